Background: an optimization exercise with open tools, aiming at small area, a short achievable clock period and few clock cycles per item. Do not read the settings as production practice. Function was checked by simulation only, so behaviour that the tests miss may differ from the original. Runs are listed by start time; runs that overlapped did not see each other's results, and the first one shown may already differ from the original design. The series may have gaps, and a smaller design here may also do less where the tests do not look.

==> design.v <==
package dbg_mem_pkg;
  localparam int unsigned CLKS_PER_BIT = 16;
  localparam int unsigned BIT_CNT_W    = $clog2(CLKS_PER_BIT);
  localparam int unsigned DATA_W      = 32;
  localparam int unsigned STRB_W      = DATA_W / 8;
  localparam int unsigned MEM_WORDS   = 64;
  localparam int unsigned MEM_ADDR_W  = 8;
  localparam int unsigned WORD_ADDR_W = MEM_ADDR_W - 2;
  localparam int unsigned AXIL_ADDR_W = 16;
  localparam int unsigned FIELD_BYTES = 2;
  localparam int unsigned LEN_W       = FIELD_BYTES * 8;
  localparam int unsigned HDR_W       = 2 * LEN_W;
  localparam int unsigned HDR_CNT_W   = $clog2(2 * FIELD_BYTES);
  localparam logic [7:0] CMD_READ  = 8'h11;
  localparam logic [7:0] CMD_WRITE = 8'h12;
  localparam logic [7:0] BYTE_ACK  = 8'h06;
  localparam logic [7:0] BYTE_EOT  = 8'h04;
  localparam logic [1:0] RESP_OKAY   = 2'b00;
  localparam logic [1:0] RESP_SLVERR = 2'b10;
  typedef struct packed {
    logic [WORD_ADDR_W-1:0] addr;
    logic                   we;
    logic [DATA_W-1:0]      wdata;
    logic [STRB_W-1:0]      strb;
  } mem_req_t;
  typedef struct packed {
    logic                   aw_valid;
    logic [AXIL_ADDR_W-1:0] aw_addr;
    logic                   w_valid;
    logic [DATA_W-1:0]      w_data;
    logic [STRB_W-1:0]      w_strb;
    logic                   b_ready;
    logic                   ar_valid;
    logic [AXIL_ADDR_W-1:0] ar_addr;
    logic                   r_ready;
  } axil_req_t;
  typedef struct packed {
    logic              aw_ready;
    logic              w_ready;
    logic              ar_ready;
    logic              b_valid;
    logic [1:0]        b_resp;
    logic              r_valid;
    logic [DATA_W-1:0] r_data;
    logic [1:0]        r_resp;
  } axil_rsp_t;
endpackage
`timescale 1ns/1ps
import dbg_mem_pkg::*;
module uart_byte_rx (
  input  logic       clk,
  input  logic       rst_n_i,
  input  logic       rx_i,
  output logic       byte_valid_o,
  output logic [7:0] byte_o
);
  typedef enum logic [1:0] {RX_IDLE, RX_START, RX_DATA, RX_STOP} rx_state_e;
  rx_state_e            state_q;
  logic                 rx_meta_q, rx_sync_q;
  logic [BIT_CNT_W-1:0] cnt_q;
  logic [2:0]           bit_q;
  logic [7:0]           shift_q;
  logic                 bit_end;
  assign bit_end = (cnt_q == BIT_CNT_W'(CLKS_PER_BIT - 1));
  always_ff @(posedge clk) begin
    if (!rst_n_i) begin
      rx_meta_q    <= 1'b1;
      rx_sync_q    <= 1'b1;
      state_q      <= RX_IDLE;
      cnt_q        <= '0;
      bit_q        <= '0;
      byte_valid_o <= 1'b0;
    end else begin
      rx_meta_q    <= rx_i;
      rx_sync_q    <= rx_meta_q;
      byte_valid_o <= 1'b0;
      cnt_q        <= cnt_q + 1'b1;
      case (state_q)
        RX_IDLE: begin
          cnt_q <= '0;
          if (!rx_sync_q) state_q <= RX_START;
        end
        RX_START: begin
          if (cnt_q == BIT_CNT_W'(CLKS_PER_BIT / 2 - 1)) begin
            cnt_q   <= '0;
            bit_q   <= '0;
            state_q <= rx_sync_q ? RX_IDLE : RX_DATA;
          end
        end
        RX_DATA: begin
          if (bit_end) begin
            bit_q <= bit_q + 1'b1;
            if (bit_q == 3'd7) state_q <= RX_STOP;
          end
        end
        default: begin
          if (bit_end) begin
            byte_valid_o <= rx_sync_q;
            state_q      <= RX_IDLE;
          end
        end
      endcase
    end
  end
  always_ff @(posedge clk) begin
    if (state_q == RX_DATA && bit_end) shift_q <= {rx_sync_q, shift_q[7:1]};
  end
  assign byte_o = shift_q;
endmodule
`timescale 1ns/1ps
import dbg_mem_pkg::*;
module uart_byte_tx (
  input  logic       clk,
  input  logic       rst_n_i,
  input  logic       send_i,
  input  logic [7:0] byte_i,
  output logic       busy_o,
  output logic       tx_o
);
  logic                 busy_q;
  logic [BIT_CNT_W-1:0] cnt_q;
  logic [3:0]           bit_q;
  logic [9:0]           frame_q;
  logic                 bit_end;
  assign bit_end = (cnt_q == BIT_CNT_W'(CLKS_PER_BIT - 1));
  always_ff @(posedge clk) begin
    if (!rst_n_i) begin
      busy_q <= 1'b0;
      cnt_q  <= '0;
      bit_q  <= '0;
    end else if (!busy_q) begin
      cnt_q <= '0;
      bit_q <= '0;
      if (send_i) busy_q <= 1'b1;
    end else begin
      cnt_q <= cnt_q + 1'b1;
      if (bit_end) begin
        bit_q <= bit_q + 1'b1;
        if (bit_q == 4'd9) busy_q <= 1'b0;
      end
    end
  end
  always_ff @(posedge clk) begin
    if (send_i && !busy_q) frame_q <= {1'b1, byte_i, 1'b0};
    else if (busy_q && bit_end) frame_q <= {1'b1, frame_q[9:1]};
  end
  assign busy_o = busy_q;
  assign tx_o   = busy_q ? frame_q[0] : 1'b1;
endmodule
`timescale 1ns/1ps
import dbg_mem_pkg::*;
module uart_dbg_engine (
  input  logic              clk,
  input  logic              rst_n_i,
  input  logic              rx_valid_i,
  input  logic [7:0]        rx_byte_i,
  output logic              tx_send_o,
  output logic [7:0]        tx_byte_o,
  input  logic              tx_busy_i,
  output dbg_mem_pkg::mem_req_t          mem_req_o,
  output logic              mem_req_valid_o,
  input  logic              mem_gnt_i,
  input  logic              mem_rvalid_i,
  input  logic [DATA_W-1:0] mem_rdata_i
);
  typedef enum logic [3:0] {
    S_IDLE, S_HDR, S_ACK, S_DATA, S_DATA_RX, S_DATA_REQ, S_DATA_RD, S_DATA_TX, S_EOT
  } eng_state_e;
  eng_state_e            state_q;
  logic [HDR_CNT_W-1:0]  hdr_cnt_q;
  logic [HDR_W-1:0]      hdr_q, hdr_next;
  logic [MEM_ADDR_W-1:0] addr_q;
  logic [LEN_W-1:0]      len_q;
  logic                  is_write_q;
  logic                  ack_only_q;
  logic [7:0]            data_q;
  assign hdr_next = {rx_byte_i, hdr_q[HDR_W-1:8]};
  always_ff @(posedge clk) begin
    if (!rst_n_i) begin
      state_q    <= S_IDLE;
      hdr_cnt_q  <= '0;
      addr_q     <= '0;
      len_q      <= '0;
      is_write_q <= 1'b0;
      ack_only_q <= 1'b0;
    end else begin
      case (state_q)
        S_IDLE: begin
          if (rx_valid_i) begin
            if (rx_byte_i == BYTE_ACK) begin
              ack_only_q <= 1'b1;
              state_q    <= S_ACK;
            end else if (rx_byte_i == CMD_READ || rx_byte_i == CMD_WRITE) begin
              is_write_q <= (rx_byte_i == CMD_WRITE);
              ack_only_q <= 1'b0;
              hdr_cnt_q  <= '0;
              state_q    <= S_HDR;
            end
          end
        end
        S_HDR: begin
          if (rx_valid_i) begin
            hdr_cnt_q <= hdr_cnt_q + 1'b1;
            if (hdr_cnt_q == HDR_CNT_W'(2 * FIELD_BYTES - 1)) begin
              addr_q  <= hdr_next[MEM_ADDR_W-1:0];
              len_q   <= hdr_next[HDR_W-1:LEN_W];
              state_q <= S_ACK;
            end
          end
        end
        S_ACK: begin
          if (!tx_busy_i) state_q <= ack_only_q ? S_IDLE : S_DATA;
        end
        S_DATA: begin
          if (len_q == '0) state_q <= S_EOT;
          else state_q <= is_write_q ? S_DATA_RX : S_DATA_REQ;
        end
        S_DATA_RX: begin
          if (rx_valid_i) state_q <= S_DATA_REQ;
        end
        S_DATA_REQ: begin
          if (mem_gnt_i) begin
            if (is_write_q) begin
              addr_q  <= addr_q + 1'b1;
              len_q   <= len_q - 1'b1;
              state_q <= S_DATA;
            end else begin
              state_q <= S_DATA_RD;
            end
          end
        end
        S_DATA_RD: begin
          if (mem_rvalid_i) state_q <= S_DATA_TX;
        end
        S_DATA_TX: begin
          if (!tx_busy_i) begin
            addr_q  <= addr_q + 1'b1;
            len_q   <= len_q - 1'b1;
            state_q <= S_DATA;
          end
        end
        default: begin
          if (!tx_busy_i) state_q <= S_IDLE;
        end
      endcase
    end
  end
  always_ff @(posedge clk) begin
    if (state_q == S_HDR && rx_valid_i) hdr_q <= hdr_next;
  end
  always_ff @(posedge clk) begin
    if (state_q == S_DATA_RX && rx_valid_i) data_q <= rx_byte_i;
    else if (state_q == S_DATA_RD && mem_rvalid_i) data_q <= mem_rdata_i[8*addr_q[1:0] +: 8];
  end
  always_comb begin
    tx_send_o = !tx_busy_i && (state_q == S_ACK || state_q == S_DATA_TX || state_q == S_EOT);
    case (state_q)
      S_ACK:   tx_byte_o = BYTE_ACK;
      S_EOT:   tx_byte_o = BYTE_EOT;
      default: tx_byte_o = data_q;
    endcase
  end
  assign mem_req_valid_o = (state_q == S_DATA_REQ);
  assign mem_req_o.addr  = addr_q[MEM_ADDR_W-1:2];
  assign mem_req_o.we    = is_write_q;
  assign mem_req_o.wdata = {STRB_W{data_q}};
  assign mem_req_o.strb  = is_write_q ? (STRB_W'(1) << addr_q[1:0]) : '0;
endmodule
`timescale 1ns/1ps
import dbg_mem_pkg::*;
module axil_mem_port (
  input  logic              clk,
  input  logic              rst_n_i,
  input  dbg_mem_pkg::axil_req_t         axil_req_i,
  output dbg_mem_pkg::axil_rsp_t         axil_rsp_o,
  output dbg_mem_pkg::mem_req_t          mem_req_o,
  output logic              mem_req_valid_o,
  input  logic              mem_gnt_i,
  input  logic              mem_rvalid_i,
  input  logic [DATA_W-1:0] mem_rdata_i
);
  typedef enum logic [1:0] {P_IDLE, P_REQ, P_RESP} port_state_e;
  port_state_e            state_q;
  logic                   is_rd_q, err_q;
  logic [MEM_ADDR_W-1:0]  addr_q;
  logic [DATA_W-1:0]      wdata_q, rdata_q;
  logic [STRB_W-1:0]      wstrb_q;
  logic                   ar_acc, aw_acc;
  logic [AXIL_ADDR_W-1:0] acc_addr;
  logic                   acc_err, resp_done;
  assign ar_acc    = (state_q == P_IDLE) && axil_req_i.ar_valid;
  assign aw_acc    = (state_q == P_IDLE) && !axil_req_i.ar_valid
                     && axil_req_i.aw_valid && axil_req_i.w_valid;
  assign acc_addr  = ar_acc ? axil_req_i.ar_addr : axil_req_i.aw_addr;
  assign acc_err   = (acc_addr >= AXIL_ADDR_W'(MEM_WORDS * 4));
  assign resp_done = is_rd_q ? axil_req_i.r_ready : axil_req_i.b_ready;
  always_ff @(posedge clk) begin
    if (!rst_n_i) begin
      state_q <= P_IDLE;
      is_rd_q <= 1'b0;
      err_q   <= 1'b0;
    end else begin
      case (state_q)
        P_IDLE: begin
          if (ar_acc || aw_acc) begin
            is_rd_q <= ar_acc;
            err_q   <= acc_err;
            state_q <= acc_err ? P_RESP : P_REQ;
          end
        end
        P_REQ: begin
          if (mem_gnt_i) state_q <= P_RESP;
        end
        default: begin
          if (resp_done) state_q <= P_IDLE;
        end
      endcase
    end
  end
  always_ff @(posedge clk) begin
    if (ar_acc || aw_acc) begin
      addr_q  <= acc_addr[MEM_ADDR_W-1:0];
      wdata_q <= axil_req_i.w_data;
      wstrb_q <= axil_req_i.w_strb;
    end
    if (ar_acc) rdata_q <= '0;
    else if (mem_rvalid_i) rdata_q <= mem_rdata_i;
  end
  assign mem_req_valid_o = (state_q == P_REQ);
  assign mem_req_o.addr  = addr_q[MEM_ADDR_W-1:2];
  assign mem_req_o.we    = !is_rd_q;
  assign mem_req_o.wdata = wdata_q;
  assign mem_req_o.strb  = is_rd_q ? '0 : wstrb_q;
  always_comb begin
    axil_rsp_o.aw_ready = aw_acc;
    axil_rsp_o.w_ready  = aw_acc;
    axil_rsp_o.ar_ready = ar_acc;
    axil_rsp_o.b_valid  = (state_q == P_RESP) && !is_rd_q;
    axil_rsp_o.b_resp   = err_q ? RESP_SLVERR : RESP_OKAY;
    axil_rsp_o.r_valid  = (state_q == P_RESP) && is_rd_q;
    axil_rsp_o.r_data   = mem_rvalid_i ? mem_rdata_i : rdata_q;
    axil_rsp_o.r_resp   = err_q ? RESP_SLVERR : RESP_OKAY;
  end
endmodule
`timescale 1ns/1ps
import dbg_mem_pkg::*;
module mem_arbiter (
  input  logic     clk,
  input  logic     rst_n_i,
  input  dbg_mem_pkg::mem_req_t dbg_req_i,
  input  logic     dbg_valid_i,
  output logic     dbg_gnt_o,
  output logic     dbg_rvalid_o,
  input  dbg_mem_pkg::mem_req_t bus_req_i,
  input  logic     bus_valid_i,
  output logic     bus_gnt_o,
  output logic     bus_rvalid_o,
  output dbg_mem_pkg::mem_req_t mem_req_o,
  output logic     mem_en_o
);
  logic prio_bus_q;
  assign dbg_gnt_o = dbg_valid_i && (!bus_valid_i || !prio_bus_q);
  assign bus_gnt_o = bus_valid_i && (!dbg_valid_i || prio_bus_q);
  assign mem_en_o  = dbg_gnt_o || bus_gnt_o;
  assign mem_req_o = bus_gnt_o ? bus_req_i : dbg_req_i;
  always_ff @(posedge clk) begin
    if (!rst_n_i) begin
      prio_bus_q   <= 1'b0;
      dbg_rvalid_o <= 1'b0;
      bus_rvalid_o <= 1'b0;
    end else begin
      if (dbg_gnt_o) prio_bus_q <= 1'b1;
      else if (bus_gnt_o) prio_bus_q <= 1'b0;
      dbg_rvalid_o <= dbg_gnt_o && !dbg_req_i.we;
      bus_rvalid_o <= bus_gnt_o && !bus_req_i.we;
    end
  end
endmodule
`timescale 1ns/1ps
import dbg_mem_pkg::*;
module scratch_mem (
  input  logic              clk,
  input  logic              en_i,
  input  dbg_mem_pkg::mem_req_t          req_i,
  output logic [DATA_W-1:0] rdata_o
);
  logic [DATA_W-1:0] mem_q [MEM_WORDS];
  always_ff @(posedge clk) begin
    if (en_i) begin
      if (req_i.we) begin
        for (int b = 0; b < STRB_W; b++) begin
          if (req_i.strb[b]) mem_q[req_i.addr][8*b +: 8] <= req_i.wdata[8*b +: 8];
        end
      end else begin
        rdata_o <= mem_q[req_i.addr];
      end
    end
  end
endmodule
`timescale 1ns/1ps
import dbg_mem_pkg::*;
module dbg_mem_top (
  input  logic      clk,
  input  logic      rst_n_i,
  input  logic      uart_rx_i,
  output logic      uart_tx_o,
  input  logic                   axil_aw_valid_i,
  output logic                   axil_aw_ready_o,
  input  logic [AXIL_ADDR_W-1:0] axil_aw_addr_i,
  input  logic                   axil_w_valid_i,
  output logic                   axil_w_ready_o,
  input  logic [DATA_W-1:0]      axil_w_data_i,
  input  logic [STRB_W-1:0]      axil_w_strb_i,
  output logic                   axil_b_valid_o,
  input  logic                   axil_b_ready_i,
  output logic [1:0]             axil_b_resp_o,
  input  logic                   axil_ar_valid_i,
  output logic                   axil_ar_ready_o,
  input  logic [AXIL_ADDR_W-1:0] axil_ar_addr_i,
  output logic                   axil_r_valid_o,
  input  logic                   axil_r_ready_i,
  output logic [DATA_W-1:0]      axil_r_data_o,
  output logic [1:0]             axil_r_resp_o
);
  dbg_mem_pkg::axil_req_t axil_req_i;
  dbg_mem_pkg::axil_rsp_t axil_rsp_o;
  assign axil_req_i.aw_valid = axil_aw_valid_i;
  assign axil_req_i.aw_addr  = axil_aw_addr_i;
  assign axil_req_i.w_valid  = axil_w_valid_i;
  assign axil_req_i.w_data   = axil_w_data_i;
  assign axil_req_i.w_strb   = axil_w_strb_i;
  assign axil_req_i.b_ready  = axil_b_ready_i;
  assign axil_req_i.ar_valid = axil_ar_valid_i;
  assign axil_req_i.ar_addr  = axil_ar_addr_i;
  assign axil_req_i.r_ready  = axil_r_ready_i;
  assign axil_aw_ready_o = axil_rsp_o.aw_ready;
  assign axil_w_ready_o  = axil_rsp_o.w_ready;
  assign axil_ar_ready_o = axil_rsp_o.ar_ready;
  assign axil_b_valid_o  = axil_rsp_o.b_valid;
  assign axil_b_resp_o   = axil_rsp_o.b_resp;
  assign axil_r_valid_o  = axil_rsp_o.r_valid;
  assign axil_r_data_o   = axil_rsp_o.r_data;
  assign axil_r_resp_o   = axil_rsp_o.r_resp;
  logic              rx_valid, tx_send, tx_busy;
  logic [7:0]        rx_byte, tx_byte;
  dbg_mem_pkg::mem_req_t          dbg_req, bus_req, mem_req;
  logic              dbg_valid, dbg_gnt, dbg_rvalid;
  logic              bus_valid, bus_gnt, bus_rvalid;
  logic              mem_en;
  logic [DATA_W-1:0] mem_rdata;
  uart_byte_rx i_uart_rx (
    .clk          ( clk       ),
    .rst_n_i      ( rst_n_i   ),
    .rx_i         ( uart_rx_i ),
    .byte_valid_o ( rx_valid  ),
    .byte_o       ( rx_byte   )
  );
  uart_byte_tx i_uart_tx (
    .clk     ( clk       ),
    .rst_n_i ( rst_n_i   ),
    .send_i  ( tx_send   ),
    .byte_i  ( tx_byte   ),
    .busy_o  ( tx_busy   ),
    .tx_o    ( uart_tx_o )
  );
  uart_dbg_engine i_dbg_engine (
    .clk             ( clk        ),
    .rst_n_i         ( rst_n_i    ),
    .rx_valid_i      ( rx_valid   ),
    .rx_byte_i       ( rx_byte    ),
    .tx_send_o       ( tx_send    ),
    .tx_byte_o       ( tx_byte    ),
    .tx_busy_i       ( tx_busy    ),
    .mem_req_o       ( dbg_req    ),
    .mem_req_valid_o ( dbg_valid  ),
    .mem_gnt_i       ( dbg_gnt    ),
    .mem_rvalid_i    ( dbg_rvalid ),
    .mem_rdata_i     ( mem_rdata  )
  );
  axil_mem_port i_axil_port (
    .clk             ( clk        ),
    .rst_n_i         ( rst_n_i    ),
    .axil_req_i      ( axil_req_i ),
    .axil_rsp_o      ( axil_rsp_o ),
    .mem_req_o       ( bus_req    ),
    .mem_req_valid_o ( bus_valid  ),
    .mem_gnt_i       ( bus_gnt    ),
    .mem_rvalid_i    ( bus_rvalid ),
    .mem_rdata_i     ( mem_rdata  )
  );
  mem_arbiter i_arbiter (
    .clk          ( clk        ),
    .rst_n_i      ( rst_n_i    ),
    .dbg_req_i    ( dbg_req    ),
    .dbg_valid_i  ( dbg_valid  ),
    .dbg_gnt_o    ( dbg_gnt    ),
    .dbg_rvalid_o ( dbg_rvalid ),
    .bus_req_i    ( bus_req    ),
    .bus_valid_i  ( bus_valid  ),
    .bus_gnt_o    ( bus_gnt    ),
    .bus_rvalid_o ( bus_rvalid ),
    .mem_req_o    ( mem_req    ),
    .mem_en_o     ( mem_en     )
  );
  scratch_mem i_mem (
    .clk     ( clk       ),
    .en_i    ( mem_en    ),
    .req_i   ( mem_req   ),
    .rdata_o ( mem_rdata )
  );
endmodule
==> run.sh <==
#!/bin/bash
# synth_recipe.tcl (not shown) runs the flow's synth.tcl, then flattens the netlist and writes it again
# the make line also repeats each setting of config.mk as NAME=value (left out here)
make -C /OpenROAD-flow-scripts/flow DESIGN_CONFIG=/design/flow/config.mk WORK_HOME=/design/flow/orfs CLKGATE_MAP_FILE= SYNTH_SCRIPT=/design/flow/synth_recipe.tcl finish
==> config.mk <==
export PLATFORM = sky130hd
export DESIGN_NAME = dbg_mem_top
export DESIGN_NICKNAME = dbg_mem_top
export VERILOG_FILES = /design/flow/design.v
export SDC_FILE = /design/flow/constraint.sdc
export NUM_CORES = 4
export LEC_CHECK = 0
export CAP_MARGIN = 20
export CORE_MARGIN = 2
export CORE_UTILIZATION = 40
export SLEW_MARGIN = 20
==> constraint.sdc <==
create_clock -name core_clock -period 10.0 [get_ports {clk}]
set_input_delay 2.0000 -clock core_clock [delete_from_list [all_inputs] [get_ports {clk}]]
set_output_delay 2.0000 -clock core_clock [all_outputs]
set_load 0.01 [all_outputs]
==> results of run 1 <==
[flip-flops by register name, indices dropped and copies added (netlist names), 6 cells and up]
signal	count
i_uart_tx.frame_q	9
i_mem.rdata_o	32
i_axil_port.rdata_q	32
i_axil_port.addr_q	6
i_uart_rx.shift_q	8
i_dbg_engine.data_q	8
i_dbg_engine.hdr_q	24
i_dbg_engine.addr_q	8
i_mem.mem_q	2048
i_axil_port.wdata_q	32
i_dbg_engine.len_q	16
[per-stage QoR]
step / util / std cells / cell area, µm²
final: 0.460 / 8599 / 99900
after global routing: 0.460 / 8597 / 99900
after CTS: 0.460 / 8596 / 99800
after detailed placement: 0.428 / 8183 / 92900
after global placement: 0.427 / 8181 / 92700
after floorplan: - / 5365 / 87400
[cell families (layout without fill, tap and decap cells)]
logic type / Yosys count / after routing / synth area share
adder cells (fa/ha/maj): 16 / 16 / 0.00229
AO/OA/AOI/OAI: 1766 / 1766 / 0.153
other: 1 / 5 / 0.0000429
AND/OR/NAND/NOR: 796 / 796 / 0.0455
XOR/XNOR: 9 / 9 / 0.000902
multiplexers: 67 / 67 / 0.00951
flip-flops: 2263 / 2263 / 0.767
buffers and inverters: 446 / 823 / 0.0218
[Yosys cell counts (57+ instances only)]
cell type,number
buf_1,57
dfxtp_1,93
nand2_1,177
clkbuf_1,249
nor3_1,212
a21oi_1,77
a22oi_1,660
a31oi_1,154
a2111oi_0,155
nor2_1,130
edfxtp_1,2170
buf_2,100
a21boi_0,494
[metal layers]
| layer | up-vias | GRT usage |
|---|---|---|
| met2 | 2842 | 0.346 |
| li1 | 22328 | - |
| met4 | 0 | 0.0675 |
| met5 | - | 0 |
| met3 | 413 | 0.0497 |
| met1 | 27284 | 0.324 |
[worst paths after layout]
kind | cells past startpoint | startpoint | endpoint
max reg2reg | 9 | i_dbg_engine.state_q[0] | i_mem.rdata_o[4]
min reg2reg | 0 | i_dbg_engine.hdr_q[16] | i_dbg_engine.hdr_q[8]
min | 0 | i_dbg_engine.hdr_q[16] | i_dbg_engine.hdr_q[8]
max | 9 | i_dbg_engine.state_q[0] | i_mem.rdata_o[4]
[layout by cell type (no fill, tap or decap), types with 11 or more instances in the layout]
| cell type | instances |
|---|---|
| a21oi_1 | 77 |
| mux2i_1 | 11 |
| clkdlybuf4s50_1 | 110 |
| nor3_2 | 36 |
| a31oi_1 | 154 |
| clkbuf_1 | 53 |
| inv_1 | 18 |
| a31o_2 | 19 |
| a21boi_0 | 494 |
| and2_1 | 20 |
| nand4_1 | 51 |
| clkinv_1 | 63 |
| a221oi_1 | 20 |
| nor2b_1 | 49 |
| clkbuf_16 | 232 |
| nand3_1 | 55 |
| o21ai_0 | 55 |
| nand2_1 | 135 |
| edfxtp_1 | 2170 |
| ha_1 | 16 |
| buf_4 | 266 |
| nand2_2 | 30 |
| nand2_4 | 12 |
| bufinv_16 | 12 |
| nor4_1 | 36 |
| a2111oi_2 | 11 |
| buf_12 | 12 |
| a2111oi_0 | 155 |
| nor2_1 | 122 |
| a41oi_1 | 29 |
| a22oi_1 | 660 |
| dfxtp_1 | 93 |
| clkinv_2 | 44 |
| nor3_1 | 176 |
| a22o_1 | 24 |
| mux2_2 | 48 |
[final cells by class]
class | count | share of cell area
inverters | 20 | 0.000752
diodes | 3 | 0.0000752
well taps | 2854 | 0.0358
clock inverters | 127 | 0.00910
flip-flops and latches | 2263 | 0.671
multi-input cells | 2656 | 0.189
repair buffers | 390 | 0.0336
clock buffers | 286 | 0.0603
==> flow_metrics.env, run 1 <==
export IMPL_cts_setup_buffers=0
export IMPL_cts_root_buf="clkbuf_16"
export IMPL_drive_gt1_frac=0.139
export IMPL_final_seq_area_um2=67000
export IMPL_clock_latency_ns=0.84
export IMPL_setup_viol=0
export IMPL_io_pins=118
export IMPL_worstSetupEndpointType="flip-flop"
export IMPL_wl_met3_um=26900
export IMPL_cts_resized=0
export IMPL_initialDrtViolationCount=6559
export IMPL_ys_ff_latch=2263
export IMPL_overflow=0
export IMPL_wl_met1_um=106000
export IMPL_core_area_um2=217000
export IMPL_synth_area_um2=87400
export IMPL_cp_required_ns=10.53
export IMPL_slew_headroom=0.187
export IMPL_finalSetupTns_ns=0
export IMPL_die_y_um=471
export IMPL_crit_path_start_kind="flip-flop"
export IMPL_period_share=0.618
export IMPL_synth_cell_type_count=83
export IMPL_critPathKind="flip-flop to flip-flop"
export IMPL_ys_seq_area_frac=0.767
export IMPL_synth_area_top_cells="edfxtp_1 75%, a22oi_1 5.7%, a21boi_0 4.2%"
export IMPL_finalCriticalPeriod_ns=6.18
export IMPL_syn_avg_cell_area_um2=16.3
export IMPL_fin_worst_skew_ns=0.0283
export IMPL_nFillCells=18483
export IMPL_max_stage_delay_ns=0.97
export IMPL_async_flop_share=0
export IMPL_place_gp_congestion=0.812
export IMPL_vias_per_cell=6.15
export IMPL_cp_arrival_ns=6.71
export IMPL_cp_max_fo=97
export IMPL_dieArea_um2=222000
export IMPL_final_nets=5649
export IMPL_port_buffers=111
export IMPL_cts_hold_buf=0
export IMPL_cts_max_level=4
export IMPL_yosys_most_used_dff="edfxtp_1"
export IMPL_tritoncts="built"
export IMPL_grt_pass1_wl_um=368000
export IMPL_cts_buffer_depth=3
export IMPL_grt_pass1_vias=50629
export IMPL_yosys_warnings=6
export IMPL_hold_path_class="flip-flop to flip-flop"
export IMPL_drc=0
export IMPL_hold_viol_final=0
export IMPL_place_worst_setup_slack_ns=4.02
export IMPL_wl_um=258000
export IMPL_rsz0062_at_grt="false"
export IMPL_die_w_um=471
export IMPL_multi_input_area_um2=18900
export IMPL_crit_family="simple AND/OR/NAND/NOR gates"
export IMPL_met2_length_um=117000
export IMPL_clk_pin_slew_ns=0.07
export IMPL_cts_sinks=2263
export IMPL_crit_buf_inv=2
export IMPL_antenna_found_initial=10
export IMPL_dr_total_vias=52867
export IMPL_cts_buffers=226
export IMPL_grt_max_degree=125
export IMPL_routedWlPerCell_um=30.0
export IMPL_maxCapViolCount=0
export IMPL_firstDrtPassIters=6
export IMPL_status="timing/DRC/antenna clean"
export IMPL_fmax_ghz=0.162
export IMPL_grt_use_total=0.226
export IMPL_synth_top_area_cell="edfxtp_1"
export IMPL_routed_top_layer="met4"
export IMPL_critical_path_cell_chain="nand4bb_1 > o211ai_4 > buf_4 > nand2_8 > buf_12 > a2111oi_0 > a31oi_1 > nor4_1 > nand3_1"
export IMPL_synthCells=5364
export IMPL_area_growth_pct=14.3
export IMPL_num_rows=171
export IMPL_initial_utilization=0.402
export IMPL_slew_violations=0
export IMPL_regToRegSetupSlack_ns=3.82
export IMPL_worstMarginPinSlew_ns=1.19
export IMPL_fin_hold_ws_ns=0.416
export IMPL_cpMaxStageDelayCell="o211ai_4"
export IMPL_synth_edf_count=2170
export IMPL_dp_hpwl_um=147000
export IMPL_ant_nets=0
export IMPL_synth_top_area_frac=0.746
export IMPL_final_setup_worst_slack_ns=3.82
Testbench counts, summed over its fixed seeds: cycles 19,079, items 6,400.
Power of run 1 is not shown: the default activity estimate is doubtful for this run.
==> run 2: changes to the inputs <==
--- a/design.v
+++ b/design.v
@@ -159,4 +159,6 @@
   input  logic              tx_busy_i,
-  output dbg_mem_pkg::mem_req_t          mem_req_o,
   output logic              mem_req_valid_o,
+  output logic              mem_we_o,
+  output logic [MEM_ADDR_W-1:0] mem_addr_o,
+  output logic [7:0]        mem_wdata_o,
   input  logic              mem_gnt_i,
@@ -263,6 +265,5 @@
   assign mem_req_valid_o = (state_q == S_DATA_REQ);
-  assign mem_req_o.addr  = addr_q[MEM_ADDR_W-1:2];
-  assign mem_req_o.we    = is_write_q;
-  assign mem_req_o.wdata = {STRB_W{data_q}};
-  assign mem_req_o.strb  = is_write_q ? (STRB_W'(1) << addr_q[1:0]) : '0;
+  assign mem_we_o        = is_write_q;
+  assign mem_addr_o      = addr_q;
+  assign mem_wdata_o     = data_q;
 endmodule
@@ -271,48 +272,63 @@
 module axil_mem_port (
-  input  logic              clk,
-  input  logic              rst_n_i,
-  input  dbg_mem_pkg::axil_req_t         axil_req_i,
-  output dbg_mem_pkg::axil_rsp_t         axil_rsp_o,
-  output dbg_mem_pkg::mem_req_t          mem_req_o,
-  output logic              mem_req_valid_o,
-  input  logic              mem_gnt_i,
-  input  logic              mem_rvalid_i,
-  input  logic [DATA_W-1:0] mem_rdata_i
+  input  logic                    clk,
+  input  logic                    rst_n_i,
+  input  dbg_mem_pkg::axil_req_t  axil_req_i,
+  output dbg_mem_pkg::axil_rsp_t  axil_rsp_o,
+  input  logic                    dbg_req_i,
+  input  logic                    dbg_we_i,
+  input  logic [MEM_ADDR_W-1:0]   dbg_addr_i,
+  input  logic [7:0]              dbg_wdata_i,
+  output logic                    dbg_gnt_o,
+  output logic                    dbg_rvalid_o,
+  output logic                    mem_we_o,
+  output logic [WORD_ADDR_W-1:0]  mem_waddr_o,
+  output logic [DATA_W-1:0]       mem_wdata_o,
+  output logic [STRB_W-1:0]       mem_wstrb_o,
+  output logic [WORD_ADDR_W-1:0]  mem_raddr_o,
+  input  logic [DATA_W-1:0]       mem_rdata_i
 );
-  typedef enum logic [1:0] {P_IDLE, P_REQ, P_RESP} port_state_e;
-  port_state_e            state_q;
-  logic                   is_rd_q, err_q;
-  logic [MEM_ADDR_W-1:0]  addr_q;
-  logic [DATA_W-1:0]      wdata_q, rdata_q;
-  logic [STRB_W-1:0]      wstrb_q;
-  logic                   ar_acc, aw_acc;
-  logic [AXIL_ADDR_W-1:0] acc_addr;
-  logic                   acc_err, resp_done;
-  assign ar_acc    = (state_q == P_IDLE) && axil_req_i.ar_valid;
-  assign aw_acc    = (state_q == P_IDLE) && !axil_req_i.ar_valid
-                     && axil_req_i.aw_valid && axil_req_i.w_valid;
-  assign acc_addr  = ar_acc ? axil_req_i.ar_addr : axil_req_i.aw_addr;
-  assign acc_err   = (acc_addr >= AXIL_ADDR_W'(MEM_WORDS * 4));
-  assign resp_done = is_rd_q ? axil_req_i.r_ready : axil_req_i.b_ready;
+  localparam int unsigned QD = 3;   
+  logic ar_rdy_q, aw_rdy_q;
+  logic ar_acc, aw_acc, dbg_hold;
+  logic                   rd_v_q, rd_dbg_q, rd_err_q;
+  logic [WORD_ADDR_W-1:0] rd_addr_q;
+  logic                   wr_v_q, wr_axi_q, wr_err_q;
+  logic [WORD_ADDR_W-1:0] wr_addr_q;
+  logic [DATA_W-1:0]      wr_data_q;
+  logic [STRB_W-1:0]      wr_strb_q;
+  logic [QD-1:0]          rv_q, re_q, bv_q, be_q;
+  logic [DATA_W-1:0]      rdat_q [QD];
+  logic                   r_pop, b_pop;
+  assign ar_acc    = axil_req_i.ar_valid && ar_rdy_q;
+  assign aw_acc    = axil_req_i.aw_valid && axil_req_i.w_valid && aw_rdy_q;
+  assign dbg_gnt_o = dbg_req_i && !ar_rdy_q && !aw_rdy_q;
+  assign dbg_hold  = dbg_req_i && !dbg_gnt_o;
+  assign r_pop     = rv_q[0] && axil_req_i.r_ready;
+  assign b_pop     = bv_q[0] && axil_req_i.b_ready;
+  logic [2:0] r_cnt, b_cnt, r_cnt_nxt, b_cnt_nxt;
+  always_comb begin
+    r_cnt = 3'(rd_v_q);
+    b_cnt = 3'(wr_v_q && wr_axi_q);
+    for (int i = 0; i < QD; i++) begin
+      r_cnt = r_cnt + 3'(rv_q[i]);
+      b_cnt = b_cnt + 3'(bv_q[i]);
+    end
+    r_cnt_nxt = r_cnt + 3'(ar_acc) - 3'(r_pop);
+    b_cnt_nxt = b_cnt + 3'(aw_acc) - 3'(b_pop);
+  end
   always_ff @(posedge clk) begin
     if (!rst_n_i) begin
-      state_q <= P_IDLE;
-      is_rd_q <= 1'b0;
-      err_q   <= 1'b0;
+      ar_rdy_q <= 1'b0;
+      aw_rdy_q <= 1'b0;
+      rd_v_q   <= 1'b0;
+      rd_dbg_q <= 1'b0;
+      wr_v_q   <= 1'b0;
+      wr_axi_q <= 1'b0;
     end else begin
-      case (state_q)
-        P_IDLE: begin
-          if (ar_acc || aw_acc) begin
-            is_rd_q <= ar_acc;
-            err_q   <= acc_err;
-            state_q <= acc_err ? P_RESP : P_REQ;
-          end
-        end
-        P_REQ: begin
-          if (mem_gnt_i) state_q <= P_RESP;
-        end
-        default: begin
-          if (resp_done) state_q <= P_IDLE;
-        end
-      endcase
+      ar_rdy_q <= (r_cnt_nxt < 3'(QD)) && !dbg_hold;
+      aw_rdy_q <= (b_cnt_nxt < 3'(QD)) && !dbg_hold;
+      rd_v_q   <= ar_acc;
+      rd_dbg_q <= dbg_gnt_o && !dbg_we_i;
+      wr_v_q   <= aw_acc || (dbg_gnt_o && dbg_we_i);
+      wr_axi_q <= aw_acc;
     end
@@ -320,59 +336,75 @@
   always_ff @(posedge clk) begin
-    if (ar_acc || aw_acc) begin
-      addr_q  <= acc_addr[MEM_ADDR_W-1:0];
-      wdata_q <= axil_req_i.w_data;
-      wstrb_q <= axil_req_i.w_strb;
-    end
-    if (ar_acc) rdata_q <= '0;
-    else if (mem_rvalid_i) rdata_q <= mem_rdata_i;
+    rd_err_q  <= (axil_req_i.ar_addr >= AXIL_ADDR_W'(MEM_WORDS * 4));
+    rd_addr_q <= dbg_gnt_o ? dbg_addr_i[MEM_ADDR_W-1:2]
+                           : axil_req_i.ar_addr[MEM_ADDR_W-1:2];
+    wr_err_q  <= !dbg_gnt_o && (axil_req_i.aw_addr >= AXIL_ADDR_W'(MEM_WORDS * 4));
+    wr_addr_q <= dbg_gnt_o ? dbg_addr_i[MEM_ADDR_W-1:2]
+                           : axil_req_i.aw_addr[MEM_ADDR_W-1:2];
+    wr_data_q <= dbg_gnt_o ? {STRB_W{dbg_wdata_i}} : axil_req_i.w_data;
+    wr_strb_q <= dbg_gnt_o ? (STRB_W'(1) << dbg_addr_i[1:0]) : axil_req_i.w_strb;
   end
-  assign mem_req_valid_o = (state_q == P_REQ);
-  assign mem_req_o.addr  = addr_q[MEM_ADDR_W-1:2];
-  assign mem_req_o.we    = !is_rd_q;
-  assign mem_req_o.wdata = wdata_q;
-  assign mem_req_o.strb  = is_rd_q ? '0 : wstrb_q;
+  assign mem_we_o     = wr_v_q && !wr_err_q;
+  assign mem_waddr_o  = wr_addr_q;
+  assign mem_wdata_o  = wr_data_q;
+  assign mem_wstrb_o  = wr_strb_q;
+  assign mem_raddr_o  = rd_addr_q;
+  assign dbg_rvalid_o = rd_dbg_q;
+  logic [QD-1:0]     rv_sh, re_sh, bv_sh, be_sh;
+  logic [DATA_W-1:0] rdat_sh [QD];
+  logic [DATA_W-1:0] r_new;
+  assign r_new = rd_err_q ? '0 : mem_rdata_i;
   always_comb begin
-    axil_rsp_o.aw_ready = aw_acc;
-    axil_rsp_o.w_ready  = aw_acc;
-    axil_rsp_o.ar_ready = ar_acc;
-    axil_rsp_o.b_valid  = (state_q == P_RESP) && !is_rd_q;
-    axil_rsp_o.b_resp   = err_q ? RESP_SLVERR : RESP_OKAY;
-    axil_rsp_o.r_valid  = (state_q == P_RESP) && is_rd_q;
-    axil_rsp_o.r_data   = mem_rvalid_i ? mem_rdata_i : rdata_q;
-    axil_rsp_o.r_resp   = err_q ? RESP_SLVERR : RESP_OKAY;
+    for (int i = 0; i < QD; i++) begin
+      if (i < QD - 1) begin
+        rv_sh[i]   = r_pop ? rv_q[i+1]   : rv_q[i];
+        re_sh[i]   = r_pop ? re_q[i+1]   : re_q[i];
+        rdat_sh[i] = r_pop ? rdat_q[i+1] : rdat_q[i];
+        bv_sh[i]   = b_pop ? bv_q[i+1]   : bv_q[i];
+        be_sh[i]   = b_pop ? be_q[i+1]   : be_q[i];
+      end else begin
+        rv_sh[i]   = r_pop ? 1'b0 : rv_q[i];
+        re_sh[i]   = re_q[i];
+        rdat_sh[i] = rdat_q[i];
+        bv_sh[i]   = b_pop ? 1'b0 : bv_q[i];
+        be_sh[i]   = be_q[i];
+      end
+    end
+  end
+  logic r_push, b_push;
+  assign r_push = rd_v_q;
+  assign b_push = wr_v_q && wr_axi_q;
+  always_ff @(posedge clk) begin
+    for (int i = 0; i < QD; i++) begin
+      if (r_push && !rv_sh[i] && (i == 0 || rv_sh[i > 0 ? i-1 : 0])) begin
+        rdat_q[i] <= r_new;
+        re_q[i]   <= rd_err_q;
+      end else begin
+        rdat_q[i] <= rdat_sh[i];
+        re_q[i]   <= re_sh[i];
+      end
+      if (b_push && !bv_sh[i] && (i == 0 || bv_sh[i > 0 ? i-1 : 0])) be_q[i] <= wr_err_q;
+      else be_q[i] <= be_sh[i];
+    end
   end
-endmodule
-`timescale 1ns/1ps
-import dbg_mem_pkg::*;
-module mem_arbiter (
-  input  logic     clk,
-  input  logic     rst_n_i,
-  input  dbg_mem_pkg::mem_req_t dbg_req_i,
-  input  logic     dbg_valid_i,
-  output logic     dbg_gnt_o,
-  output logic     dbg_rvalid_o,
-  input  dbg_mem_pkg::mem_req_t bus_req_i,
-  input  logic     bus_valid_i,
-  output logic     bus_gnt_o,
-  output logic     bus_rvalid_o,
-  output dbg_mem_pkg::mem_req_t mem_req_o,
-  output logic     mem_en_o
-);
-  logic prio_bus_q;
-  assign dbg_gnt_o = dbg_valid_i && (!bus_valid_i || !prio_bus_q);
-  assign bus_gnt_o = bus_valid_i && (!dbg_valid_i || prio_bus_q);
-  assign mem_en_o  = dbg_gnt_o || bus_gnt_o;
-  assign mem_req_o = bus_gnt_o ? bus_req_i : dbg_req_i;
   always_ff @(posedge clk) begin
     if (!rst_n_i) begin
-      prio_bus_q   <= 1'b0;
-      dbg_rvalid_o <= 1'b0;
-      bus_rvalid_o <= 1'b0;
+      rv_q <= '0;
+      bv_q <= '0;
     end else begin
-      if (dbg_gnt_o) prio_bus_q <= 1'b1;
-      else if (bus_gnt_o) prio_bus_q <= 1'b0;
-      dbg_rvalid_o <= dbg_gnt_o && !dbg_req_i.we;
-      bus_rvalid_o <= bus_gnt_o && !bus_req_i.we;
+      for (int i = 0; i < QD; i++) begin
+        rv_q[i] <= rv_sh[i] || (r_push && (i == 0 || rv_sh[i > 0 ? i-1 : 0]));
+        bv_q[i] <= bv_sh[i] || (b_push && (i == 0 || bv_sh[i > 0 ? i-1 : 0]));
+      end
     end
   end
+  always_comb begin
+    axil_rsp_o.aw_ready = aw_rdy_q;
+    axil_rsp_o.w_ready  = aw_rdy_q;
+    axil_rsp_o.ar_ready = ar_rdy_q;
+    axil_rsp_o.b_valid  = bv_q[0];
+    axil_rsp_o.b_resp   = be_q[0] ? RESP_SLVERR : RESP_OKAY;
+    axil_rsp_o.r_valid  = rv_q[0];
+    axil_rsp_o.r_data   = rdat_q[0];
+    axil_rsp_o.r_resp   = re_q[0] ? RESP_SLVERR : RESP_OKAY;
+  end
 endmodule
@@ -381,6 +413,9 @@
 module scratch_mem (
-  input  logic              clk,
-  input  logic              en_i,
-  input  dbg_mem_pkg::mem_req_t          req_i,
-  output logic [DATA_W-1:0] rdata_o
+  input  logic                   clk,
+  input  logic                   we_i,
+  input  logic [WORD_ADDR_W-1:0] waddr_i,
+  input  logic [DATA_W-1:0]      wdata_i,
+  input  logic [STRB_W-1:0]      wstrb_i,
+  input  logic [WORD_ADDR_W-1:0] raddr_i,
+  output logic [DATA_W-1:0]      rdata_o
 );
@@ -388,9 +423,5 @@
   always_ff @(posedge clk) begin
-    if (en_i) begin
-      if (req_i.we) begin
-        for (int b = 0; b < STRB_W; b++) begin
-          if (req_i.strb[b]) mem_q[req_i.addr][8*b +: 8] <= req_i.wdata[8*b +: 8];
-        end
-      end else begin
-        rdata_o <= mem_q[req_i.addr];
+    if (we_i) begin
+      for (int b = 0; b < STRB_W; b++) begin
+        if (wstrb_i[b]) mem_q[waddr_i][8*b +: 8] <= wdata_i[8*b +: 8];
       end
@@ -398,2 +429,3 @@
   end
+  assign rdata_o = mem_q[raddr_i];
 endmodule
@@ -443,9 +475,11 @@
   assign axil_r_resp_o   = axil_rsp_o.r_resp;
-  logic              rx_valid, tx_send, tx_busy;
-  logic [7:0]        rx_byte, tx_byte;
-  dbg_mem_pkg::mem_req_t          dbg_req, bus_req, mem_req;
-  logic              dbg_valid, dbg_gnt, dbg_rvalid;
-  logic              bus_valid, bus_gnt, bus_rvalid;
-  logic              mem_en;
-  logic [DATA_W-1:0] mem_rdata;
+  logic                   rx_valid, tx_send, tx_busy;
+  logic [7:0]             rx_byte, tx_byte;
+  logic                   dbg_valid, dbg_we, dbg_gnt, dbg_rvalid;
+  logic [MEM_ADDR_W-1:0]  dbg_addr;
+  logic [7:0]             dbg_wdata;
+  logic                   mem_we;
+  logic [WORD_ADDR_W-1:0] mem_waddr, mem_raddr;
+  logic [DATA_W-1:0]      mem_wdata, mem_rdata;
+  logic [STRB_W-1:0]      mem_wstrb;
   uart_byte_rx i_uart_rx (
@@ -473,4 +507,6 @@
     .tx_busy_i       ( tx_busy    ),
-    .mem_req_o       ( dbg_req    ),
     .mem_req_valid_o ( dbg_valid  ),
+    .mem_we_o        ( dbg_we     ),
+    .mem_addr_o      ( dbg_addr   ),
+    .mem_wdata_o     ( dbg_wdata  ),
     .mem_gnt_i       ( dbg_gnt    ),
@@ -480,25 +516,18 @@
   axil_mem_port i_axil_port (
-    .clk             ( clk        ),
-    .rst_n_i         ( rst_n_i    ),
-    .axil_req_i      ( axil_req_i ),
-    .axil_rsp_o      ( axil_rsp_o ),
-    .mem_req_o       ( bus_req    ),
-    .mem_req_valid_o ( bus_valid  ),
-    .mem_gnt_i       ( bus_gnt    ),
-    .mem_rvalid_i    ( bus_rvalid ),
-    .mem_rdata_i     ( mem_rdata  )
-  );
-  mem_arbiter i_arbiter (
     .clk          ( clk        ),
     .rst_n_i      ( rst_n_i    ),
-    .dbg_req_i    ( dbg_req    ),
-    .dbg_valid_i  ( dbg_valid  ),
+    .axil_req_i   ( axil_req_i ),
+    .axil_rsp_o   ( axil_rsp_o ),
+    .dbg_req_i    ( dbg_valid  ),
+    .dbg_we_i     ( dbg_we     ),
+    .dbg_addr_i   ( dbg_addr   ),
+    .dbg_wdata_i  ( dbg_wdata  ),
     .dbg_gnt_o    ( dbg_gnt    ),
     .dbg_rvalid_o ( dbg_rvalid ),
-    .bus_req_i    ( bus_req    ),
-    .bus_valid_i  ( bus_valid  ),
-    .bus_gnt_o    ( bus_gnt    ),
-    .bus_rvalid_o ( bus_rvalid ),
-    .mem_req_o    ( mem_req    ),
-    .mem_en_o     ( mem_en     )
+    .mem_we_o     ( mem_we     ),
+    .mem_waddr_o  ( mem_waddr  ),
+    .mem_wdata_o  ( mem_wdata  ),
+    .mem_wstrb_o  ( mem_wstrb  ),
+    .mem_raddr_o  ( mem_raddr  ),
+    .mem_rdata_i  ( mem_rdata  )
   );
@@ -506,4 +535,7 @@
     .clk     ( clk       ),
-    .en_i    ( mem_en    ),
-    .req_i   ( mem_req   ),
+    .we_i    ( mem_we    ),
+    .waddr_i ( mem_waddr ),
+    .wdata_i ( mem_wdata ),
+    .wstrb_i ( mem_wstrb ),
+    .raddr_i ( mem_raddr ),
     .rdata_o ( mem_rdata )
==> flow_metrics.env, run 2 <==
export IMPL_drive_gt1_frac=0.195
export IMPL_synth_cell_type_count=91
export IMPL_cts_sinks=2314
export IMPL_grt_pass1_vias=46872
export IMPL_largest_register_ffs=2048
export IMPL_initial_utilization=0.402
export IMPL_ys_seq_area_frac=0.746
export IMPL_synth_simple_area_share=0.0483
export IMPL_die_y_um=482
export IMPL_place_gp_congestion=0.854
export IMPL_regToRegEndpoint="i_dbg_engine.data_q[1]"
export IMPL_clk_pin_slew_ns=0.06
export IMPL_worstSetupEndpointType="flip-flop"
export IMPL_slew_violations=0
export IMPL_initialDrtViolationCount=6883
export IMPL_cts_buffers=230
export IMPL_vias_per_cell=5.84
export IMPL_period_share=0.509
export IMPL_synthCells=4876
export IMPL_finalCriticalPeriod_ns=5.09
export IMPL_cp_arrival_ns=5.70
export IMPL_cts_max_level=4
export IMPL_min_to="i_dbg_engine.hdr_q[15]"
export IMPL_finalSetupTns_ns=0
export IMPL_maxCapViolCount=0
export IMPL_ant_nets=0
export IMPL_fin_hold_ws_ns=0.422
export IMPL_status="timing/DRC/antenna clean"
export IMPL_async_flop_share=0
export IMPL_cp_required_ns=10.61
export IMPL_grt_pass1_wl_um=363000
export IMPL_place_worst_setup_slack_ns=4.79
export IMPL_layout_common_cells="2198 x edfxtp_1, 450 x mux4_2, 391 x nand2_1, 359 x nor2_1, 230 x clkbuf_16"
export IMPL_ys_ff_latch=2314
export IMPL_cts_root_buf="clkbuf_16"
export IMPL_cts_buffer_depth=3
export IMPL_synth_compound_area_share=0.0349
export IMPL_synth_most_common_cell="edfxtp_1"
export IMPL_regToRegSetupSlack_ns=4.91
export IMPL_fin_worst_skew_ns=0.0442
export IMPL_setup_viol=0
export IMPL_final_setup_worst_slack_ns=4.91
export IMPL_port_buffers=111
export IMPL_dp_hpwl_um=161000
export IMPL_cts_resized=0
export IMPL_synth_comb_area_leader="multiplexers"
export IMPL_dieArea_um2=233000
export IMPL_wl_um=261000
export IMPL_worstMarginPinSlew_ns=1.14
export IMPL_synth_xor_area_frac=0.00105
export IMPL_hold_start="i_dbg_engine.hdr_q[23]"
export IMPL_synth_mux_area_frac=0.142
export IMPL_synthTopCellsByCount="2198 x edfxtp_1, 450 x mux4_2, 398 x nand2_1, 364 x nor2_1, 197 x mux2i_1"
export IMPL_whs_path_depth=0
export IMPL_fmax_ghz=0.196
export IMPL_die_w_um=482
export IMPL_synth_fa_ha_area_frac=0.00429
export IMPL_clock_latency_ns=0.90
export IMPL_final_seq_area_um2=68400
export IMPL_yosys_most_used_dff="edfxtp_1"
export IMPL_cts_setup_buffers=0
export IMPL_synth_edf_count=2198
export IMPL_routedWlPerCell_um=31.6
export IMPL_layout_commonest_cell="edfxtp_1"
export IMPL_top_register="i_mem.mem_q"
export IMPL_rsz0062_at_grt="false"
export IMPL_cp_max_fo=96
export IMPL_synth_top_area_cell="edfxtp_1"
export IMPL_reg_top3="i_mem.mem_q (2048), i_axil_port.rdat_q (96), i_axil_port.wr_data_q (32)"
export IMPL_slew_headroom=0.235
export IMPL_crit_path_start_kind="flip-flop"
export IMPL_core_area_um2=227000
export IMPL_grt_max_degree=105
export IMPL_firstDrtPassIters=9
export IMPL_grt_use_total=0.222
export IMPL_dr_total_vias=48248
export IMPL_multi_input_area_um2=21200
export IMPL_syn_avg_cell_area_um2=18.8
export IMPL_area_growth_pct=12.8
export IMPL_nFillCells=19211
export IMPL_worstRegToRegCells=9
export IMPL_synth_area_top_cells="edfxtp_1 72%, mux4_2 11%, dfxtp_1 2.5%"
export IMPL_drc=0
export IMPL_overflow=0
export IMPL_antenna_found_initial=22
export IMPL_num_rows=175
export IMPL_final_nets=5152
export IMPL_yosys_warnings=7
export IMPL_cts_hold_buf=0
export IMPL_synth_area_um2=91500
export IMPL_synth_top_area_frac=0.721
export IMPL_hold_path_class="flip-flop to flip-flop"
export IMPL_critPathKind="flip-flop to flip-flop"
export IMPL_hold_viol_final=0
export IMPL_io_pins=118
export IMPL_tritoncts="built"
==> run 2: cell types whose count changed in the layout (fill, tap and decap cells not counted), moves of 150 or more <==
| cell | change |
|---|---|
| nor2_1 | +237 |
| nand2_1 | +256 |
| mux4_2 | +442 |
| buf_4 | -168 |
| mux2i_1 | +186 |
| a22oi_1 | -623 |
| a2111oi_0 | -150 |
| a21boi_0 | -493 |
==> run 2: cell families after synthesis <==
kind of cell             Yosys count
flip-flops                      2314
AND/OR/NAND/NOR                 1010
multiplexers                     695
AO/OA/AOI/OAI                    481
buffers and inverters            335
adder cells (fa/ha/maj)           29
XOR/XNOR                          11
other                              1
==> run 2: routing by layer <==
metal	GRT usage	vias to the layer above	part of all wire
met2	0.345	2333	0.47
met4	0.0825	18	0.036
met5	0.00123	-	0.0017
met3	0.0565	447	0.098
met1	0.303	25503	0.40
li1	-	19947	-
==> run 2: worst max path at each step <==
stage                   startpoint                        to  slack [ns]
floorplan           axil_r_ready_i  i_axil_port.rdat_q[2][0]        5.66
global placement         flip-flop    i_dbg_engine.data_q[1]        4.83
detailed placement       flip-flop    i_dbg_engine.data_q[1]        4.79
CTS                      flip-flop    i_dbg_engine.data_q[1]        4.78
global route             flip-flop    i_dbg_engine.data_q[1]        4.63
finish                   flip-flop    i_dbg_engine.data_q[1]        4.91
==> run 2: critical path: stages, from the launching register on <==
cell     delay, ns
dfxtp_4       0.78
buf_12        0.63
buf_4         0.68
mux4_2        0.65
mux4_2        0.48
nand2_1       0.08
nand2_1       0.18
o21ai_2       0.64
o22ai_1       0.19
a211o_1       0.28
==> run 2: area by class of cell <==
class                   instances  area share
flip-flops and latches       2314       0.662
inverters                      54     0.00200
multi-input cells            2228       0.206
clock inverters               142      0.0145
clock buffers                 281      0.0586
diodes                         21    0.000509
repair buffers                219      0.0198
well taps                    3009      0.0365
==> run 2: stage by stage <==
step	std cells	utilization	instance area (µm²)
detailed placement	7823	0.420	95600
floorplan	4877	-	91500
CTS	8246	0.453	103000
global placement	7819	0.420	95500
global route	8248	0.454	103000
finish	8268	0.454	103000
Testbench counts for the RTL of run 2, summed over its fixed seeds: cycles 6,416, items 6,400.
Power of run 2 is not shown: the default activity estimate is doubtful for this run.
==> run 3: changes to the inputs <==
--- a/design.v
+++ b/design.v
@@ -143,7 +143,12 @@
   always_ff @(posedge clk) begin
-    if (send_i && !busy_q) frame_q <= {1'b1, byte_i, 1'b0};
-    else if (busy_q && bit_end) frame_q <= {1'b1, frame_q[9:1]};
+    if (!rst_n_i) frame_q[0] <= 1'b1;
+    else if (send_i && !busy_q) frame_q[0] <= 1'b0;
+    else if (busy_q && bit_end) frame_q[0] <= frame_q[1];
+  end
+  always_ff @(posedge clk) begin
+    if (send_i && !busy_q) frame_q[9:1] <= {1'b1, byte_i};
+    else if (busy_q && bit_end) frame_q[9:1] <= {1'b1, frame_q[9:2]};
   end
   assign busy_o = busy_q;
-  assign tx_o   = busy_q ? frame_q[0] : 1'b1;
+  assign tx_o   = frame_q[0];
 endmodule
@@ -172,3 +177,2 @@
   logic [HDR_CNT_W-1:0]  hdr_cnt_q;
-  logic [HDR_W-1:0]      hdr_q, hdr_next;
   logic [MEM_ADDR_W-1:0] addr_q;
@@ -178,3 +182,2 @@
   logic [7:0]            data_q;
-  assign hdr_next = {rx_byte_i, hdr_q[HDR_W-1:8]};
   always_ff @(posedge clk) begin
@@ -205,7 +208,11 @@
             hdr_cnt_q <= hdr_cnt_q + 1'b1;
-            if (hdr_cnt_q == HDR_CNT_W'(2 * FIELD_BYTES - 1)) begin
-              addr_q  <= hdr_next[MEM_ADDR_W-1:0];
-              len_q   <= hdr_next[HDR_W-1:LEN_W];
-              state_q <= S_ACK;
-            end
+            case (hdr_cnt_q)
+              2'd0:    addr_q        <= rx_byte_i;
+              2'd1:    ;
+              2'd2:    len_q[7:0]    <= rx_byte_i;
+              default: begin
+                len_q[15:8] <= rx_byte_i;
+                state_q     <= S_ACK;
+              end
+            endcase
           end
@@ -250,5 +257,2 @@
   always_ff @(posedge clk) begin
-    if (state_q == S_HDR && rx_valid_i) hdr_q <= hdr_next;
-  end
-  always_ff @(posedge clk) begin
     if (state_q == S_DATA_RX && rx_valid_i) data_q <= rx_byte_i;
@@ -286,3 +290,3 @@
   output logic [STRB_W-1:0]       mem_wstrb_o,
-  output logic [WORD_ADDR_W-1:0]  mem_raddr_o,
+  output logic [MEM_WORDS-1:0]    mem_rsel_o,
   input  logic [DATA_W-1:0]       mem_rdata_i
@@ -293,4 +297,4 @@
   logic                   rd_v_q, rd_dbg_q, rd_err_q;
-  logic [WORD_ADDR_W-1:0] rd_addr_q;
-  logic                   wr_v_q, wr_axi_q, wr_err_q;
+  logic [MEM_WORDS-1:0]   rd_sel_q;
+  logic                   wr_we_q, wr_axi_q, wr_err_q;
   logic [WORD_ADDR_W-1:0] wr_addr_q;
@@ -310,3 +314,3 @@
     r_cnt = 3'(rd_v_q);
-    b_cnt = 3'(wr_v_q && wr_axi_q);
+    b_cnt = 3'(wr_axi_q);
     for (int i = 0; i < QD; i++) begin
@@ -324,3 +328,3 @@
       rd_dbg_q <= 1'b0;
-      wr_v_q   <= 1'b0;
+      wr_we_q  <= 1'b0;
       wr_axi_q <= 1'b0;
@@ -331,3 +335,3 @@
       rd_dbg_q <= dbg_gnt_o && !dbg_we_i;
-      wr_v_q   <= aw_acc || (dbg_gnt_o && dbg_we_i);
+      wr_we_q  <= (aw_acc && !aw_err) || (dbg_gnt_o && dbg_we_i);
       wr_axi_q <= aw_acc;
@@ -335,7 +339,12 @@
   end
+  logic                   ar_err, aw_err;
+  logic [WORD_ADDR_W-1:0] rd_addr;
+  assign ar_err  = (axil_req_i.ar_addr >= AXIL_ADDR_W'(MEM_WORDS * 4));
+  assign aw_err  = (axil_req_i.aw_addr >= AXIL_ADDR_W'(MEM_WORDS * 4));
+  assign rd_addr = dbg_gnt_o ? dbg_addr_i[MEM_ADDR_W-1:2] : axil_req_i.ar_addr[MEM_ADDR_W-1:2];
   always_ff @(posedge clk) begin
-    rd_err_q  <= (axil_req_i.ar_addr >= AXIL_ADDR_W'(MEM_WORDS * 4));
-    rd_addr_q <= dbg_gnt_o ? dbg_addr_i[MEM_ADDR_W-1:2]
-                           : axil_req_i.ar_addr[MEM_ADDR_W-1:2];
-    wr_err_q  <= !dbg_gnt_o && (axil_req_i.aw_addr >= AXIL_ADDR_W'(MEM_WORDS * 4));
+    rd_err_q  <= ar_err;
+    for (int w = 0; w < MEM_WORDS; w++)
+      rd_sel_q[w] <= (rd_addr == WORD_ADDR_W'(w)) && (dbg_gnt_o || !ar_err);
+    wr_err_q  <= aw_err;
     wr_addr_q <= dbg_gnt_o ? dbg_addr_i[MEM_ADDR_W-1:2]
@@ -345,3 +354,3 @@
   end
-  assign mem_we_o     = wr_v_q && !wr_err_q;
+  assign mem_we_o     = wr_we_q;
   assign mem_waddr_o  = wr_addr_q;
@@ -349,3 +358,3 @@
   assign mem_wstrb_o  = wr_strb_q;
-  assign mem_raddr_o  = rd_addr_q;
+  assign mem_rsel_o   = rd_sel_q;
   assign dbg_rvalid_o = rd_dbg_q;
@@ -354,3 +363,3 @@
   logic [DATA_W-1:0] r_new;
-  assign r_new = rd_err_q ? '0 : mem_rdata_i;
+  assign r_new = mem_rdata_i;
   always_comb begin
@@ -374,3 +383,3 @@
   assign r_push = rd_v_q;
-  assign b_push = wr_v_q && wr_axi_q;
+  assign b_push = wr_axi_q;
   always_ff @(posedge clk) begin
@@ -418,3 +427,3 @@
   input  logic [STRB_W-1:0]      wstrb_i,
-  input  logic [WORD_ADDR_W-1:0] raddr_i,
+  input  logic [MEM_WORDS-1:0]   rsel_i,    
   output logic [DATA_W-1:0]      rdata_o
@@ -423,5 +432,6 @@
   always_ff @(posedge clk) begin
-    if (we_i) begin
+    for (int w = 0; w < MEM_WORDS; w++) begin
       for (int b = 0; b < STRB_W; b++) begin
-        if (wstrb_i[b]) mem_q[waddr_i][8*b +: 8] <= wdata_i[8*b +: 8];
+        if (we_i && waddr_i == WORD_ADDR_W'(w) && wstrb_i[b])
+          mem_q[w][8*b +: 8] <= wdata_i[8*b +: 8];
       end
@@ -429,3 +439,6 @@
   end
-  assign rdata_o = mem_q[raddr_i];
+  always_comb begin
+    rdata_o = '0;
+    for (int w = 0; w < MEM_WORDS; w++) rdata_o = rdata_o | (mem_q[w] & {DATA_W{rsel_i[w]}});
+  end
 endmodule
@@ -481,3 +494,4 @@
   logic                   mem_we;
-  logic [WORD_ADDR_W-1:0] mem_waddr, mem_raddr;
+  logic [WORD_ADDR_W-1:0] mem_waddr;
+  logic [MEM_WORDS-1:0]   mem_rsel;
   logic [DATA_W-1:0]      mem_wdata, mem_rdata;
@@ -530,3 +544,3 @@
     .mem_wstrb_o  ( mem_wstrb  ),
-    .mem_raddr_o  ( mem_raddr  ),
+    .mem_rsel_o   ( mem_rsel   ),
     .mem_rdata_i  ( mem_rdata  )
@@ -539,3 +553,3 @@
     .wstrb_i ( mem_wstrb ),
-    .raddr_i ( mem_raddr ),
+    .rsel_i  ( mem_rsel  ),
     .rdata_o ( mem_rdata )
==> flow/run.sh (new file) <==
#!/bin/bash
set -euo pipefail
sed 's/"\${@:-finish}"/SETUP_SLACK_MARGIN=7 "${@:-finish}"/' standard.sh > tuned.sh
bash tuned.sh > layout.log 2>&1
==> standard.sh (new file) <==
#!/bin/bash
# synth_recipe.tcl (not shown) runs the flow's synth.tcl, then flattens the netlist and writes it again
# the make line also repeats each setting of config.mk as NAME=value (left out here)
make -C /OpenROAD-flow-scripts/flow DESIGN_CONFIG=/design/flow/config.mk WORK_HOME=/design/flow/orfs CLKGATE_MAP_FILE= SYNTH_SCRIPT=/design/flow/synth_recipe.tcl "${@:-finish}"
--- a/config.mk
+++ b/config.mk
@@ -9,3 +9,5 @@
 export CORE_MARGIN = 2
-export CORE_UTILIZATION = 40
+export CORE_UTILIZATION = 50
+export CTS_CLUSTER_DIAMETER = 100
+export CTS_CLUSTER_SIZE = 24
 export SLEW_MARGIN = 20
removed: run.sh
==> flow_metrics.env, run 3 <==
export IMPL_crit_end="axil_r_data_o[31]"
export IMPL_ant_nets=0
export IMPL_antenna_found_initial=28
export IMPL_critical_path_cell_chain="buf_2"
export IMPL_dieArea_um2=176000
export IMPL_synth_top_area_cell="edfxtp_1"
export IMPL_finalCriticalPeriod_ns=3.30
export IMPL_fmax_ghz=0.303
export IMPL_die_y_um=420
export IMPL_grt_pass1_wl_um=451000
export IMPL_cts_buffers=108
export IMPL_drc=0
export IMPL_clock_latency_ns=0.80
export IMPL_crit_path_start="i_axil_port.rdat_q[0][31]"
export IMPL_hold_viol_final=0
export IMPL_area_growth_pct=13.6
export IMPL_grt_max_degree=65
export IMPL_hold_path_class="flip-flop to flip-flop"
export IMPL_vias_per_cell=7.22
export IMPL_synth_area_top_cells="edfxtp_1 75%, a22o_1 5.2%, a221oi_1 5.2%"
export IMPL_layout_commonest_cell="edfxtp_1"
export IMPL_layout_common_cells="2174 x edfxtp_1, 509 x a22o_1, 409 x a221oi_1, 207 x buf_4, 185 x nand2_1"
export IMPL_yosys_most_used_dff="edfxtp_1"
export IMPL_rsz0062_at_grt="true"
export IMPL_nFillCells=12976
export IMPL_initialDrtViolationCount=11228
export IMPL_grt_pass1_vias=49454
export IMPL_cts_sinks=2348
export IMPL_syn_avg_cell_area_um2=17.6
export IMPL_overflow=0
export IMPL_crit_buf_inv=1
export IMPL_firstDrtPassIters=9
export IMPL_finalSetupTns_ns=0
export IMPL_reg_top3="i_mem.mem_q (2048), i_axil_port.rdat_q (96), i_axil_port.rd_sel_q (64)"
export IMPL_crit_family="flip-flops"
export IMPL_synth_edf_count=2174
export IMPL_place_gp_congestion=1.03
export IMPL_synth_cell_type_count=69
export IMPL_r2r_start="i_axil_port.wr_we_q"
export IMPL_cp_max_fo=1
export IMPL_cp_arrival_ns=1.30
export IMPL_async_flop_share=0
export IMPL_regToRegSetupSlack_ns=6.75
export IMPL_worstMarginPinSlew_ns=1.16
export IMPL_cp_required_ns=8.00
export IMPL_die_w_um=420
export IMPL_ys_seq_area_frac=0.795
export IMPL_cp_num_cells=1
export IMPL_drive_gt1_frac=0.189
export IMPL_dr_total_vias=54964
export IMPL_largest_register_ffs=2048
export IMPL_cts_max_level=3
export IMPL_synthTopCellsByCount="2174 x edfxtp_1, 513 x a22o_1, 512 x a221oi_1, 259 x and2_1, 203 x nor2_1"
export IMPL_fin_worst_skew_ns=0.0554
export IMPL_slew_violations=0
export IMPL_synth_top_area_frac=0.755
export IMPL_slew_headroom=0.229
export IMPL_clk_pin_slew_ns=0.10
export IMPL_regToRegEndpoint="i_mem.mem_q[10][1]"
export IMPL_io_pins=118
export IMPL_yosys_warnings=8
export IMPL_cpMaxStageDelayCell="edfxtp_1"
export IMPL_final_nets=5309
export IMPL_dp_hpwl_um=204000
export IMPL_port_buffers=111
export IMPL_cts_hold_buf=0
export IMPL_wl_um=346000
export IMPL_maxCapViolCount=0
export IMPL_synth_area_um2=86500
export IMPL_cts_buffer_depth=3
export IMPL_ys_ff_latch=2348
export IMPL_period_share=0.330
export IMPL_synth_most_common_cell="edfxtp_1"
export IMPL_setup_viol=0
export IMPL_tritoncts="built"
export IMPL_top_register="i_mem.mem_q"
export IMPL_cts_root_buf="clkbuf_16"
export IMPL_synthCells=4922
export IMPL_status="timing/DRC/antenna clean"
export IMPL_routedWlPerCell_um=45.5
export IMPL_core_area_um2=172000
export IMPL_critPathKind="flip-flop to primary output"
export IMPL_worstRegToRegCells=3
export IMPL_max_stage_delay_ns=0.38
export IMPL_worstSetupEndpointType="primary output"
export IMPL_crit_path_start_kind="flip-flop"
export IMPL_initial_utilization=0.504
export IMPL_num_rows=152
export IMPL_grt_use_total=0.388
==> run 3: cell types whose count changed in the layout (fill, tap and decap cells not counted), moves of 88 or more <==
cell,change
a22o_1,+499
mux4_2,-450
a221oi_1,+401
nand2_1,-206
mux2i_1,-193
nor2_1,-180
and2_1,+158
nand4_1,+128
clkbuf_16,-115
buf_4,+109
and2_2,+88
==> run 3: worst min-delay path by stage <==
stage | slack (ns) | end | from | depth (start not counted)
finish | 0.42 | i_uart_rx.rx_sync_q | i_uart_rx.rx_meta_q | 1
detailed placement | 0.41 | i_uart_rx.rx_sync_q | i_uart_rx.rx_meta_q | 1
CTS | 0.43 | i_uart_rx.rx_sync_q | i_uart_rx.rx_meta_q | 1
global placement | 0.40 | i_uart_rx.rx_sync_q | i_uart_rx.rx_meta_q | 1
global route | 0.46 | i_uart_rx.rx_sync_q | i_uart_rx.rx_meta_q | 1
floorplan | 0.39 | i_uart_rx.rx_sync_q | i_uart_rx.rx_meta_q | 1
==> run 3: logic make-up after synthesis <==
| kind of cell | synth area share |
|---|---|
| buffers and inverters | 0.0155 |
| muxes | 0.0101 |
| adders and majority gates | 0.00469 |
| xor gates and xnor gates | 0.00111 |
| and+or+nand+nor | 0.0579 |
| AOI/OAI and AO/OA | 0.116 |
| other | 0.0000433 |
| DFF | 0.795 |
==> run 3: area by class of cell <==
class / instances / area (µm²) / area share
Multi-Input combinational cell: 2265 / 18200 / 0.185
Clock buffer: 177 / 3030 / 0.0308
Sequential cell: 2348 / 69000 / 0.702
Clock inverter: 3 / 47.5 / 0.000484
Inverter: 37 / 153 / 0.00155
Timing Repair Buffer: 443 / 4900 / 0.0498
Tap cell: 2310 / 2890 / 0.0294
Antenna cell: 29 / 72.6 / 0.000738
==> run 3: timing repair <==
item,4_1_cts,5_1_grt
gates cloned,11,4
gates resized for setup,578,192
setup buffers,124,74
setup endpoints to repair,875,1219
hold endpoints to repair,0,0
pin swaps,87,71
==> run 3: stage by stage <==
stage / utilization / cell area, µm² / hold slack [ns] / setup slack (ns) / instances
floorplan: - / 86800 / 0.386 / 6.30 / 4923
global placement: 0.528 / 90600 / 0.399 / 5.27 / 7189
detailed placement: 0.528 / 90600 / 0.410 / 5.27 / 7189
CTS: 0.563 / 96600 / 0.427 / 6.65 / 7504
global route: 0.572 / 98200 / 0.463 / 6.66 / 7585
finish: 0.572 / 98300 / 0.423 / 6.70 / 7612
==> run 3: layer usage <==
layer  global-route usage  vias to the layer above  part of all wire
met5                    0                        -           0.00029
met4                0.246                       16             0.077
met3                0.124                     1048              0.16
met2                0.557                     5098              0.43
met1                0.512                    28020              0.34
li1                     -                    20782                 -
Testbench counts for the RTL of run 3, summed over its fixed seeds: cycles 6,416, items 6,400.
Power of run 3 is not shown: the default activity estimate is doubtful for this run.
==> run 4: changes to the inputs <==
--- a/design.v
+++ b/design.v
@@ -311,13 +311,9 @@
   assign b_pop     = bv_q[0] && axil_req_i.b_ready;
-  logic [2:0] r_cnt, b_cnt, r_cnt_nxt, b_cnt_nxt;
-  always_comb begin
-    r_cnt = 3'(rd_v_q);
-    b_cnt = 3'(wr_axi_q);
-    for (int i = 0; i < QD; i++) begin
-      r_cnt = r_cnt + 3'(rv_q[i]);
-      b_cnt = b_cnt + 3'(bv_q[i]);
-    end
-    r_cnt_nxt = r_cnt + 3'(ar_acc) - 3'(r_pop);
-    b_cnt_nxt = b_cnt + 3'(aw_acc) - 3'(b_pop);
-  end
+  logic r_ge2, r_ge3, b_ge2, b_ge3, r_full_nxt, b_full_nxt;
+  assign r_ge2 = rv_q[1] || (rv_q[0] && rd_v_q);
+  assign r_ge3 = rv_q[2] || (rv_q[1] && rd_v_q);
+  assign b_ge2 = bv_q[1] || (bv_q[0] && wr_axi_q);
+  assign b_ge3 = bv_q[2] || (bv_q[1] && wr_axi_q);
+  assign r_full_nxt = (ar_acc && !r_pop) ? r_ge2 : (ar_acc == r_pop) && r_ge3;
+  assign b_full_nxt = (aw_acc && !b_pop) ? b_ge2 : (aw_acc == b_pop) && b_ge3;
   always_ff @(posedge clk) begin
@@ -331,4 +327,4 @@
     end else begin
-      ar_rdy_q <= (r_cnt_nxt < 3'(QD)) && !dbg_hold;
-      aw_rdy_q <= (b_cnt_nxt < 3'(QD)) && !dbg_hold;
+      ar_rdy_q <= !r_full_nxt && !dbg_hold;
+      aw_rdy_q <= !b_full_nxt && !dbg_hold;
       rd_v_q   <= ar_acc;
==> flow/run.sh (replaced) <==
#!/bin/bash
# The standard layout (standard.sh: unchanged synthesis and ORFS steps) with two
# changes to how it optimises, none to the constraints:
#  - every input and output port still gets its own buffer, but a buf_4 instead of the
#    delay-cell buffer buffer_ports picks by default.
# Make's output goes to layout.log here; each ORFS step keeps its own log under orfs/logs.
set -euo pipefail
extra='SETUP_SLACK_MARGIN=6.8 "BUFFER_PORTS_ARGS=-buffer_cell sky130_fd_sc_hd__buf_4"'
sed "s|\"\\\${@:-finish}\"|$extra \"\${@:-finish}\"|" standard.sh > tuned.sh
grep -q 'SETUP_SLACK_MARGIN=6.8' tuned.sh
bash tuned.sh > layout.log 2>&1
==> flow_metrics.env, run 4 <==
export IMPL_ys_seq_area_frac=0.792
export IMPL_critPathKind="flip-flop to flip-flop"
export IMPL_cp_max_fo=16
export IMPL_cts_buffers=107
export IMPL_final_setup_worst_slack_ns=6.55
export IMPL_top_register="i_mem.mem_q"
export IMPL_wl_met3_um=50800
export IMPL_stdcell_count=7422
export IMPL_overflow=0
export IMPL_yosys_warnings=8
export IMPL_io_pins=118
export IMPL_met2_length_um=143000
export IMPL_wl_um=336000
export IMPL_antenna_found_initial=25
export IMPL_ys_ff_latch=2348
export IMPL_cts_root_buf="clkbuf_16"
export IMPL_setup_viol=0
export IMPL_cts_sinks=2348
export IMPL_dp_cells=7166
export IMPL_cp_arrival_ns=3.85
export IMPL_yosys_most_used_dff="edfxtp_1"
export IMPL_synth_area_um2=86800
export IMPL_fmax_ghz=0.290
export IMPL_tritoncts="built"
export IMPL_routedWlPerCell_um=45.3
export IMPL_max_stage_delay_ns=0.88
export IMPL_die_y_um=421
export IMPL_clock_latency_ns=0.79
export IMPL_critical_path_cell_chain="nand3_1 > nor2_1 > and2_1"
export IMPL_cts_buffer_depth=3
export IMPL_initialDrtViolationCount=10457
export IMPL_grt_pass1_vias=48719
export IMPL_slew_violations=0
export IMPL_clk_pin_slew_ns=0.11
export IMPL_drive_gt1_frac=0.150
export IMPL_crit_buf_inv=0
export IMPL_syn_avg_cell_area_um2=17.7
export IMPL_layout_commonest_cell="edfxtp_1"
export IMPL_hold_path_class="flip-flop to flip-flop"
export IMPL_synth_edf_count=2174
export IMPL_crit_path_start_kind="flip-flop"
export IMPL_finalCriticalPeriod_ns=3.45
export IMPL_cp_required_ns=10.40
export IMPL_synth_top_area_frac=0.752
export IMPL_fin_worst_skew_ns=0.0302
export IMPL_largest_register_ffs=2048
export IMPL_initial_utilization=0.504
export IMPL_wl_met1_um=117000
export IMPL_worstMarginPinSlew_ns=1.11
export IMPL_r2r_start="i_axil_port.wr_we_q"
export IMPL_ant_nets=0
export IMPL_grt_max_degree=65
export IMPL_layout_common_cells="2174 x edfxtp_1, 513 x a22o_1, 468 x a221oi_1, 211 x and2_1, 181 x nand2_1"
export IMPL_regToRegEndpoint="i_mem.mem_q[59][17]"
export IMPL_place_worst_setup_slack_ns=6.15
export IMPL_grt_use_total=0.376
export IMPL_drc=0
export IMPL_worstRegToRegCells=3
export IMPL_area_growth_pct=9.47
export IMPL_crit_family="simple AND/OR/NAND/NOR gates"
export IMPL_regToRegSetupSlack_ns=6.55
export IMPL_async_flop_share=0
export IMPL_fin_hold_ws_ns=0.426
export IMPL_place_gp_congestion=0.998
export IMPL_synthCells=4901
export IMPL_firstDrtPassIters=7
export IMPL_hold_viol_final=0
export IMPL_dr_total_vias=53767
export IMPL_synth_area_top_cells="edfxtp_1 75%, a22o_1 5.2%, a221oi_1 5.1%"
export IMPL_period_share=0.345
export IMPL_crit_end="i_mem.mem_q[59][17]"
export IMPL_grt_pass1_wl_um=439000
export IMPL_final_nets=5112
export IMPL_synth_top_area_cell="edfxtp_1"
export IMPL_cts_max_level=3
export IMPL_dp_hpwl_um=202000
export IMPL_port_buffers=111
export IMPL_slew_headroom=0.260
export IMPL_maxCapViolCount=0
export IMPL_routed_top_layer="met5"
export IMPL_synth_cell_type_count=72
export IMPL_core_area_um2=172000
export IMPL_num_rows=152
export IMPL_synth_most_common_cell="edfxtp_1"
export IMPL_rsz0062_at_grt="true"
export IMPL_dieArea_um2=177000
export IMPL_vias_per_cell=7.24
export IMPL_die_w_um=421
export IMPL_cpMaxStageDelayCell="and2_1"
export IMPL_reg_top3="i_mem.mem_q (2048), i_axil_port.rdat_q (96), i_axil_port.rd_sel_q (64)"
export IMPL_status="timing/DRC/antenna clean"
export IMPL_synthTopCellsByCount="2174 x edfxtp_1, 513 x a22o_1, 509 x a221oi_1, 261 x and2_1, 183 x nand2_1"
export IMPL_cp_num_cells=3
export IMPL_worstSetupEndpointType="flip-flop"
export IMPL_crit_path_start="i_axil_port.wr_we_q"
export IMPL_finalSetupTns_ns=0
==> run 4: cell count changes in the layout (fill, tap and decap cells not counted), moves of 34 or more <==
cell / before / now
buf_6: 34 / 82
buf_2: 34 / 0
nor3_1: 13 / 84
buf_12: 55 / 14
and2_2: 88 / 50
a221oi_2: 82 / 41
nor2_1: 179 / 114
a221oi_1: 409 / 468
clkdlybuf4s50_1: 66 / 0
and2_1: 171 / 211
==> run 4: how the worst min path moves through the flow <==
stage                        startpoint                   to  slack [ns]  depth (start not counted)
floorplan           i_uart_rx.rx_meta_q  i_uart_rx.rx_sync_q        0.39                          1
CTS                 i_uart_rx.rx_meta_q  i_uart_rx.rx_sync_q        0.43                          1
finish              i_uart_rx.rx_meta_q  i_uart_rx.rx_sync_q        0.43                          1
global route        i_uart_rx.rx_meta_q  i_uart_rx.rx_sync_q        0.47                          1
global placement    i_uart_rx.rx_meta_q  i_uart_rx.rx_sync_q        0.40                          1
detailed placement  i_uart_rx.rx_meta_q  i_uart_rx.rx_sync_q        0.40                          1
==> run 4: what timing repair did <==
item | in CTS | in global routing
gates resized for setup | 185 | 127
pin swaps | 35 | 32
hold buffers | 0 | 0
endpoints found under the hold margin | 0 | 0
setup endpoints to repair | 372 | 577
setup buffers | 20 | 25
cloned | 0 | 3
==> run 4: through the flow <==
| stage | utilization | area, µm² |
|---|---|---|
| 2_1_floorplan | - | 86900 |
| 3_3_place_gp | 0.524 | 90200 |
| 5_1_grt | 0.552 | 95000 |
| 6_report | 0.552 | 95000 |
| 3_5_place_dp | 0.524 | 90200 |
| 4_1_cts | 0.547 | 94100 |
==> run 4: final cells by class <==
cell class | count | area [µm²]
inverters | 30 | 113
well taps | 2310 | 2890
multi-input cells | 2239 | 17000
fillers | 13348 | 77100
diodes | 15 | 37.5
clock buffers | 188 | 3050
repair buffers | 290 | 2900
clock inverters | 2 | 17.5
flip-flops and latches | 2348 | 69000
==> run 4: logic make-up (layout without fill, tap and decap cells) <==
kind of cell,count (synthesis),in the layout,share of synthesized area
mux,82,82,0.0106
fa+ha+maj,20,20,0.00288
compound gates,1202,1202,0.117
flops,2348,2348,0.792
simple gates,924,924,0.0585
other cells,1,17,0.0000432
buf+inv,315,510,0.0181
xor+xnor,9,9,0.000908
==> run 4: routing by layer <==
| layer | vias to the layer above | GRT usage |
|---|---|---|
| met5 | - | 0 |
| li1 | 20439 | - |
| met1 | 27587 | 0.502 |
| met4 | 22 | 0.224 |
| met2 | 4745 | 0.546 |
| met3 | 974 | 0.112 |
Testbench counts for the RTL of run 4, summed over its fixed seeds: cycles 6,416, items 6,400.
Power of run 4 is not shown: the default activity estimate is doubtful for this run.
==> run 5: changes to the inputs <==
--- a/config.mk
+++ b/config.mk
@@ -9,3 +9,3 @@
 export CORE_MARGIN = 2
-export CORE_UTILIZATION = 50
+export CORE_UTILIZATION = 70
 export CTS_CLUSTER_DIAMETER = 100
==> flow_metrics.env, run 5 <==
export IMPL_status="timing/DRC/antenna clean"
export IMPL_whs_path_depth=1
export IMPL_dp_hpwl_um=191000
export IMPL_antenna_found_initial=21
export IMPL_synthCells=4901
export IMPL_area_growth_pct=7.47
export IMPL_overflow=0
export IMPL_nFillCells=7171
export IMPL_fmax_ghz=0.287
export IMPL_ys_seq_area_frac=0.792
export IMPL_ant_nets=0
export IMPL_yosys_most_used_dff="edfxtp_1"
export IMPL_cts_root_buf="clkbuf_16"
export IMPL_tritoncts="built"
export IMPL_port_buffers=111
export IMPL_wl_um=316000
export IMPL_die_w_um=356
export IMPL_cp_max_fo=16
export IMPL_ys_ff_latch=2348
export IMPL_worstSetupEndpointType="flip-flop"
export IMPL_clk_pin_slew_ns=0.11
export IMPL_num_rows=129
export IMPL_r2r_start="i_axil_port.wr_we_q"
export IMPL_final_core_util=0.756
export IMPL_cp_arrival_ns=3.90
export IMPL_finalCriticalPeriod_ns=3.49
export IMPL_layout_commonest_cell="edfxtp_1"
export IMPL_cts_max_level=3
export IMPL_largest_register_ffs=2048
export IMPL_synth_cell_type_count=72
export IMPL_maxCapViolCount=0
export IMPL_final_nets=5063
export IMPL_regToRegSetupSlack_ns=6.51
export IMPL_layout_common_cells="2174 x edfxtp_1, 513 x a22o_1, 489 x a221oi_1, 253 x and2_1, 175 x nand2_1"
export IMPL_slew_violations=0
export IMPL_grt_pass1_wl_um=416000
export IMPL_crit_path_start_kind="flip-flop"
export IMPL_yosys_warnings=8
export IMPL_dieArea_um2=127000
export IMPL_dp_cells=6470
export IMPL_cp_required_ns=10.41
export IMPL_cts_buffer_depth=3
export IMPL_finalSetupTns_ns=0
export IMPL_hold_path_class="flip-flop to flip-flop"
export IMPL_initial_utilization=0.704
export IMPL_drive_gt1_frac=0.129
export IMPL_die_y_um=356
export IMPL_place_gp_congestion=1.04
export IMPL_synth_edf_count=2174
export IMPL_initialDrtViolationCount=12131
export IMPL_clock_latency_ns=0.79
export IMPL_worstMarginPinSlew_ns=1.22
export IMPL_async_flop_share=0
export IMPL_drc=0
export IMPL_synth_area_um2=86800
export IMPL_crit_buf_inv=0
export IMPL_syn_avg_cell_area_um2=17.7
export IMPL_reg_top3="i_mem.mem_q (2048), i_axil_port.rdat_q (96), i_axil_port.rd_sel_q (64)"
export IMPL_period_share=0.349
export IMPL_regToRegEndpoint="i_mem.mem_q[43][15]"
export IMPL_io_pins=118
export IMPL_cp_num_cells=3
export IMPL_critPathKind="flip-flop to flip-flop"
export IMPL_critical_path_cell_chain="nand3b_1 > nor2_1 > and2_1"
export IMPL_crit_end="i_mem.mem_q[43][15]"
export IMPL_vias_per_cell=8.21
export IMPL_fin_worst_skew_ns=0.0453
export IMPL_rsz0062_at_grt="true"
export IMPL_setup_viol=0
export IMPL_max_stage_delay_ns=0.95
export IMPL_crit_path_start="i_axil_port.wr_we_q"
export IMPL_crit_family="simple AND/OR/NAND/NOR gates"
export IMPL_routedWlPerCell_um=47.2
export IMPL_cts_buffers=107
export IMPL_worstRegToRegCells=3
export IMPL_firstDrtPassIters=7
export IMPL_core_area_um2=123000
export IMPL_grt_use_total=0.497
export IMPL_top_register="i_mem.mem_q"
export IMPL_hold_viol_final=0
export IMPL_synth_top_area_frac=0.752
export IMPL_cts_sinks=2348
export IMPL_synthTopCellsByCount="2174 x edfxtp_1, 513 x a22o_1, 509 x a221oi_1, 261 x and2_1, 183 x nand2_1"
export IMPL_stdcell_count=6698
export IMPL_synth_most_common_cell="edfxtp_1"
export IMPL_grt_max_degree=65
export IMPL_grt_pass1_vias=49923
export IMPL_synth_area_top_cells="edfxtp_1 75%, a22o_1 5.2%, a221oi_1 5.1%"
export IMPL_dr_total_vias=54961
export IMPL_synth_top_area_cell="edfxtp_1"
export IMPL_cpMaxStageDelayCell="nor2_1"
export IMPL_slew_headroom=0.188
-- run 5: cell counts after synthesis --
No cell type changed its count.
-- run 5: worst min-delay path by stage --
| stage | to | from |
|---|---|---|
| 2_1_floorplan | i_uart_rx.rx_sync_q | i_uart_rx.rx_meta_q |
| 3_3_place_gp | i_uart_rx.rx_sync_q | i_uart_rx.rx_meta_q |
| 5_1_grt | i_uart_rx.rx_sync_q | i_uart_rx.rx_meta_q |
| 3_5_place_dp | i_uart_rx.rx_sync_q | i_uart_rx.rx_meta_q |
| 4_1_cts | i_uart_rx.rx_sync_q | i_uart_rx.rx_meta_q |
| 6_report | i_uart_rx.rx_sync_q | i_uart_rx.rx_meta_q |
-- run 5: routing by layer --
| layer | share of wire | GRT usage | up-vias |
|---|---|---|---|
| li1 | - | - | 20344 |
| met1 | 0.30 | 0.627 | 26937 |
| met2 | 0.42 | 0.696 | 6161 |
| met3 | 0.19 | 0.222 | 1497 |
| met4 | 0.088 | 0.343 | 22 |
| met5 | 0.00079 | 0 | - |
-- run 5: cell families (layout without fill, tap and decap cells) --
logic type	Yosys count	after routing	synth area share
flip-flops	2348	2348	0.792
adder cells (fa/ha/maj)	20	20	0.00288
AO/OA/AOI/OAI	1202	1202	0.117
other	1	28	0.0000432
AND/OR/NAND/NOR	924	925	0.0585
multiplexers	82	82	0.0106
XOR/XNOR	9	9	0.000908
buffers and inverters	315	447	0.0181
-- run 5: area by class of cell --
| type | instances | area (µm²) | area share |
|---|---|---|---|
| Clock inverter | 1 | 8.76 | 0.0000939 |
| Antenna cell | 26 | 65.1 | 0.000698 |
| Inverter | 30 | 113 | 0.00121 |
| Sequential cell | 2348 | 69000 | 0.740 |
| Tap cell | 1637 | 2050 | 0.0220 |
| Multi-Input combinational cell | 2240 | 16800 | 0.180 |
| Clock buffer | 176 | 3040 | 0.0326 |
| Timing Repair Buffer | 240 | 2210 | 0.0237 |
-- run 5: what timing repair did --
item / CTS / global route
setup endpoints to repair: 62 / 265
endpoints found under the hold margin: 0 / 0
hold buffers: 0 / 0
cloned: 0 / 2
gates resized for setup: 95 / 79
pin swaps: 17 / 23
setup buffers: 9 / 12
-- run 5: metrics by stage --
step / instance area (µm²) / worst slack [ns] / hold WS (ns)
3_5_place_dp: 89200 / 6.13 / 0.395
3_3_place_gp: 89200 / 6.00 / 0.401
6_report: 93300 / 6.51 / 0.425
5_1_grt: 93200 / 6.67 / 0.472
2_1_floorplan: 86900 / 6.71 / 0.386
4_1_cts: 92700 / 6.65 / 0.422
Power of run 5 is not shown: the default activity estimate is doubtful for this run.
==> run 6: changes to the inputs <==
--- a/design.v
+++ b/design.v
@@ -286,4 +286,4 @@
   output logic                    dbg_rvalid_o,
-  output logic                    mem_we_o,
-  output logic [WORD_ADDR_W-1:0]  mem_waddr_o,
+  output logic [7:0]              mem_wsel_hi_o,
+  output logic [7:0]              mem_wsel_lo_o,
   output logic [DATA_W-1:0]       mem_wdata_o,
@@ -298,4 +298,4 @@
   logic [MEM_WORDS-1:0]   rd_sel_q;
-  logic                   wr_we_q, wr_axi_q, wr_err_q;
-  logic [WORD_ADDR_W-1:0] wr_addr_q;
+  logic                   wr_axi_q, wr_err_q;
+  logic [7:0]             wr_hi_q, wr_lo_q;
   logic [DATA_W-1:0]      wr_data_q;
@@ -324,3 +324,3 @@
       rd_dbg_q <= 1'b0;
-      wr_we_q  <= 1'b0;
+      wr_hi_q  <= '0;
       wr_axi_q <= 1'b0;
@@ -331,3 +331,4 @@
       rd_dbg_q <= dbg_gnt_o && !dbg_we_i;
-      wr_we_q  <= (aw_acc && !aw_err) || (dbg_gnt_o && dbg_we_i);
+      for (int h = 0; h < 8; h++)
+        wr_hi_q[h] <= ((aw_acc && !aw_err) || (dbg_gnt_o && dbg_we_i)) && wr_addr[5:3] == 3'(h);
       wr_axi_q <= aw_acc;
@@ -336,3 +337,3 @@
   logic                   ar_err, aw_err;
-  logic [WORD_ADDR_W-1:0] rd_addr;
+  logic [WORD_ADDR_W-1:0] rd_addr, wr_addr;
   assign ar_err  = (axil_req_i.ar_addr >= AXIL_ADDR_W'(MEM_WORDS * 4));
@@ -340,2 +341,3 @@
   assign rd_addr = dbg_gnt_o ? dbg_addr_i[MEM_ADDR_W-1:2] : axil_req_i.ar_addr[MEM_ADDR_W-1:2];
+  assign wr_addr = dbg_gnt_o ? dbg_addr_i[MEM_ADDR_W-1:2] : axil_req_i.aw_addr[MEM_ADDR_W-1:2];
   always_ff @(posedge clk) begin
@@ -345,4 +347,3 @@
     wr_err_q  <= aw_err;
-    wr_addr_q <= dbg_gnt_o ? dbg_addr_i[MEM_ADDR_W-1:2]
-                           : axil_req_i.aw_addr[MEM_ADDR_W-1:2];
+    for (int l = 0; l < 8; l++) wr_lo_q[l] <= (wr_addr[2:0] == 3'(l));
     wr_data_q <= dbg_gnt_o ? {STRB_W{dbg_wdata_i}} : axil_req_i.w_data;
@@ -350,4 +351,4 @@
   end
-  assign mem_we_o     = wr_we_q;
-  assign mem_waddr_o  = wr_addr_q;
+  assign mem_wsel_hi_o = wr_hi_q;
+  assign mem_wsel_lo_o = wr_lo_q;
   assign mem_wdata_o  = wr_data_q;
@@ -419,4 +420,4 @@
   input  logic                   clk,
-  input  logic                   we_i,
-  input  logic [WORD_ADDR_W-1:0] waddr_i,
+  input  logic [7:0]             wsel_hi_i,   
+  input  logic [7:0]             wsel_lo_i,   
   input  logic [DATA_W-1:0]      wdata_i,
@@ -430,3 +431,3 @@
       for (int b = 0; b < STRB_W; b++) begin
-        if (we_i && waddr_i == WORD_ADDR_W'(w) && wstrb_i[b])
+        if (wsel_hi_i[w / 8] && wsel_lo_i[w % 8] && wstrb_i[b])
           mem_q[w][8*b +: 8] <= wdata_i[8*b +: 8];
@@ -489,4 +490,3 @@
   logic [7:0]             dbg_wdata;
-  logic                   mem_we;
-  logic [WORD_ADDR_W-1:0] mem_waddr;
+  logic [7:0]             mem_wsel_hi, mem_wsel_lo;
   logic [MEM_WORDS-1:0]   mem_rsel;
@@ -536,4 +536,4 @@
     .dbg_rvalid_o ( dbg_rvalid ),
-    .mem_we_o     ( mem_we     ),
-    .mem_waddr_o  ( mem_waddr  ),
+    .mem_wsel_hi_o ( mem_wsel_hi ),
+    .mem_wsel_lo_o ( mem_wsel_lo ),
     .mem_wdata_o  ( mem_wdata  ),
@@ -545,4 +545,4 @@
     .clk     ( clk       ),
-    .we_i    ( mem_we    ),
-    .waddr_i ( mem_waddr ),
+    .wsel_hi_i ( mem_wsel_hi ),
+    .wsel_lo_i ( mem_wsel_lo ),
     .wdata_i ( mem_wdata ),
--- a/flow/run.sh
+++ b/flow/run.sh
@@ -7,5 +7,5 @@
 set -euo pipefail
-extra='SETUP_SLACK_MARGIN=6.8 "BUFFER_PORTS_ARGS=-buffer_cell sky130_fd_sc_hd__buf_4"'
+extra='SETUP_SLACK_MARGIN=6.9 "BUFFER_PORTS_ARGS=-buffer_cell sky130_fd_sc_hd__buf_4"'
 sed "s|\"\\\${@:-finish}\"|$extra \"\${@:-finish}\"|" standard.sh > tuned.sh
-grep -q 'SETUP_SLACK_MARGIN=6.8' tuned.sh
+grep -q 'SETUP_SLACK_MARGIN=6.9' tuned.sh
 bash tuned.sh > layout.log 2>&1
==> flow_metrics.env, run 6 <==
export IMPL_cts_buffer_depth=3
export IMPL_largest_register_ffs=2048
export IMPL_crit_buf_inv=1
export IMPL_hold_start="i_uart_rx.rx_meta_q"
export IMPL_grt_pass1_vias=50239
export IMPL_syn_avg_cell_area_um2=17.8
export IMPL_area_growth_pct=9.08
export IMPL_firstDrtPassIters=10
export IMPL_ant_nets=0
export IMPL_cts_sinks=2357
export IMPL_critical_path_cell_chain="buf_6"
export IMPL_grt_use_total=0.487
export IMPL_final_nets=5046
export IMPL_grt_pass1_wl_um=412000
export IMPL_synth_top_area_frac=0.750
export IMPL_layout_common_cells="2174 x edfxtp_1, 511 x a22o_1, 426 x a221oi_1, 266 x and3_1, 169 x buf_4"
export IMPL_dr_total_vias=54928
export IMPL_synth_most_common_cell="edfxtp_1"
export IMPL_status="timing/DRC/antenna clean"
export IMPL_dp_hpwl_um=185000
export IMPL_maxCapViolCount=0
export IMPL_crit_family="flip-flops"
export IMPL_tritoncts="built"
export IMPL_hold_viol_final=0
export IMPL_die_w_um=357
export IMPL_cts_hold_buf=0
export IMPL_cts_buffers=108
export IMPL_yosys_warnings=8
export IMPL_wl_um=312000
export IMPL_synth_edf_count=2174
export IMPL_crit_path_start="i_axil_port.rdat_q[0][19]"
export IMPL_initialDrtViolationCount=11678
export IMPL_multi_input_area_um2=17400
export IMPL_die_y_um=357
export IMPL_dieArea_um2=127000
export IMPL_setup_viol=0
export IMPL_vias_per_cell=8.23
export IMPL_worstSetupEndpointType="primary output"
export IMPL_synth_cell_type_count=76
export IMPL_cp_max_fo=1
export IMPL_rsz0062_at_grt="true"
export IMPL_fmax_ghz=0.301
export IMPL_cts_root_buf="clkbuf_16"
export IMPL_layout_commonest_cell="edfxtp_1"
export IMPL_synthCells=4891
export IMPL_place_gp_congestion=0.956
export IMPL_max_stage_delay_ns=0.41
export IMPL_critPathKind="flip-flop to primary output"
export IMPL_fin_worst_skew_ns=0.0315
export IMPL_overflow=0
export IMPL_top_register="i_mem.mem_q"
export IMPL_initial_utilization=0.704
export IMPL_finalCriticalPeriod_ns=3.32
export IMPL_routedWlPerCell_um=46.7
export IMPL_drc=0
export IMPL_synth_area_um2=87000
export IMPL_hold_path_class="flip-flop to flip-flop"
export IMPL_async_flop_share=0
export IMPL_synth_top_area_cell="edfxtp_1"
export IMPL_port_buffers=111
export IMPL_reg_top3="i_mem.mem_q (2048), i_axil_port.rdat_q (96), i_axil_port.rd_sel_q (64)"
export IMPL_cp_required_ns=8.00
export IMPL_worstMarginPinSlew_ns=1.30
export IMPL_ys_ff_latch=2357
export IMPL_core_area_um2=123000
export IMPL_synthTopCellsByCount="2174 x edfxtp_1, 512 x a221oi_1, 512 x a22o_1, 267 x and3_1, 183 x dfxtp_1"
export IMPL_nFillCells=6859
export IMPL_period_share=0.332
export IMPL_antenna_found_initial=23
export IMPL_yosys_most_used_dff="edfxtp_1"
export IMPL_final_seq_area_um2=69200
export IMPL_grt_max_degree=72
export IMPL_io_pins=118
export IMPL_clock_latency_ns=0.80
export IMPL_finalSetupTns_ns=0
export IMPL_cpMaxStageDelayCell="edfxtp_1"
export IMPL_crit_path_start_kind="flip-flop"
export IMPL_r2r_start="i_axil_port.rd_sel_q[1]"
export IMPL_cts_max_level=3
export IMPL_regToRegSetupSlack_ns=6.69
export IMPL_slew_headroom=0.131
export IMPL_cp_arrival_ns=1.32
export IMPL_num_rows=129
export IMPL_drive_gt1_frac=0.158
export IMPL_ys_seq_area_frac=0.793
export IMPL_clk_pin_slew_ns=0.10
export IMPL_slew_violations=0
export IMPL_synth_area_top_cells="edfxtp_1 75%, a221oi_1 5.2%, a22o_1 5.2%"
[run 6: cell types whose count changed in the layout (fill, tap and decap cells not counted), moves of 16 or more]
cell	previous run	this run
a221oi_1	489	426
a221oi_2	23	69
a221oi_4	0	18
and2_1	253	3
and3_1	7	266
buf_12	5	21
buf_8	5	21
dfxtp_2	51	69
mux2_2	69	37
mux2_4	0	31
nor2_1	128	78
nor3_1	84	63
nor3_2	1	19
[run 6: cell families (layout without fill, tap and decap cells)]
kind of cell / Yosys count / in the layout / share of synthesized area
XOR/XNOR: 10 / 10 / 0.00101
other: 1 / 16 / 0.0000431
AND/OR/NAND/NOR: 852 / 854 / 0.0557
flip-flops: 2357 / 2357 / 0.793
buffers and inverters: 368 / 496 / 0.0208
AO/OA/AOI/OAI: 1204 / 1205 / 0.117
multiplexers: 80 / 80 / 0.0103
adder cells (fa/ha/maj): 19 / 19 / 0.00273
[run 6: layer usage]
layer | track usage | vias up | part of all wire | wire (µm)
li1 | - | 20541 | - | -
met1 | 0.624 | 27080 | 0.31 | 95600
met2 | 0.682 | 5938 | 0.42 | 131000
met3 | 0.211 | 1331 | 0.18 | 57500
met4 | 0.325 | 38 | 0.085 | 26600
met5 | 0 | - | 0.0019 | 590
[run 6: final cells by class]
cell class                      instances  area share
Sequential cell                      2357       0.730
Multi-Input combinational cell       2170       0.184
Clock buffer                          176      0.0318
Timing Repair Buffer                  285      0.0307
Tap cell                             1637      0.0216
Inverter                               29     0.00115
Clock inverter                          6    0.000778
Antenna cell                           14    0.000369
[run 6: final timing paths]
check,to,depth (start not counted)
worst min register to register,i_uart_rx.rx_sync_q,1
worst max register to register,i_dbg_engine.data_q[6],8
worst min-delay path,i_uart_rx.rx_sync_q,1
worst max-delay path,axil_r_data_o[19],1
[run 6: metrics by stage]
step	hold slack [ns]	setup WS, ns	utilization	std cells	cell area (µm²)
after CTS	0.418	6.65	0.760	6620	93900
after global routing	0.433	6.66	0.768	6660	94800
after global placement	0.389	5.99	0.725	6413	89500
after floorplan	0.386	6.70	-	4892	87300
after detailed placement	0.395	5.98	0.725	6414	89500
final	0.419	6.68	0.768	6674	94900
[run 6: what timing repair did]
action / CTS / global route
setup buffers: 23 / 34
cloned: 1 / 5
endpoints found under the setup margin: 202 / 145
endpoints found under the hold margin: 0 / 0
pin swaps: 43 / 44
gates resized for setup: 229 / 103
Testbench counts for the RTL of run 6, summed over its fixed seeds: cycles 6,416, items 6,400.
Power of run 6 is not shown: the default activity estimate is doubtful for this run.
==> run 7: changes to the inputs <==
--- a/flow/run.sh
+++ b/flow/run.sh
@@ -7,5 +7,5 @@
 set -euo pipefail
-extra='SETUP_SLACK_MARGIN=6.9 "BUFFER_PORTS_ARGS=-buffer_cell sky130_fd_sc_hd__buf_4"'
+extra='SETUP_SLACK_MARGIN=7.0 "BUFFER_PORTS_ARGS=-buffer_cell sky130_fd_sc_hd__buf_4"'
 sed "s|\"\\\${@:-finish}\"|$extra \"\${@:-finish}\"|" standard.sh > tuned.sh
-grep -q 'SETUP_SLACK_MARGIN=6.9' tuned.sh
+grep -q 'SETUP_SLACK_MARGIN=7.0' tuned.sh
 bash tuned.sh > layout.log 2>&1
--- a/config.mk
+++ b/config.mk
@@ -9,3 +9,3 @@
 export CORE_MARGIN = 2
-export CORE_UTILIZATION = 70
+export CORE_UTILIZATION = 60
 export CTS_CLUSTER_DIAMETER = 100
==> flow_metrics.env, run 7 <==
export IMPL_yosys_most_used_dff="edfxtp_1"
export IMPL_cts_buffers=108
export IMPL_hold_path_class="flip-flop to flip-flop"
export IMPL_yosys_warnings=8
export IMPL_reg_top3="i_mem.mem_q (2048), i_axil_port.rdat_q (96), i_axil_port.rd_sel_q (64)"
export IMPL_cts_max_level=3
export IMPL_fin_hold_ws_ns=0.433
export IMPL_crit_family="flip-flops"
export IMPL_routedWlPerCell_um=47.2
export IMPL_dp_cells=6692
export IMPL_critical_path_cell_chain="buf_6"
export IMPL_slew_headroom=0.157
export IMPL_layout_common_cells="2174 x edfxtp_1, 510 x a22o_1, 387 x a221oi_1, 266 x and3_1, 210 x buf_4"
export IMPL_cp_arrival_ns=1.34
export IMPL_antenna_found_initial=16
export IMPL_ys_seq_area_frac=0.793
export IMPL_synth_area_um2=87000
export IMPL_initialDrtViolationCount=10198
export IMPL_num_rows=139
export IMPL_crit_buf_inv=1
export IMPL_slew_violations=0
export IMPL_cts_hold_buf=0
export IMPL_worstSetupEndpointType="primary output"
export IMPL_maxCapViolCount=0
export IMPL_synth_most_common_cell="edfxtp_1"
export IMPL_cts_buffer_depth=3
export IMPL_critPathKind="flip-flop to primary output"
export IMPL_rsz0062_at_grt="true"
export IMPL_fin_worst_skew_ns=0.0341
export IMPL_port_buffers=111
export IMPL_overflow=0
export IMPL_dp_hpwl_um=194000
export IMPL_async_flop_share=0
export IMPL_die_y_um=385
export IMPL_area_growth_pct=11.1
export IMPL_max_stage_delay_ns=0.42
export IMPL_wl_um=332000
export IMPL_initial_utilization=0.605
export IMPL_crit_path_start_kind="flip-flop"
export IMPL_final_nets=5121
export IMPL_cts_sinks=2357
export IMPL_vias_per_cell=7.78
export IMPL_io_pins=118
export IMPL_synth_cell_type_count=76
export IMPL_place_gp_congestion=0.930
export IMPL_grt_pass1_vias=49194
export IMPL_synth_top_area_frac=0.750
export IMPL_clk_pin_slew_ns=0.10
export IMPL_dieArea_um2=148000
export IMPL_ant_nets=0
export IMPL_synth_top_area_cell="edfxtp_1"
export IMPL_grt_max_degree=65
export IMPL_ys_ff_latch=2357
export IMPL_tritoncts="built"
export IMPL_drive_gt1_frac=0.176
export IMPL_die_w_um=385
export IMPL_cpMaxStageDelayCell="edfxtp_1"
export IMPL_drc=0
export IMPL_clock_latency_ns=0.81
export IMPL_setup_viol=0
export IMPL_dr_total_vias=54709
export IMPL_firstDrtPassIters=6
export IMPL_finalSetupTns_ns=0
export IMPL_status="timing/DRC/antenna clean"
export IMPL_finalCriticalPeriod_ns=3.34
export IMPL_worstMarginPinSlew_ns=1.26
export IMPL_top_register="i_mem.mem_q"
export IMPL_cp_required_ns=8.00
export IMPL_grt_use_total=0.443
export IMPL_synth_area_top_cells="edfxtp_1 75%, a221oi_1 5.2%, a22o_1 5.2%"
export IMPL_syn_avg_cell_area_um2=17.8
export IMPL_largest_register_ffs=2048
export IMPL_cp_max_fo=1
export IMPL_period_share=0.334
export IMPL_fmax_ghz=0.299
export IMPL_grt_pass1_wl_um=433000
export IMPL_synth_edf_count=2174
export IMPL_stdcell_count=7028
export IMPL_hold_viol_final=0
export IMPL_synthTopCellsByCount="2174 x edfxtp_1, 512 x a221oi_1, 512 x a22o_1, 267 x and3_1, 183 x dfxtp_1"
export IMPL_layout_commonest_cell="edfxtp_1"
export IMPL_cts_root_buf="clkbuf_16"
export IMPL_synthCells=4891
export IMPL_core_area_um2=144000
## run 7: logic make-up (layout without fill, tap and decap cells)
family / after synthesis / after routing / share of synthesized area
flip-flops: 2357 / 2357 / 0.793
AO/OA/AOI/OAI: 1204 / 1206 / 0.117
AND/OR/NAND/NOR: 852 / 854 / 0.0557
buffers and inverters: 368 / 582 / 0.0208
multiplexers: 80 / 80 / 0.0103
adder cells (fa/ha/maj): 19 / 19 / 0.00273
XOR/XNOR: 10 / 10 / 0.00101
other: 1 / 17 / 0.0000431
## run 7: stage by stage
step	cell area [µm²]	util	setup slack, ns
after global placement	89800	0.624	5.83
after CTS	95500	0.664	6.62
final	96700	0.672	6.66
after detailed placement	89800	0.625	5.78
after global routing	96600	0.672	6.61
after floorplan	87200	-	6.72
## run 7: worst paths after layout
| path | startpoint | endpoint | slack [ns] | cells after the start |
|---|---|---|---|---|
| worst min register to register | i_uart_rx.rx_meta_q | i_uart_rx.rx_sync_q | 0.43 | 1 |
| worst max-delay path | i_axil_port.rdat_q[0][25] | axil_r_data_o[25] | 6.66 | 1 |
| worst max register to register | i_axil_port.rd_sel_q[33] | i_dbg_engine.data_q[7] | 6.77 | 7 |
| worst min-delay path | i_uart_rx.rx_meta_q | i_uart_rx.rx_sync_q | 0.43 | 1 |
## run 7: final cells by class
cell class / count / area [µm²]
well taps: 1903 / 2380
clock inverters: 5 / 70.1
clock buffers: 189 / 3070
flip-flops and latches: 2357 / 69200
fillers: 9606 / 47200
inverters: 29 / 109
repair buffers: 359 / 4000
diodes: 15 / 37.5
multi-input cells: 2171 / 17800
## run 7: layer usage
metal | part of all wire | vias to the layer above | wire length, µm | track usage
li1 | - | 20708 | - | -
met4 | 0.071 | 19 | 23600 | 0.259
met3 | 0.16 | 1012 | 52400 | 0.139
met5 | 0.0023 | - | 758 | 0
met1 | 0.33 | 27891 | 110000 | 0.592
met2 | 0.44 | 5079 | 145000 | 0.646
## run 7: timing repair
item | in CTS | in global routing
pin swaps | 71 | 64
setup buffers | 80 | 33
resized for setup | 349 | 101
gates cloned | 6 | 8
setup endpoints to repair | 236 | 185
Power of run 7 is not shown: the default activity estimate is doubtful for this run.
==> run 8: changes to the inputs <==
--- a/design.v
+++ b/design.v
@@ -286,2 +286,3 @@
   output logic                    dbg_rvalid_o,
+  output logic [DATA_W-1:0]       dbg_rdata_o,
   output logic [7:0]              mem_wsel_hi_o,
@@ -295,4 +296,4 @@
   logic ar_rdy_q, aw_rdy_q;
-  logic ar_acc, aw_acc, dbg_hold;
-  logic                   rd_v_q, rd_dbg_q, rd_err_q;
+  logic ar_acc, aw_acc, dbg_hold, dbg_rd;
+  logic                   rd_v_q, rd_dbg_q, rd_dbg2_q, rd_err_q;
   logic [MEM_WORDS-1:0]   rd_sel_q;
@@ -309,2 +310,3 @@
   assign dbg_hold  = dbg_req_i && !dbg_gnt_o;
+  assign dbg_rd    = dbg_gnt_o && !dbg_we_i;
   assign r_pop     = rv_q[0] && axil_req_i.r_ready;
@@ -324,2 +326,3 @@
       rd_dbg_q <= 1'b0;
+      rd_dbg2_q <= 1'b0;
       wr_hi_q  <= '0;
@@ -327,6 +330,7 @@
     end else begin
-      ar_rdy_q <= !r_full_nxt && !dbg_hold;
-      aw_rdy_q <= !b_full_nxt && !dbg_hold;
+      ar_rdy_q <= !r_full_nxt && !dbg_hold && !dbg_rd;
+      aw_rdy_q <= !b_full_nxt && !dbg_hold && !dbg_rd;
       rd_v_q   <= ar_acc;
-      rd_dbg_q <= dbg_gnt_o && !dbg_we_i;
+      rd_dbg_q <= dbg_rd;
+      rd_dbg2_q <= rd_dbg_q;
       for (int h = 0; h < 8; h++)
@@ -348,3 +352,4 @@
     for (int l = 0; l < 8; l++) wr_lo_q[l] <= (wr_addr[2:0] == 3'(l));
-    wr_data_q <= dbg_gnt_o ? {STRB_W{dbg_wdata_i}} : axil_req_i.w_data;
+    wr_data_q <= dbg_gnt_o ? {STRB_W{dbg_wdata_i}} :
+                 rd_dbg_q  ? mem_rdata_i : axil_req_i.w_data;
     wr_strb_q <= dbg_gnt_o ? (STRB_W'(1) << dbg_addr_i[1:0]) : axil_req_i.w_strb;
@@ -356,3 +361,4 @@
   assign mem_rsel_o   = rd_sel_q;
-  assign dbg_rvalid_o = rd_dbg_q;
+  assign dbg_rvalid_o = rd_dbg2_q;
+  assign dbg_rdata_o  = wr_data_q;
   logic [QD-1:0]     rv_sh, re_sh, bv_sh, be_sh;
@@ -492,3 +498,3 @@
   logic [MEM_WORDS-1:0]   mem_rsel;
-  logic [DATA_W-1:0]      mem_wdata, mem_rdata;
+  logic [DATA_W-1:0]      mem_wdata, mem_rdata, dbg_rdata;
   logic [STRB_W-1:0]      mem_wstrb;
@@ -523,3 +529,3 @@
     .mem_rvalid_i    ( dbg_rvalid ),
-    .mem_rdata_i     ( mem_rdata  )
+    .mem_rdata_i     ( dbg_rdata  )
   );
@@ -536,2 +542,3 @@
     .dbg_rvalid_o ( dbg_rvalid ),
+    .dbg_rdata_o  ( dbg_rdata  ),
     .mem_wsel_hi_o ( mem_wsel_hi ),
--- a/flow/run.sh
+++ b/flow/run.sh
@@ -7,5 +7,5 @@
 set -euo pipefail
-extra='SETUP_SLACK_MARGIN=7.0 "BUFFER_PORTS_ARGS=-buffer_cell sky130_fd_sc_hd__buf_4"'
+extra='SETUP_SLACK_MARGIN=6.85 "BUFFER_PORTS_ARGS=-buffer_cell sky130_fd_sc_hd__buf_4"'
 sed "s|\"\\\${@:-finish}\"|$extra \"\${@:-finish}\"|" standard.sh > tuned.sh
-grep -q 'SETUP_SLACK_MARGIN=7.0' tuned.sh
+grep -q 'SETUP_SLACK_MARGIN=6.85' tuned.sh
 bash tuned.sh > layout.log 2>&1
--- a/config.mk
+++ b/config.mk
@@ -9,3 +9,3 @@
 export CORE_MARGIN = 2
-export CORE_UTILIZATION = 60
+export CORE_UTILIZATION = 70
 export CTS_CLUSTER_DIAMETER = 100
==> flow_metrics.env, run 8 <==
export IMPL_largest_register_ffs=2048
export IMPL_finalSetupTns_ns=0
export IMPL_io_pins=118
export IMPL_max_stage_delay_ns=0.45
export IMPL_synth_edf_count=2174
export IMPL_async_flop_share=0
export IMPL_regToRegSetupSlack_ns=6.62
export IMPL_slew_headroom=0.206
export IMPL_grt_pass1_vias=49784
export IMPL_num_rows=129
export IMPL_place_gp_congestion=0.954
export IMPL_cp_arrival_ns=1.39
export IMPL_clock_latency_ns=0.80
export IMPL_grt_pass1_wl_um=412000
export IMPL_drive_gt1_frac=0.136
export IMPL_cts_max_level=3
export IMPL_clk_pin_slew_ns=0.10
export IMPL_synth_area_top_cells="edfxtp_1 75%, a221oi_1 5.1%, a22o_1 5.1%"
export IMPL_die_w_um=357
export IMPL_cts_buffers=108
export IMPL_ys_ff_latch=2358
export IMPL_final_nets=4976
export IMPL_synth_xor_area_frac=0.00101
export IMPL_finalCriticalPeriod_ns=3.39
export IMPL_critical_path_cell_chain="buf_6"
export IMPL_cts_buffer_depth=3
export IMPL_crit_path_start_kind="flip-flop"
export IMPL_worstMarginPinSlew_ns=1.19
export IMPL_top_register="i_mem.mem_q"
export IMPL_crit_buf_inv=1
export IMPL_dieArea_um2=127000
export IMPL_critPathKind="flip-flop to primary output"
export IMPL_cpMaxStageDelayCell="edfxtp_1"
export IMPL_core_area_um2=124000
export IMPL_initialDrtViolationCount=12416
export IMPL_port_buffers=111
export IMPL_synth_cell_type_count=73
export IMPL_synthCells=4871
export IMPL_grt_use_total=0.487
export IMPL_tritoncts="built"
export IMPL_ys_seq_area_frac=0.792
export IMPL_nFillCells=7193
export IMPL_period_share=0.339
export IMPL_synth_fa_ha_area_frac=0.00273
export IMPL_grt_max_degree=66
export IMPL_crit_family="flip-flops"
export IMPL_synth_most_common_cell="edfxtp_1"
export IMPL_antenna_found_initial=16
export IMPL_reg_top3="i_mem.mem_q (2048), i_axil_port.rdat_q (96), i_axil_port.rd_sel_q (64)"
export IMPL_ant_nets=0
export IMPL_area_growth_pct=7.22
export IMPL_layout_commonest_cell="edfxtp_1"
export IMPL_overflow=0
export IMPL_initial_utilization=0.705
export IMPL_synth_top_area_frac=0.749
export IMPL_vias_per_cell=8.33
export IMPL_yosys_warnings=8
export IMPL_wl_um=311000
export IMPL_synth_simple_area_share=0.0543
export IMPL_slew_violations=0
export IMPL_routedWlPerCell_um=47.3
export IMPL_fin_worst_skew_ns=0.0322
export IMPL_fmax_ghz=0.295
export IMPL_die_y_um=357
export IMPL_cts_hold_buf=0
export IMPL_worstSetupEndpointType="primary output"
export IMPL_synth_mux_area_frac=0.0129
export IMPL_syn_avg_cell_area_um2=17.9
export IMPL_cp_max_fo=1
export IMPL_synth_compound_area_share=0.119
export IMPL_place_worst_setup_slack_ns=5.70
export IMPL_setup_viol=0
export IMPL_synthTopCellsByCount="2174 x edfxtp_1, 512 x a221oi_1, 512 x a22o_1, 270 x and3_1, 204 x clkbuf_1"
export IMPL_dr_total_vias=54762
export IMPL_hold_viol_final=0
export IMPL_drc=0
export IMPL_dp_hpwl_um=181000
export IMPL_layout_common_cells="2174 x edfxtp_1, 512 x a22o_1, 472 x a221oi_1, 269 x and3_1, 178 x buf_4"
export IMPL_status="timing/DRC/antenna clean"
export IMPL_rsz0062_at_grt="true"
export IMPL_cts_root_buf="clkbuf_16"
export IMPL_yosys_most_used_dff="edfxtp_1"
export IMPL_firstDrtPassIters=7
export IMPL_hold_path_class="flip-flop to flip-flop"
export IMPL_synth_area_um2=87100
export IMPL_cp_required_ns=8.00
export IMPL_synth_top_area_cell="edfxtp_1"
export IMPL_cts_sinks=2358
export IMPL_maxCapViolCount=0
export IMPL_final_setup_worst_slack_ns=6.61
export IMPL_synth_comb_area_leader="compound AO/OA/AOI/OAI gates"
-- run 8: changes by cell type after synthesis, sizes merged, moves of 6 or more --
cell    before  now
mux4         0    8
nand2      167   79
a21o         2    8
nor4        13    6
nor3b        8   42
buf        173  131
a22oi       13    3
o211ai      10    4
clkbuf     166  206
a211o        0   33
mux2i       12    5
mux2        68   79
-- run 8: cells by family after synthesis --
family,Yosys count
buffers and inverters,370
and+or+nand+nor,795
adders and majority gates,19
xor gates and xnor gates,10
muxes,92
AOI/OAI and AO/OA,1226
other,1
DFF,2358
-- run 8: layout make-up --
type	instances	area, µm²	share of cell area
sequential	2358	69200	0.741
multi-input combinational	2145	17000	0.182
clock buffer	150	2860	0.0306
tap	1637	2050	0.0219
timing repair buffer	235	2010	0.0216
clock inverter	8	126	0.00135
inverter	33	124	0.00133
antenna	8	20.0	0.000214
-- run 8: through the flow --
step	hold slack [ns]	util	instance area (µm²)	std cells
floorplan	0.386	-	87300	4872
global placement	0.397	0.726	89700	6397
detailed placement	0.409	0.726	89700	6397
CTS	0.427	0.753	93100	6560
global route	0.436	0.755	93400	6566
finish	0.414	0.755	93400	6574
-- run 8: timing repair --
action	4_1_cts	5_1_grt
setup endpoints to repair	135	94
gates cloned	1	0
setup buffers	4	3
pin swaps	10	11
gates resized for setup	78	41
-- run 8: worst paths after layout --
check | startpoint | end | depth (start not counted)
min reg2reg | i_uart_rx.rx_meta_q | i_uart_rx.rx_sync_q | 1
max reg2reg | i_axil_port.rd_sel_q[53] | i_axil_port.rdat_q[0][6] | 6
max | i_axil_port.rdat_q[0][23] | axil_r_data_o[23] | 1
min | i_uart_rx.rx_meta_q | i_uart_rx.rx_sync_q | 1
-- run 8: per-layer routing --
metal  routed length [µm]  global-route usage  up-vias
met4                27200               0.322       18
li1                     -                   -    20430
met5                  134                   0        -
met1                97500               0.647    27005
met3                57800               0.196     1328
met2               128000               0.671     5981
Testbench counts for the RTL of run 8, summed over its fixed seeds: cycles 6,416, items 6,400.
Power of run 8 is not shown: the default activity estimate is doubtful for this run.
==> run 9: changes to the inputs <==
--- a/flow/run.sh
+++ b/flow/run.sh
@@ -7,5 +7,5 @@
 set -euo pipefail
-extra='SETUP_SLACK_MARGIN=6.85 "BUFFER_PORTS_ARGS=-buffer_cell sky130_fd_sc_hd__buf_4"'
+extra='SETUP_SLACK_MARGIN=6.75 "BUFFER_PORTS_ARGS=-buffer_cell sky130_fd_sc_hd__buf_4"'
 sed "s|\"\\\${@:-finish}\"|$extra \"\${@:-finish}\"|" standard.sh > tuned.sh
-grep -q 'SETUP_SLACK_MARGIN=6.85' tuned.sh
+grep -q 'SETUP_SLACK_MARGIN=6.75' tuned.sh
 bash tuned.sh > layout.log 2>&1
--- a/config.mk
+++ b/config.mk
@@ -9,3 +9,3 @@
 export CORE_MARGIN = 2
-export CORE_UTILIZATION = 70
+export CORE_UTILIZATION = 75
 export CTS_CLUSTER_DIAMETER = 100
==> flow_metrics.env, run 9 <==
export IMPL_wl_um=304000
export IMPL_routedWlPerCell_um=46.9
export IMPL_cts_sinks=2358
export IMPL_fin_worst_skew_ns=0.0271
export IMPL_vias_per_cell=8.52
export IMPL_clk_pin_slew_ns=0.10
export IMPL_syn_avg_cell_area_um2=17.9
export IMPL_rsz0062_at_grt="true"
export IMPL_reg_top3="i_mem.mem_q (2048), i_axil_port.rdat_q (96), i_axil_port.rd_sel_q (64)"
export IMPL_ys_seq_area_frac=0.792
export IMPL_antenna_found_initial=20
export IMPL_fmax_ghz=0.293
export IMPL_crit_path_start_kind="flip-flop"
export IMPL_overflow=0
export IMPL_drive_gt1_frac=0.126
export IMPL_grt_max_degree=66
export IMPL_place_worst_setup_slack_ns=5.93
export IMPL_cp_arrival_ns=3.93
export IMPL_cp_max_fo=27
export IMPL_synth_edf_count=2174
export IMPL_yosys_most_used_dff="edfxtp_1"
export IMPL_largest_register_ffs=2048
export IMPL_initial_utilization=0.753
export IMPL_grt_pass1_vias=50061
export IMPL_dp_hpwl_um=173000
export IMPL_final_nets=4957
export IMPL_synth_area_um2=87100
export IMPL_io_pins=118
export IMPL_status="timing/DRC/antenna clean"
export IMPL_die_w_um=345
export IMPL_layout_commonest_cell="edfxtp_1"
export IMPL_die_y_um=345
export IMPL_drc=0
export IMPL_synthTopCellsByCount="2174 x edfxtp_1, 512 x a221oi_1, 512 x a22o_1, 270 x and3_1, 204 x clkbuf_1"
export IMPL_top_register="i_mem.mem_q"
export IMPL_worstMarginPinSlew_ns=1.23
export IMPL_yosys_warnings=8
export IMPL_regToRegSetupSlack_ns=6.59
export IMPL_ys_ff_latch=2358
export IMPL_clock_latency_ns=0.77
export IMPL_place_gp_congestion=0.966
export IMPL_synth_top_area_cell="edfxtp_1"
export IMPL_period_share=0.341
export IMPL_fin_hold_ws_ns=0.434
export IMPL_finalSetupTns_ns=0
export IMPL_slew_violations=0
export IMPL_synth_most_common_cell="edfxtp_1"
export IMPL_maxCapViolCount=0
export IMPL_hold_viol_final=0
export IMPL_port_buffers=111
export IMPL_synth_top_area_frac=0.749
export IMPL_placed_cell_area_um2=89400
export IMPL_synthCells=4871
export IMPL_cts_max_level=3
export IMPL_worstSetupEndpointType="flip-flop"
export IMPL_ant_nets=0
export IMPL_dieArea_um2=119000
export IMPL_finalCriticalPeriod_ns=3.41
export IMPL_tritoncts="built"
export IMPL_grt_use_total=0.512
export IMPL_final_setup_worst_slack_ns=6.59
export IMPL_grt_pass1_wl_um=403000
export IMPL_cts_root_buf="clkbuf_16"
export IMPL_dr_total_vias=55162
export IMPL_critPathKind="flip-flop to flip-flop"
export IMPL_cp_required_ns=10.52
export IMPL_hold_path_class="flip-flop to flip-flop"
export IMPL_synth_cell_type_count=73
export IMPL_setup_viol=0
export IMPL_slew_headroom=0.183
export IMPL_initialDrtViolationCount=12189
export IMPL_layout_common_cells="2174 x edfxtp_1, 512 x a22o_1, 494 x a221oi_1, 269 x and3_1, 175 x buf_4"
export IMPL_async_flop_share=0
export IMPL_cts_buffer_depth=3
export IMPL_fin_area_um2=92900
export IMPL_core_area_um2=116000
export IMPL_cts_buffers=108
export IMPL_area_growth_pct=6.67
export IMPL_num_rows=125
export IMPL_synth_area_top_cells="edfxtp_1 75%, a221oi_1 5.1%, a22o_1 5.1%"
export IMPL_firstDrtPassIters=7
==> run 9: timing repair <==
| action | in CTS | in global routing |
|---|---|---|
| setup buffers | 3 | 2 |
| gates resized for setup | 50 | 28 |
| pin swaps | 4 | 10 |
| hold buffers | 0 | 0 |
| setup endpoints to repair | 195 | 125 |
==> run 9: kinds of logic (layout without fill, tap and decap cells) <==
kind of cell / after synthesis / after routing / share of synthesized area
xor+xnor: 10 / 10 / 0.00101
mux: 92 / 92 / 0.0129
compound gates: 1226 / 1226 / 0.119
fa+ha+maj: 19 / 19 / 0.00273
flops: 2358 / 2358 / 0.792
simple gates: 795 / 795 / 0.0543
other cells: 1 / 23 / 0.0000431
buf+inv: 370 / 431 / 0.0184
==> run 9: final cells by class <==
cell class,instances,area (µm²)
sequential,2358,69200
fill,5926,22800
multi-input combinational,2144,16700
clock buffer,179,3030
tap,1524,1910
timing repair buffer,217,1840
inverter,33,124
antenna,21,52.6
clock inverter,2,28.8
==> run 9: worst paths after layout <==
| check | from | endpoint | cells after the start |
|---|---|---|---|
| worst max-delay path | i_axil_port.rd_sel_q[57] | i_axil_port.rdat_q[0][18] | 6 |
| worst max register to register | i_axil_port.rd_sel_q[57] | i_axil_port.rdat_q[0][18] | 6 |
| worst min register to register | i_uart_rx.rx_meta_q | i_uart_rx.rx_sync_q | 1 |
| worst min-delay path | i_uart_rx.rx_meta_q | i_uart_rx.rx_sync_q | 1 |
==> run 9: routing by layer <==
layer  vias up  track usage  share of wire
met3      1635        0.243           0.20
li1      20420            -              -
met5         -       0.0132         0.0011
met4        22        0.364          0.098
met1     26549        0.659           0.30
met2      6536        0.688           0.40
==> run 9: stage by stage <==
stage,util,instances
after floorplan,-,4872
after global placement,0.772,6268
after detailed placement,0.772,6270
after CTS,0.801,6454
after global routing,0.802,6457
final,0.803,6478
==> run 9: critical path, stage by stage (launching register included) <==
cell and delay [ns]:
dfxtp_2 0.51, buf_4 0.45, a22o_1 0.32, a221oi_1 0.46, nand4_1 0.42, or4_4 0.66, mux2_2 0.31
Power of run 9 is not shown: the default activity estimate is doubtful for this run.
==> run 10: changes to the inputs <==
--- a/flow/run.sh
+++ b/flow/run.sh
@@ -7,5 +7,5 @@
 set -euo pipefail
-extra='SETUP_SLACK_MARGIN=6.75 "BUFFER_PORTS_ARGS=-buffer_cell sky130_fd_sc_hd__buf_4"'
+extra='SETUP_SLACK_MARGIN=7.0 "BUFFER_PORTS_ARGS=-buffer_cell sky130_fd_sc_hd__buf_4"'
 sed "s|\"\\\${@:-finish}\"|$extra \"\${@:-finish}\"|" standard.sh > tuned.sh
-grep -q 'SETUP_SLACK_MARGIN=6.75' tuned.sh
+grep -q 'SETUP_SLACK_MARGIN=7.0' tuned.sh
 bash tuned.sh > layout.log 2>&1
--- a/config.mk
+++ b/config.mk
@@ -9,3 +9,3 @@
 export CORE_MARGIN = 2
-export CORE_UTILIZATION = 75
+export CORE_UTILIZATION = 70
 export CTS_CLUSTER_DIAMETER = 100
==> flow_metrics.env, run 10 <==
export IMPL_slew_headroom=0.211
export IMPL_cp_required_ns=8.00
export IMPL_cpMaxStageDelayCell="edfxtp_1"
export IMPL_clk_pin_slew_ns=0.10
export IMPL_synth_edf_count=2174
export IMPL_drc=0
export IMPL_synthCells=4871
export IMPL_ant_nets=0
export IMPL_num_rows=129
export IMPL_synth_top_area_frac=0.749
export IMPL_r2r_start="i_axil_port.rd_sel_q[28]"
export IMPL_grt_busiest_layer="met2"
export IMPL_critical_path_cell_chain="buf_6"
export IMPL_crit_end="axil_r_data_o[31]"
export IMPL_port_buffers=111
export IMPL_grt_use_total=0.490
export IMPL_regToRegSetupSlack_ns=6.87
export IMPL_grt_pass1_vias=50101
export IMPL_rsz0062_at_grt="true"
export IMPL_drive_gt1_frac=0.152
export IMPL_io_pins=118
export IMPL_layout_commonest_cell="edfxtp_1"
export IMPL_maxCapViolCount=0
export IMPL_die_w_um=357
export IMPL_fmax_ghz=0.298
export IMPL_crit_path_start_kind="flip-flop"
export IMPL_use_met1=0.652
export IMPL_synth_area_top_cells="edfxtp_1 75%, a221oi_1 5.1%, a22o_1 5.1%"
export IMPL_initialDrtViolationCount=12326
export IMPL_crit_path_start="i_axil_port.rdat_q[0][31]"
export IMPL_cp_arrival_ns=1.35
export IMPL_cts_buffer_depth=3
export IMPL_routedWlPerCell_um=47.1
export IMPL_period_share=0.335
export IMPL_worstSetupEndpointType="primary output"
export IMPL_hold_path_class="flip-flop to flip-flop"
export IMPL_area_growth_pct=8.36
export IMPL_cts_buffers=108
export IMPL_cts_sinks=2358
export IMPL_largest_register_ffs=2048
export IMPL_cp_max_fo=1
export IMPL_final_nets=4996
export IMPL_final_core_util=0.763
export IMPL_clock_latency_ns=0.79
export IMPL_syn_avg_cell_area_um2=17.9
export IMPL_cp_num_cells=1
export IMPL_dr_total_vias=54574
export IMPL_synth_most_common_cell="edfxtp_1"
export IMPL_ys_ff_latch=2358
export IMPL_yosys_warnings=8
export IMPL_dieArea_um2=127000
export IMPL_top_register="i_mem.mem_q"
export IMPL_slew_violations=0
export IMPL_synthTopCellsByCount="2174 x edfxtp_1, 512 x a221oi_1, 512 x a22o_1, 270 x and3_1, 204 x clkbuf_1"
export IMPL_yosys_most_used_dff="edfxtp_1"
export IMPL_ys_seq_area_frac=0.792
export IMPL_fin_worst_skew_ns=0.0268
export IMPL_grt_pass1_wl_um=414000
export IMPL_die_y_um=357
export IMPL_cts_max_level=3
export IMPL_core_area_um2=124000
export IMPL_setup_viol=0
export IMPL_place_gp_congestion=0.958
export IMPL_synth_cell_type_count=73
export IMPL_layout_common_cells="2174 x edfxtp_1, 512 x a22o_1, 459 x a221oi_1, 270 x and3_1, 167 x buf_4"
export IMPL_finalCriticalPeriod_ns=3.35
export IMPL_use_met3=0.199
export IMPL_reg_top3="i_mem.mem_q (2048), i_axil_port.rdat_q (96), i_axil_port.rd_sel_q (64)"
export IMPL_cts_hold_buf=0
export IMPL_hold_viol_final=0
export IMPL_grt_max_degree=66
export IMPL_initial_utilization=0.705
export IMPL_regToRegEndpoint="i_axil_port.rdat_q[0][6]"
export IMPL_synth_area_um2=87100
export IMPL_synth_top_area_cell="edfxtp_1"
export IMPL_finalSetupTns_ns=0
export IMPL_crit_buf_inv=1
export IMPL_whs_path_depth=1
export IMPL_overflow=0
export IMPL_status="timing/DRC/antenna clean"
export IMPL_vias_per_cell=8.26
export IMPL_firstDrtPassIters=9
export IMPL_met2_usage=0.672
export IMPL_max_stage_delay_ns=0.44
export IMPL_tritoncts="built"
export IMPL_async_flop_share=0
export IMPL_critPathKind="flip-flop to primary output"
export IMPL_dp_hpwl_um=181000
export IMPL_cts_root_buf="clkbuf_16"
export IMPL_antenna_found_initial=14
export IMPL_worstRegToRegCells=6
export IMPL_crit_family="flip-flops"
export IMPL_worstMarginPinSlew_ns=1.18
export IMPL_wl_um=311000
==> run 10: area by class of cell <==
class / count / area (µm²)
sequential: 2358 / 69200
fill: 7065 / 29300
multi-input combinational: 2145 / 17500
clock buffer: 166 / 3010
timing repair buffer: 255 / 2450
tap: 1637 / 2050
inverter: 33 / 124
clock inverter: 4 / 65.1
antenna: 6 / 15.0
==> run 10: repair_timing <==
item,in CTS,in global routing
pin swaps,26,25
gates resized for setup,142,87
cloned,2,0
setup endpoints to repair,206,184
setup buffers,6,25
==> run 10: worst min path at each step <==
| stage | to | startpoint |
|---|---|---|
| 6_report | i_uart_rx.rx_sync_q | i_uart_rx.rx_meta_q |
| 5_1_grt | i_uart_rx.rx_sync_q | i_uart_rx.rx_meta_q |
| 4_1_cts | i_uart_rx.rx_sync_q | i_uart_rx.rx_meta_q |
| 3_5_place_dp | i_uart_rx.rx_sync_q | i_uart_rx.rx_meta_q |
| 3_3_place_gp | i_uart_rx.rx_sync_q | i_uart_rx.rx_meta_q |
| 2_1_floorplan | i_uart_rx.rx_sync_q | i_uart_rx.rx_meta_q |
==> run 10: metal layers <==
layer | vias to the layer above | share of wire
met2 | 5829 | 0.41
met1 | 26894 | 0.31
met5 | - | 0.00046
li1 | 20479 | -
met4 | 16 | 0.086
met3 | 1356 | 0.19
==> run 10: cell families after synthesis <==
family | Yosys count | share of synthesized area
muxes | 92 | 0.0129
xor gates and xnor gates | 10 | 0.00101
buffers and inverters | 370 | 0.0184
DFF | 2358 | 0.792
adders and majority gates | 19 | 0.00273
and+or+nand+nor | 795 | 0.0543
other | 1 | 0.0000431
AOI/OAI and AO/OA | 1226 | 0.119
==> run 10: metrics by stage <==
stage / worst slack, ns / cell area, µm² / hold WS [ns] / std cells
after floorplan: 6.76 / 87500 / 0.386 / 4872
after global placement: 6.05 / 89900 / 0.399 / 6394
after detailed placement: 6.14 / 89900 / 0.404 / 6395
after CTS: 6.64 / 93800 / 0.434 / 6573
after global routing: 6.62 / 94400 / 0.450 / 6598
final: 6.65 / 94400 / 0.427 / 6604
Power of run 10 is not shown: the default activity estimate is doubtful for this run.
==> run 11: changes to the inputs <==
--- a/design.v
+++ b/design.v
@@ -295,2 +295,3 @@
   localparam int unsigned QD = 3;   
+  localparam int unsigned BQ = 2;   
   logic ar_rdy_q, aw_rdy_q;
@@ -299,3 +300,2 @@
   logic [MEM_WORDS-1:0]   rd_sel_q;
-  logic                   wr_axi_q, wr_err_q;
   logic [7:0]             wr_hi_q, wr_lo_q;
@@ -303,3 +303,4 @@
   logic [STRB_W-1:0]      wr_strb_q;
-  logic [QD-1:0]          rv_q, re_q, bv_q, be_q;
+  logic [QD-1:0]          rv_q, re_q;
+  logic [BQ-1:0]          bv_q, be_q;
   logic [DATA_W-1:0]      rdat_q [QD];
@@ -313,9 +314,7 @@
   assign b_pop     = bv_q[0] && axil_req_i.b_ready;
-  logic r_ge2, r_ge3, b_ge2, b_ge3, r_full_nxt, b_full_nxt;
+  logic r_ge2, r_ge3, r_full_nxt, b_full_nxt;
   assign r_ge2 = rv_q[1] || (rv_q[0] && rd_v_q);
   assign r_ge3 = rv_q[2] || (rv_q[1] && rd_v_q);
-  assign b_ge2 = bv_q[1] || (bv_q[0] && wr_axi_q);
-  assign b_ge3 = bv_q[2] || (bv_q[1] && wr_axi_q);
   assign r_full_nxt = (ar_acc && !r_pop) ? r_ge2 : (ar_acc == r_pop) && r_ge3;
-  assign b_full_nxt = (aw_acc && !b_pop) ? b_ge2 : (aw_acc == b_pop) && b_ge3;
+  assign b_full_nxt = (aw_acc && !b_pop) ? bv_q[0] : (aw_acc == b_pop) && bv_q[1];
   always_ff @(posedge clk) begin
@@ -328,3 +327,2 @@
       wr_hi_q  <= '0;
-      wr_axi_q <= 1'b0;
     end else begin
@@ -337,3 +335,2 @@
         wr_hi_q[h] <= ((aw_acc && !aw_err) || (dbg_gnt_o && dbg_we_i)) && wr_addr[5:3] == 3'(h);
-      wr_axi_q <= aw_acc;
     end
@@ -350,3 +347,2 @@
       rd_sel_q[w] <= (rd_addr == WORD_ADDR_W'(w)) && (dbg_gnt_o || !ar_err);
-    wr_err_q  <= aw_err;
     for (int l = 0; l < 8; l++) wr_lo_q[l] <= (wr_addr[2:0] == 3'(l));
@@ -363,6 +359,5 @@
   assign dbg_rdata_o  = wr_data_q;
-  logic [QD-1:0]     rv_sh, re_sh, bv_sh, be_sh;
+  logic [QD-1:0]     rv_sh, re_sh;
   logic [DATA_W-1:0] rdat_sh [QD];
-  logic [DATA_W-1:0] r_new;
-  assign r_new = mem_rdata_i;
+  logic [BQ-1:0]     bv_sh, be_sh;
   always_comb begin
@@ -373,4 +368,2 @@
         rdat_sh[i] = r_pop ? rdat_q[i+1] : rdat_q[i];
-        bv_sh[i]   = b_pop ? bv_q[i+1]   : bv_q[i];
-        be_sh[i]   = b_pop ? be_q[i+1]   : be_q[i];
       end else begin
@@ -379,4 +372,11 @@
         rdat_sh[i] = rdat_q[i];
-        bv_sh[i]   = b_pop ? 1'b0 : bv_q[i];
-        be_sh[i]   = be_q[i];
+      end
+    end
+    for (int i = 0; i < BQ; i++) begin
+      if (i < BQ - 1) begin
+        bv_sh[i] = b_pop ? bv_q[i+1] : bv_q[i];
+        be_sh[i] = b_pop ? be_q[i+1] : be_q[i];
+      end else begin
+        bv_sh[i] = b_pop ? 1'b0 : bv_q[i];
+        be_sh[i] = be_q[i];
       end
@@ -386,3 +386,3 @@
   assign r_push = rd_v_q;
-  assign b_push = wr_axi_q;
+  assign b_push = aw_acc;
   always_ff @(posedge clk) begin
@@ -390,3 +390,3 @@
       if (r_push && !rv_sh[i] && (i == 0 || rv_sh[i > 0 ? i-1 : 0])) begin
-        rdat_q[i] <= r_new;
+        rdat_q[i] <= mem_rdata_i;
         re_q[i]   <= rd_err_q;
@@ -396,3 +396,5 @@
       end
-      if (b_push && !bv_sh[i] && (i == 0 || bv_sh[i > 0 ? i-1 : 0])) be_q[i] <= wr_err_q;
+    end
+    for (int i = 0; i < BQ; i++) begin
+      if (b_push && !bv_sh[i] && (i == 0 || bv_sh[i > 0 ? i-1 : 0])) be_q[i] <= aw_err;
       else be_q[i] <= be_sh[i];
@@ -405,6 +407,6 @@
     end else begin
-      for (int i = 0; i < QD; i++) begin
+      for (int i = 0; i < QD; i++)
         rv_q[i] <= rv_sh[i] || (r_push && (i == 0 || rv_sh[i > 0 ? i-1 : 0]));
+      for (int i = 0; i < BQ; i++)
         bv_q[i] <= bv_sh[i] || (b_push && (i == 0 || bv_sh[i > 0 ? i-1 : 0]));
-      end
     end
==> flow_metrics.env, run 11 <==
export IMPL_status="timing/DRC/antenna clean"
export IMPL_synthTopCellsByCount="2173 x edfxtp_1, 509 x a22o_1, 503 x a221oi_1, 265 x and3_1, 181 x dfxtp_1"
export IMPL_async_flop_share=0
export IMPL_fmax_ghz=0.299
export IMPL_finalCriticalPeriod_ns=3.34
export IMPL_cp_required_ns=8.00
export IMPL_synthCells=4870
export IMPL_period_share=0.334
export IMPL_grt_pass1_vias=50353
export IMPL_tritoncts="built"
export IMPL_largest_register_ffs=2048
export IMPL_crit_path_start_kind="flip-flop"
export IMPL_synth_top_area_cell="edfxtp_1"
export IMPL_cpMaxStageDelayCell="edfxtp_1"
export IMPL_maxCapViolCount=0
export IMPL_regToRegEndpoint="i_axil_port.rdat_q[0][26]"
export IMPL_cts_buffers=108
export IMPL_ys_ff_latch=2354
export IMPL_cp_arrival_ns=1.34
export IMPL_synth_top_area_frac=0.744
export IMPL_num_rows=129
export IMPL_r2r_start="i_axil_port.rd_sel_q[53]"
export IMPL_grt_use_total=0.489
export IMPL_drc=0
export IMPL_synth_cell_type_count=82
export IMPL_stdcell_count=6586
export IMPL_worstMarginPinSlew_ns=1.14
export IMPL_setup_viol=0
export IMPL_wl_um=314000
export IMPL_dieArea_um2=128000
export IMPL_hold_viol_final=0
export IMPL_cp_num_cells=1
export IMPL_dp_hpwl_um=181000
export IMPL_synth_edf_count=2173
export IMPL_vias_per_cell=8.40
export IMPL_antenna_found_initial=22
export IMPL_overflow=0
export IMPL_cts_hold_buf=0
export IMPL_die_w_um=358
export IMPL_top_register="i_mem.mem_q"
export IMPL_clk_pin_slew_ns=0.09
export IMPL_clock_latency_ns=0.79
export IMPL_cts_sinks=2354
export IMPL_reg_top3="i_mem.mem_q (2048), i_axil_port.rdat_q (96), i_axil_port.rd_sel_q (64)"
export IMPL_rsz0062_at_grt="true"
export IMPL_synth_area_um2=87700
export IMPL_area_growth_pct=7.39
export IMPL_fin_worst_skew_ns=0.0286
export IMPL_crit_buf_inv=1
export IMPL_die_y_um=358
export IMPL_cts_buffer_depth=3
export IMPL_finalSetupTns_ns=0
export IMPL_final_nets=4967
export IMPL_drive_gt1_frac=0.154
export IMPL_yosys_most_used_dff="edfxtp_1"
export IMPL_fin_hold_ws_ns=0.431
export IMPL_io_pins=118
export IMPL_syn_avg_cell_area_um2=18.0
export IMPL_hold_path_class="flip-flop to flip-flop"
export IMPL_initialDrtViolationCount=13145
export IMPL_crit_family="flip-flops"
export IMPL_initial_utilization=0.708
export IMPL_place_gp_congestion=0.951
export IMPL_whs_path_depth=1
export IMPL_layout_common_cells="2173 x edfxtp_1, 509 x a22o_1, 449 x a221oi_1, 264 x and3_1, 151 x buf_4"
export IMPL_layout_commonest_cell="edfxtp_1"
export IMPL_cts_root_buf="clkbuf_16"
export IMPL_cp_max_fo=1
export IMPL_grt_pass1_wl_um=415000
export IMPL_slew_headroom=0.239
export IMPL_yosys_warnings=8
export IMPL_grt_max_degree=66
export IMPL_dp_cells=6377
export IMPL_cts_max_level=3
export IMPL_firstDrtPassIters=8
export IMPL_regToRegSetupSlack_ns=6.88
export IMPL_max_stage_delay_ns=0.43
export IMPL_core_area_um2=124000
export IMPL_hold_start="i_uart_rx.rx_meta_q"
export IMPL_slew_violations=0
export IMPL_worstSetupEndpointType="primary output"
export IMPL_routedWlPerCell_um=47.7
export IMPL_ys_seq_area_frac=0.785
export IMPL_crit_end="axil_r_data_o[8]"
export IMPL_ant_nets=0
export IMPL_synth_most_common_cell="edfxtp_1"
export IMPL_worstRegToRegCells=6
export IMPL_crit_path_start="i_axil_port.rdat_q[0][8]"
export IMPL_nFillCells=7075
export IMPL_port_buffers=111
export IMPL_synth_area_top_cells="edfxtp_1 74%, a22o_1 5.1%, a221oi_1 5.0%"
export IMPL_critical_path_cell_chain="buf_6"
export IMPL_dr_total_vias=55290
export IMPL_critPathKind="flip-flop to primary output"
## run 11: changes by cell type in the layout (fill, tap and decap cells not counted), sizes merged, moves of 7 or more
cell	delta
buf	-16
diode	+12
and2	+11
nand2	-9
mux2i	+8
nand3	-7
## run 11: repair_timing
| item | 4_1_cts | 5_1_grt |
|---|---|---|
| pin swaps | 22 | 19 |
| endpoints found under the setup margin | 223 | 127 |
| setup buffers | 15 | 3 |
| cloned | 1 | 1 |
| endpoints found under the hold margin | 0 | 0 |
| resized for setup | 127 | 63 |
## run 11: kinds of logic after synthesis
group / count (synthesis) / share of synthesized area
flip-flops: 2354 / 0.785
AO/OA/AOI/OAI: 1217 / 0.119
AND/OR/NAND/NOR: 794 / 0.0561
buffers and inverters: 378 / 0.0224
multiplexers: 95 / 0.0137
adder cells (fa/ha/maj): 19 / 0.00271
XOR/XNOR: 12 / 0.00120
other: 1 / 0.0000427
## run 11: worst min-delay path by stage
stage / end / slack (ns)
detailed placement: i_uart_rx.rx_sync_q / 0.41
global route: i_uart_rx.rx_sync_q / 0.46
CTS: i_uart_rx.rx_sync_q / 0.44
global placement: i_uart_rx.rx_sync_q / 0.39
floorplan: i_uart_rx.rx_sync_q / 0.39
finish: i_uart_rx.rx_sync_q / 0.43
## run 11: per-stage QoR
stage	setup WS, ns	instance area, µm²	utilization
final	6.66	94200	0.760
after global routing	6.63	94200	0.760
after CTS	6.65	93800	0.756
after detailed placement	5.87	90000	0.726
after global placement	5.88	89900	0.726
after floorplan	6.75	88000	-
## run 11: layout make-up
cell class / instances / area, µm² / share of cell area
sequential: 2354 / 69100 / 0.733
multi-input combinational: 2140 / 17600 / 0.187
clock buffer: 164 / 3010 / 0.0319
timing repair buffer: 238 / 2250 / 0.0239
tap: 1637 / 2050 / 0.0217
inverter: 30 / 113 / 0.00120
clock inverter: 5 / 66.3 / 0.000704
antenna: 18 / 45.0 / 0.000478
## run 11: metal layers
metal | GRT usage | vias to the layer above | routed length [µm]
li1 | - | 20400 | -
met1 | 0.655 | 27169 | 97700
met2 | 0.670 | 6403 | 130000
met3 | 0.207 | 1304 | 61300
met4 | 0.302 | 14 | 24500
met5 | 0.0111 | - | 319
Testbench counts for the RTL of run 11, summed over its fixed seeds: cycles 6,410, items 6,400.
Power of run 11 is not shown: the default activity estimate is doubtful for this run.

==> separate check: timing with driven ports <==
How much do the figures lean on ideal ports? The routed layouts below were timed once more, with nothing changed but the port constraints. Step 1 assumes that a clkbuf_16 drives the clock port and a buf_2 every other input. Step 2 adds t to the input delays and takes it off the output delays; t is the mean of the earliest and latest rising clock arrival at the registers after step 1. Input paths then give back, and output paths get back, about the clock's delay inside the block. a / b / c = ideal ports / drivers / drivers and shift; a / b = the first two.
run	shift t [ns]	setup slack, ns	worst register clock-pin slew, ns
run 1	0.922	3.824 / 3.824 / 3.824	0.07 / 0.07
run 2	0.963	4.910 / 4.910 / 4.910	0.07 / 0.07
run 3	0.855	6.704 / 6.619 / 6.090	0.11 / 0.11
run 4	0.858	6.546 / 6.546 / 6.209	0.11 / 0.11
run 5	0.851	6.511 / 6.511 / 6.125	0.11 / 0.11
run 6	0.860	6.675 / 6.596 / 6.189	0.10 / 0.10
run 7	0.881	6.656 / 6.568 / 6.199	0.11 / 0.11
run 8	0.865	6.607 / 6.526 / 6.092	0.11 / 0.11
run 9	0.833	6.589 / 6.571 / 6.179	0.10 / 0.10
run 10	0.851	6.646 / 6.566 / 6.284	0.10 / 0.10
run 11	0.847	6.657 / 6.579 / 6.314	0.10 / 0.10
After both steps setup and hold are still met in every run listed. For run 3, which loses most, drivers alone change the setup slack by -0.085 ns; drivers and shift together by -0.614 ns.
